This design comes from an exercise in tuning for small area and a short achievable clock period on the open sky130 flow, not from production work.
Where RTL was checked, it was by simulation tests only, not by an equivalence proof against the original.
The runs stand in the order in which they began. Some may have run side by side, so a run need not build on the results above it, and the first need not be the original design.
The series may have gaps, and a smaller design here may also do less where the tests do not look.
No functional check of the RTL was part of runs 3 to 8, 11, 12 and 15 to 17.

<file path="design/flow/run.sh">
#!/bin/bash
# synth_recipe.tcl (not shown) runs the flow's synth.tcl, then flattens the netlist and writes it again
# the make line also repeats each setting of config.mk as NAME=value (left out here)
make -C /OpenROAD-flow-scripts/flow DESIGN_CONFIG=/design/flow/config.mk WORK_HOME=/design/flow/orfs CLKGATE_MAP_FILE= SYNTH_SCRIPT=/design/flow/synth_recipe.tcl finish
</file>
<file path="design/flow/config.mk">
export PLATFORM = sky130hd
export DESIGN_NAME = fir_xifu_ex_simd
export DESIGN_NICKNAME = fir_xifu_ex_simd
export VERILOG_FILES = /design/flow/design.v
export SDC_FILE = /design/flow/constraint.sdc
export NUM_CORES = 4
export LEC_CHECK = 0
export CAP_MARGIN = 20
export CORE_MARGIN = 2
export CORE_UTILIZATION = 40
export SLEW_MARGIN = 20
</file>
<file path="design/flow/constraint.sdc">
create_clock -name core_clock -period 12.5 [get_ports {clk_i}]
set_input_delay 2.5000 -clock core_clock [delete_from_list [all_inputs] [get_ports {clk_i}]]
set_output_delay 2.5000 -clock core_clock [all_outputs]
set_load 0.01 [all_outputs]
</file>
<file path="design/flow/design.v">
package fir_xifu_pkg;
  typedef enum logic [1:0] {
    OpNop   = 2'd0,
    OpLoad  = 2'd1,
    OpStore = 2'd2,
    OpDotp  = 2'd3
  } fir_op_e;
  typedef enum logic [2:0] {
    StIdle,
    StMac,
    StWaitCommit,
    StMem,
    StDone
  } fir_ex_state_e;
  localparam logic Mode16 = 1'b0;
  localparam logic Mode8  = 1'b1;
  typedef struct packed {
    logic [31:0] addr;
    logic        we;
  } mem_req_t;
  function automatic logic [31:0] post_inc(input logic [31:0] base, input logic [11:0] imm);
    post_inc = base + {{20{imm[11]}}, imm};
  endfunction
endpackage
module fir_xifu_simd_dotp #(
  parameter int unsigned XLEN = 32
) (
  input  logic [XLEN-1:0] a_i,
  input  logic [XLEN-1:0] b_i,
  input  logic [XLEN-1:0] c_i,
  input  logic            mode_i,
  input  logic            sat_i,
  output logic [XLEN-1:0] result_o
);
  localparam int unsigned AccW    = XLEN + 4;
  localparam int unsigned Lanes16 = XLEN / 16;
  localparam int unsigned Lanes8  = XLEN / 8;
  logic [AccW-1:0] acc;
  logic [31:0]     ea16, eb16, p16;
  logic [15:0]     ea8, eb8, p8;
  logic            ovf;
  always_comb begin
    acc  = {{4{c_i[XLEN-1]}}, c_i};
    ea16 = '0;
    eb16 = '0;
    p16  = '0;
    ea8  = '0;
    eb8  = '0;
    p8   = '0;
    if (mode_i == fir_xifu_pkg::Mode8) begin
      for (int unsigned i = 0; i < Lanes8; i++) begin
        ea8 = {{8{a_i[8*i+7]}}, a_i[8*i+:8]};
        eb8 = {{8{b_i[8*i+7]}}, b_i[8*i+:8]};
        p8  = ea8 * eb8;
        acc = acc + {{(AccW-16){p8[15]}}, p8};
      end
    end else begin
      for (int unsigned i = 0; i < Lanes16; i++) begin
        ea16 = {{16{a_i[16*i+15]}}, a_i[16*i+:16]};
        eb16 = {{16{b_i[16*i+15]}}, b_i[16*i+:16]};
        p16  = ea16 * eb16;
        acc  = acc + {{(AccW-32){p16[31]}}, p16};
      end
    end
  end
  assign ovf = ~(&acc[AccW-1:XLEN-1]) & (|acc[AccW-1:XLEN-1]);
  always_comb begin
    result_o = acc[XLEN-1:0];
    if (sat_i && ovf) begin
      result_o = acc[AccW-1] ? {1'b1, {(XLEN-1){1'b0}}} : {1'b0, {(XLEN-1){1'b1}}};
    end
  end
endmodule
module fir_xifu_ex_simd #(
  parameter int unsigned XLEN    = 32,
  parameter int unsigned MAC_LAT = 3,
  parameter int unsigned ID_W    = 4
) (
  input  logic            clk_i,
  input  logic            rst_i,
  input  logic            clear_i,
  input  logic            in_valid_i,
  output logic            in_ready_o,
  input  logic [1:0]      in_op_i,
  input  logic            in_mode_i,
  input  logic            in_sat_i,
  input  logic [ID_W-1:0] in_id_i,
  input  logic [4:0]      in_rd_i,
  input  logic [4:0]      in_rs1_i,
  input  logic [XLEN-1:0] in_base_i,
  input  logic [11:0]     in_imm_i,
  input  logic [4:0]      in_shamt_i,
  input  logic [XLEN-1:0] op_a_i,
  input  logic [XLEN-1:0] op_b_i,
  input  logic [XLEN-1:0] op_c_i,
  input  logic            commit_valid_i,
  input  logic [ID_W-1:0] commit_id_i,
  input  logic            commit_kill_i,
  input  logic            fwd_we_i,
  input  logic [4:0]      fwd_rd_i,
  input  logic [XLEN-1:0] fwd_result_i,
  output logic            mem_valid_o,
  input  logic            mem_ready_i,
  output logic [31:0]     mem_addr_o,
  output logic            mem_we_o,
  output logic [XLEN-1:0] mem_wdata_o,
  output logic [ID_W-1:0] mem_id_o,
  output logic            out_valid_o,
  input  logic            out_ready_i,
  output logic [1:0]      out_op_o,
  output logic [4:0]      out_rd_o,
  output logic [ID_W-1:0] out_id_o,
  output logic [XLEN-1:0] out_result_o,
  output logic [31:0]     out_next_addr_o
);
  localparam logic [1:0] MacCnt = (MAC_LAT > 1) ? 2'(MAC_LAT - 2) : 2'd0;
  fir_xifu_pkg::fir_ex_state_e   state_q;
  fir_xifu_pkg::fir_op_e         op_q;
  logic [4:0]      rd_q;
  logic [ID_W-1:0] id_q;
  fir_xifu_pkg::mem_req_t        req_q;
  logic [XLEN-1:0] wdata_q;
  logic [XLEN-1:0] result_q;
  logic [31:0]     next_addr_q;
  logic [1:0]      cnt_q;
  fir_xifu_pkg::fir_op_e         in_op;
  logic [XLEN-1:0] base_full;
  logic [31:0]     base;
  logic [XLEN-1:0] dotp_result;
  logic [XLEN-1:0] store_data;
  logic            accept_commit;
  logic            wait_hit;
  assign in_op         = fir_xifu_pkg::fir_op_e'(in_op_i);
  assign base_full     = (fwd_we_i && (fwd_rd_i == in_rs1_i)) ? fwd_result_i : in_base_i;
  assign base          = base_full[31:0];
  assign store_data    = $signed(op_c_i) >>> in_shamt_i;
  assign accept_commit = commit_valid_i && (commit_id_i == in_id_i) && !commit_kill_i;
  assign wait_hit      = commit_valid_i && (commit_id_i == id_q);
  fir_xifu_simd_dotp #(
    .XLEN(XLEN)
  ) u_dotp (
    .a_i     (op_a_i),
    .b_i     (op_b_i),
    .c_i     (op_c_i),
    .mode_i  (in_mode_i),
    .sat_i   (in_sat_i),
    .result_o(dotp_result)
  );
  always_ff @(posedge clk_i) begin
    if (rst_i || clear_i) begin
      state_q     <= fir_xifu_pkg::StIdle;
      op_q        <= fir_xifu_pkg::OpNop;
      rd_q        <= '0;
      id_q        <= '0;
      req_q       <= '0;
      wdata_q     <= '0;
      result_q    <= '0;
      next_addr_q <= '0;
      cnt_q       <= '0;
    end else begin
      unique case (state_q)
        fir_xifu_pkg::StIdle: begin
          if (in_valid_i) begin
            op_q        <= in_op;
            rd_q        <= in_rd_i;
            id_q        <= in_id_i;
            req_q.addr  <= base;
            req_q.we    <= (in_op == fir_xifu_pkg::OpStore);
            wdata_q     <= store_data;
            result_q    <= (in_op == fir_xifu_pkg::OpDotp) ? dotp_result : '0;
            next_addr_q <= ((in_op == fir_xifu_pkg::OpLoad) || (in_op == fir_xifu_pkg::OpStore)) ?
                           fir_xifu_pkg::post_inc(base, in_imm_i) : '0;
            cnt_q       <= MacCnt;
            unique case (in_op)
              fir_xifu_pkg::OpNop:   state_q <= fir_xifu_pkg::StDone;
              fir_xifu_pkg::OpDotp:  state_q <= (MAC_LAT > 1) ? fir_xifu_pkg::StMac : fir_xifu_pkg::StDone;
              fir_xifu_pkg::OpLoad:  state_q <= fir_xifu_pkg::StMem;
              fir_xifu_pkg::OpStore: state_q <= accept_commit ? fir_xifu_pkg::StMem : fir_xifu_pkg::StWaitCommit;
              default: state_q <= fir_xifu_pkg::StIdle;
            endcase
          end
        end
        fir_xifu_pkg::StMac: begin
          if (cnt_q == 2'd0) begin
            state_q <= fir_xifu_pkg::StDone;
          end else begin
            cnt_q <= cnt_q - 2'd1;
          end
        end
        fir_xifu_pkg::StWaitCommit: begin
          if (wait_hit) begin
            state_q <= commit_kill_i ? fir_xifu_pkg::StIdle : fir_xifu_pkg::StMem;
          end
        end
        fir_xifu_pkg::StMem: begin
          if (mem_ready_i) begin
            state_q <= fir_xifu_pkg::StDone;
          end
        end
        fir_xifu_pkg::StDone: begin
          if (out_ready_i) begin
            state_q <= fir_xifu_pkg::StIdle;
          end
        end
        default: state_q <= fir_xifu_pkg::StIdle;
      endcase
    end
  end
  always_comb begin
    in_ready_o      = (state_q == fir_xifu_pkg::StIdle);
    mem_valid_o     = 1'b0;
    mem_addr_o      = '0;
    mem_we_o        = 1'b0;
    mem_wdata_o     = '0;
    mem_id_o        = '0;
    out_valid_o     = 1'b0;
    out_op_o        = '0;
    out_rd_o        = '0;
    out_id_o        = '0;
    out_result_o    = '0;
    out_next_addr_o = '0;
    if (state_q == fir_xifu_pkg::StMem) begin
      mem_valid_o = 1'b1;
      mem_addr_o  = req_q.addr;
      mem_we_o    = req_q.we;
      mem_wdata_o = wdata_q;
      mem_id_o    = id_q;
    end
    if (state_q == fir_xifu_pkg::StDone) begin
      out_valid_o     = 1'b1;
      out_op_o        = op_q;
      out_rd_o        = rd_q;
      out_id_o        = id_q;
      out_result_o    = result_q;
      out_next_addr_o = next_addr_q;
    end
  end
endmodule
</file>
==> results.cfg, run 1 <==
[sta]
fin_crit_sh = 0.969
rsz0062_at_grt = false
setup_slack_ps = 392
setup_viol = 0
slew_headroom = 0.317
period_minus_slack_ps = 12110
tightest_slew_ps = 1030
report.final.slew_viol_count = 0
hold_viol = 0
fmax_mhz = 82.6
fin_worst_skew_ps = 16.9

[worst_setup_path]
slowest_stage = clkdlybuf4s50_1
rrSetupSlack_ps = 9270
crit_path_end_kind = register
cp.arrival_ps = 12420
cp.required_ps = 12810
crit_type = primary input to register
r2r-end = wdata_q[18]
cp_max_fo = 23
crit_top_cell = fa_1
r2r-start = state_q[1]
reg2reg_depth = 8
cpPeakStageDelay_ps = 780
start_kind = primary input

[yosys]
synth_edf_count = 0
yosysTopAreaCellShare = 0.375
syn_avg_cell_area_um2 = 8.53
yosysTopAreaCell = fa_1
ys_ff_latch = 145
ys_types = 80
ys_async_sr_fraction = 0
synth_fp_nets = 6990
synth_warnings = 2
syn_area_um2 = 46600
synth-seq-area-share = 0.0623
synth_ff_type = dfxtp_1
syn_inst = 5462
ys_top_cells_by_area = fa_1 (37%), ha_1 (12%), inv_1 (10%)

[routing]
via_per_inst = 5.11
ant_nets = 0
drc = 0
dr.pass1.iters = 5
wl_mm = 141
num_vias = 37640
drtIter0Drc = 2167
routedWlPerCell_um = 19.1

[floorplan]
row_count = 125
die_area_um2 = 119000
core_area_um2 = 116000
die_height_um = 345
floorplan.initialDensity = 0.402
die_x_um = 345
ios = 360

[placement]
hpwlAfterDp_mm = 123
io_buffers = 359
dpl_worst_slack_ps = -49.6
gp_congestion = 0.973

[global_routing]
grt_usage = 0.240
grt.overflow.total = 0
antenna_found_initial = 5
first_global_vias = 39608
grt_pass1_wl_mm = 225
grt_max_degree = 90

[layout]
drive_gt1_frac = 0.0512
n_fill_cell = 11385
ff_latch_area_um2 = 2900
multi_input_area_um2 = 38300
fin_nets = 7353
antennaDiodeCount = 0
syn2layout_area_growth_pct = 14.5

[worst_hold_path]
min_to = result_q[14]
hold_start = result_q[14]
hold_depth = 2
hp-class = register to register

[clock_network]
cts_tree = done
htreeDepth = 4
clock_sinks = 145
clock_path_buffers = 2
clock_latency_ps = 450
cts_made_buffers = 17
cts_root_buffer = clkbuf_16
clkTransAtPathRegs_ps = 70

[run]
maxCapViolations = 0

[outcome]
status = finished clean
[final cells by class]
| type | count | area share |
|---|---|---|
| inverter | 1262 | 0.0888 |
| tap | 1524 | 0.0357 |
| clock inverter | 14 | 0.00317 |
| multi-input combinational | 3872 | 0.718 |
| timing repair buffer | 527 | 0.0915 |
| sequential | 145 | 0.0544 |
| clock buffer | 18 | 0.00823 |
[registers in the layout (all words and copies together) (netlist names)]
register     flops
state_q          3
next_addr_q     32
id_q             4
result_q        32
rd_q             5
req_q           33
cnt_q            2
op_q             2
wdata_q         32
[critical path: cells and delay by family]
kind                     cells  cell delay (ps)
AO/OA/AOI/OAI                5             1560
adder cells (fa/ha/maj)      8             3740
buffers and inverters        7             2050
AND/OR/NAND/NOR             12             2550
[cell families after synthesis]
logic type               after synthesis  synth area share
XOR/XNOR                             233            0.0438
flip-flops                           145            0.0623
AO/OA/AOI/OAI                        791             0.110
adder cells (fa/ha/maj)             1315             0.494
buffers and inverters               1445             0.117
multiplexers                          77            0.0212
AND/OR/NAND/NOR                     1456             0.153
[layer usage]
layer	track usage	part of all wire	wire (um)	vias up
met3	0.0271	0.049	6890	154
met2	0.422	0.49	69300	960
met4	0.0594	0.027	3760	10
met5	0	0.00035	49	-
met1	0.313	0.43	60800	18729
li1	-	-	-	17787
[worst max path at each step]
stage                    start            to  slack, ps
global placement     op_b_i[1]  result_q[22]         10
detailed placement   op_a_i[8]  result_q[22]        -50
CTS                  op_b_i[1]  result_q[22]        400
finish              op_b_i[19]  result_q[22]        390
floorplan            op_b_i[0]  result_q[30]        180
global route         op_b_i[1]  result_q[22]          3
[stage by stage]
step           hold WS [ps]  utilization  instances  instance area [um^2]  TNS [ps]
6_report                444        0.460       7362                 53400         0
3_5_place_dp            438        0.455       7330                 52700      -373
5_1_grt                 471        0.460       7362                 53400         0
3_3_place_gp            433        0.455       7330                 52700         0
2_1_floorplan           417            -       5462                 46600         0
4_1_cts                 447        0.460       7362                 53300         0
[cell usage after synthesis, drive strengths merged, types with 33 or more instances]
| cell type | n |
|---|---|
| inv | 1260 |
| fa | 873 |
| nand2 | 467 |
| ha | 442 |
| and2 | 352 |
| nor2 | 298 |
| a21oi | 249 |
| clkbuf | 162 |
| xnor2 | 152 |
| o21ai | 146 |
| dfxtp | 145 |
| and3 | 101 |
| xor2 | 81 |
| a21o | 75 |
| nor3 | 73 |
| a31oi | 44 |
| a211oi | 43 |
| nand3 | 43 |
| mux2 | 34 |
| o211ai | 34 |
| o21a | 33 |
[cells in the final DEF, fill, tap and decap left out, types with 124 or more instances in the layout]
cell,n
buf_4,165
xnor2_1,152
nand2_1,465
o21ai_0,124
clkdlybuf4s50_1,357
dfxtp_1,144
fa_1,873
and2_1,350
nor2_1,296
a21oi_1,245
inv_1,1259
ha_1,442
[what timing repair did]
action                                  in CTS  in global routing
hold buffers                                 0                  0
endpoints found under the setup margin       0                 31
setup buffers                                0                  0
gates resized for setup                      0                  5
Power of run 1 is left out: the tool's default activity adds up to more than one toggle a clock period on the data nets, which glitch-free logic cannot reach.
==> run 2, diff against run 1 <==
==> design/flow/design.v (replaced) <==
package fir_xifu_pkg;
  typedef enum logic [1:0] {
    OpNop   = 2'd0,
    OpLoad  = 2'd1,
    OpStore = 2'd2,
    OpDotp  = 2'd3
  } fir_op_e;
  localparam logic Mode16 = 1'b0;
  localparam logic Mode8  = 1'b1;
endpackage
module fir_xifu_simd_dotp (
  input  logic [31:0] a_i,      
  input  logic [31:0] b_i,      
  input  logic [32:0] d_i,      
  input  logic        mode8_i,
  input  logic        step1_i,
  input  logic        sat_i,
  output logic [32:0] x_o,      
  output logic [31:0] res_o     
);
  logic signed [15:0] m0, m1;
  logic signed [8:0]  q0, q1;
  logic               qs;
  logic signed [32:0] x;
  logic [32:0]        v;
  logic               ovf;
  assign qs = mode8_i | step1_i;
  assign m0 = {mode8_i ? {8{a_i[7]}}  : a_i[15:8],  a_i[7:0]};
  assign m1 = {mode8_i ? {8{a_i[23]}} : a_i[31:24], a_i[23:16]};
  assign q0 = {qs & b_i[7],  b_i[7:0]};
  assign q1 = {qs & b_i[23], b_i[23:16]};
  assign x   = $signed(d_i) + m0 * q0 + m1 * q1;
  assign x_o = x;
  assign v   = mode8_i ? x : {x[24:0], b_i[15:8]};
  assign ovf = v[32] ^ v[31];
  assign res_o = (sat_i && ovf) ? {v[32], {31{~v[32]}}} : v[31:0];
endmodule
module fir_xifu_ex_simd #(
  parameter int unsigned XLEN    = 32,
  parameter int unsigned MAC_LAT = 3,
  parameter int unsigned ID_W    = 4
) (
  input  logic            clk_i,
  input  logic            rst_i,
  input  logic            clear_i,
  input  logic            in_valid_i,
  output logic            in_ready_o,
  input  logic [1:0]      in_op_i,
  input  logic            in_mode_i,
  input  logic            in_sat_i,
  input  logic [ID_W-1:0] in_id_i,
  input  logic [4:0]      in_rd_i,
  input  logic [4:0]      in_rs1_i,
  input  logic [XLEN-1:0] in_base_i,
  input  logic [11:0]     in_imm_i,
  input  logic [4:0]      in_shamt_i,
  input  logic [XLEN-1:0] op_a_i,
  input  logic [XLEN-1:0] op_b_i,
  input  logic [XLEN-1:0] op_c_i,
  input  logic            commit_valid_i,
  input  logic [ID_W-1:0] commit_id_i,
  input  logic            commit_kill_i,
  input  logic            fwd_we_i,
  input  logic [4:0]      fwd_rd_i,
  input  logic [XLEN-1:0] fwd_result_i,
  output logic            mem_valid_o,
  input  logic            mem_ready_i,
  output logic [31:0]     mem_addr_o,
  output logic            mem_we_o,
  output logic [XLEN-1:0] mem_wdata_o,
  output logic [ID_W-1:0] mem_id_o,
  output logic            out_valid_o,
  input  logic            out_ready_i,
  output logic [1:0]      out_op_o,
  output logic [4:0]      out_rd_o,
  output logic [ID_W-1:0] out_id_o,
  output logic [XLEN-1:0] out_result_o,
  output logic [31:0]     out_next_addr_o
);
  logic st_idle_q, st_mac0_q, st_mac1_q, st_wait_q, st_mem_q, st_done_q;
  logic [1:0]      op_q;
  logic [4:0]      rd_q;
  logic [ID_W-1:0] id_q;
  logic            mode8_q, sat_q;
  logic [31:0]     a_q, b_q;
  logic [32:0]     d_q;
  logic            accept, is_dotp, is_mem, is_store;
  logic [31:0]     base, store_data;
  logic            accept_commit, wait_hit;
  logic [32:0]     x;
  logic [31:0]     res;
  assign accept        = st_idle_q & in_valid_i;
  assign is_dotp       = (in_op_i == fir_xifu_pkg::OpDotp);
  assign is_store      = (in_op_i == fir_xifu_pkg::OpStore);
  assign is_mem        = (in_op_i == fir_xifu_pkg::OpLoad) | is_store;
  assign base          = (fwd_we_i && (fwd_rd_i == in_rs1_i)) ? fwd_result_i : in_base_i;
  assign store_data    = $signed(op_c_i) >>> in_shamt_i;
  assign accept_commit = commit_valid_i && (commit_id_i == in_id_i) && !commit_kill_i;
  assign wait_hit      = commit_valid_i && (commit_id_i == id_q);
  fir_xifu_simd_dotp u_dotp (
    .a_i    (a_q),
    .b_i    (b_q),
    .d_i    (d_q),
    .mode8_i(mode8_q),
    .step1_i(st_mac1_q),
    .sat_i  (sat_q),
    .x_o    (x),
    .res_o  (res)
  );
  always_ff @(posedge clk_i) begin
    if (rst_i || clear_i) begin
      st_idle_q <= 1'b1;
      st_mac0_q <= 1'b0;
      st_mac1_q <= 1'b0;
      st_wait_q <= 1'b0;
      st_mem_q  <= 1'b0;
      st_done_q <= 1'b0;
    end else begin
      st_idle_q <= (st_idle_q & ~in_valid_i) | (st_done_q & out_ready_i) |
                   (st_wait_q & wait_hit & commit_kill_i);
      st_mac0_q <= accept & is_dotp;
      st_mac1_q <= st_mac0_q;
      st_wait_q <= (accept & is_store & ~accept_commit) | (st_wait_q & ~wait_hit);
      st_mem_q  <= (accept & (in_op_i == fir_xifu_pkg::OpLoad)) |
                   (accept & is_store & accept_commit) |
                   (st_wait_q & wait_hit & ~commit_kill_i) | (st_mem_q & ~mem_ready_i);
      st_done_q <= (accept & (in_op_i == fir_xifu_pkg::OpNop)) | st_mac1_q |
                   (st_mem_q & mem_ready_i) | (st_done_q & ~out_ready_i);
    end
  end
  always_ff @(posedge clk_i) begin
    if (accept) begin
      op_q    <= in_op_i;
      rd_q    <= in_rd_i;
      id_q    <= in_id_i;
      mode8_q <= in_mode_i;
      sat_q   <= in_sat_i;
      a_q     <= is_dotp ? op_a_i : (is_mem ? base : 32'd0);
      b_q     <= {op_b_i[31:12], is_dotp ? op_b_i[11:0] : in_imm_i};
      d_q     <= {op_c_i[31], is_dotp ? op_c_i : (is_mem ? store_data : 32'd0)};
    end else if (st_mac0_q) begin
      d_q <= mode8_q ? x : {{8{x[32]}}, x[32:8]};
      b_q <= {b_q[31:24], b_q[31:24], x[7:0], b_q[15:8]};
      if (mode8_q) begin
        a_q[7:0]   <= a_q[15:8];
        a_q[23:16] <= a_q[31:24];
      end
    end else if (st_mac1_q) begin
      d_q <= {1'b0, res};
      a_q <= 32'd0;
    end else if (st_mem_q && mem_ready_i) begin
      d_q <= 33'd0;
      a_q <= a_q + {{20{b_q[11]}}, b_q[11:0]};
    end
  end
  assign in_ready_o      = st_idle_q;
  assign mem_valid_o     = st_mem_q;
  assign out_valid_o     = st_done_q;
  assign mem_addr_o      = a_q;
  assign mem_we_o        = (op_q == fir_xifu_pkg::OpStore);
  assign mem_wdata_o     = d_q[31:0];
  assign mem_id_o        = id_q;
  assign out_op_o        = op_q;
  assign out_rd_o        = rd_q;
  assign out_id_o        = id_q;
  assign out_result_o    = d_q[31:0];
  assign out_next_addr_o = a_q;
endmodule
==> results.cfg, run 2 <==
[yosys]
synth_common_cells = inv_1 (365), fa_1 (310), nand2_1 (283)
syn_inst = 2500
yosysTopAreaCell = fa_1
syn_avg_cell_area_um2 = 9.13
ys_top_cells_by_area = fa_1 (27%), edfxtp_1 (14%), ha_1 (9.2%)
ys_types = 76
ys_async_sr_fraction = 0
synth_edf_count = 110
yosysTopAreaCellShare = 0.272
synth_fp_nets = 3191
synth_warnings = 1
syn_area_um2 = 22800
synth.most_common_cell = inv_1
synth_ff_type = edfxtp_1
synth-seq-area-share = 0.150
ys_ff_latch = 116

[sta]
period_minus_slack_ps = 11470
fin_worst_skew_ps = 10.0
hold_viol = 0
tightest_slew_ps = 1090
report.final.slew_viol_count = 0
setup_viol = 0
rsz0062_at_grt = false
tns_ps = 0
fmax_mhz = 87.2
fin_crit_sh = 0.918
slew_headroom = 0.275

[placement]
gp_congestion = 0.941
hpwlAfterDp_mm = 66.9
io_buffers = 359

[floorplan]
die_area_um2 = 59000
core_area_um2 = 56400
die_x_um = 243
die_height_um = 243
floorplan.initialDensity = 0.405
ios = 360
row_count = 87

[routing]
num_vias = 19121
ant_nets = 0
wl_mm = 79.5
via_per_inst = 5.51
routedWlPerCell_um = 22.9
dr.pass1.iters = 6
drtIter0Drc = 1674
drc = 0

[worst_setup_path]
crit_path_end_kind = register
crit_top_cell = fa_1
crit_type = register to register
cp_max_fo = 17
cp.required_ps = 12660
start_kind = register
cpPeakStageDelay_ps = 610
slowest_stage = nor4b_1
cp.arrival_ps = 11630

[layout]
largest_reg_flops = 33
drive_gt1_frac = 0.0571
syn2layout_area_growth_pct = 18.5
reg.largest.list = d_q: 33 flops, a_q: 32 flops, b_q: 32 flops
antennaDiodeCount = 0
final_common_cell = inv_1
top_register = d_q
final_cell_mix = inv_1 (365), clkdlybuf4s50_1 (358), fa_1 (310)
fin_nets = 3393

[clock_network]
cts_root_buffer = clkbuf_16
cts_tree = done
cts_made_buffers = 17
hold_buffers = 0
clkTransAtPathRegs_ps = 60
htreeDepth = 4
clock_path_buffers = 2
clock_sinks = 116
cts_setup_buffers = 0
cts_resized = 0
clock_latency_ps = 440

[global_routing]
grt.overflow.total = 0
first_global_vias = 19494
antenna_found_initial = 1
grt_pass1_wl_mm = 121
grt_max_degree = 62
grt_usage = 0.270

[worst_hold_path]
hp-class = register to register

[outcome]
status = finished clean

[run]
maxCapViolations = 0
==> run 2: changes by cell type after synthesis, sizes merged, moves of 95 or more <==
cell,change
a21oi,-149
and2,-218
buf,+99
dfxtp,-139
edfxtp,+110
fa,-563
ha,-274
inv,-893
nand2,-184
nor2,-213
xnor2,-95
==> run 2: final timing paths <==
kind                                  end      start  slack (ps)  cells after the start
worst max-delay path               d_q[4]     a_q[7]        1030                     39
worst min register to register  st_idle_q  st_wait_q         550                      2
worst max register to register     d_q[4]     a_q[7]        1030                     39
worst min-delay path            st_idle_q  st_wait_q         550                      2
==> run 2: metrics by stage <==
stage           util  cell area (um^2)  cells  hold WS, ps  setup slack [ps]
3_3_place_gp   0.469             26400   3439          525              1300
4_1_cts        0.480             27100   3471          547              1030
3_5_place_dp   0.469             26400   3439          529              1060
2_1_floorplan      -             22800   2500          491              2070
5_1_grt        0.480             27100   3471          564               179
6_report       0.480             27100   3471          552              1030
==> run 2: critical path, delay by kind of cell (launching register included) <==
family / cells / cell delay (ps)
AOI/OAI and AO/OA: 14 / 3090
xor gates and xnor gates: 1 / 180
adders and majority gates: 11 / 5000
buffers and inverters: 8 / 850
DFF: 1 / 580
and+or+nand+nor: 5 / 1480
==> run 2: final cells by class <==
| type | instances | area, um^2 |
|---|---|---|
| fillers | 5509 | 29300 |
| multi-input cells | 1810 | 16900 |
| repair buffers | 389 | 3810 |
| flip-flops and latches | 116 | 3420 |
| inverters | 368 | 1380 |
| well taps | 756 | 946 |
| clock buffers | 19 | 433 |
| clock inverters | 13 | 180 |
==> run 2: per-layer routing <==
layer,part of all wire,GRT usage,routed length (um)
met1,0.45,0.387,35800
met2,0.46,0.428,36500
met3,0.072,0.0406,5730
met4,0.019,0.0617,1530
met5,0,0,0
==> run 2: kinds of logic after synthesis <==
| kind of cell | synth area share |
|---|---|
| adder cells (fa/ha/maj) | 0.364 |
| buffers and inverters | 0.111 |
| AO/OA/AOI/OAI | 0.140 |
| multiplexers | 0.0640 |
| AND/OR/NAND/NOR | 0.134 |
| XOR/XNOR | 0.0372 |
| flip-flops | 0.150 |
Power of run 2 is left out for the same reason.
==> run 3, diff against run 2 <==
--- a/design/flow/design.v
+++ b/design/flow/design.v
@@ -9,31 +9,482 @@
   localparam logic Mode8  = 1'b1;
 endpackage
 module fir_xifu_simd_dotp (
-  input  logic [31:0] a_i,      
-  input  logic [31:0] b_i,      
-  input  logic [32:0] d_i,      
+  input  logic [31:0] a_i,
+  input  logic [31:0] b_i,
+  input  logic [1:0]  qm1_i,
+  input  logic [32:0] d_i,
   input  logic        mode8_i,
-  input  logic        step1_i,
-  input  logic        sat_i,
-  output logic [32:0] x_o,      
-  output logic [31:0] res_o     
+  output logic [32:0] x_o
 );
-  logic signed [15:0] m0, m1;
-  logic signed [8:0]  q0, q1;
-  logic               qs;
-  logic signed [32:0] x;
-  logic [32:0]        v;
-  logic               ovf;
-  assign qs = mode8_i | step1_i;
-  assign m0 = {mode8_i ? {8{a_i[7]}}  : a_i[15:8],  a_i[7:0]};
-  assign m1 = {mode8_i ? {8{a_i[23]}} : a_i[31:24], a_i[23:16]};
-  assign q0 = {qs & b_i[7],  b_i[7:0]};
-  assign q1 = {qs & b_i[23], b_i[23:16]};
-  assign x   = $signed(d_i) + m0 * q0 + m1 * q1;
-  assign x_o = x;
-  assign v   = mode8_i ? x : {x[24:0], b_i[15:8]};
-  assign ovf = v[32] ^ v[31];
-  assign res_o = (sat_i && ovf) ? {v[32], {31{~v[32]}}} : v[31:0];
+  wire [16:0] m0;
+  assign m0[7:0]  = a_i[7:0];
+  assign m0[15:8] = mode8_i ? {8{a_i[7]}} : a_i[15:8];
+  assign m0[16]   = m0[15];
+  wire [8:0] q0 = {b_i[7:0], qm1_i[0]};   
+  wire neg0_0 = q0[2];
+  wire one0_0 = q0[1] ^ q0[0];
+  wire two0_0 = (q0[2] & ~q0[1] & ~q0[0]) | (~q0[2] & q0[1] & q0[0]);
+  wire [16:0] pp0_0;
+  assign pp0_0[0] = ((one0_0 & m0[0]) | (two0_0 & 1'b0)) ^ neg0_0;
+  assign pp0_0[1] = ((one0_0 & m0[1]) | (two0_0 & m0[0])) ^ neg0_0;
+  assign pp0_0[2] = ((one0_0 & m0[2]) | (two0_0 & m0[1])) ^ neg0_0;
+  assign pp0_0[3] = ((one0_0 & m0[3]) | (two0_0 & m0[2])) ^ neg0_0;
+  assign pp0_0[4] = ((one0_0 & m0[4]) | (two0_0 & m0[3])) ^ neg0_0;
+  assign pp0_0[5] = ((one0_0 & m0[5]) | (two0_0 & m0[4])) ^ neg0_0;
+  assign pp0_0[6] = ((one0_0 & m0[6]) | (two0_0 & m0[5])) ^ neg0_0;
+  assign pp0_0[7] = ((one0_0 & m0[7]) | (two0_0 & m0[6])) ^ neg0_0;
+  assign pp0_0[8] = ((one0_0 & m0[8]) | (two0_0 & m0[7])) ^ neg0_0;
+  assign pp0_0[9] = ((one0_0 & m0[9]) | (two0_0 & m0[8])) ^ neg0_0;
+  assign pp0_0[10] = ((one0_0 & m0[10]) | (two0_0 & m0[9])) ^ neg0_0;
+  assign pp0_0[11] = ((one0_0 & m0[11]) | (two0_0 & m0[10])) ^ neg0_0;
+  assign pp0_0[12] = ((one0_0 & m0[12]) | (two0_0 & m0[11])) ^ neg0_0;
+  assign pp0_0[13] = ((one0_0 & m0[13]) | (two0_0 & m0[12])) ^ neg0_0;
+  assign pp0_0[14] = ((one0_0 & m0[14]) | (two0_0 & m0[13])) ^ neg0_0;
+  assign pp0_0[15] = ((one0_0 & m0[15]) | (two0_0 & m0[14])) ^ neg0_0;
+  assign pp0_0[16] = ((one0_0 & m0[16]) | (two0_0 & m0[15])) ^ neg0_0;
+  wire neg0_1 = q0[4];
+  wire one0_1 = q0[3] ^ q0[2];
+  wire two0_1 = (q0[4] & ~q0[3] & ~q0[2]) | (~q0[4] & q0[3] & q0[2]);
+  wire [16:0] pp0_1;
+  assign pp0_1[0] = ((one0_1 & m0[0]) | (two0_1 & 1'b0)) ^ neg0_1;
+  assign pp0_1[1] = ((one0_1 & m0[1]) | (two0_1 & m0[0])) ^ neg0_1;
+  assign pp0_1[2] = ((one0_1 & m0[2]) | (two0_1 & m0[1])) ^ neg0_1;
+  assign pp0_1[3] = ((one0_1 & m0[3]) | (two0_1 & m0[2])) ^ neg0_1;
+  assign pp0_1[4] = ((one0_1 & m0[4]) | (two0_1 & m0[3])) ^ neg0_1;
+  assign pp0_1[5] = ((one0_1 & m0[5]) | (two0_1 & m0[4])) ^ neg0_1;
+  assign pp0_1[6] = ((one0_1 & m0[6]) | (two0_1 & m0[5])) ^ neg0_1;
+  assign pp0_1[7] = ((one0_1 & m0[7]) | (two0_1 & m0[6])) ^ neg0_1;
+  assign pp0_1[8] = ((one0_1 & m0[8]) | (two0_1 & m0[7])) ^ neg0_1;
+  assign pp0_1[9] = ((one0_1 & m0[9]) | (two0_1 & m0[8])) ^ neg0_1;
+  assign pp0_1[10] = ((one0_1 & m0[10]) | (two0_1 & m0[9])) ^ neg0_1;
+  assign pp0_1[11] = ((one0_1 & m0[11]) | (two0_1 & m0[10])) ^ neg0_1;
+  assign pp0_1[12] = ((one0_1 & m0[12]) | (two0_1 & m0[11])) ^ neg0_1;
+  assign pp0_1[13] = ((one0_1 & m0[13]) | (two0_1 & m0[12])) ^ neg0_1;
+  assign pp0_1[14] = ((one0_1 & m0[14]) | (two0_1 & m0[13])) ^ neg0_1;
+  assign pp0_1[15] = ((one0_1 & m0[15]) | (two0_1 & m0[14])) ^ neg0_1;
+  assign pp0_1[16] = ((one0_1 & m0[16]) | (two0_1 & m0[15])) ^ neg0_1;
+  wire neg0_2 = q0[6];
+  wire one0_2 = q0[5] ^ q0[4];
+  wire two0_2 = (q0[6] & ~q0[5] & ~q0[4]) | (~q0[6] & q0[5] & q0[4]);
+  wire [16:0] pp0_2;
+  assign pp0_2[0] = ((one0_2 & m0[0]) | (two0_2 & 1'b0)) ^ neg0_2;
+  assign pp0_2[1] = ((one0_2 & m0[1]) | (two0_2 & m0[0])) ^ neg0_2;
+  assign pp0_2[2] = ((one0_2 & m0[2]) | (two0_2 & m0[1])) ^ neg0_2;
+  assign pp0_2[3] = ((one0_2 & m0[3]) | (two0_2 & m0[2])) ^ neg0_2;
+  assign pp0_2[4] = ((one0_2 & m0[4]) | (two0_2 & m0[3])) ^ neg0_2;
+  assign pp0_2[5] = ((one0_2 & m0[5]) | (two0_2 & m0[4])) ^ neg0_2;
+  assign pp0_2[6] = ((one0_2 & m0[6]) | (two0_2 & m0[5])) ^ neg0_2;
+  assign pp0_2[7] = ((one0_2 & m0[7]) | (two0_2 & m0[6])) ^ neg0_2;
+  assign pp0_2[8] = ((one0_2 & m0[8]) | (two0_2 & m0[7])) ^ neg0_2;
+  assign pp0_2[9] = ((one0_2 & m0[9]) | (two0_2 & m0[8])) ^ neg0_2;
+  assign pp0_2[10] = ((one0_2 & m0[10]) | (two0_2 & m0[9])) ^ neg0_2;
+  assign pp0_2[11] = ((one0_2 & m0[11]) | (two0_2 & m0[10])) ^ neg0_2;
+  assign pp0_2[12] = ((one0_2 & m0[12]) | (two0_2 & m0[11])) ^ neg0_2;
+  assign pp0_2[13] = ((one0_2 & m0[13]) | (two0_2 & m0[12])) ^ neg0_2;
+  assign pp0_2[14] = ((one0_2 & m0[14]) | (two0_2 & m0[13])) ^ neg0_2;
+  assign pp0_2[15] = ((one0_2 & m0[15]) | (two0_2 & m0[14])) ^ neg0_2;
+  assign pp0_2[16] = ((one0_2 & m0[16]) | (two0_2 & m0[15])) ^ neg0_2;
+  wire neg0_3 = q0[8];
+  wire one0_3 = q0[7] ^ q0[6];
+  wire two0_3 = (q0[8] & ~q0[7] & ~q0[6]) | (~q0[8] & q0[7] & q0[6]);
+  wire [16:0] pp0_3;
+  assign pp0_3[0] = ((one0_3 & m0[0]) | (two0_3 & 1'b0)) ^ neg0_3;
+  assign pp0_3[1] = ((one0_3 & m0[1]) | (two0_3 & m0[0])) ^ neg0_3;
+  assign pp0_3[2] = ((one0_3 & m0[2]) | (two0_3 & m0[1])) ^ neg0_3;
+  assign pp0_3[3] = ((one0_3 & m0[3]) | (two0_3 & m0[2])) ^ neg0_3;
+  assign pp0_3[4] = ((one0_3 & m0[4]) | (two0_3 & m0[3])) ^ neg0_3;
+  assign pp0_3[5] = ((one0_3 & m0[5]) | (two0_3 & m0[4])) ^ neg0_3;
+  assign pp0_3[6] = ((one0_3 & m0[6]) | (two0_3 & m0[5])) ^ neg0_3;
+  assign pp0_3[7] = ((one0_3 & m0[7]) | (two0_3 & m0[6])) ^ neg0_3;
+  assign pp0_3[8] = ((one0_3 & m0[8]) | (two0_3 & m0[7])) ^ neg0_3;
+  assign pp0_3[9] = ((one0_3 & m0[9]) | (two0_3 & m0[8])) ^ neg0_3;
+  assign pp0_3[10] = ((one0_3 & m0[10]) | (two0_3 & m0[9])) ^ neg0_3;
+  assign pp0_3[11] = ((one0_3 & m0[11]) | (two0_3 & m0[10])) ^ neg0_3;
+  assign pp0_3[12] = ((one0_3 & m0[12]) | (two0_3 & m0[11])) ^ neg0_3;
+  assign pp0_3[13] = ((one0_3 & m0[13]) | (two0_3 & m0[12])) ^ neg0_3;
+  assign pp0_3[14] = ((one0_3 & m0[14]) | (two0_3 & m0[13])) ^ neg0_3;
+  assign pp0_3[15] = ((one0_3 & m0[15]) | (two0_3 & m0[14])) ^ neg0_3;
+  assign pp0_3[16] = ((one0_3 & m0[16]) | (two0_3 & m0[15])) ^ neg0_3;
+  wire [16:0] m1;
+  assign m1[7:0]  = a_i[23:16];
+  assign m1[15:8] = mode8_i ? {8{a_i[23]}} : a_i[31:24];
+  assign m1[16]   = m1[15];
+  wire [8:0] q1 = {b_i[23:16], qm1_i[1]};   
+  wire neg1_0 = q1[2];
+  wire one1_0 = q1[1] ^ q1[0];
+  wire two1_0 = (q1[2] & ~q1[1] & ~q1[0]) | (~q1[2] & q1[1] & q1[0]);
+  wire [16:0] pp1_0;
+  assign pp1_0[0] = ((one1_0 & m1[0]) | (two1_0 & 1'b0)) ^ neg1_0;
+  assign pp1_0[1] = ((one1_0 & m1[1]) | (two1_0 & m1[0])) ^ neg1_0;
+  assign pp1_0[2] = ((one1_0 & m1[2]) | (two1_0 & m1[1])) ^ neg1_0;
+  assign pp1_0[3] = ((one1_0 & m1[3]) | (two1_0 & m1[2])) ^ neg1_0;
+  assign pp1_0[4] = ((one1_0 & m1[4]) | (two1_0 & m1[3])) ^ neg1_0;
+  assign pp1_0[5] = ((one1_0 & m1[5]) | (two1_0 & m1[4])) ^ neg1_0;
+  assign pp1_0[6] = ((one1_0 & m1[6]) | (two1_0 & m1[5])) ^ neg1_0;
+  assign pp1_0[7] = ((one1_0 & m1[7]) | (two1_0 & m1[6])) ^ neg1_0;
+  assign pp1_0[8] = ((one1_0 & m1[8]) | (two1_0 & m1[7])) ^ neg1_0;
+  assign pp1_0[9] = ((one1_0 & m1[9]) | (two1_0 & m1[8])) ^ neg1_0;
+  assign pp1_0[10] = ((one1_0 & m1[10]) | (two1_0 & m1[9])) ^ neg1_0;
+  assign pp1_0[11] = ((one1_0 & m1[11]) | (two1_0 & m1[10])) ^ neg1_0;
+  assign pp1_0[12] = ((one1_0 & m1[12]) | (two1_0 & m1[11])) ^ neg1_0;
+  assign pp1_0[13] = ((one1_0 & m1[13]) | (two1_0 & m1[12])) ^ neg1_0;
+  assign pp1_0[14] = ((one1_0 & m1[14]) | (two1_0 & m1[13])) ^ neg1_0;
+  assign pp1_0[15] = ((one1_0 & m1[15]) | (two1_0 & m1[14])) ^ neg1_0;
+  assign pp1_0[16] = ((one1_0 & m1[16]) | (two1_0 & m1[15])) ^ neg1_0;
+  wire neg1_1 = q1[4];
+  wire one1_1 = q1[3] ^ q1[2];
+  wire two1_1 = (q1[4] & ~q1[3] & ~q1[2]) | (~q1[4] & q1[3] & q1[2]);
+  wire [16:0] pp1_1;
+  assign pp1_1[0] = ((one1_1 & m1[0]) | (two1_1 & 1'b0)) ^ neg1_1;
+  assign pp1_1[1] = ((one1_1 & m1[1]) | (two1_1 & m1[0])) ^ neg1_1;
+  assign pp1_1[2] = ((one1_1 & m1[2]) | (two1_1 & m1[1])) ^ neg1_1;
+  assign pp1_1[3] = ((one1_1 & m1[3]) | (two1_1 & m1[2])) ^ neg1_1;
+  assign pp1_1[4] = ((one1_1 & m1[4]) | (two1_1 & m1[3])) ^ neg1_1;
+  assign pp1_1[5] = ((one1_1 & m1[5]) | (two1_1 & m1[4])) ^ neg1_1;
+  assign pp1_1[6] = ((one1_1 & m1[6]) | (two1_1 & m1[5])) ^ neg1_1;
+  assign pp1_1[7] = ((one1_1 & m1[7]) | (two1_1 & m1[6])) ^ neg1_1;
+  assign pp1_1[8] = ((one1_1 & m1[8]) | (two1_1 & m1[7])) ^ neg1_1;
+  assign pp1_1[9] = ((one1_1 & m1[9]) | (two1_1 & m1[8])) ^ neg1_1;
+  assign pp1_1[10] = ((one1_1 & m1[10]) | (two1_1 & m1[9])) ^ neg1_1;
+  assign pp1_1[11] = ((one1_1 & m1[11]) | (two1_1 & m1[10])) ^ neg1_1;
+  assign pp1_1[12] = ((one1_1 & m1[12]) | (two1_1 & m1[11])) ^ neg1_1;
+  assign pp1_1[13] = ((one1_1 & m1[13]) | (two1_1 & m1[12])) ^ neg1_1;
+  assign pp1_1[14] = ((one1_1 & m1[14]) | (two1_1 & m1[13])) ^ neg1_1;
+  assign pp1_1[15] = ((one1_1 & m1[15]) | (two1_1 & m1[14])) ^ neg1_1;
+  assign pp1_1[16] = ((one1_1 & m1[16]) | (two1_1 & m1[15])) ^ neg1_1;
+  wire neg1_2 = q1[6];
+  wire one1_2 = q1[5] ^ q1[4];
+  wire two1_2 = (q1[6] & ~q1[5] & ~q1[4]) | (~q1[6] & q1[5] & q1[4]);
+  wire [16:0] pp1_2;
+  assign pp1_2[0] = ((one1_2 & m1[0]) | (two1_2 & 1'b0)) ^ neg1_2;
+  assign pp1_2[1] = ((one1_2 & m1[1]) | (two1_2 & m1[0])) ^ neg1_2;
+  assign pp1_2[2] = ((one1_2 & m1[2]) | (two1_2 & m1[1])) ^ neg1_2;
+  assign pp1_2[3] = ((one1_2 & m1[3]) | (two1_2 & m1[2])) ^ neg1_2;
+  assign pp1_2[4] = ((one1_2 & m1[4]) | (two1_2 & m1[3])) ^ neg1_2;
+  assign pp1_2[5] = ((one1_2 & m1[5]) | (two1_2 & m1[4])) ^ neg1_2;
+  assign pp1_2[6] = ((one1_2 & m1[6]) | (two1_2 & m1[5])) ^ neg1_2;
+  assign pp1_2[7] = ((one1_2 & m1[7]) | (two1_2 & m1[6])) ^ neg1_2;
+  assign pp1_2[8] = ((one1_2 & m1[8]) | (two1_2 & m1[7])) ^ neg1_2;
+  assign pp1_2[9] = ((one1_2 & m1[9]) | (two1_2 & m1[8])) ^ neg1_2;
+  assign pp1_2[10] = ((one1_2 & m1[10]) | (two1_2 & m1[9])) ^ neg1_2;
+  assign pp1_2[11] = ((one1_2 & m1[11]) | (two1_2 & m1[10])) ^ neg1_2;
+  assign pp1_2[12] = ((one1_2 & m1[12]) | (two1_2 & m1[11])) ^ neg1_2;
+  assign pp1_2[13] = ((one1_2 & m1[13]) | (two1_2 & m1[12])) ^ neg1_2;
+  assign pp1_2[14] = ((one1_2 & m1[14]) | (two1_2 & m1[13])) ^ neg1_2;
+  assign pp1_2[15] = ((one1_2 & m1[15]) | (two1_2 & m1[14])) ^ neg1_2;
+  assign pp1_2[16] = ((one1_2 & m1[16]) | (two1_2 & m1[15])) ^ neg1_2;
+  wire neg1_3 = q1[8];
+  wire one1_3 = q1[7] ^ q1[6];
+  wire two1_3 = (q1[8] & ~q1[7] & ~q1[6]) | (~q1[8] & q1[7] & q1[6]);
+  wire [16:0] pp1_3;
+  assign pp1_3[0] = ((one1_3 & m1[0]) | (two1_3 & 1'b0)) ^ neg1_3;
+  assign pp1_3[1] = ((one1_3 & m1[1]) | (two1_3 & m1[0])) ^ neg1_3;
+  assign pp1_3[2] = ((one1_3 & m1[2]) | (two1_3 & m1[1])) ^ neg1_3;
+  assign pp1_3[3] = ((one1_3 & m1[3]) | (two1_3 & m1[2])) ^ neg1_3;
+  assign pp1_3[4] = ((one1_3 & m1[4]) | (two1_3 & m1[3])) ^ neg1_3;
+  assign pp1_3[5] = ((one1_3 & m1[5]) | (two1_3 & m1[4])) ^ neg1_3;
+  assign pp1_3[6] = ((one1_3 & m1[6]) | (two1_3 & m1[5])) ^ neg1_3;
+  assign pp1_3[7] = ((one1_3 & m1[7]) | (two1_3 & m1[6])) ^ neg1_3;
+  assign pp1_3[8] = ((one1_3 & m1[8]) | (two1_3 & m1[7])) ^ neg1_3;
+  assign pp1_3[9] = ((one1_3 & m1[9]) | (two1_3 & m1[8])) ^ neg1_3;
+  assign pp1_3[10] = ((one1_3 & m1[10]) | (two1_3 & m1[9])) ^ neg1_3;
+  assign pp1_3[11] = ((one1_3 & m1[11]) | (two1_3 & m1[10])) ^ neg1_3;
+  assign pp1_3[12] = ((one1_3 & m1[12]) | (two1_3 & m1[11])) ^ neg1_3;
+  assign pp1_3[13] = ((one1_3 & m1[13]) | (two1_3 & m1[12])) ^ neg1_3;
+  assign pp1_3[14] = ((one1_3 & m1[14]) | (two1_3 & m1[13])) ^ neg1_3;
+  assign pp1_3[15] = ((one1_3 & m1[15]) | (two1_3 & m1[14])) ^ neg1_3;
+  assign pp1_3[16] = ((one1_3 & m1[16]) | (two1_3 & m1[15])) ^ neg1_3;
+  wire s0 = d_i[6] ^ neg0_3 ^ neg1_3;
+  wire c0 = (d_i[6] & neg0_3) | (d_i[6] & neg1_3) | (neg0_3 & neg1_3);
+  wire s1 = d_i[7] ^ pp0_0[7];
+  wire c1 = d_i[7] & pp0_0[7];
+  wire s2 = d_i[8] ^ pp0_0[8];
+  wire c2 = d_i[8] & pp0_0[8];
+  wire s3 = d_i[9] ^ pp0_0[9];
+  wire c3 = d_i[9] & pp0_0[9];
+  wire s4 = d_i[10] ^ pp0_0[10];
+  wire c4 = d_i[10] & pp0_0[10];
+  wire s5 = d_i[11] ^ pp0_0[11];
+  wire c5 = d_i[11] & pp0_0[11];
+  wire s6 = d_i[12] ^ pp0_0[12];
+  wire c6 = d_i[12] & pp0_0[12];
+  wire s7 = d_i[13] ^ pp0_0[13];
+  wire c7 = d_i[13] & pp0_0[13];
+  wire s8 = d_i[14] ^ pp0_0[14];
+  wire c8 = d_i[14] & pp0_0[14];
+  wire s9 = d_i[15] ^ pp0_0[15];
+  wire c9 = d_i[15] & pp0_0[15];
+  wire s10 = d_i[16] ^ ~pp0_0[16];
+  wire c10 = d_i[16] & ~pp0_0[16];
+  wire s11 = d_i[2] ^ neg0_1;
+  wire c11 = d_i[2] & neg0_1;
+  wire s12 = d_i[4] ^ neg0_2 ^ neg1_2;
+  wire c12 = (d_i[4] & neg0_2) | (d_i[4] & neg1_2) | (neg0_2 & neg1_2);
+  wire s13 = pp0_0[4] ^ pp0_1[2];
+  wire c13 = pp0_0[4] & pp0_1[2];
+  wire s14 = d_i[5] ^ pp0_0[5] ^ pp0_1[3];
+  wire c14 = (d_i[5] & pp0_0[5]) | (d_i[5] & pp0_1[3]) | (pp0_0[5] & pp0_1[3]);
+  wire s15 = pp0_2[1] ^ pp1_0[5];
+  wire c15 = pp0_2[1] & pp1_0[5];
+  wire s16 = s0 ^ pp0_0[6] ^ pp0_1[4];
+  wire c16 = (s0 & pp0_0[6]) | (s0 & pp0_1[4]) | (pp0_0[6] & pp0_1[4]);
+  wire s17 = pp0_2[2] ^ pp0_3[0] ^ pp1_0[6];
+  wire c17 = (pp0_2[2] & pp0_3[0]) | (pp0_2[2] & pp1_0[6]) | (pp0_3[0] & pp1_0[6]);
+  wire s18 = pp1_1[4] ^ pp1_2[2];
+  wire c18 = pp1_1[4] & pp1_2[2];
+  wire s19 = c0 ^ pp0_1[5] ^ pp0_2[3];
+  wire c19 = (c0 & pp0_1[5]) | (c0 & pp0_2[3]) | (pp0_1[5] & pp0_2[3]);
+  wire s20 = pp0_3[1] ^ pp1_0[7] ^ pp1_1[5];
+  wire c20 = (pp0_3[1] & pp1_0[7]) | (pp0_3[1] & pp1_1[5]) | (pp1_0[7] & pp1_1[5]);
+  wire s21 = pp1_2[3] ^ pp1_3[1] ^ s1;
+  wire c21 = (pp1_2[3] & pp1_3[1]) | (pp1_2[3] & s1) | (pp1_3[1] & s1);
+  wire s22 = pp0_1[6] ^ pp0_2[4] ^ pp0_3[2];
+  wire c22 = (pp0_1[6] & pp0_2[4]) | (pp0_1[6] & pp0_3[2]) | (pp0_2[4] & pp0_3[2]);
+  wire s23 = pp1_0[8] ^ pp1_1[6] ^ pp1_2[4];
+  wire c23 = (pp1_0[8] & pp1_1[6]) | (pp1_0[8] & pp1_2[4]) | (pp1_1[6] & pp1_2[4]);
+  wire s24 = pp1_3[2] ^ c1 ^ s2;
+  wire c24 = (pp1_3[2] & c1) | (pp1_3[2] & s2) | (c1 & s2);
+  wire s25 = pp0_1[7] ^ pp0_2[5] ^ pp0_3[3];
+  wire c25 = (pp0_1[7] & pp0_2[5]) | (pp0_1[7] & pp0_3[3]) | (pp0_2[5] & pp0_3[3]);
+  wire s26 = pp1_0[9] ^ pp1_1[7] ^ pp1_2[5];
+  wire c26 = (pp1_0[9] & pp1_1[7]) | (pp1_0[9] & pp1_2[5]) | (pp1_1[7] & pp1_2[5]);
+  wire s27 = pp1_3[3] ^ c2 ^ s3;
+  wire c27 = (pp1_3[3] & c2) | (pp1_3[3] & s3) | (c2 & s3);
+  wire s28 = pp0_1[8] ^ pp0_2[6] ^ pp0_3[4];
+  wire c28 = (pp0_1[8] & pp0_2[6]) | (pp0_1[8] & pp0_3[4]) | (pp0_2[6] & pp0_3[4]);
+  wire s29 = pp1_0[10] ^ pp1_1[8] ^ pp1_2[6];
+  wire c29 = (pp1_0[10] & pp1_1[8]) | (pp1_0[10] & pp1_2[6]) | (pp1_1[8] & pp1_2[6]);
+  wire s30 = pp1_3[4] ^ c3 ^ s4;
+  wire c30 = (pp1_3[4] & c3) | (pp1_3[4] & s4) | (c3 & s4);
+  wire s31 = pp0_1[9] ^ pp0_2[7] ^ pp0_3[5];
+  wire c31 = (pp0_1[9] & pp0_2[7]) | (pp0_1[9] & pp0_3[5]) | (pp0_2[7] & pp0_3[5]);
+  wire s32 = pp1_0[11] ^ pp1_1[9] ^ pp1_2[7];
+  wire c32 = (pp1_0[11] & pp1_1[9]) | (pp1_0[11] & pp1_2[7]) | (pp1_1[9] & pp1_2[7]);
+  wire s33 = pp1_3[5] ^ c4 ^ s5;
+  wire c33 = (pp1_3[5] & c4) | (pp1_3[5] & s5) | (c4 & s5);
+  wire s34 = pp0_1[10] ^ pp0_2[8] ^ pp0_3[6];
+  wire c34 = (pp0_1[10] & pp0_2[8]) | (pp0_1[10] & pp0_3[6]) | (pp0_2[8] & pp0_3[6]);
+  wire s35 = pp1_0[12] ^ pp1_1[10] ^ pp1_2[8];
+  wire c35 = (pp1_0[12] & pp1_1[10]) | (pp1_0[12] & pp1_2[8]) | (pp1_1[10] & pp1_2[8]);
+  wire s36 = pp1_3[6] ^ c5 ^ s6;
+  wire c36 = (pp1_3[6] & c5) | (pp1_3[6] & s6) | (c5 & s6);
+  wire s37 = pp0_1[11] ^ pp0_2[9] ^ pp0_3[7];
+  wire c37 = (pp0_1[11] & pp0_2[9]) | (pp0_1[11] & pp0_3[7]) | (pp0_2[9] & pp0_3[7]);
+  wire s38 = pp1_0[13] ^ pp1_1[11] ^ pp1_2[9];
+  wire c38 = (pp1_0[13] & pp1_1[11]) | (pp1_0[13] & pp1_2[9]) | (pp1_1[11] & pp1_2[9]);
+  wire s39 = pp1_3[7] ^ c6 ^ s7;
+  wire c39 = (pp1_3[7] & c6) | (pp1_3[7] & s7) | (c6 & s7);
+  wire s40 = pp0_1[12] ^ pp0_2[10] ^ pp0_3[8];
+  wire c40 = (pp0_1[12] & pp0_2[10]) | (pp0_1[12] & pp0_3[8]) | (pp0_2[10] & pp0_3[8]);
+  wire s41 = pp1_0[14] ^ pp1_1[12] ^ pp1_2[10];
+  wire c41 = (pp1_0[14] & pp1_1[12]) | (pp1_0[14] & pp1_2[10]) | (pp1_1[12] & pp1_2[10]);
+  wire s42 = pp1_3[8] ^ c7 ^ s8;
+  wire c42 = (pp1_3[8] & c7) | (pp1_3[8] & s8) | (c7 & s8);
+  wire s43 = pp0_1[13] ^ pp0_2[11] ^ pp0_3[9];
+  wire c43 = (pp0_1[13] & pp0_2[11]) | (pp0_1[13] & pp0_3[9]) | (pp0_2[11] & pp0_3[9]);
+  wire s44 = pp1_0[15] ^ pp1_1[13] ^ pp1_2[11];
+  wire c44 = (pp1_0[15] & pp1_1[13]) | (pp1_0[15] & pp1_2[11]) | (pp1_1[13] & pp1_2[11]);
+  wire s45 = pp1_3[9] ^ c8 ^ s9;
+  wire c45 = (pp1_3[9] & c8) | (pp1_3[9] & s9) | (c8 & s9);
+  wire s46 = pp0_1[14] ^ pp0_2[12] ^ pp0_3[10];
+  wire c46 = (pp0_1[14] & pp0_2[12]) | (pp0_1[14] & pp0_3[10]) | (pp0_2[12] & pp0_3[10]);
+  wire s47 = ~pp1_0[16] ^ pp1_1[14] ^ pp1_2[12];
+  wire c47 = (~pp1_0[16] & pp1_1[14]) | (~pp1_0[16] & pp1_2[12]) | (pp1_1[14] & pp1_2[12]);
+  wire s48 = pp1_3[10] ^ c9 ^ s10;
+  wire c48 = (pp1_3[10] & c9) | (pp1_3[10] & s10) | (c9 & s10);
+  wire s49 = 1'b1 ^ d_i[17] ^ pp0_1[15];
+  wire c49 = (1'b1 & d_i[17]) | (1'b1 & pp0_1[15]) | (d_i[17] & pp0_1[15]);
+  wire s50 = pp0_2[13] ^ pp0_3[11] ^ pp1_1[15];
+  wire c50 = (pp0_2[13] & pp0_3[11]) | (pp0_2[13] & pp1_1[15]) | (pp0_3[11] & pp1_1[15]);
+  wire s51 = pp1_2[13] ^ pp1_3[11] ^ c10;
+  wire c51 = (pp1_2[13] & pp1_3[11]) | (pp1_2[13] & c10) | (pp1_3[11] & c10);
+  wire s52 = 1'b1 ^ d_i[18] ^ ~pp0_1[16];
+  wire c52 = (1'b1 & d_i[18]) | (1'b1 & ~pp0_1[16]) | (d_i[18] & ~pp0_1[16]);
+  wire s53 = pp0_2[14] ^ pp0_3[12] ^ ~pp1_1[16];
+  wire c53 = (pp0_2[14] & pp0_3[12]) | (pp0_2[14] & ~pp1_1[16]) | (pp0_3[12] & ~pp1_1[16]);
+  wire s54 = pp1_2[14] ^ pp1_3[12];
+  wire c54 = pp1_2[14] & pp1_3[12];
+  wire s55 = d_i[19] ^ pp0_2[15] ^ pp0_3[13];
+  wire c55 = (d_i[19] & pp0_2[15]) | (d_i[19] & pp0_3[13]) | (pp0_2[15] & pp0_3[13]);
+  wire s56 = 1'b1 ^ d_i[20];
+  wire c56 = 1'b1 & d_i[20];
+  wire s57 = d_i[0] ^ neg0_0;
+  wire c57 = d_i[0] & neg0_0;
+  wire s58 = neg1_1 ^ s11 ^ pp0_0[2];
+  wire c58 = (neg1_1 & s11) | (neg1_1 & pp0_0[2]) | (s11 & pp0_0[2]);
+  wire s59 = d_i[3] ^ c11 ^ pp0_0[3];
+  wire c59 = (d_i[3] & c11) | (d_i[3] & pp0_0[3]) | (c11 & pp0_0[3]);
+  wire s60 = pp0_1[1] ^ pp1_0[3];
+  wire c60 = pp0_1[1] & pp1_0[3];
+  wire s61 = s12 ^ pp0_2[0] ^ pp1_0[4];
+  wire c61 = (s12 & pp0_2[0]) | (s12 & pp1_0[4]) | (pp0_2[0] & pp1_0[4]);
+  wire s62 = pp1_1[2] ^ pp1_2[0] ^ s13;
+  wire c62 = (pp1_1[2] & pp1_2[0]) | (pp1_1[2] & s13) | (pp1_2[0] & s13);
+  wire s63 = c12 ^ pp1_1[3] ^ pp1_2[1];
+  wire c63 = (c12 & pp1_1[3]) | (c12 & pp1_2[1]) | (pp1_1[3] & pp1_2[1]);
+  wire s64 = c13 ^ s15 ^ s14;
+  wire c64 = (c13 & s15) | (c13 & s14) | (s15 & s14);
+  wire s65 = pp1_3[0] ^ c15 ^ s18;
+  wire c65 = (pp1_3[0] & c15) | (pp1_3[0] & s18) | (c15 & s18);
+  wire s66 = c14 ^ s16 ^ s17;
+  wire c66 = (c14 & s16) | (c14 & s17) | (s16 & s17);
+  wire s67 = c18 ^ c16 ^ c17;
+  wire c67 = (c18 & c16) | (c18 & c17) | (c16 & c17);
+  wire s68 = s19 ^ s20 ^ s21;
+  wire c68 = (s19 & s20) | (s19 & s21) | (s20 & s21);
+  wire s69 = c19 ^ c20 ^ s22;
+  wire c69 = (c19 & c20) | (c19 & s22) | (c20 & s22);
+  wire s70 = s23 ^ c21 ^ s24;
+  wire c70 = (s23 & c21) | (s23 & s24) | (c21 & s24);
+  wire s71 = c22 ^ c23 ^ s25;
+  wire c71 = (c22 & c23) | (c22 & s25) | (c23 & s25);
+  wire s72 = s26 ^ c24 ^ s27;
+  wire c72 = (s26 & c24) | (s26 & s27) | (c24 & s27);
+  wire s73 = c25 ^ c26 ^ s28;
+  wire c73 = (c25 & c26) | (c25 & s28) | (c26 & s28);
+  wire s74 = s29 ^ c27 ^ s30;
+  wire c74 = (s29 & c27) | (s29 & s30) | (c27 & s30);
+  wire s75 = c28 ^ c29 ^ s31;
+  wire c75 = (c28 & c29) | (c28 & s31) | (c29 & s31);
+  wire s76 = s32 ^ c30 ^ s33;
+  wire c76 = (s32 & c30) | (s32 & s33) | (c30 & s33);
+  wire s77 = c31 ^ c32 ^ s34;
+  wire c77 = (c31 & c32) | (c31 & s34) | (c32 & s34);
+  wire s78 = s35 ^ c33 ^ s36;
+  wire c78 = (s35 & c33) | (s35 & s36) | (c33 & s36);
+  wire s79 = c34 ^ c35 ^ s37;
+  wire c79 = (c34 & c35) | (c34 & s37) | (c35 & s37);
+  wire s80 = s38 ^ c36 ^ s39;
+  wire c80 = (s38 & c36) | (s38 & s39) | (c36 & s39);
+  wire s81 = c37 ^ c38 ^ s40;
+  wire c81 = (c37 & c38) | (c37 & s40) | (c38 & s40);
+  wire s82 = s41 ^ c39 ^ s42;
+  wire c82 = (s41 & c39) | (s41 & s42) | (c39 & s42);
+  wire s83 = c40 ^ c41 ^ s43;
+  wire c83 = (c40 & c41) | (c40 & s43) | (c41 & s43);
+  wire s84 = s44 ^ c42 ^ s45;
+  wire c84 = (s44 & c42) | (s44 & s45) | (c42 & s45);
+  wire s85 = c43 ^ c44 ^ s46;
+  wire c85 = (c43 & c44) | (c43 & s46) | (c44 & s46);
+  wire s86 = s47 ^ c45 ^ s48;
+  wire c86 = (s47 & c45) | (s47 & s48) | (c45 & s48);
+  wire s87 = c46 ^ c47 ^ s49;
+  wire c87 = (c46 & c47) | (c46 & s49) | (c47 & s49);
+  wire s88 = s50 ^ c48 ^ s51;
+  wire c88 = (s50 & c48) | (s50 & s51) | (c48 & s51);
+  wire s89 = s54 ^ c49 ^ c50;
+  wire c89 = (s54 & c49) | (s54 & c50) | (c49 & c50);
+  wire s90 = s52 ^ s53 ^ c51;
+  wire c90 = (s52 & s53) | (s52 & c51) | (s53 & c51);
+  wire s91 = pp1_2[15] ^ pp1_3[13] ^ c54;
+  wire c91 = (pp1_2[15] & pp1_3[13]) | (pp1_2[15] & c54) | (pp1_3[13] & c54);
+  wire s92 = c52 ^ c53 ^ s55;
+  wire c92 = (c52 & c53) | (c52 & s55) | (c53 & s55);
+  wire s93 = s56 ^ ~pp0_2[16] ^ pp0_3[14];
+  wire c93 = (s56 & ~pp0_2[16]) | (s56 & pp0_3[14]) | (~pp0_2[16] & pp0_3[14]);
+  wire s94 = ~pp1_2[16] ^ pp1_3[14] ^ c55;
+  wire c94 = (~pp1_2[16] & pp1_3[14]) | (~pp1_2[16] & c55) | (pp1_3[14] & c55);
+  wire s95 = d_i[21] ^ c56 ^ pp0_3[15];
+  wire c95 = (d_i[21] & c56) | (d_i[21] & pp0_3[15]) | (c56 & pp0_3[15]);
+  wire s96 = 1'b1 ^ d_i[22];
+  wire c96 = 1'b1 & d_i[22];
+  wire s97 = neg1_0 ^ s57;
+  wire c97 = neg1_0 & s57;
+  wire s98 = d_i[1] ^ c57 ^ pp0_0[1];
+  wire c98 = (d_i[1] & c57) | (d_i[1] & pp0_0[1]) | (c57 & pp0_0[1]);
+  wire s99 = pp0_1[0] ^ pp1_0[2] ^ pp1_1[0];
+  wire c99 = (pp0_1[0] & pp1_0[2]) | (pp0_1[0] & pp1_1[0]) | (pp1_0[2] & pp1_1[0]);
+  wire s100 = pp1_1[1] ^ s60 ^ c58;
+  wire c100 = (pp1_1[1] & s60) | (pp1_1[1] & c58) | (s60 & c58);
+  wire s101 = c60 ^ c59 ^ s61;
+  wire c101 = (c60 & c59) | (c60 & s61) | (c59 & s61);
+  wire s102 = c61 ^ s63 ^ c62;
+  wire c102 = (c61 & s63) | (c61 & c62) | (s63 & c62);
+  wire s103 = c63 ^ s65 ^ c64;
+  wire c103 = (c63 & s65) | (c63 & c64) | (s65 & c64);
+  wire s104 = c65 ^ c66 ^ s67;
+  wire c104 = (c65 & c66) | (c65 & s67) | (c66 & s67);
+  wire s105 = c67 ^ s69 ^ c68;
+  wire c105 = (c67 & s69) | (c67 & c68) | (s69 & c68);
+  wire s106 = c69 ^ s71 ^ c70;
+  wire c106 = (c69 & s71) | (c69 & c70) | (s71 & c70);
+  wire s107 = c71 ^ s73 ^ c72;
+  wire c107 = (c71 & s73) | (c71 & c72) | (s73 & c72);
+  wire s108 = c73 ^ s75 ^ c74;
+  wire c108 = (c73 & s75) | (c73 & c74) | (s75 & c74);
+  wire s109 = c75 ^ s77 ^ c76;
+  wire c109 = (c75 & s77) | (c75 & c76) | (s77 & c76);
+  wire s110 = c77 ^ s79 ^ c78;
+  wire c110 = (c77 & s79) | (c77 & c78) | (s79 & c78);
+  wire s111 = c79 ^ s81 ^ c80;
+  wire c111 = (c79 & s81) | (c79 & c80) | (s81 & c80);
+  wire s112 = c81 ^ s83 ^ c82;
+  wire c112 = (c81 & s83) | (c81 & c82) | (s83 & c82);
+  wire s113 = c83 ^ s85 ^ c84;
+  wire c113 = (c83 & s85) | (c83 & c84) | (s85 & c84);
+  wire s114 = c85 ^ s87 ^ c86;
+  wire c114 = (c85 & s87) | (c85 & c86) | (s87 & c86);
+  wire s115 = c87 ^ s89 ^ c88;
+  wire c115 = (c87 & s89) | (c87 & c88) | (s89 & c88);
+  wire s116 = s91 ^ c89 ^ s92;
+  wire c116 = (s91 & c89) | (s91 & s92) | (c89 & s92);
+  wire s117 = s93 ^ c91 ^ c92;
+  wire c117 = (s93 & c91) | (s93 & c92) | (c91 & c92);
+  wire s118 = pp1_3[15] ^ c93 ^ s95;
+  wire c118 = (pp1_3[15] & c93) | (pp1_3[15] & s95) | (c93 & s95);
+  wire s119 = s96 ^ ~pp0_3[16] ^ ~pp1_3[16];
+  wire c119 = (s96 & ~pp0_3[16]) | (s96 & ~pp1_3[16]) | (~pp0_3[16] & ~pp1_3[16]);
+  wire s120 = s97 ^ pp0_0[0];
+  wire c120 = s97 & pp0_0[0];
+  wire s121 = c97 ^ pp1_0[1] ^ s98;
+  wire c121 = (c97 & pp1_0[1]) | (c97 & s98) | (pp1_0[1] & s98);
+  wire s122 = c98 ^ s99 ^ s58;
+  wire c122 = (c98 & s99) | (c98 & s58) | (s99 & s58);
+  wire s123 = c99 ^ s59 ^ s100;
+  wire c123 = (c99 & s59) | (c99 & s100) | (s59 & s100);
+  wire s124 = s62 ^ c100 ^ s101;
+  wire c124 = (s62 & c100) | (s62 & s101) | (c100 & s101);
+  wire s125 = c101 ^ s64 ^ s102;
+  wire c125 = (c101 & s64) | (c101 & s102) | (s64 & s102);
+  wire s126 = s66 ^ c102 ^ s103;
+  wire c126 = (s66 & c102) | (s66 & s103) | (c102 & s103);
+  wire s127 = s68 ^ c103 ^ s104;
+  wire c127 = (s68 & c103) | (s68 & s104) | (c103 & s104);
+  wire s128 = s70 ^ c104 ^ s105;
+  wire c128 = (s70 & c104) | (s70 & s105) | (c104 & s105);
+  wire s129 = s72 ^ c105 ^ s106;
+  wire c129 = (s72 & c105) | (s72 & s106) | (c105 & s106);
+  wire s130 = s74 ^ c106 ^ s107;
+  wire c130 = (s74 & c106) | (s74 & s107) | (c106 & s107);
+  wire s131 = s76 ^ c107 ^ s108;
+  wire c131 = (s76 & c107) | (s76 & s108) | (c107 & s108);
+  wire s132 = s78 ^ c108 ^ s109;
+  wire c132 = (s78 & c108) | (s78 & s109) | (c108 & s109);
+  wire s133 = s80 ^ c109 ^ s110;
+  wire c133 = (s80 & c109) | (s80 & s110) | (c109 & s110);
+  wire s134 = s82 ^ c110 ^ s111;
+  wire c134 = (s82 & c110) | (s82 & s111) | (c110 & s111);
+  wire s135 = s84 ^ c111 ^ s112;
+  wire c135 = (s84 & c111) | (s84 & s112) | (c111 & s112);
+  wire s136 = s86 ^ c112 ^ s113;
+  wire c136 = (s86 & c112) | (s86 & s113) | (c112 & s113);
+  wire s137 = s88 ^ c113 ^ s114;
+  wire c137 = (s88 & c113) | (s88 & s114) | (c113 & s114);
+  wire s138 = s90 ^ c114 ^ s115;
+  wire c138 = (s90 & c114) | (s90 & s115) | (c114 & s115);
+  wire s139 = c90 ^ s116 ^ c115;
+  wire c139 = (c90 & s116) | (c90 & c115) | (s116 & c115);
+  wire s140 = s94 ^ c116 ^ s117;
+  wire c140 = (s94 & c116) | (s94 & s117) | (c116 & s117);
+  wire s141 = c94 ^ s118 ^ c117;
+  wire c141 = (c94 & s118) | (c94 & c117) | (s118 & c117);
+  wire s142 = c95 ^ s119 ^ c118;
+  wire c142 = (c95 & s119) | (c95 & c118) | (s119 & c118);
+  wire s143 = d_i[23] ^ c96 ^ c119;
+  wire c143 = (d_i[23] & c96) | (d_i[23] & c119) | (c96 & c119);
+  wire [32:0] row0 = {d_i[32], d_i[31], d_i[30], d_i[29], d_i[28], d_i[27], d_i[26], d_i[25], c143, c142, c141, c140, c139, c138, c137, c136, c135, c134, c133, c132, c131, c130, c129, c128, c127, c126, c125, c124, c123, c122, c121, c120, s120};
+  wire [32:0] row1 = {1'b0, 1'b0, 1'b0, 1'b0, 1'b0, 1'b0, 1'b0, 1'b0, d_i[24], s143, s142, s141, s140, s139, s138, s137, s136, s135, s134, s133, s132, s131, s130, s129, s128, s127, s126, s125, s124, s123, s122, s121, pp1_0[0]};
+  assign x_o = row0 + row1;
 endmodule
 module fir_xifu_ex_simd #(
   parameter int unsigned XLEN    = 32,
@@ -87,8 +538,8 @@
   logic            accept, is_dotp, is_mem, is_store;
   logic [31:0]     base, store_data;
   logic            accept_commit, wait_hit;
-  logic [32:0]     x;
-  logic [31:0]     res;
+  logic [32:0]     x, c_biased;
+  logic            ovf;
   assign accept        = st_idle_q & in_valid_i;
   assign is_dotp       = (in_op_i == fir_xifu_pkg::OpDotp);
   assign is_store      = (in_op_i == fir_xifu_pkg::OpStore);
@@ -97,15 +548,14 @@
   assign store_data    = $signed(op_c_i) >>> in_shamt_i;
   assign accept_commit = commit_valid_i && (commit_id_i == in_id_i) && !commit_kill_i;
   assign wait_hit      = commit_valid_i && (commit_id_i == id_q);
+  assign c_biased = {op_c_i[31], op_c_i} - (in_mode_i ? 33'h2000000 : 33'h1000000);
   fir_xifu_simd_dotp u_dotp (
     .a_i    (a_q),
     .b_i    (b_q),
+    .qm1_i  ({2{st_mac1_q}} & b_q[25:24]),
     .d_i    (d_q),
     .mode8_i(mode8_q),
-    .step1_i(st_mac1_q),
-    .sat_i  (sat_q),
-    .x_o    (x),
-    .res_o  (res)
+    .x_o    (x)
   );
   always_ff @(posedge clk_i) begin
     if (rst_i || clear_i) begin
@@ -137,16 +587,16 @@
       sat_q   <= in_sat_i;
       a_q     <= is_dotp ? op_a_i : (is_mem ? base : 32'd0);
       b_q     <= {op_b_i[31:12], is_dotp ? op_b_i[11:0] : in_imm_i};
-      d_q     <= {op_c_i[31], is_dotp ? op_c_i : (is_mem ? store_data : 32'd0)};
+      d_q     <= is_dotp ? c_biased : (is_mem ? {1'b0, store_data} : 33'd0);
     end else if (st_mac0_q) begin
       d_q <= mode8_q ? x : {{8{x[32]}}, x[32:8]};
-      b_q <= {b_q[31:24], b_q[31:24], x[7:0], b_q[15:8]};
+      b_q <= {b_q[31:26], b_q[23] & ~mode8_q, b_q[7] & ~mode8_q, b_q[31:24], x[7:0], b_q[15:8]};
       if (mode8_q) begin
         a_q[7:0]   <= a_q[15:8];
         a_q[23:16] <= a_q[31:24];
       end
     end else if (st_mac1_q) begin
-      d_q <= {1'b0, res};
+      d_q <= mode8_q ? x : {~x[24], x[23:0], b_q[15:8]};
       a_q <= 32'd0;
     end else if (st_mem_q && mem_ready_i) begin
       d_q <= 33'd0;
@@ -163,6 +613,7 @@
   assign out_op_o        = op_q;
   assign out_rd_o        = rd_q;
   assign out_id_o        = id_q;
-  assign out_result_o    = d_q[31:0];
+  assign ovf             = d_q[32] ^ d_q[31];
+  assign out_result_o    = (sat_q && ovf) ? {d_q[32], {31{~d_q[32]}}} : d_q[31:0];
   assign out_next_addr_o = a_q;
 endmodule
==> results.cfg, run 3 <==
[sta]
hold_viol = 0
whs_ps = 520
rsz0062_at_grt = false
slew_headroom = 0.310
fin_worst_skew_ps = 11.5
fmax_mhz = 125
setup_viol = 0
report.final.slew_viol_count = 0
tightest_slew_ps = 1030
period_minus_slack_ps = 7990
fin_crit_sh = 0.640
tns_ps = 0

[layout]
drive_gt1_frac = 0.0604
fin_nets = 3154
final_cells = 3428
largest_reg_flops = 33
top_register = d_q
final_common_cell = clkdlybuf4s50_1
syn2layout_area_growth_pct = 19.2
final_cell_mix = clkdlybuf4s50_1 (359), a21oi_1 (284), nand2_1 (252)
reg.largest.list = d_q: 33 flops, a_q: 32 flops, b_q: 32 flops
n_fill_cell = 5109

[placement]
placed_cells = 3395
io_buffers = 359
hpwlAfterDp_mm = 66.7
gp_congestion = 0.949

[clock_network]
hold_buffers = 0
clkTransAtPathRegs_ps = 60
cts_made_buffers = 17
cts_setup_buffers = 0
clock_sinks = 116
cts_root_buffer = clkbuf_16
cts_resized = 0
clock_latency_ps = 450
htreeDepth = 4
cts_tree = done
clock_path_buffers = 2

[floorplan]
die_height_um = 231
die_area_um2 = 53300
core_area_um2 = 51100
row_count = 83
floorplan.initialDensity = 0.403
ios = 360
die_x_um = 231

[yosys]
ys_async_sr_fraction = 0
synth_edf_count = 110
yosysTopAreaCell = edfxtp_1
synth-seq-area-share = 0.166
synth_warnings = 1
ys_types = 92
syn_inst = 2619
syn_avg_cell_area_um2 = 7.86
ys_ff_latch = 116
yosysTopAreaCellShare = 0.160
synth_common_cells = a21oi_1 (284), nand2_1 (253), nor2_1 (198)
synth.most_common_cell = a21oi_1
syn_area_um2 = 20600
synth_ff_type = edfxtp_1
ys_top_cells_by_area = edfxtp_1 (16%), fa_1 (12%), a21oi_1 (6.9%)
synth_fp_nets = 3039

[run]
maxCapViolations = 0

[worst_setup_path]
start_kind = register
crit_start = a_q[7]
cp_max_fo = 19
reg2reg_depth = 23
r2r-start = a_q[7]
cp.arrival_ps = 8150
crit_path_end_kind = register
r2r-end = d_q[22]
cp-endpoint = d_q[22]
crit_type = register to register
rrSetupSlack_ps = 4510
cp.required_ps = 12660

[global_routing]
grt_pass1_wl_mm = 130
antenna_found_initial = 1
first_global_vias = 20504
grt.overflow.total = 0
grt_usage = 0.318
grt_max_degree = 70

[routing]
drc = 0
wl_mm = 86.1
via_per_inst = 6.26
dr.pass1.iters = 8
ant_nets = 0
num_vias = 21470
routedWlPerCell_um = 25.1
drtIter0Drc = 2446

[outcome]
status = finished clean

[worst_hold_path]
hp-class = register to register
[run 3: cells by family (layout without fill, tap and decap cells)]
logic type,count (synthesis),after routing,share of synthesized area
AO/OA/AOI/OAI,950,950,0.309
XOR/XNOR,82,82,0.0349
adder cells (fa/ha/maj),227,227,0.181
buffers and inverters,506,634,0.106
flip-flops,116,116,0.166
multiplexers,115,115,0.0699
other,0,1,0
AND/OR/NAND/NOR,623,623,0.133
[run 3: worst min-delay path by stage]
stage,start,end,slack [ps],cells after the start
final,b_q[27],b_q[19],520,2
after global routing,b_q[27],b_q[19],550,2
after CTS,b_q[27],b_q[19],520,2
after detailed placement,b_q[27],b_q[19],500,2
after global placement,b_q[27],b_q[19],500,2
after floorplan,st_wait_q,st_idle_q,480,2
[run 3: layer usage]
metal / global-route usage / up-vias / part of all wire
li1: - / 9751 / -
met1: 0.433 / 10504 / 0.43
met2: 0.502 / 1088 / 0.45
met3: 0.0501 / 127 / 0.078
met4: 0.133 / 0 / 0.042
met5: 0 / - / 0
[run 3: layout make-up]
class | count | area [um^2] | share of cell area
multi-input cells | 1997 | 15000 | 0.611
repair buffers | 406 | 3950 | 0.161
flip-flops and latches | 116 | 3420 | 0.140
well taps | 680 | 851 | 0.0347
inverters | 196 | 736 | 0.0300
clock buffers | 19 | 433 | 0.0176
clock inverters | 13 | 156 | 0.00637
diodes | 1 | 2.50 | 0.000102
[run 3: worst max-delay path, stage by stage (launching register included)]
cell	delay, ps
edfxtp_1	830
inv_1	280
nor2_1	760
a21o_1	520
o22ai_1	170
nor2_1	130
nor2_1	50
a221oi_1	270
ha_1	310
fa_1	540
inv_1	60
fa_1	410
inv_1	90
fa_1	430
fa_1	500
ha_1	380
a21oi_1	210
o21a_1	220
nor2_1	60
or4_1	470
o22ai_1	240
o21ai_0	150
xnor2_1	400
o221ai_1	220
[run 3: stage by stage]
stage	utilization	instance area, um^2	setup slack [ps]
2_1_floorplan	-	20600	6200
3_3_place_gp	0.469	23900	4950
3_5_place_dp	0.469	23900	4660
4_1_cts	0.480	24500	4650
5_1_grt	0.480	24500	3990
6_report	0.480	24500	4510
Power of run 3 is left out for the same reason.
==> run 4, diff against run 3 <==
--- a/design/flow/config.mk
+++ b/design/flow/config.mk
@@ -5,7 +5,9 @@
 export SDC_FILE = /design/flow/constraint.sdc
 export NUM_CORES = 4
 export LEC_CHECK = 0
+export ABC_CLOCK_PERIOD_IN_PS = 4000
 export CAP_MARGIN = 20
 export CORE_MARGIN = 2
 export CORE_UTILIZATION = 40
+export SETUP_SLACK_MARGIN = 5
 export SLEW_MARGIN = 20
==> results.cfg, run 4 <==
[global_routing]
grt.overflow.total = 0
first_global_vias = 20490
antenna_found_initial = 1
grt_usage = 0.319
grt_max_degree = 70
grt_pass1_wl_mm = 130

[routing]
ant_nets = 0
wl_mm = 86.1
via_per_inst = 6.27
drc = 0
dr.pass1.iters = 9
drtIter0Drc = 2609
routedWlPerCell_um = 25.1
num_vias = 21532

[placement]
io_buffers = 359
hpwlAfterDp_mm = 66.7
gp_congestion = 0.949
placed_area_um2 = 23900

[sta]
period_minus_slack_ps = 7210
fin_crit_sh = 0.577
tightest_slew_ps = 1020
fin_worst_skew_ps = 8.95
slew_headroom = 0.319
hold_viol = 0
setup_viol = 0
whs_ps = 520
fmax_mhz = 139
report.final.slew_viol_count = 0
tns_ps = 0
rsz0062_at_grt = false

[yosys]
ys_async_sr_fraction = 0
ys_top_cells_by_area = edfxtp_1 (16%), fa_1 (12%), a21oi_1 (6.9%)
yosysTopAreaCell = edfxtp_1
syn_avg_cell_area_um2 = 7.86
ys_ff_latch = 116
synth-seq-area-share = 0.166
ys_types = 92
synth.most_common_cell = a21oi_1
synth_common_cells = a21oi_1 (284), nand2_1 (253), nor2_1 (198)
yosysTopAreaCellShare = 0.160
syn_area_um2 = 20600
synth_fp_nets = 3039
synth_ff_type = edfxtp_1
syn_inst = 2619
synth_edf_count = 110
synth_warnings = 1

[worst_setup_path]
start_kind = register
cpPeakStageDelay_ps = 590
cp.required_ps = 12660
slowest_stage = fa_1
cp_max_fo = 47
crit_path_end_kind = register
crit_top_cell = fa_1
cp.arrival_ps = 7370
cp_num_buf_inv = 5
cpLargestDelayFamily = adder cells
cp_cell_sequence = buf_4, inv_1, buf_6, nor2_4, a21o_2, o22ai_1, nor2_1, nor2_1, a221oi_1, fa_1, inv_1, fa_1, inv_1, fa_1, fa_1, ha_1, a21oi_1, o21a_1, nor2_1, or4_1, o22ai_1, o21ai_0, xnor2_1, o221ai_1
crit_type = register to register

[floorplan]
die_height_um = 231
core_area_um2 = 51100
floorplan.initialDensity = 0.403
ios = 360
row_count = 83
die_area_um2 = 53300
die_x_um = 231

[layout]
largest_reg_flops = 33
reg.largest.list = d_q: 33 flops, a_q: 32 flops, b_q: 32 flops
syn2layout_area_growth_pct = 19.7
drive_gt1_frac = 0.0690
final_common_cell = clkdlybuf4s50_1
final_cell_mix = clkdlybuf4s50_1 (359), a21oi_1 (283), nand2_1 (252)
final_area_um2 = 24600
top_register = d_q
fin_nets = 3159
n_fill_cell = 5115

[clock_network]
htreeDepth = 4
clock_path_buffers = 2
clkTransAtPathRegs_ps = 60
cts_tree = done
clock_latency_ps = 450
clock_sinks = 116
cts_made_buffers = 17
cts_root_buffer = clkbuf_16

[outcome]
status = finished clean

[run]
maxCapViolations = 0

[worst_hold_path]
hp-class = register to register
-- run 4: cell counts after synthesis --
No cell type changed its count.
-- run 4: what timing repair did --
action / in CTS / in global routing
resized for setup: 2 / 22
endpoints found under the setup margin: 22 / 24
hold buffers: 0 / 0
setup buffers: 1 / 4
endpoints found under the hold margin: 0 / 0
-- run 4: layout make-up --
cell class	count	area [um^2]	area share
Antenna cell	1	2.50	0.000102
Clock buffer	19	433	0.0176
Clock inverter	13	156	0.00635
Inverter	196	736	0.0299
Multi-Input combinational cell	1997	15000	0.611
Sequential cell	116	3420	0.139
Tap cell	680	851	0.0345
Timing Repair Buffer	411	3990	0.162
-- run 4: cells by family (layout without fill, tap and decap cells) --
kind of cell | count (synthesis) | count (layout) | synth area share
AND/OR/NAND/NOR | 623 | 623 | 0.133
AO/OA/AOI/OAI | 950 | 950 | 0.309
flip-flops | 116 | 116 | 0.166
adder cells (fa/ha/maj) | 227 | 227 | 0.181
buffers and inverters | 506 | 639 | 0.106
XOR/XNOR | 82 | 82 | 0.0349
multiplexers | 115 | 115 | 0.0699
other | 0 | 1 | 0
-- run 4: stage by stage --
step / utilization / worst slack, ps / cells
3_5_place_dp: 0.469 / 4660 / 3395
6_report: 0.482 / 5290 / 3433
4_1_cts: 0.480 / 5060 / 3428
3_3_place_gp: 0.469 / 4950 / 3395
2_1_floorplan: - / 6200 / 2619
5_1_grt: 0.482 / 5020 / 3433
-- run 4: routing by layer --
metal | part of all wire | vias up | track usage
li1 | - | 9775 | -
met1 | 0.42 | 10529 | 0.435
met2 | 0.46 | 1094 | 0.502
met3 | 0.082 | 134 | 0.0501
met4 | 0.041 | 0 | 0.129
met5 | 0 | - | 0
-- run 4: path summary, 6_finish.rpt --
path | start | to | slack [ps] | depth (start not counted)
worst max-delay path | mode8_q | d_q[22] | 5290 | 24
worst min-delay path | b_q[27] | b_q[19] | 520 | 2
worst max register to register | mode8_q | d_q[22] | 5290 | 24
worst min register to register | b_q[27] | b_q[19] | 520 | 2
-- run 4: tightest hold or removal path: cells and delay by family, from the launching register on --
kind,cells,cell delay [ps]
flip-flops,1,320
AND/OR/NAND/NOR,2,90
Power of run 4 is left out for the same reason.
==> run 5, diff against run 4 <==
==> design/flow/flow/run.sh (new file) <==
#!/bin/bash
set -euo pipefail
bash standard.sh SETUP_SLACK_MARGIN=7.5 finish > standard_flow.log 2>&1
==> design/flow/standard.sh (new file) <==
#!/bin/bash
# synth_recipe.tcl (not shown) runs the flow's synth.tcl, then flattens the netlist and writes it again
# the make line also repeats each setting of config.mk as NAME=value (left out here)
make -C /OpenROAD-flow-scripts/flow DESIGN_CONFIG=/design/flow/config.mk WORK_HOME=/design/flow/orfs CLKGATE_MAP_FILE= SYNTH_SCRIPT=/design/flow/synth_recipe.tcl "${@:-finish}"
--- a/design/flow/config.mk
+++ b/design/flow/config.mk
@@ -5,9 +5,7 @@
 export SDC_FILE = /design/flow/constraint.sdc
 export NUM_CORES = 4
 export LEC_CHECK = 0
-export ABC_CLOCK_PERIOD_IN_PS = 4000
 export CAP_MARGIN = 20
 export CORE_MARGIN = 2
 export CORE_UTILIZATION = 40
-export SETUP_SLACK_MARGIN = 5
 export SLEW_MARGIN = 20
removed: design/flow/run.sh
==> results.cfg, run 5 <==
[outcome]
status = finished clean

[floorplan]
ios = 360
die_area_um2 = 53300
floorplan.initialDensity = 0.403
die_height_um = 231
row_count = 83
die_x_um = 231
core_area_um2 = 51100

[clock_network]
cts_made_buffers = 17
htreeDepth = 4
clkTransAtPathRegs_ps = 60
clock_path_buffers = 2
cts_tree = done
clock_latency_ps = 440
clock_sinks = 116
cts_root_buffer = clkbuf_16

[layout]
n_fill_cell = 4627
final_common_cell = clkdlybuf4s50_1
fin_nets = 3378
syn2layout_area_growth_pct = 39.4
final_area_um2 = 28700
largest_reg_flops = 33
reg.largest.list = d_q: 33 flops, a_q: 32 flops, b_q: 32 flops
multi_input_area_um2 = 16800
drive_gt1_frac = 0.223
final_cell_mix = clkdlybuf4s50_1 (359), a21oi_1 (250), nand2_1 (241)
ff_latch_area_um2 = 3430
top_register = d_q

[sta]
fin_crit_sh = 0.478
setup_viol = 0
tightest_slew_ps = 998
fin_worst_skew_ps = 17.2
period_minus_slack_ps = 5980
rsz0062_at_grt = true
fmax_mhz = 167
report.final.slew_viol_count = 0
tns_ps = 0
hold_viol = 0
slew_headroom = 0.328

[worst_hold_path]
hp-class = register to register
hold_depth = 2

[global_routing]
grt.overflow.total = 0
grt_usage = 0.341
antenna_found_initial = 1
first_global_vias = 21617
grt_pass1_wl_mm = 139
grt_max_degree = 70

[yosys]
synth.most_common_cell = a21oi_1
synth_edf_count = 110
synth_warnings = 1
ys_async_sr_fraction = 0
ys_ff_latch = 116
synth_fp_nets = 3039
synth-seq-area-share = 0.166
syn_inst = 2619
synth_common_cells = a21oi_1 (284), nand2_1 (253), nor2_1 (198)
yosysTopAreaCell = edfxtp_1
ys_types = 92
syn_avg_cell_area_um2 = 7.86
syn_area_um2 = 20600
synth_ff_type = edfxtp_1
yosysTopAreaCellShare = 0.160
ys_top_cells_by_area = edfxtp_1 (16%), fa_1 (12%), a21oi_1 (6.9%)

[worst_setup_path]
reg2reg_depth = 22
slowest_stage = fa_2
cp_cell_sequence = inv_4, buf_12, buf_8, a21o_4, buf_4, buf_4, o311a_1, o22ai_2, fa_1, fa_1, inv_1, fa_2, fa_1, ha_4, a21oi_2, o21a_1, nor2_1, or4_4, o22ai_4, o21ai_2, xnor2_2, o221ai_1
cp_max_fo = 5
cpPeakStageDelay_ps = 570
cp.arrival_ps = 6130
crit_top_cell = fa_1
cp_num_buf_inv = 6
crit_type = register to register
start_kind = register
rrSetupSlack_ps = 6520
cpLargestDelayFamily = adder cells
cp.required_ps = 12650
crit_path_end_kind = register
path_depth = 22

[routing]
ant_nets = 0
via_per_inst = 6.43
drc = 0
num_vias = 23485
routedWlPerCell_um = 26.7
wl_mm = 97.7
dr.pass1.iters = 10
drtIter0Drc = 3248

[placement]
io_buffers = 359
hpwlAfterDp_mm = 66.9
placed_area_um2 = 24200
gp_congestion = 0.966

[run]
maxCapViolations = 0
run 5: cell counts after synthesis:
No cell type changed its count.
run 5: metrics by stage:
step / hold WS, ps / cells / setup WS (ps) / utilization
after global routing: 540 / 3652 / 6340 / 0.561
final: 515 / 3653 / 6520 / 0.561
after detailed placement: 502 / 3390 / 5070 / 0.473
after floorplan: 478 / 2619 / 6890 / -
after CTS: 515 / 3531 / 6590 / 0.525
after global placement: 497 / 3390 / 5290 / 0.473
run 5: logic make-up after synthesis:
group,count (synthesis),synth area share
DFF,116,0.166
and+or+nand+nor,623,0.133
muxes,115,0.0699
adders and majority gates,227,0.181
buffers and inverters,506,0.106
AOI/OAI and AO/OA,950,0.309
xor gates and xnor gates,82,0.0349
run 5: worst paths after layout:
path,start,to
setup / recovery,mode8_q,d_q[14]
hold / removal,b_q[27],b_q[19]
setup reg to reg,mode8_q,d_q[14]
hold reg to reg,b_q[27],b_q[19]
run 5: final cells by class:
class,instances,share of cell area
tap,680,0.0297
antenna,2,0.000174
clock inverter,15,0.00707
multi-input combinational,2003,0.585
inverter,196,0.0266
sequential,116,0.119
timing repair buffer,624,0.217
clock buffer,17,0.0148
run 5: metal layers:
| metal | GRT usage | vias up | part of all wire |
|---|---|---|---|
| met2 | 0.537 | 1553 | 0.45 |
| met4 | 0.138 | 0 | 0.050 |
| met5 | 0 | - | 0 |
| met1 | 0.461 | 11447 | 0.39 |
| li1 | - | 10216 | - |
| met3 | 0.0627 | 269 | 0.11 |
run 5: what timing repair did:
action | in CTS | in global routing
setup buffers | 101 | 110
setup endpoints to repair | 103 | 56
pin swaps | 64 | 72
gates resized for setup | 215 | 199
cloned | 8 | 10
hold buffers | 0 | 0
run 5: worst register-to-register path, cell delays in order (launching register included):
cell      delay, ps
edfxtp_1        420
inv_4            70
buf_12          150
buf_8           140
a21o_4          230
buf_4           160
buf_4           140
o311a_1         290
o22ai_2         160
fa_1            500
fa_1            510
inv_1            60
fa_2            570
fa_1            470
ha_4            300
a21oi_2         170
o21a_1          180
nor2_1           50
or4_4           440
o22ai_4         200
o21ai_2         110
xnor2_2         280
o221ai_1        140
Power of run 5 is left out for the same reason.
==> run 6, diff against run 5 <==
==> design/flow/flow/run.sh (replaced) <==
#!/bin/bash
set -euo pipefail
bash standard.sh SETUP_SLACK_MARGIN=7.5 "BUFFER_PORTS_ARGS=-buffer_cell sky130_fd_sc_hd__buf_1" finish > standard_flow.log 2>&1
==> results.cfg, run 6 <==
[outcome]
status = finished clean

[yosys]
ys_async_sr_fraction = 0
synth_ff_type = edfxtp_1
syn_avg_cell_area_um2 = 7.86
ys_types = 92
syn_inst = 2619
synth.most_common_cell = a21oi_1
ys_ff_latch = 116
ys_top_cells_by_area = edfxtp_1 (16%), fa_1 (12%), a21oi_1 (6.9%)
synth-seq-area-share = 0.166
yosysTopAreaCell = edfxtp_1
synth_common_cells = a21oi_1 (284), nand2_1 (253), nor2_1 (198)
yosysTopAreaCellShare = 0.160
synth_edf_count = 110
synth_warnings = 1
synth_fp_nets = 3039
syn_area_um2 = 20600

[layout]
syn2layout_area_growth_pct = 23.8
drive_gt1_frac = 0.189
top_register = d_q
largest_reg_flops = 33
fin_nets = 3316
final_area_um2 = 25500
reg.largest.list = d_q: 33 flops, a_q: 32 flops, b_q: 32 flops
final_common_cell = buf_1
final_cell_mix = buf_1 (357), a21oi_1 (260), nand2_1 (241)
finish.utilization = 0.499

[floorplan]
die_x_um = 231
die_area_um2 = 53300
ios = 360
row_count = 83
core_area_um2 = 51100
floorplan.initialDensity = 0.403
die_height_um = 231

[clock_network]
cts_made_buffers = 17
clock_path_buffers = 2
clock_latency_ps = 460
cts_root_buffer = clkbuf_16
clock_sinks = 116
clkTransAtPathRegs_ps = 60
hold_buffers = 0
cts_tree = done
htreeDepth = 4

[routing]
wl_mm = 91.8
num_vias = 22990
drc = 0
via_per_inst = 6.40
dr.pass1.iters = 8
ant_nets = 0
routedWlPerCell_um = 25.6
drtIter0Drc = 3269

[worst_setup_path]
r2r-end = d_q[14]
cp_max_fo = 6
cp.required_ps = 12670
crit_type = register to register
crit_path_end_kind = register
cp.arrival_ps = 6210
crit_start = mode8_q
slowest_stage = fa_1
reg2reg_depth = 23
cp_cell_sequence = inv_4, buf_12, buf_4, buf_4, a21o_4, buf_4, a21oi_1, a21oi_1, o22ai_2, fa_1, fa_1, inv_1, fa_1, fa_1, ha_4, a21oi_4, o21a_1, nor2_1, or4_4, o22ai_4, o21ai_2, xnor2_2, o221ai_1
start_kind = register
r2r-start = mode8_q
cpPeakStageDelay_ps = 550
crit_top_cell = fa_1
rrSetupSlack_ps = 6460
cp-endpoint = d_q[14]

[sta]
period_minus_slack_ps = 6040
rsz0062_at_grt = true
setup_viol = 0
tns_ps = 0
tightest_slew_ps = 1010
slew_headroom = 0.320
fin_worst_skew_ps = 17.2
report.final.slew_viol_count = 0
fmax_mhz = 165
hold_viol = 0
fin_crit_sh = 0.483

[run]
maxCapViolations = 0

[global_routing]
grt.busiest_layer = met2
grt_usage = 0.334
antenna_found_initial = 5
first_global_vias = 21484
globalRouteMet3Util = 0.0676
use_met2 = 0.517
grt_max_degree = 70
grt.overflow.total = 0
use_met1 = 0.450
grt_pass1_wl_mm = 136

[worst_hold_path]
hp-class = register to register

[placement]
hpwlAfterDp_mm = 64.9
gp_congestion = 0.971
io_buffers = 359
placed_area_um2 = 22000
run 6: cell counts after synthesis:
No cell type changed its count.
run 6: kinds of logic (layout without fill, tap and decap cells):
logic type,after synthesis,in the layout,share of synthesized area
flops,116,116,0.166
fa+ha+maj,227,227,0.181
simple gates,623,623,0.133
compound gates,950,954,0.309
other cells,0,4,0
xor+xnor,82,82,0.0349
buf+inv,506,791,0.106
mux,115,115,0.0699
run 6: timing repair:
| action | in CTS | in global routing |
|---|---|---|
| setup endpoints to repair | 55 | 52 |
| gates resized for setup | 260 | 75 |
| setup buffers | 120 | 34 |
| pin swaps | 69 | 36 |
| gates cloned | 9 | 1 |
run 6: layout make-up:
type	instances	area, um^2
clock inverter	14	128
multi-input combinational	2001	16600
clock buffer	17	425
fill	4891	25600
antenna	4	10.0
sequential	116	3430
timing repair buffer	564	3300
inverter	196	758
tap	680	851
run 6: how the worst min path moves through the flow:
stage / startpoint / end / slack [ps] / depth (start not counted)
2_1_floorplan: st_wait_q / st_idle_q / 480 / 2
3_3_place_gp: b_q[27] / b_q[19] / 500 / 2
3_5_place_dp: b_q[27] / b_q[19] / 500 / 2
4_1_cts: b_q[27] / b_q[19] / 520 / 2
5_1_grt: st_mem_q / st_mem_q / 560 / 2
6_report: b_q[27] / b_q[19] / 520 / 2
run 6: layer usage:
metal / wire, um / vias up
met5: 0 / -
met4: 4850 / 0
met3: 9960 / 254
met2: 40500 / 1496
met1: 36500 / 11160
li1: - / 10080
run 6: through the flow:
step	std cells	setup WS (ps)	hold slack, ps
floorplan	2619	6890	478
global placement	3393	5340	502
detailed placement	3393	5140	504
CTS	3553	6600	520
global route	3591	6320	556
finish	3592	6460	517
run 6: critical path, delay by kind of cell, from the launching register on:
kind | cells | cell delay (ps)
adder cells (fa/ha/maj) | 5 | 2290
AO/OA/AOI/OAI | 9 | 1480
buffers and inverters | 6 | 720
AND/OR/NAND/NOR | 2 | 490
flip-flops | 1 | 410
XOR/XNOR | 1 | 330
Power of run 6 is left out for the same reason.
==> run 7, diff against run 6 <==
==> design/flow/design.v (replaced) <==
package fir_xifu_pkg;
  typedef enum logic [1:0] {
    OpNop   = 2'd0,
    OpLoad  = 2'd1,
    OpStore = 2'd2,
    OpDotp  = 2'd3
  } fir_op_e;
  localparam logic Mode16 = 1'b0;
  localparam logic Mode8  = 1'b1;
endpackage
module fir_xifu_simd_dotp (
  input  logic [15:0] ml_i,
  input  logic [15:0] mh_i,
  input  logic [23:0] dig_i,
  input  logic [32:0] d_i,
  output logic [32:0] x_o
);
  wire [16:0] m0 = {mh_i[7], mh_i[7:0], ml_i[7:0]};
  wire [16:0] pp0_0;
  assign pp0_0[0] = ((dig_i[1] & m0[0]) | (dig_i[0] & 1'b0)) ^ dig_i[2];
  assign pp0_0[1] = ((dig_i[1] & m0[1]) | (dig_i[0] & m0[0])) ^ dig_i[2];
  assign pp0_0[2] = ((dig_i[1] & m0[2]) | (dig_i[0] & m0[1])) ^ dig_i[2];
  assign pp0_0[3] = ((dig_i[1] & m0[3]) | (dig_i[0] & m0[2])) ^ dig_i[2];
  assign pp0_0[4] = ((dig_i[1] & m0[4]) | (dig_i[0] & m0[3])) ^ dig_i[2];
  assign pp0_0[5] = ((dig_i[1] & m0[5]) | (dig_i[0] & m0[4])) ^ dig_i[2];
  assign pp0_0[6] = ((dig_i[1] & m0[6]) | (dig_i[0] & m0[5])) ^ dig_i[2];
  assign pp0_0[7] = ((dig_i[1] & m0[7]) | (dig_i[0] & m0[6])) ^ dig_i[2];
  assign pp0_0[8] = ((dig_i[1] & m0[8]) | (dig_i[0] & m0[7])) ^ dig_i[2];
  assign pp0_0[9] = ((dig_i[1] & m0[9]) | (dig_i[0] & m0[8])) ^ dig_i[2];
  assign pp0_0[10] = ((dig_i[1] & m0[10]) | (dig_i[0] & m0[9])) ^ dig_i[2];
  assign pp0_0[11] = ((dig_i[1] & m0[11]) | (dig_i[0] & m0[10])) ^ dig_i[2];
  assign pp0_0[12] = ((dig_i[1] & m0[12]) | (dig_i[0] & m0[11])) ^ dig_i[2];
  assign pp0_0[13] = ((dig_i[1] & m0[13]) | (dig_i[0] & m0[12])) ^ dig_i[2];
  assign pp0_0[14] = ((dig_i[1] & m0[14]) | (dig_i[0] & m0[13])) ^ dig_i[2];
  assign pp0_0[15] = ((dig_i[1] & m0[15]) | (dig_i[0] & m0[14])) ^ dig_i[2];
  assign pp0_0[16] = ((dig_i[1] & m0[16]) | (dig_i[0] & m0[15])) ^ dig_i[2];
  wire [16:0] pp0_1;
  assign pp0_1[0] = ((dig_i[4] & m0[0]) | (dig_i[3] & 1'b0)) ^ dig_i[5];
  assign pp0_1[1] = ((dig_i[4] & m0[1]) | (dig_i[3] & m0[0])) ^ dig_i[5];
  assign pp0_1[2] = ((dig_i[4] & m0[2]) | (dig_i[3] & m0[1])) ^ dig_i[5];
  assign pp0_1[3] = ((dig_i[4] & m0[3]) | (dig_i[3] & m0[2])) ^ dig_i[5];
  assign pp0_1[4] = ((dig_i[4] & m0[4]) | (dig_i[3] & m0[3])) ^ dig_i[5];
  assign pp0_1[5] = ((dig_i[4] & m0[5]) | (dig_i[3] & m0[4])) ^ dig_i[5];
  assign pp0_1[6] = ((dig_i[4] & m0[6]) | (dig_i[3] & m0[5])) ^ dig_i[5];
  assign pp0_1[7] = ((dig_i[4] & m0[7]) | (dig_i[3] & m0[6])) ^ dig_i[5];
  assign pp0_1[8] = ((dig_i[4] & m0[8]) | (dig_i[3] & m0[7])) ^ dig_i[5];
  assign pp0_1[9] = ((dig_i[4] & m0[9]) | (dig_i[3] & m0[8])) ^ dig_i[5];
  assign pp0_1[10] = ((dig_i[4] & m0[10]) | (dig_i[3] & m0[9])) ^ dig_i[5];
  assign pp0_1[11] = ((dig_i[4] & m0[11]) | (dig_i[3] & m0[10])) ^ dig_i[5];
  assign pp0_1[12] = ((dig_i[4] & m0[12]) | (dig_i[3] & m0[11])) ^ dig_i[5];
  assign pp0_1[13] = ((dig_i[4] & m0[13]) | (dig_i[3] & m0[12])) ^ dig_i[5];
  assign pp0_1[14] = ((dig_i[4] & m0[14]) | (dig_i[3] & m0[13])) ^ dig_i[5];
  assign pp0_1[15] = ((dig_i[4] & m0[15]) | (dig_i[3] & m0[14])) ^ dig_i[5];
  assign pp0_1[16] = ((dig_i[4] & m0[16]) | (dig_i[3] & m0[15])) ^ dig_i[5];
  wire [16:0] pp0_2;
  assign pp0_2[0] = ((dig_i[7] & m0[0]) | (dig_i[6] & 1'b0)) ^ dig_i[8];
  assign pp0_2[1] = ((dig_i[7] & m0[1]) | (dig_i[6] & m0[0])) ^ dig_i[8];
  assign pp0_2[2] = ((dig_i[7] & m0[2]) | (dig_i[6] & m0[1])) ^ dig_i[8];
  assign pp0_2[3] = ((dig_i[7] & m0[3]) | (dig_i[6] & m0[2])) ^ dig_i[8];
  assign pp0_2[4] = ((dig_i[7] & m0[4]) | (dig_i[6] & m0[3])) ^ dig_i[8];
  assign pp0_2[5] = ((dig_i[7] & m0[5]) | (dig_i[6] & m0[4])) ^ dig_i[8];
  assign pp0_2[6] = ((dig_i[7] & m0[6]) | (dig_i[6] & m0[5])) ^ dig_i[8];
  assign pp0_2[7] = ((dig_i[7] & m0[7]) | (dig_i[6] & m0[6])) ^ dig_i[8];
  assign pp0_2[8] = ((dig_i[7] & m0[8]) | (dig_i[6] & m0[7])) ^ dig_i[8];
  assign pp0_2[9] = ((dig_i[7] & m0[9]) | (dig_i[6] & m0[8])) ^ dig_i[8];
  assign pp0_2[10] = ((dig_i[7] & m0[10]) | (dig_i[6] & m0[9])) ^ dig_i[8];
  assign pp0_2[11] = ((dig_i[7] & m0[11]) | (dig_i[6] & m0[10])) ^ dig_i[8];
  assign pp0_2[12] = ((dig_i[7] & m0[12]) | (dig_i[6] & m0[11])) ^ dig_i[8];
  assign pp0_2[13] = ((dig_i[7] & m0[13]) | (dig_i[6] & m0[12])) ^ dig_i[8];
  assign pp0_2[14] = ((dig_i[7] & m0[14]) | (dig_i[6] & m0[13])) ^ dig_i[8];
  assign pp0_2[15] = ((dig_i[7] & m0[15]) | (dig_i[6] & m0[14])) ^ dig_i[8];
  assign pp0_2[16] = ((dig_i[7] & m0[16]) | (dig_i[6] & m0[15])) ^ dig_i[8];
  wire [16:0] pp0_3;
  assign pp0_3[0] = ((dig_i[10] & m0[0]) | (dig_i[9] & 1'b0)) ^ dig_i[11];
  assign pp0_3[1] = ((dig_i[10] & m0[1]) | (dig_i[9] & m0[0])) ^ dig_i[11];
  assign pp0_3[2] = ((dig_i[10] & m0[2]) | (dig_i[9] & m0[1])) ^ dig_i[11];
  assign pp0_3[3] = ((dig_i[10] & m0[3]) | (dig_i[9] & m0[2])) ^ dig_i[11];
  assign pp0_3[4] = ((dig_i[10] & m0[4]) | (dig_i[9] & m0[3])) ^ dig_i[11];
  assign pp0_3[5] = ((dig_i[10] & m0[5]) | (dig_i[9] & m0[4])) ^ dig_i[11];
  assign pp0_3[6] = ((dig_i[10] & m0[6]) | (dig_i[9] & m0[5])) ^ dig_i[11];
  assign pp0_3[7] = ((dig_i[10] & m0[7]) | (dig_i[9] & m0[6])) ^ dig_i[11];
  assign pp0_3[8] = ((dig_i[10] & m0[8]) | (dig_i[9] & m0[7])) ^ dig_i[11];
  assign pp0_3[9] = ((dig_i[10] & m0[9]) | (dig_i[9] & m0[8])) ^ dig_i[11];
  assign pp0_3[10] = ((dig_i[10] & m0[10]) | (dig_i[9] & m0[9])) ^ dig_i[11];
  assign pp0_3[11] = ((dig_i[10] & m0[11]) | (dig_i[9] & m0[10])) ^ dig_i[11];
  assign pp0_3[12] = ((dig_i[10] & m0[12]) | (dig_i[9] & m0[11])) ^ dig_i[11];
  assign pp0_3[13] = ((dig_i[10] & m0[13]) | (dig_i[9] & m0[12])) ^ dig_i[11];
  assign pp0_3[14] = ((dig_i[10] & m0[14]) | (dig_i[9] & m0[13])) ^ dig_i[11];
  assign pp0_3[15] = ((dig_i[10] & m0[15]) | (dig_i[9] & m0[14])) ^ dig_i[11];
  assign pp0_3[16] = ((dig_i[10] & m0[16]) | (dig_i[9] & m0[15])) ^ dig_i[11];
  wire [16:0] m1 = {mh_i[15], mh_i[15:8], ml_i[15:8]};
  wire [16:0] pp1_0;
  assign pp1_0[0] = ((dig_i[13] & m1[0]) | (dig_i[12] & 1'b0)) ^ dig_i[14];
  assign pp1_0[1] = ((dig_i[13] & m1[1]) | (dig_i[12] & m1[0])) ^ dig_i[14];
  assign pp1_0[2] = ((dig_i[13] & m1[2]) | (dig_i[12] & m1[1])) ^ dig_i[14];
  assign pp1_0[3] = ((dig_i[13] & m1[3]) | (dig_i[12] & m1[2])) ^ dig_i[14];
  assign pp1_0[4] = ((dig_i[13] & m1[4]) | (dig_i[12] & m1[3])) ^ dig_i[14];
  assign pp1_0[5] = ((dig_i[13] & m1[5]) | (dig_i[12] & m1[4])) ^ dig_i[14];
  assign pp1_0[6] = ((dig_i[13] & m1[6]) | (dig_i[12] & m1[5])) ^ dig_i[14];
  assign pp1_0[7] = ((dig_i[13] & m1[7]) | (dig_i[12] & m1[6])) ^ dig_i[14];
  assign pp1_0[8] = ((dig_i[13] & m1[8]) | (dig_i[12] & m1[7])) ^ dig_i[14];
  assign pp1_0[9] = ((dig_i[13] & m1[9]) | (dig_i[12] & m1[8])) ^ dig_i[14];
  assign pp1_0[10] = ((dig_i[13] & m1[10]) | (dig_i[12] & m1[9])) ^ dig_i[14];
  assign pp1_0[11] = ((dig_i[13] & m1[11]) | (dig_i[12] & m1[10])) ^ dig_i[14];
  assign pp1_0[12] = ((dig_i[13] & m1[12]) | (dig_i[12] & m1[11])) ^ dig_i[14];
  assign pp1_0[13] = ((dig_i[13] & m1[13]) | (dig_i[12] & m1[12])) ^ dig_i[14];
  assign pp1_0[14] = ((dig_i[13] & m1[14]) | (dig_i[12] & m1[13])) ^ dig_i[14];
  assign pp1_0[15] = ((dig_i[13] & m1[15]) | (dig_i[12] & m1[14])) ^ dig_i[14];
  assign pp1_0[16] = ((dig_i[13] & m1[16]) | (dig_i[12] & m1[15])) ^ dig_i[14];
  wire [16:0] pp1_1;
  assign pp1_1[0] = ((dig_i[16] & m1[0]) | (dig_i[15] & 1'b0)) ^ dig_i[17];
  assign pp1_1[1] = ((dig_i[16] & m1[1]) | (dig_i[15] & m1[0])) ^ dig_i[17];
  assign pp1_1[2] = ((dig_i[16] & m1[2]) | (dig_i[15] & m1[1])) ^ dig_i[17];
  assign pp1_1[3] = ((dig_i[16] & m1[3]) | (dig_i[15] & m1[2])) ^ dig_i[17];
  assign pp1_1[4] = ((dig_i[16] & m1[4]) | (dig_i[15] & m1[3])) ^ dig_i[17];
  assign pp1_1[5] = ((dig_i[16] & m1[5]) | (dig_i[15] & m1[4])) ^ dig_i[17];
  assign pp1_1[6] = ((dig_i[16] & m1[6]) | (dig_i[15] & m1[5])) ^ dig_i[17];
  assign pp1_1[7] = ((dig_i[16] & m1[7]) | (dig_i[15] & m1[6])) ^ dig_i[17];
  assign pp1_1[8] = ((dig_i[16] & m1[8]) | (dig_i[15] & m1[7])) ^ dig_i[17];
  assign pp1_1[9] = ((dig_i[16] & m1[9]) | (dig_i[15] & m1[8])) ^ dig_i[17];
  assign pp1_1[10] = ((dig_i[16] & m1[10]) | (dig_i[15] & m1[9])) ^ dig_i[17];
  assign pp1_1[11] = ((dig_i[16] & m1[11]) | (dig_i[15] & m1[10])) ^ dig_i[17];
  assign pp1_1[12] = ((dig_i[16] & m1[12]) | (dig_i[15] & m1[11])) ^ dig_i[17];
  assign pp1_1[13] = ((dig_i[16] & m1[13]) | (dig_i[15] & m1[12])) ^ dig_i[17];
  assign pp1_1[14] = ((dig_i[16] & m1[14]) | (dig_i[15] & m1[13])) ^ dig_i[17];
  assign pp1_1[15] = ((dig_i[16] & m1[15]) | (dig_i[15] & m1[14])) ^ dig_i[17];
  assign pp1_1[16] = ((dig_i[16] & m1[16]) | (dig_i[15] & m1[15])) ^ dig_i[17];
  wire [16:0] pp1_2;
  assign pp1_2[0] = ((dig_i[19] & m1[0]) | (dig_i[18] & 1'b0)) ^ dig_i[20];
  assign pp1_2[1] = ((dig_i[19] & m1[1]) | (dig_i[18] & m1[0])) ^ dig_i[20];
  assign pp1_2[2] = ((dig_i[19] & m1[2]) | (dig_i[18] & m1[1])) ^ dig_i[20];
  assign pp1_2[3] = ((dig_i[19] & m1[3]) | (dig_i[18] & m1[2])) ^ dig_i[20];
  assign pp1_2[4] = ((dig_i[19] & m1[4]) | (dig_i[18] & m1[3])) ^ dig_i[20];
  assign pp1_2[5] = ((dig_i[19] & m1[5]) | (dig_i[18] & m1[4])) ^ dig_i[20];
  assign pp1_2[6] = ((dig_i[19] & m1[6]) | (dig_i[18] & m1[5])) ^ dig_i[20];
  assign pp1_2[7] = ((dig_i[19] & m1[7]) | (dig_i[18] & m1[6])) ^ dig_i[20];
  assign pp1_2[8] = ((dig_i[19] & m1[8]) | (dig_i[18] & m1[7])) ^ dig_i[20];
  assign pp1_2[9] = ((dig_i[19] & m1[9]) | (dig_i[18] & m1[8])) ^ dig_i[20];
  assign pp1_2[10] = ((dig_i[19] & m1[10]) | (dig_i[18] & m1[9])) ^ dig_i[20];
  assign pp1_2[11] = ((dig_i[19] & m1[11]) | (dig_i[18] & m1[10])) ^ dig_i[20];
  assign pp1_2[12] = ((dig_i[19] & m1[12]) | (dig_i[18] & m1[11])) ^ dig_i[20];
  assign pp1_2[13] = ((dig_i[19] & m1[13]) | (dig_i[18] & m1[12])) ^ dig_i[20];
  assign pp1_2[14] = ((dig_i[19] & m1[14]) | (dig_i[18] & m1[13])) ^ dig_i[20];
  assign pp1_2[15] = ((dig_i[19] & m1[15]) | (dig_i[18] & m1[14])) ^ dig_i[20];
  assign pp1_2[16] = ((dig_i[19] & m1[16]) | (dig_i[18] & m1[15])) ^ dig_i[20];
  wire [16:0] pp1_3;
  assign pp1_3[0] = ((dig_i[22] & m1[0]) | (dig_i[21] & 1'b0)) ^ dig_i[23];
  assign pp1_3[1] = ((dig_i[22] & m1[1]) | (dig_i[21] & m1[0])) ^ dig_i[23];
  assign pp1_3[2] = ((dig_i[22] & m1[2]) | (dig_i[21] & m1[1])) ^ dig_i[23];
  assign pp1_3[3] = ((dig_i[22] & m1[3]) | (dig_i[21] & m1[2])) ^ dig_i[23];
  assign pp1_3[4] = ((dig_i[22] & m1[4]) | (dig_i[21] & m1[3])) ^ dig_i[23];
  assign pp1_3[5] = ((dig_i[22] & m1[5]) | (dig_i[21] & m1[4])) ^ dig_i[23];
  assign pp1_3[6] = ((dig_i[22] & m1[6]) | (dig_i[21] & m1[5])) ^ dig_i[23];
  assign pp1_3[7] = ((dig_i[22] & m1[7]) | (dig_i[21] & m1[6])) ^ dig_i[23];
  assign pp1_3[8] = ((dig_i[22] & m1[8]) | (dig_i[21] & m1[7])) ^ dig_i[23];
  assign pp1_3[9] = ((dig_i[22] & m1[9]) | (dig_i[21] & m1[8])) ^ dig_i[23];
  assign pp1_3[10] = ((dig_i[22] & m1[10]) | (dig_i[21] & m1[9])) ^ dig_i[23];
  assign pp1_3[11] = ((dig_i[22] & m1[11]) | (dig_i[21] & m1[10])) ^ dig_i[23];
  assign pp1_3[12] = ((dig_i[22] & m1[12]) | (dig_i[21] & m1[11])) ^ dig_i[23];
  assign pp1_3[13] = ((dig_i[22] & m1[13]) | (dig_i[21] & m1[12])) ^ dig_i[23];
  assign pp1_3[14] = ((dig_i[22] & m1[14]) | (dig_i[21] & m1[13])) ^ dig_i[23];
  assign pp1_3[15] = ((dig_i[22] & m1[15]) | (dig_i[21] & m1[14])) ^ dig_i[23];
  assign pp1_3[16] = ((dig_i[22] & m1[16]) | (dig_i[21] & m1[15])) ^ dig_i[23];
  wire s0, c0;
  assign {c0, s0} = {d_i[6]} + {dig_i[11]} + {dig_i[23]};
  wire s1 = d_i[7] ^ pp0_0[7];
  wire c1 = d_i[7] & pp0_0[7];
  wire s2 = d_i[8] ^ pp0_0[8];
  wire c2 = d_i[8] & pp0_0[8];
  wire s3 = d_i[9] ^ pp0_0[9];
  wire c3 = d_i[9] & pp0_0[9];
  wire s4 = d_i[10] ^ pp0_0[10];
  wire c4 = d_i[10] & pp0_0[10];
  wire s5 = d_i[11] ^ pp0_0[11];
  wire c5 = d_i[11] & pp0_0[11];
  wire s6 = d_i[12] ^ pp0_0[12];
  wire c6 = d_i[12] & pp0_0[12];
  wire s7 = d_i[13] ^ pp0_0[13];
  wire c7 = d_i[13] & pp0_0[13];
  wire s8 = d_i[14] ^ pp0_0[14];
  wire c8 = d_i[14] & pp0_0[14];
  wire s9 = d_i[15] ^ pp0_0[15];
  wire c9 = d_i[15] & pp0_0[15];
  wire s10 = d_i[16] ^ ~pp0_0[16];
  wire c10 = d_i[16] & ~pp0_0[16];
  wire s11 = d_i[2] ^ dig_i[5];
  wire c11 = d_i[2] & dig_i[5];
  wire s12, c12;
  assign {c12, s12} = {d_i[4]} + {dig_i[8]} + {dig_i[20]};
  wire s13 = pp0_0[4] ^ pp0_1[2];
  wire c13 = pp0_0[4] & pp0_1[2];
  wire s14, c14;
  assign {c14, s14} = {d_i[5]} + {pp0_0[5]} + {pp0_1[3]};
  wire s15 = pp0_2[1] ^ pp1_0[5];
  wire c15 = pp0_2[1] & pp1_0[5];
  wire s16, c16;
  assign {c16, s16} = {s0} + {pp0_0[6]} + {pp0_1[4]};
  wire s17, c17;
  assign {c17, s17} = {pp0_2[2]} + {pp0_3[0]} + {pp1_0[6]};
  wire s18 = pp1_1[4] ^ pp1_2[2];
  wire c18 = pp1_1[4] & pp1_2[2];
  wire s19, c19;
  assign {c19, s19} = {c0} + {pp0_1[5]} + {pp0_2[3]};
  wire s20, c20;
  assign {c20, s20} = {pp0_3[1]} + {pp1_0[7]} + {pp1_1[5]};
  wire s21, c21;
  assign {c21, s21} = {pp1_2[3]} + {pp1_3[1]} + {s1};
  wire s22, c22;
  assign {c22, s22} = {pp0_1[6]} + {pp0_2[4]} + {pp0_3[2]};
  wire s23, c23;
  assign {c23, s23} = {pp1_0[8]} + {pp1_1[6]} + {pp1_2[4]};
  wire s24, c24;
  assign {c24, s24} = {pp1_3[2]} + {c1} + {s2};
  wire s25, c25;
  assign {c25, s25} = {pp0_1[7]} + {pp0_2[5]} + {pp0_3[3]};
  wire s26, c26;
  assign {c26, s26} = {pp1_0[9]} + {pp1_1[7]} + {pp1_2[5]};
  wire s27, c27;
  assign {c27, s27} = {pp1_3[3]} + {c2} + {s3};
  wire s28, c28;
  assign {c28, s28} = {pp0_1[8]} + {pp0_2[6]} + {pp0_3[4]};
  wire s29, c29;
  assign {c29, s29} = {pp1_0[10]} + {pp1_1[8]} + {pp1_2[6]};
  wire s30, c30;
  assign {c30, s30} = {pp1_3[4]} + {c3} + {s4};
  wire s31, c31;
  assign {c31, s31} = {pp0_1[9]} + {pp0_2[7]} + {pp0_3[5]};
  wire s32, c32;
  assign {c32, s32} = {pp1_0[11]} + {pp1_1[9]} + {pp1_2[7]};
  wire s33, c33;
  assign {c33, s33} = {pp1_3[5]} + {c4} + {s5};
  wire s34, c34;
  assign {c34, s34} = {pp0_1[10]} + {pp0_2[8]} + {pp0_3[6]};
  wire s35, c35;
  assign {c35, s35} = {pp1_0[12]} + {pp1_1[10]} + {pp1_2[8]};
  wire s36, c36;
  assign {c36, s36} = {pp1_3[6]} + {c5} + {s6};
  wire s37, c37;
  assign {c37, s37} = {pp0_1[11]} + {pp0_2[9]} + {pp0_3[7]};
  wire s38, c38;
  assign {c38, s38} = {pp1_0[13]} + {pp1_1[11]} + {pp1_2[9]};
  wire s39, c39;
  assign {c39, s39} = {pp1_3[7]} + {c6} + {s7};
  wire s40, c40;
  assign {c40, s40} = {pp0_1[12]} + {pp0_2[10]} + {pp0_3[8]};
  wire s41, c41;
  assign {c41, s41} = {pp1_0[14]} + {pp1_1[12]} + {pp1_2[10]};
  wire s42, c42;
  assign {c42, s42} = {pp1_3[8]} + {c7} + {s8};
  wire s43, c43;
  assign {c43, s43} = {pp0_1[13]} + {pp0_2[11]} + {pp0_3[9]};
  wire s44, c44;
  assign {c44, s44} = {pp1_0[15]} + {pp1_1[13]} + {pp1_2[11]};
  wire s45, c45;
  assign {c45, s45} = {pp1_3[9]} + {c8} + {s9};
  wire s46, c46;
  assign {c46, s46} = {pp0_1[14]} + {pp0_2[12]} + {pp0_3[10]};
  wire s47, c47;
  assign {c47, s47} = {~pp1_0[16]} + {pp1_1[14]} + {pp1_2[12]};
  wire s48, c48;
  assign {c48, s48} = {pp1_3[10]} + {c9} + {s10};
  wire s49, c49;
  assign {c49, s49} = {1'b1} + {d_i[17]} + {pp0_1[15]};
  wire s50, c50;
  assign {c50, s50} = {pp0_2[13]} + {pp0_3[11]} + {pp1_1[15]};
  wire s51, c51;
  assign {c51, s51} = {pp1_2[13]} + {pp1_3[11]} + {c10};
  wire s52, c52;
  assign {c52, s52} = {1'b1} + {d_i[18]} + {~pp0_1[16]};
  wire s53, c53;
  assign {c53, s53} = {pp0_2[14]} + {pp0_3[12]} + {~pp1_1[16]};
  wire s54 = pp1_2[14] ^ pp1_3[12];
  wire c54 = pp1_2[14] & pp1_3[12];
  wire s55, c55;
  assign {c55, s55} = {d_i[19]} + {pp0_2[15]} + {pp0_3[13]};
  wire s56 = 1'b1 ^ d_i[20];
  wire c56 = 1'b1 & d_i[20];
  wire s57 = d_i[0] ^ dig_i[2];
  wire c57 = d_i[0] & dig_i[2];
  wire s58, c58;
  assign {c58, s58} = {dig_i[17]} + {s11} + {pp0_0[2]};
  wire s59, c59;
  assign {c59, s59} = {d_i[3]} + {c11} + {pp0_0[3]};
  wire s60 = pp0_1[1] ^ pp1_0[3];
  wire c60 = pp0_1[1] & pp1_0[3];
  wire s61, c61;
  assign {c61, s61} = {s12} + {pp0_2[0]} + {pp1_0[4]};
  wire s62, c62;
  assign {c62, s62} = {pp1_1[2]} + {pp1_2[0]} + {s13};
  wire s63, c63;
  assign {c63, s63} = {c12} + {pp1_1[3]} + {pp1_2[1]};
  wire s64, c64;
  assign {c64, s64} = {c13} + {s15} + {s14};
  wire s65, c65;
  assign {c65, s65} = {pp1_3[0]} + {c15} + {s18};
  wire s66, c66;
  assign {c66, s66} = {c14} + {s16} + {s17};
  wire s67, c67;
  assign {c67, s67} = {c18} + {c16} + {c17};
  wire s68, c68;
  assign {c68, s68} = {s19} + {s20} + {s21};
  wire s69, c69;
  assign {c69, s69} = {c19} + {c20} + {s22};
  wire s70, c70;
  assign {c70, s70} = {s23} + {c21} + {s24};
  wire s71, c71;
  assign {c71, s71} = {c22} + {c23} + {s25};
  wire s72, c72;
  assign {c72, s72} = {s26} + {c24} + {s27};
  wire s73, c73;
  assign {c73, s73} = {c25} + {c26} + {s28};
  wire s74, c74;
  assign {c74, s74} = {s29} + {c27} + {s30};
  wire s75, c75;
  assign {c75, s75} = {c28} + {c29} + {s31};
  wire s76, c76;
  assign {c76, s76} = {s32} + {c30} + {s33};
  wire s77, c77;
  assign {c77, s77} = {c31} + {c32} + {s34};
  wire s78, c78;
  assign {c78, s78} = {s35} + {c33} + {s36};
  wire s79, c79;
  assign {c79, s79} = {c34} + {c35} + {s37};
  wire s80, c80;
  assign {c80, s80} = {s38} + {c36} + {s39};
  wire s81, c81;
  assign {c81, s81} = {c37} + {c38} + {s40};
  wire s82, c82;
  assign {c82, s82} = {s41} + {c39} + {s42};
  wire s83, c83;
  assign {c83, s83} = {c40} + {c41} + {s43};
  wire s84, c84;
  assign {c84, s84} = {s44} + {c42} + {s45};
  wire s85, c85;
  assign {c85, s85} = {c43} + {c44} + {s46};
  wire s86, c86;
  assign {c86, s86} = {s47} + {c45} + {s48};
  wire s87, c87;
  assign {c87, s87} = {c46} + {c47} + {s49};
  wire s88, c88;
  assign {c88, s88} = {s50} + {c48} + {s51};
  wire s89, c89;
  assign {c89, s89} = {s54} + {c49} + {c50};
  wire s90, c90;
  assign {c90, s90} = {s52} + {s53} + {c51};
  wire s91, c91;
  assign {c91, s91} = {pp1_2[15]} + {pp1_3[13]} + {c54};
  wire s92, c92;
  assign {c92, s92} = {c52} + {c53} + {s55};
  wire s93, c93;
  assign {c93, s93} = {s56} + {~pp0_2[16]} + {pp0_3[14]};
  wire s94, c94;
  assign {c94, s94} = {~pp1_2[16]} + {pp1_3[14]} + {c55};
  wire s95, c95;
  assign {c95, s95} = {d_i[21]} + {c56} + {pp0_3[15]};
  wire s96 = 1'b1 ^ d_i[22];
  wire c96 = 1'b1 & d_i[22];
  wire s97 = dig_i[14] ^ s57;
  wire c97 = dig_i[14] & s57;
  wire s98, c98;
  assign {c98, s98} = {d_i[1]} + {c57} + {pp0_0[1]};
  wire s99, c99;
  assign {c99, s99} = {pp0_1[0]} + {pp1_0[2]} + {pp1_1[0]};
  wire s100, c100;
  assign {c100, s100} = {pp1_1[1]} + {s60} + {c58};
  wire s101, c101;
  assign {c101, s101} = {c60} + {c59} + {s61};
  wire s102, c102;
  assign {c102, s102} = {c61} + {s63} + {c62};
  wire s103, c103;
  assign {c103, s103} = {c63} + {s65} + {c64};
  wire s104, c104;
  assign {c104, s104} = {c65} + {c66} + {s67};
  wire s105, c105;
  assign {c105, s105} = {c67} + {s69} + {c68};
  wire s106, c106;
  assign {c106, s106} = {c69} + {s71} + {c70};
  wire s107, c107;
  assign {c107, s107} = {c71} + {s73} + {c72};
  wire s108, c108;
  assign {c108, s108} = {c73} + {s75} + {c74};
  wire s109, c109;
  assign {c109, s109} = {c75} + {s77} + {c76};
  wire s110, c110;
  assign {c110, s110} = {c77} + {s79} + {c78};
  wire s111, c111;
  assign {c111, s111} = {c79} + {s81} + {c80};
  wire s112, c112;
  assign {c112, s112} = {c81} + {s83} + {c82};
  wire s113, c113;
  assign {c113, s113} = {c83} + {s85} + {c84};
  wire s114, c114;
  assign {c114, s114} = {c85} + {s87} + {c86};
  wire s115, c115;
  assign {c115, s115} = {c87} + {s89} + {c88};
  wire s116, c116;
  assign {c116, s116} = {s91} + {c89} + {s92};
  wire s117, c117;
  assign {c117, s117} = {s93} + {c91} + {c92};
  wire s118, c118;
  assign {c118, s118} = {pp1_3[15]} + {c93} + {s95};
  wire s119, c119;
  assign {c119, s119} = {s96} + {~pp0_3[16]} + {~pp1_3[16]};
  wire s120 = pp0_0[0] ^ pp1_0[0];
  wire c120 = pp0_0[0] & pp1_0[0];
  wire s121, c121;
  assign {c121, s121} = {pp1_0[1]} + {c97} + {s98};
  wire s122, c122;
  assign {c122, s122} = {c98} + {s99} + {s58};
  wire s123, c123;
  assign {c123, s123} = {c99} + {s59} + {s100};
  wire s124, c124;
  assign {c124, s124} = {s62} + {c100} + {s101};
  wire s125, c125;
  assign {c125, s125} = {c101} + {s64} + {s102};
  wire s126, c126;
  assign {c126, s126} = {s66} + {c102} + {s103};
  wire s127, c127;
  assign {c127, s127} = {s68} + {c103} + {s104};
  wire s128, c128;
  assign {c128, s128} = {s70} + {c104} + {s105};
  wire s129, c129;
  assign {c129, s129} = {s72} + {c105} + {s106};
  wire s130, c130;
  assign {c130, s130} = {s74} + {c106} + {s107};
  wire s131, c131;
  assign {c131, s131} = {s76} + {c107} + {s108};
  wire s132, c132;
  assign {c132, s132} = {s78} + {c108} + {s109};
  wire s133, c133;
  assign {c133, s133} = {s80} + {c109} + {s110};
  wire s134, c134;
  assign {c134, s134} = {s82} + {c110} + {s111};
  wire s135, c135;
  assign {c135, s135} = {s84} + {c111} + {s112};
  wire s136, c136;
  assign {c136, s136} = {s86} + {c112} + {s113};
  wire s137, c137;
  assign {c137, s137} = {s88} + {c113} + {s114};
  wire s138, c138;
  assign {c138, s138} = {s90} + {c114} + {s115};
  wire s139, c139;
  assign {c139, s139} = {c90} + {s116} + {c115};
  wire s140, c140;
  assign {c140, s140} = {s94} + {c116} + {s117};
  wire s141, c141;
  assign {c141, s141} = {c94} + {s118} + {c117};
  wire s142, c142;
  assign {c142, s142} = {c95} + {s119} + {c118};
  wire s143, c143;
  assign {c143, s143} = {d_i[23]} + {c96} + {c119};
  wire [32:0] row0 = {d_i[32], d_i[31], d_i[30], d_i[29], d_i[28], d_i[27], d_i[26], d_i[25], c143, c142, c141, c140, c139, c138, c137, c136, c135, c134, c133, c132, c131, c130, c129, c128, c127, c126, c125, c124, c123, c122, c121, c120, s120};
  wire [32:0] row1 = {1'b0, 1'b0, 1'b0, 1'b0, 1'b0, 1'b0, 1'b0, 1'b0, d_i[24], s143, s142, s141, s140, s139, s138, s137, s136, s135, s134, s133, s132, s131, s130, s129, s128, s127, s126, s125, s124, s123, s122, s121, s97};
  assign x_o = row0 + row1;
endmodule
module fir_xifu_ex_simd #(
  parameter int unsigned XLEN    = 32,
  parameter int unsigned MAC_LAT = 3,
  parameter int unsigned ID_W    = 4
) (
  input  logic            clk_i,
  input  logic            rst_i,
  input  logic            clear_i,
  input  logic            in_valid_i,
  output logic            in_ready_o,
  input  logic [1:0]      in_op_i,
  input  logic            in_mode_i,
  input  logic            in_sat_i,
  input  logic [ID_W-1:0] in_id_i,
  input  logic [4:0]      in_rd_i,
  input  logic [4:0]      in_rs1_i,
  input  logic [XLEN-1:0] in_base_i,
  input  logic [11:0]     in_imm_i,
  input  logic [4:0]      in_shamt_i,
  input  logic [XLEN-1:0] op_a_i,
  input  logic [XLEN-1:0] op_b_i,
  input  logic [XLEN-1:0] op_c_i,
  input  logic            commit_valid_i,
  input  logic [ID_W-1:0] commit_id_i,
  input  logic            commit_kill_i,
  input  logic            fwd_we_i,
  input  logic [4:0]      fwd_rd_i,
  input  logic [XLEN-1:0] fwd_result_i,
  output logic            mem_valid_o,
  input  logic            mem_ready_i,
  output logic [31:0]     mem_addr_o,
  output logic            mem_we_o,
  output logic [XLEN-1:0] mem_wdata_o,
  output logic [ID_W-1:0] mem_id_o,
  output logic            out_valid_o,
  input  logic            out_ready_i,
  output logic [1:0]      out_op_o,
  output logic [4:0]      out_rd_o,
  output logic [ID_W-1:0] out_id_o,
  output logic [XLEN-1:0] out_result_o,
  output logic [31:0]     out_next_addr_o
);
  logic st_idle_q, st_mac0_q, st_mac1_q, st_wait_q, st_mem_q, st_done_q;
  logic [1:0]      op_q;
  logic [4:0]      rd_q;
  logic [ID_W-1:0] id_q;
  logic            mode8_q, sat_q;
  logic [31:0]     a_q;
  logic [15:0]     mh_q;
  logic [23:0]     dig_q;
  logic [17:0]     r_q;
  logic [32:0]     d_q;
  logic            accept, is_dotp, is_mem, is_store;
  logic [31:0]     base, store_data;
  logic            accept_commit, wait_hit;
  logic [32:0]     x, c_biased;
  logic [23:0]     dig_acc, dig_mac0;
  logic            ovf;
  assign accept        = st_idle_q & in_valid_i;
  assign is_dotp       = (in_op_i == fir_xifu_pkg::OpDotp);
  assign is_store      = (in_op_i == fir_xifu_pkg::OpStore);
  assign is_mem        = (in_op_i == fir_xifu_pkg::OpLoad) | is_store;
  assign base          = (fwd_we_i && (fwd_rd_i == in_rs1_i)) ? fwd_result_i : in_base_i;
  assign store_data    = $signed(op_c_i) >>> in_shamt_i;
  assign accept_commit = commit_valid_i && (commit_id_i == in_id_i) && !commit_kill_i;
  assign wait_hit      = commit_valid_i && (commit_id_i == id_q);
  assign c_biased = {op_c_i[31], op_c_i} - (in_mode_i ? 33'h2000000 : 33'h1000000);
  function automatic logic [11:0] booth4(input logic [7:0] q, input logic qm1);
    logic [8:0] e;
    e = {q, qm1};
    for (int k = 0; k < 4; k++) begin
      booth4[3*k+2] = e[2*k+2];
      booth4[3*k+1] = e[2*k+1] ^ e[2*k];
      booth4[3*k]   = (e[2*k+2] & ~e[2*k+1] & ~e[2*k]) | (~e[2*k+2] & e[2*k+1] & e[2*k]);
    end
  endfunction
  assign dig_acc  = {booth4(op_b_i[23:16], 1'b0), booth4(op_b_i[7:0], 1'b0)};
  assign dig_mac0 = {booth4(r_q[15:8], r_q[17]), booth4(r_q[7:0], r_q[16])};
  fir_xifu_simd_dotp u_dotp (
    .ml_i ({a_q[23:16], a_q[7:0]}),
    .mh_i (mh_q),
    .dig_i(dig_q),
    .d_i  (d_q),
    .x_o  (x)
  );
  always_ff @(posedge clk_i) begin
    if (rst_i || clear_i) begin
      st_idle_q <= 1'b1;
      st_mac0_q <= 1'b0;
      st_mac1_q <= 1'b0;
      st_wait_q <= 1'b0;
      st_mem_q  <= 1'b0;
      st_done_q <= 1'b0;
    end else begin
      st_idle_q <= (st_idle_q & ~in_valid_i) | (st_done_q & out_ready_i) |
                   (st_wait_q & wait_hit & commit_kill_i);
      st_mac0_q <= accept & is_dotp;
      st_mac1_q <= st_mac0_q;
      st_wait_q <= (accept & is_store & ~accept_commit) | (st_wait_q & ~wait_hit);
      st_mem_q  <= (accept & (in_op_i == fir_xifu_pkg::OpLoad)) |
                   (accept & is_store & accept_commit) |
                   (st_wait_q & wait_hit & ~commit_kill_i) | (st_mem_q & ~mem_ready_i);
      st_done_q <= (accept & (in_op_i == fir_xifu_pkg::OpNop)) | st_mac1_q |
                   (st_mem_q & mem_ready_i) | (st_done_q & ~out_ready_i);
    end
  end
  always_ff @(posedge clk_i) begin
    if (accept) begin
      op_q    <= in_op_i;
      rd_q    <= in_rd_i;
      id_q    <= in_id_i;
      mode8_q <= in_mode_i;
      sat_q   <= in_sat_i;
      a_q     <= is_dotp ? op_a_i : (is_mem ? base : 32'd0);
      mh_q    <= in_mode_i ? {{8{op_a_i[23]}}, {8{op_a_i[7]}}} : {op_a_i[31:24], op_a_i[15:8]};
      dig_q   <= dig_acc;
      r_q     <= {op_b_i[23] & ~in_mode_i, op_b_i[7] & ~in_mode_i, op_b_i[31:24],
                  is_dotp ? op_b_i[15:8] : in_imm_i[7:0]};
      if (!is_dotp) r_q[11:8] <= in_imm_i[11:8];
      d_q     <= is_dotp ? c_biased : (is_mem ? {1'b0, store_data} : 33'd0);
    end else if (st_mac0_q) begin
      d_q        <= mode8_q ? x : {{8{x[32]}}, x[32:8]};
      dig_q      <= dig_mac0;
      r_q[7:0]   <= x[7:0];
      if (mode8_q) begin
        a_q[7:0]   <= a_q[15:8];
        a_q[23:16] <= a_q[31:24];
        mh_q       <= {{8{a_q[31]}}, {8{a_q[15]}}};
      end
    end else if (st_mac1_q) begin
      d_q <= mode8_q ? x : {~x[24], x[23:0], r_q[7:0]};
      a_q <= 32'd0;
    end else if (st_mem_q && mem_ready_i) begin
      d_q <= 33'd0;
      a_q <= a_q + {{20{r_q[11]}}, r_q[11:0]};
    end
  end
  assign in_ready_o      = st_idle_q;
  assign mem_valid_o     = st_mem_q;
  assign out_valid_o     = st_done_q;
  assign mem_addr_o      = a_q;
  assign mem_we_o        = (op_q == fir_xifu_pkg::OpStore);
  assign mem_wdata_o     = d_q[31:0];
  assign mem_id_o        = id_q;
  assign out_op_o        = op_q;
  assign out_rd_o        = rd_q;
  assign out_id_o        = id_q;
  assign ovf             = d_q[32] ^ d_q[31];
  assign out_result_o    = (sat_q && ovf) ? {d_q[32], {31{~d_q[32]}}} : d_q[31:0];
  assign out_next_addr_o = a_q;
endmodule
--- a/design/flow/config.mk
+++ b/design/flow/config.mk
@@ -7,5 +7,5 @@
 export LEC_CHECK = 0
 export CAP_MARGIN = 20
 export CORE_MARGIN = 2
-export CORE_UTILIZATION = 40
+export CORE_UTILIZATION = 60
 export SLEW_MARGIN = 20
==> results.cfg, run 7 <==
[outcome]
status = finished clean

[yosys]
yosysTopAreaCellShare = 0.219
synth.most_common_cell = nand2_1
synth_warnings = 1
ys_types = 81
syn_avg_cell_area_um2 = 9.25
synth_fp_nets = 2439
synth_ff_type = edfxtp_1
ys_async_sr_fraction = 0
synth_edf_count = 136
synth-seq-area-share = 0.225
syn_inst = 2019
yosysTopAreaCell = edfxtp_1
ys_ff_latch = 142
synth_common_cells = nand2_1 (158), edfxtp_1 (136), inv_1 (131)
syn_area_um2 = 18700
ys_top_cells_by_area = edfxtp_1 (22%), fa_1 (13%), xor2_1 (6.0%)

[sta]
fmax_mhz = 176
tns_ps = 0
period_minus_slack_ps = 5700
tightest_slew_ps = 1170
hold_viol = 0
slew_headroom = 0.219
fin_worst_skew_ps = 11.5
fin_crit_sh = 0.456
rsz0062_at_grt = true
report.final.slew_viol_count = 0
setup_viol = 0

[layout]
reg.largest.list = d_q: 33 flops, a_q: 32 flops, dig_q: 24 flops
largest_reg_flops = 33
drive_gt1_frac = 0.182
final_common_cell = buf_1
fin_nets = 2783
n_fill_cell = 2184
final_area_um2 = 22500
syn2layout_area_growth_pct = 20.3
top_register = d_q
final_cell_mix = buf_1 (355), buf_4 (170), nand2_1 (157)

[global_routing]
grt_pass1_wl_mm = 105
first_global_vias = 17560
antenna_found_initial = 3
grt_usage = 0.419
grt_max_degree = 65
grt.overflow.total = 0

[clock_network]
clkTransAtPathRegs_ps = 60
cts_made_buffers = 17
cts_tree = done
clock_latency_ps = 440
htreeDepth = 4
cts_root_buffer = clkbuf_16
clock_sinks = 142
hold_buffers = 0
clock_path_buffers = 2

[placement]
placed_area_um2 = 19700
gp_congestion = 1.07
hpwlAfterDp_mm = 52.2
io_buffers = 359

[routing]
via_per_inst = 6.64
ant_nets = 0
routedWlPerCell_um = 25.8
drc = 0
wl_mm = 71.5
num_vias = 18433
dr.pass1.iters = 9
drtIter0Drc = 2661

[floorplan]
core_area_um2 = 30600
row_count = 64
die_x_um = 180
die_area_um2 = 32600
die_height_um = 180
ios = 360
floorplan.initialDensity = 0.611

[worst_setup_path]
cp.required_ps = 12660
start_kind = register
cp_max_fo = 7
reg2reg_depth = 19
crit_path_end_kind = register
cp.arrival_ps = 5860
crit_type = register to register

[run]
maxCapViolations = 0

[worst_hold_path]
hold_depth = 2
hp-class = register to register
[run 7: worst max-delay path, stage by stage, from the launching register on]
cell and delay, ps:
edfxtp_1 510, buf_6 170, buf_4 140, a22oi_1 290
xor2_1 240, fa_1 460, fa_1 490, fa_1 560
fa_1 570, inv_1 70, ha_4 250, nand2_1 100
o21ai_1 130, a221oi_2 340, o21ai_2 160, a311oi_4 280
buf_6 180, o21ai_4 60, xnor2_2 270, o221ai_1 140
[run 7: through the flow]
stage | std cells | util | setup WS (ps) | hold WS [ps]
floorplan | 2019 | - | 7170 | 447
global placement | 2565 | 0.644 | 6570 | 468
detailed placement | 2565 | 0.644 | 6400 | 466
CTS | 2735 | 0.714 | 6960 | 478
global route | 2774 | 0.734 | 6630 | 518
finish | 2774 | 0.734 | 6800 | 487
[run 7: repair_timing]
item / CTS / global route
gates resized for setup: 74 / 62
gates cloned: 1 / 0
setup buffers: 138 / 36
setup endpoints to repair: 35 / 34
pin swaps: 86 / 62
[run 7: cell type report]
cell class	count	area (um^2)	share of cell area
Antenna cell	3	7.51	0.000334
Sequential cell	142	4200	0.187
Clock inverter	14	175	0.00780
Inverter	135	507	0.0226
Tap cell	396	495	0.0221
Multi-Input combinational cell	1519	13700	0.610
Clock buffer	17	425	0.0189
Timing Repair Buffer	548	2950	0.131
[run 7: worst paths after layout]
check                           startpoint         to  slack (ps)
worst max register to register      a_q[7]    d_q[21]        6800
worst max-delay path                a_q[7]    d_q[21]        6800
worst min register to register   st_wait_q  st_idle_q         490
worst min-delay path             st_wait_q  st_idle_q         490
[run 7: cells by family (layout without fill, tap and decap cells)]
group | count (synthesis) | in the layout | share of synthesized area
AO/OA/AOI/OAI | 598 | 598 | 0.219
AND/OR/NAND/NOR | 379 | 379 | 0.0963
buffers and inverters | 358 | 714 | 0.0878
XOR/XNOR | 217 | 217 | 0.102
adder cells (fa/ha/maj) | 207 | 207 | 0.189
flip-flops | 142 | 142 | 0.225
multiplexers | 118 | 118 | 0.0816
other | 0 | 3 | 0
[run 7: per-layer routing]
layer	track usage	vias to the layer above	share of wire
met5	0	-	0
met4	0.198	0	0.060
met3	0.0821	265	0.12
met2	0.668	1372	0.46
met1	0.553	8862	0.36
li1	-	7934	-
Power of run 7 is left out for the same reason.
==> run 8, diff against run 7 <==
--- a/design/flow/config.mk
+++ b/design/flow/config.mk
@@ -7,5 +7,5 @@
 export LEC_CHECK = 0
 export CAP_MARGIN = 20
 export CORE_MARGIN = 2
-export CORE_UTILIZATION = 60
+export CORE_UTILIZATION = 40
 export SLEW_MARGIN = 20
==> results.cfg, run 8 <==
[outcome]
status = finished clean

[clock_network]
hold_buffers = 0
cts_made_buffers = 17
clock_path_buffers = 2
clkTransAtPathRegs_ps = 70
cts_tree = done
cts_root_buffer = clkbuf_16
clock_latency_ps = 460
htreeDepth = 4
clock_sinks = 142

[worst_setup_path]
slowest_stage = fa_2
reg2reg_depth = 21
start_kind = register
crit_type = register to register
crit_path_end_kind = register
cp_cell_sequence = buf_6, buf_16, a22oi_2, xnor2_1, ha_1, fa_1, inv_1, fa_2, fa_2, fa_1, inv_2, ha_4, a21o_1, a31o_1, a2111oi_4, o21bai_4, o21ai_4, a21oi_4, xnor2_2, nand2b_4, o2111ai_1
cp.arrival_ps = 5840
rrSetupSlack_ps = 6830
cp.required_ps = 12660
r2r-start = dig_q[1]
r2r-end = d_q[25]
cp_max_fo = 7
cpPeakStageDelay_ps = 580

[layout]
syn2layout_area_growth_pct = 20.3
top_register = d_q
antennaDiodeCount = 0
final_common_cell = buf_1
fin_nets = 2745
drive_gt1_frac = 0.164
n_fill_cell = 4288
largest_reg_flops = 33
reg.largest.list = d_q: 33 flops, a_q: 32 flops, dig_q: 24 flops
final_cell_mix = buf_1 (357), nand2_1 (158), edfxtp_1 (136)

[yosys]
ys_async_sr_fraction = 0
ys_ff_latch = 142
syn_area_um2 = 18700
syn_inst = 2019
synth_ff_type = edfxtp_1
ys_types = 81
yosysTopAreaCell = edfxtp_1
yosysTopAreaCellShare = 0.219
synth_edf_count = 136
synth_warnings = 1
synth-seq-area-share = 0.225
ys_top_cells_by_area = edfxtp_1 (22%), fa_1 (13%), xor2_1 (6.0%)
synth.most_common_cell = nand2_1
synth_fp_nets = 2439
synth_common_cells = nand2_1 (158), edfxtp_1 (136), inv_1 (131)
syn_avg_cell_area_um2 = 9.25

[placement]
io_buffers = 359
hpwlAfterDp_mm = 56.3
gp_congestion = 0.984
dpl_worst_slack_ps = 6340

[global_routing]
antenna_found_initial = 0
grt_pass1_wl_mm = 108
grt.overflow.total = 0
grt_usage = 0.301
grt_max_degree = 65
first_global_vias = 17202

[floorplan]
core_area_um2 = 46400
ios = 360
die_area_um2 = 48400
floorplan.initialDensity = 0.403
die_height_um = 220
row_count = 79
die_x_um = 220

[sta]
fin_worst_skew_ps = 10.8
tns_ps = 0
fin_crit_sh = 0.454
fmax_mhz = 176
hold_viol = 0
setup_viol = 0
tightest_slew_ps = 1160
setup_slack_ps = 6830
period_minus_slack_ps = 5670
report.final.slew_viol_count = 0
slew_headroom = 0.221
rsz0062_at_grt = true

[worst_hold_path]
hold_depth = 2
hp-class = register to register
min_to = st_idle_q
hold_start = st_wait_q

[routing]
wl_mm = 73.3
ant_nets = 0
num_vias = 17672
routedWlPerCell_um = 24.9
drtIter0Drc = 2164
via_per_inst = 6.00
dr.pass1.iters = 6
drc = 0

[run]
maxCapViolations = 0
-- run 8: cell counts after synthesis --
Identical to the previous run, type by type.
-- run 8: cells by family (layout without fill, tap and decap cells) --
logic type                 Yosys count  after routing  share of synthesized area
xor gates and xnor gates           217            217                      0.102
and+or+nand+nor                    379            379                     0.0963
adders and majority gates          207            207                      0.189
buffers and inverters              358            677                     0.0878
muxes                              118            118                     0.0816
DFF                                142            142                      0.225
AOI/OAI and AO/OA                  598            598                      0.219
-- run 8: worst max-delay path by stage --
stage / from / to / slack, ps / depth (start not counted)
2_1_floorplan: dig_q[1] / d_q[32] / 7170 / 22
3_3_place_gp: dig_q[1] / d_q[23] / 6390 / 17
3_5_place_dp: dig_q[1] / d_q[29] / 6340 / 18
4_1_cts: dig_q[1] / d_q[29] / 6940 / 22
5_1_grt: dig_q[1] / d_q[28] / 6620 / 21
6_report: dig_q[1] / d_q[25] / 6830 / 21
-- run 8: final cells by class --
type	count	area [um^2]	area share
timing repair buffer	510	2800	0.124
clock inverter	13	140	0.00624
sequential	142	4200	0.187
clock buffer	19	433	0.0193
tap	607	759	0.0338
multi-input combinational	1519	13600	0.606
inverter	135	507	0.0226
-- run 8: worst max-delay path, delay by kind of cell (launching register included) --
kind / cells / cell delay (ps)
buffers and inverters: 4 / 430
adders and majority gates: 6 / 2300
and+or+nand+nor: 1 / 210
AOI/OAI and AO/OA: 8 / 1610
xor gates and xnor gates: 2 / 380
DFF: 1 / 440
-- run 8: stage by stage --
stage / hold slack [ps] / cells / utilization / instance area, um^2
after floorplan: 447 / 2019 / - / 19000
after global placement: 488 / 2779 / 0.431 / 20000
after detailed placement: 483 / 2779 / 0.431 / 20000
after CTS: 498 / 2933 / 0.479 / 22200
after global routing: 531 / 2945 / 0.484 / 22500
final: 497 / 2945 / 0.484 / 22500
-- run 8: timing repair --
item                       in CTS  in global routing
gates resized for setup        96                 24
setup endpoints to repair      38                 33
setup buffers                 121                 12
pin swaps                     106                 27
cloned                          1                  0
-- run 8: metal layers --
layer | wire length (um) | GRT usage
met1 | 30400 | 0.410
met2 | 32500 | 0.450
met3 | 7130 | 0.0783
met4 | 3160 | 0.130
met5 | 0 | 0
Power of run 8 is left out for the same reason.
==> run 9, diff against run 8 <==
--- a/design/flow/design.v
+++ b/design/flow/design.v
@@ -161,296 +161,275 @@
   assign pp1_3[14] = ((dig_i[22] & m1[14]) | (dig_i[21] & m1[13])) ^ dig_i[23];
   assign pp1_3[15] = ((dig_i[22] & m1[15]) | (dig_i[21] & m1[14])) ^ dig_i[23];
   assign pp1_3[16] = ((dig_i[22] & m1[16]) | (dig_i[21] & m1[15])) ^ dig_i[23];
-  wire s0, c0;
-  assign {c0, s0} = {d_i[6]} + {dig_i[11]} + {dig_i[23]};
-  wire s1 = d_i[7] ^ pp0_0[7];
-  wire c1 = d_i[7] & pp0_0[7];
-  wire s2 = d_i[8] ^ pp0_0[8];
-  wire c2 = d_i[8] & pp0_0[8];
-  wire s3 = d_i[9] ^ pp0_0[9];
-  wire c3 = d_i[9] & pp0_0[9];
-  wire s4 = d_i[10] ^ pp0_0[10];
-  wire c4 = d_i[10] & pp0_0[10];
-  wire s5 = d_i[11] ^ pp0_0[11];
-  wire c5 = d_i[11] & pp0_0[11];
-  wire s6 = d_i[12] ^ pp0_0[12];
-  wire c6 = d_i[12] & pp0_0[12];
-  wire s7 = d_i[13] ^ pp0_0[13];
-  wire c7 = d_i[13] & pp0_0[13];
-  wire s8 = d_i[14] ^ pp0_0[14];
-  wire c8 = d_i[14] & pp0_0[14];
-  wire s9 = d_i[15] ^ pp0_0[15];
-  wire c9 = d_i[15] & pp0_0[15];
-  wire s10 = d_i[16] ^ ~pp0_0[16];
-  wire c10 = d_i[16] & ~pp0_0[16];
-  wire s11 = d_i[2] ^ dig_i[5];
-  wire c11 = d_i[2] & dig_i[5];
+  wire [11:0] dn = {1'b0, d_i[16:6]} + {11'd0, dig_i[11]} + {11'd0, dig_i[23]};
+  wire s0 = d_i[2] ^ dig_i[5];
+  wire c0 = d_i[2] & dig_i[5];
+  wire s1, c1;
+  assign {c1, s1} = {d_i[4]} + {dig_i[8]} + {dig_i[20]};
+  wire s2 = pp0_0[4] ^ pp0_1[2];
+  wire c2 = pp0_0[4] & pp0_1[2];
+  wire s3, c3;
+  assign {c3, s3} = {d_i[5]} + {pp0_0[5]} + {pp0_1[3]};
+  wire s4 = pp0_2[1] ^ pp1_0[5];
+  wire c4 = pp0_2[1] & pp1_0[5];
+  wire s5, c5;
+  assign {c5, s5} = {pp0_0[6]} + {pp0_1[4]} + {pp0_2[2]};
+  wire s6, c6;
+  assign {c6, s6} = {pp0_3[0]} + {pp1_0[6]} + {pp1_1[4]};
+  wire s7 = pp1_2[2] ^ pp1_3[0];
+  wire c7 = pp1_2[2] & pp1_3[0];
+  wire s8, c8;
+  assign {c8, s8} = {pp0_0[7]} + {pp0_1[5]} + {pp0_2[3]};
+  wire s9, c9;
+  assign {c9, s9} = {pp0_3[1]} + {pp1_0[7]} + {pp1_1[5]};
+  wire s10, c10;
+  assign {c10, s10} = {pp1_2[3]} + {pp1_3[1]} + {dn[1]};
+  wire s11, c11;
+  assign {c11, s11} = {pp0_0[8]} + {pp0_1[6]} + {pp0_2[4]};
   wire s12, c12;
-  assign {c12, s12} = {d_i[4]} + {dig_i[8]} + {dig_i[20]};
-  wire s13 = pp0_0[4] ^ pp0_1[2];
-  wire c13 = pp0_0[4] & pp0_1[2];
+  assign {c12, s12} = {pp0_3[2]} + {pp1_0[8]} + {pp1_1[6]};
+  wire s13, c13;
+  assign {c13, s13} = {pp1_2[4]} + {pp1_3[2]} + {dn[2]};
   wire s14, c14;
-  assign {c14, s14} = {d_i[5]} + {pp0_0[5]} + {pp0_1[3]};
-  wire s15 = pp0_2[1] ^ pp1_0[5];
-  wire c15 = pp0_2[1] & pp1_0[5];
+  assign {c14, s14} = {pp0_0[9]} + {pp0_1[7]} + {pp0_2[5]};
+  wire s15, c15;
+  assign {c15, s15} = {pp0_3[3]} + {pp1_0[9]} + {pp1_1[7]};
   wire s16, c16;
-  assign {c16, s16} = {s0} + {pp0_0[6]} + {pp0_1[4]};
+  assign {c16, s16} = {pp1_2[5]} + {pp1_3[3]} + {dn[3]};
   wire s17, c17;
-  assign {c17, s17} = {pp0_2[2]} + {pp0_3[0]} + {pp1_0[6]};
-  wire s18 = pp1_1[4] ^ pp1_2[2];
-  wire c18 = pp1_1[4] & pp1_2[2];
+  assign {c17, s17} = {pp0_0[10]} + {pp0_1[8]} + {pp0_2[6]};
+  wire s18, c18;
+  assign {c18, s18} = {pp0_3[4]} + {pp1_0[10]} + {pp1_1[8]};
   wire s19, c19;
-  assign {c19, s19} = {c0} + {pp0_1[5]} + {pp0_2[3]};
+  assign {c19, s19} = {pp1_2[6]} + {pp1_3[4]} + {dn[4]};
   wire s20, c20;
-  assign {c20, s20} = {pp0_3[1]} + {pp1_0[7]} + {pp1_1[5]};
+  assign {c20, s20} = {pp0_0[11]} + {pp0_1[9]} + {pp0_2[7]};
   wire s21, c21;
-  assign {c21, s21} = {pp1_2[3]} + {pp1_3[1]} + {s1};
+  assign {c21, s21} = {pp0_3[5]} + {pp1_0[11]} + {pp1_1[9]};
   wire s22, c22;
-  assign {c22, s22} = {pp0_1[6]} + {pp0_2[4]} + {pp0_3[2]};
+  assign {c22, s22} = {pp1_2[7]} + {pp1_3[5]} + {dn[5]};
   wire s23, c23;
-  assign {c23, s23} = {pp1_0[8]} + {pp1_1[6]} + {pp1_2[4]};
+  assign {c23, s23} = {pp0_0[12]} + {pp0_1[10]} + {pp0_2[8]};
   wire s24, c24;
-  assign {c24, s24} = {pp1_3[2]} + {c1} + {s2};
+  assign {c24, s24} = {pp0_3[6]} + {pp1_0[12]} + {pp1_1[10]};
   wire s25, c25;
-  assign {c25, s25} = {pp0_1[7]} + {pp0_2[5]} + {pp0_3[3]};
+  assign {c25, s25} = {pp1_2[8]} + {pp1_3[6]} + {dn[6]};
   wire s26, c26;
-  assign {c26, s26} = {pp1_0[9]} + {pp1_1[7]} + {pp1_2[5]};
+  assign {c26, s26} = {pp0_0[13]} + {pp0_1[11]} + {pp0_2[9]};
   wire s27, c27;
-  assign {c27, s27} = {pp1_3[3]} + {c2} + {s3};
+  assign {c27, s27} = {pp0_3[7]} + {pp1_0[13]} + {pp1_1[11]};
   wire s28, c28;
-  assign {c28, s28} = {pp0_1[8]} + {pp0_2[6]} + {pp0_3[4]};
+  assign {c28, s28} = {pp1_2[9]} + {pp1_3[7]} + {dn[7]};
   wire s29, c29;
-  assign {c29, s29} = {pp1_0[10]} + {pp1_1[8]} + {pp1_2[6]};
+  assign {c29, s29} = {pp0_0[14]} + {pp0_1[12]} + {pp0_2[10]};
   wire s30, c30;
-  assign {c30, s30} = {pp1_3[4]} + {c3} + {s4};
+  assign {c30, s30} = {pp0_3[8]} + {pp1_0[14]} + {pp1_1[12]};
   wire s31, c31;
-  assign {c31, s31} = {pp0_1[9]} + {pp0_2[7]} + {pp0_3[5]};
+  assign {c31, s31} = {pp1_2[10]} + {pp1_3[8]} + {dn[8]};
   wire s32, c32;
-  assign {c32, s32} = {pp1_0[11]} + {pp1_1[9]} + {pp1_2[7]};
+  assign {c32, s32} = {pp0_0[15]} + {pp0_1[13]} + {pp0_2[11]};
   wire s33, c33;
-  assign {c33, s33} = {pp1_3[5]} + {c4} + {s5};
+  assign {c33, s33} = {pp0_3[9]} + {pp1_0[15]} + {pp1_1[13]};
   wire s34, c34;
-  assign {c34, s34} = {pp0_1[10]} + {pp0_2[8]} + {pp0_3[6]};
+  assign {c34, s34} = {pp1_2[11]} + {pp1_3[9]} + {dn[9]};
   wire s35, c35;
-  assign {c35, s35} = {pp1_0[12]} + {pp1_1[10]} + {pp1_2[8]};
+  assign {c35, s35} = {~pp0_0[16]} + {pp0_1[14]} + {pp0_2[12]};
   wire s36, c36;
-  assign {c36, s36} = {pp1_3[6]} + {c5} + {s6};
+  assign {c36, s36} = {pp0_3[10]} + {~pp1_0[16]} + {pp1_1[14]};
   wire s37, c37;
-  assign {c37, s37} = {pp0_1[11]} + {pp0_2[9]} + {pp0_3[7]};
+  assign {c37, s37} = {pp1_2[12]} + {pp1_3[10]} + {dn[10]};
   wire s38, c38;
-  assign {c38, s38} = {pp1_0[13]} + {pp1_1[11]} + {pp1_2[9]};
+  assign {c38, s38} = {1'b1} + {d_i[17]} + {pp0_1[15]};
   wire s39, c39;
-  assign {c39, s39} = {pp1_3[7]} + {c6} + {s7};
+  assign {c39, s39} = {pp0_2[13]} + {pp0_3[11]} + {pp1_1[15]};
   wire s40, c40;
-  assign {c40, s40} = {pp0_1[12]} + {pp0_2[10]} + {pp0_3[8]};
+  assign {c40, s40} = {pp1_2[13]} + {pp1_3[11]} + {dn[11]};
   wire s41, c41;
-  assign {c41, s41} = {pp1_0[14]} + {pp1_1[12]} + {pp1_2[10]};
+  assign {c41, s41} = {1'b1} + {d_i[18]} + {~pp0_1[16]};
   wire s42, c42;
-  assign {c42, s42} = {pp1_3[8]} + {c7} + {s8};
-  wire s43, c43;
-  assign {c43, s43} = {pp0_1[13]} + {pp0_2[11]} + {pp0_3[9]};
+  assign {c42, s42} = {pp0_2[14]} + {pp0_3[12]} + {~pp1_1[16]};
+  wire s43 = pp1_2[14] ^ pp1_3[12];
+  wire c43 = pp1_2[14] & pp1_3[12];
   wire s44, c44;
-  assign {c44, s44} = {pp1_0[15]} + {pp1_1[13]} + {pp1_2[11]};
-  wire s45, c45;
-  assign {c45, s45} = {pp1_3[9]} + {c8} + {s9};
-  wire s46, c46;
-  assign {c46, s46} = {pp0_1[14]} + {pp0_2[12]} + {pp0_3[10]};
+  assign {c44, s44} = {d_i[19]} + {pp0_2[15]} + {pp0_3[13]};
+  wire s45 = 1'b1 ^ d_i[20];
+  wire c45 = 1'b1 & d_i[20];
+  wire s46 = d_i[0] ^ dig_i[2];
+  wire c46 = d_i[0] & dig_i[2];
   wire s47, c47;
-  assign {c47, s47} = {~pp1_0[16]} + {pp1_1[14]} + {pp1_2[12]};
+  assign {c47, s47} = {dig_i[17]} + {s0} + {pp0_0[2]};
   wire s48, c48;
-  assign {c48, s48} = {pp1_3[10]} + {c9} + {s10};
-  wire s49, c49;
-  assign {c49, s49} = {1'b1} + {d_i[17]} + {pp0_1[15]};
+  assign {c48, s48} = {d_i[3]} + {c0} + {pp0_0[3]};
+  wire s49 = pp0_1[1] ^ pp1_0[3];
+  wire c49 = pp0_1[1] & pp1_0[3];
   wire s50, c50;
-  assign {c50, s50} = {pp0_2[13]} + {pp0_3[11]} + {pp1_1[15]};
+  assign {c50, s50} = {s1} + {pp0_2[0]} + {pp1_0[4]};
   wire s51, c51;
-  assign {c51, s51} = {pp1_2[13]} + {pp1_3[11]} + {c10};
+  assign {c51, s51} = {pp1_1[2]} + {pp1_2[0]} + {s2};
   wire s52, c52;
-  assign {c52, s52} = {1'b1} + {d_i[18]} + {~pp0_1[16]};
+  assign {c52, s52} = {c1} + {pp1_1[3]} + {pp1_2[1]};
   wire s53, c53;
-  assign {c53, s53} = {pp0_2[14]} + {pp0_3[12]} + {~pp1_1[16]};
-  wire s54 = pp1_2[14] ^ pp1_3[12];
-  wire c54 = pp1_2[14] & pp1_3[12];
+  assign {c53, s53} = {c2} + {s4} + {s3};
+  wire s54, c54;
+  assign {c54, s54} = {dn[0]} + {c4} + {s7};
   wire s55, c55;
-  assign {c55, s55} = {d_i[19]} + {pp0_2[15]} + {pp0_3[13]};
-  wire s56 = 1'b1 ^ d_i[20];
-  wire c56 = 1'b1 & d_i[20];
-  wire s57 = d_i[0] ^ dig_i[2];
-  wire c57 = d_i[0] & dig_i[2];
+  assign {c55, s55} = {c3} + {s5} + {s6};
+  wire s56, c56;
+  assign {c56, s56} = {c7} + {c5} + {c6};
+  wire s57, c57;
+  assign {c57, s57} = {s8} + {s9} + {s10};
   wire s58, c58;
-  assign {c58, s58} = {dig_i[17]} + {s11} + {pp0_0[2]};
+  assign {c58, s58} = {c8} + {c9} + {c10};
   wire s59, c59;
-  assign {c59, s59} = {d_i[3]} + {c11} + {pp0_0[3]};
-  wire s60 = pp0_1[1] ^ pp1_0[3];
-  wire c60 = pp0_1[1] & pp1_0[3];
+  assign {c59, s59} = {s11} + {s12} + {s13};
+  wire s60, c60;
+  assign {c60, s60} = {c11} + {c12} + {c13};
   wire s61, c61;
-  assign {c61, s61} = {s12} + {pp0_2[0]} + {pp1_0[4]};
+  assign {c61, s61} = {s14} + {s15} + {s16};
   wire s62, c62;
-  assign {c62, s62} = {pp1_1[2]} + {pp1_2[0]} + {s13};
+  assign {c62, s62} = {c14} + {c15} + {c16};
   wire s63, c63;
-  assign {c63, s63} = {c12} + {pp1_1[3]} + {pp1_2[1]};
+  assign {c63, s63} = {s17} + {s18} + {s19};
   wire s64, c64;
-  assign {c64, s64} = {c13} + {s15} + {s14};
+  assign {c64, s64} = {c17} + {c18} + {c19};
   wire s65, c65;
-  assign {c65, s65} = {pp1_3[0]} + {c15} + {s18};
+  assign {c65, s65} = {s20} + {s21} + {s22};
   wire s66, c66;
-  assign {c66, s66} = {c14} + {s16} + {s17};
+  assign {c66, s66} = {c20} + {c21} + {c22};
   wire s67, c67;
-  assign {c67, s67} = {c18} + {c16} + {c17};
+  assign {c67, s67} = {s23} + {s24} + {s25};
   wire s68, c68;
-  assign {c68, s68} = {s19} + {s20} + {s21};
+  assign {c68, s68} = {c23} + {c24} + {c25};
   wire s69, c69;
-  assign {c69, s69} = {c19} + {c20} + {s22};
+  assign {c69, s69} = {s26} + {s27} + {s28};
   wire s70, c70;
-  assign {c70, s70} = {s23} + {c21} + {s24};
+  assign {c70, s70} = {c26} + {c27} + {c28};
   wire s71, c71;
-  assign {c71, s71} = {c22} + {c23} + {s25};
+  assign {c71, s71} = {s29} + {s30} + {s31};
   wire s72, c72;
-  assign {c72, s72} = {s26} + {c24} + {s27};
+  assign {c72, s72} = {c29} + {c30} + {c31};
   wire s73, c73;
-  assign {c73, s73} = {c25} + {c26} + {s28};
+  assign {c73, s73} = {s32} + {s33} + {s34};
   wire s74, c74;
-  assign {c74, s74} = {s29} + {c27} + {s30};
+  assign {c74, s74} = {c32} + {c33} + {c34};
   wire s75, c75;
-  assign {c75, s75} = {c28} + {c29} + {s31};
+  assign {c75, s75} = {s35} + {s36} + {s37};
   wire s76, c76;
-  assign {c76, s76} = {s32} + {c30} + {s33};
+  assign {c76, s76} = {c35} + {c36} + {c37};
   wire s77, c77;
-  assign {c77, s77} = {c31} + {c32} + {s34};
+  assign {c77, s77} = {s38} + {s39} + {s40};
   wire s78, c78;
-  assign {c78, s78} = {s35} + {c33} + {s36};
+  assign {c78, s78} = {s43} + {c38} + {c39};
   wire s79, c79;
-  assign {c79, s79} = {c34} + {c35} + {s37};
+  assign {c79, s79} = {c40} + {s41} + {s42};
   wire s80, c80;
-  assign {c80, s80} = {s38} + {c36} + {s39};
+  assign {c80, s80} = {pp1_2[15]} + {pp1_3[13]} + {c43};
   wire s81, c81;
-  assign {c81, s81} = {c37} + {c38} + {s40};
+  assign {c81, s81} = {c41} + {c42} + {s44};
   wire s82, c82;
-  assign {c82, s82} = {s41} + {c39} + {s42};
+  assign {c82, s82} = {s45} + {~pp0_2[16]} + {pp0_3[14]};
   wire s83, c83;
-  assign {c83, s83} = {c40} + {c41} + {s43};
+  assign {c83, s83} = {~pp1_2[16]} + {pp1_3[14]} + {c44};
   wire s84, c84;
-  assign {c84, s84} = {s44} + {c42} + {s45};
-  wire s85, c85;
-  assign {c85, s85} = {c43} + {c44} + {s46};
-  wire s86, c86;
-  assign {c86, s86} = {s47} + {c45} + {s48};
+  assign {c84, s84} = {d_i[21]} + {c45} + {pp0_3[15]};
+  wire s85 = 1'b1 ^ d_i[22];
+  wire c85 = 1'b1 & d_i[22];
+  wire s86 = dig_i[14] ^ s46;
+  wire c86 = dig_i[14] & s46;
   wire s87, c87;
-  assign {c87, s87} = {c46} + {c47} + {s49};
+  assign {c87, s87} = {d_i[1]} + {c46} + {pp0_0[1]};
   wire s88, c88;
-  assign {c88, s88} = {s50} + {c48} + {s51};
+  assign {c88, s88} = {pp0_1[0]} + {pp1_0[2]} + {pp1_1[0]};
   wire s89, c89;
-  assign {c89, s89} = {s54} + {c49} + {c50};
+  assign {c89, s89} = {pp1_1[1]} + {s49} + {c47};
   wire s90, c90;
-  assign {c90, s90} = {s52} + {s53} + {c51};
+  assign {c90, s90} = {c49} + {c48} + {s50};
   wire s91, c91;
-  assign {c91, s91} = {pp1_2[15]} + {pp1_3[13]} + {c54};
+  assign {c91, s91} = {c50} + {s52} + {c51};
   wire s92, c92;
-  assign {c92, s92} = {c52} + {c53} + {s55};
+  assign {c92, s92} = {c52} + {s54} + {c53};
   wire s93, c93;
-  assign {c93, s93} = {s56} + {~pp0_2[16]} + {pp0_3[14]};
+  assign {c93, s93} = {c54} + {c55} + {s56};
   wire s94, c94;
-  assign {c94, s94} = {~pp1_2[16]} + {pp1_3[14]} + {c55};
+  assign {c94, s94} = {c56} + {c57} + {s58};
   wire s95, c95;
-  assign {c95, s95} = {d_i[21]} + {c56} + {pp0_3[15]};
-  wire s96 = 1'b1 ^ d_i[22];
-  wire c96 = 1'b1 & d_i[22];
-  wire s97 = dig_i[14] ^ s57;
-  wire c97 = dig_i[14] & s57;
+  assign {c95, s95} = {c58} + {c59} + {s60};
+  wire s96, c96;
+  assign {c96, s96} = {c60} + {c61} + {s62};
+  wire s97, c97;
+  assign {c97, s97} = {c62} + {c63} + {s64};
   wire s98, c98;
-  assign {c98, s98} = {d_i[1]} + {c57} + {pp0_0[1]};
+  assign {c98, s98} = {c64} + {c65} + {s66};
   wire s99, c99;
-  assign {c99, s99} = {pp0_1[0]} + {pp1_0[2]} + {pp1_1[0]};
+  assign {c99, s99} = {c66} + {c67} + {s68};
   wire s100, c100;
-  assign {c100, s100} = {pp1_1[1]} + {s60} + {c58};
+  assign {c100, s100} = {c68} + {c69} + {s70};
   wire s101, c101;
-  assign {c101, s101} = {c60} + {c59} + {s61};
+  assign {c101, s101} = {c70} + {c71} + {s72};
   wire s102, c102;
-  assign {c102, s102} = {c61} + {s63} + {c62};
+  assign {c102, s102} = {c72} + {c73} + {s74};
   wire s103, c103;
-  assign {c103, s103} = {c63} + {s65} + {c64};
+  assign {c103, s103} = {c74} + {c75} + {s76};
   wire s104, c104;
-  assign {c104, s104} = {c65} + {c66} + {s67};
+  assign {c104, s104} = {c76} + {c77} + {s78};
   wire s105, c105;
-  assign {c105, s105} = {c67} + {s69} + {c68};
+  assign {c105, s105} = {s80} + {c78} + {c79};
   wire s106, c106;
-  assign {c106, s106} = {c69} + {s71} + {c70};
+  assign {c106, s106} = {s82} + {c80} + {c81};
   wire s107, c107;
-  assign {c107, s107} = {c71} + {s73} + {c72};
+  assign {c107, s107} = {pp1_3[15]} + {c82} + {s84};
   wire s108, c108;
-  assign {c108, s108} = {c73} + {s75} + {c74};
-  wire s109, c109;
-  assign {c109, s109} = {c75} + {s77} + {c76};
+  assign {c108, s108} = {s85} + {~pp0_3[16]} + {~pp1_3[16]};
+  wire s109 = pp0_0[0] ^ pp1_0[0];
+  wire c109 = pp0_0[0] & pp1_0[0];
   wire s110, c110;
-  assign {c110, s110} = {c77} + {s79} + {c78};
+  assign {c110, s110} = {pp1_0[1]} + {c86} + {s87};
   wire s111, c111;
-  assign {c111, s111} = {c79} + {s81} + {c80};
+  assign {c111, s111} = {c87} + {s88} + {s47};
   wire s112, c112;
-  assign {c112, s112} = {c81} + {s83} + {c82};
+  assign {c112, s112} = {c88} + {s48} + {s89};
   wire s113, c113;
-  assign {c113, s113} = {c83} + {s85} + {c84};
+  assign {c113, s113} = {s51} + {c89} + {s90};
   wire s114, c114;
-  assign {c114, s114} = {c85} + {s87} + {c86};
+  assign {c114, s114} = {c90} + {s53} + {s91};
   wire s115, c115;
-  assign {c115, s115} = {c87} + {s89} + {c88};
+  assign {c115, s115} = {s55} + {c91} + {s92};
   wire s116, c116;
-  assign {c116, s116} = {s91} + {c89} + {s92};
+  assign {c116, s116} = {s57} + {c92} + {s93};
   wire s117, c117;
-  assign {c117, s117} = {s93} + {c91} + {c92};
+  assign {c117, s117} = {s59} + {c93} + {s94};
   wire s118, c118;
-  assign {c118, s118} = {pp1_3[15]} + {c93} + {s95};
+  assign {c118, s118} = {s61} + {c94} + {s95};
   wire s119, c119;
-  assign {c119, s119} = {s96} + {~pp0_3[16]} + {~pp1_3[16]};
-  wire s120 = pp0_0[0] ^ pp1_0[0];
-  wire c120 = pp0_0[0] & pp1_0[0];
+  assign {c119, s119} = {s63} + {c95} + {s96};
+  wire s120, c120;
+  assign {c120, s120} = {s65} + {c96} + {s97};
   wire s121, c121;
-  assign {c121, s121} = {pp1_0[1]} + {c97} + {s98};
+  assign {c121, s121} = {s67} + {c97} + {s98};
   wire s122, c122;
-  assign {c122, s122} = {c98} + {s99} + {s58};
+  assign {c122, s122} = {s69} + {c98} + {s99};
   wire s123, c123;
-  assign {c123, s123} = {c99} + {s59} + {s100};
+  assign {c123, s123} = {s71} + {c99} + {s100};
   wire s124, c124;
-  assign {c124, s124} = {s62} + {c100} + {s101};
+  assign {c124, s124} = {s73} + {c100} + {s101};
   wire s125, c125;
-  assign {c125, s125} = {c101} + {s64} + {s102};
+  assign {c125, s125} = {s75} + {c101} + {s102};
   wire s126, c126;
-  assign {c126, s126} = {s66} + {c102} + {s103};
+  assign {c126, s126} = {s77} + {c102} + {s103};
   wire s127, c127;
-  assign {c127, s127} = {s68} + {c103} + {s104};
+  assign {c127, s127} = {s79} + {c103} + {s104};
   wire s128, c128;
-  assign {c128, s128} = {s70} + {c104} + {s105};
+  assign {c128, s128} = {s81} + {c104} + {s105};
   wire s129, c129;
-  assign {c129, s129} = {s72} + {c105} + {s106};
+  assign {c129, s129} = {s83} + {c105} + {s106};
   wire s130, c130;
-  assign {c130, s130} = {s74} + {c106} + {s107};
+  assign {c130, s130} = {c83} + {s107} + {c106};
   wire s131, c131;
-  assign {c131, s131} = {s76} + {c107} + {s108};
+  assign {c131, s131} = {c84} + {s108} + {c107};
   wire s132, c132;
-  assign {c132, s132} = {s78} + {c108} + {s109};
-  wire s133, c133;
-  assign {c133, s133} = {s80} + {c109} + {s110};
-  wire s134, c134;
-  assign {c134, s134} = {s82} + {c110} + {s111};
-  wire s135, c135;
-  assign {c135, s135} = {s84} + {c111} + {s112};
-  wire s136, c136;
-  assign {c136, s136} = {s86} + {c112} + {s113};
-  wire s137, c137;
-  assign {c137, s137} = {s88} + {c113} + {s114};
-  wire s138, c138;
-  assign {c138, s138} = {s90} + {c114} + {s115};
-  wire s139, c139;
-  assign {c139, s139} = {c90} + {s116} + {c115};
-  wire s140, c140;
-  assign {c140, s140} = {s94} + {c116} + {s117};
-  wire s141, c141;
-  assign {c141, s141} = {c94} + {s118} + {c117};
-  wire s142, c142;
-  assign {c142, s142} = {c95} + {s119} + {c118};
-  wire s143, c143;
-  assign {c143, s143} = {d_i[23]} + {c96} + {c119};
-  wire [32:0] row0 = {d_i[32], d_i[31], d_i[30], d_i[29], d_i[28], d_i[27], d_i[26], d_i[25], c143, c142, c141, c140, c139, c138, c137, c136, c135, c134, c133, c132, c131, c130, c129, c128, c127, c126, c125, c124, c123, c122, c121, c120, s120};
-  wire [32:0] row1 = {1'b0, 1'b0, 1'b0, 1'b0, 1'b0, 1'b0, 1'b0, 1'b0, d_i[24], s143, s142, s141, s140, s139, s138, s137, s136, s135, s134, s133, s132, s131, s130, s129, s128, s127, s126, s125, s124, s123, s122, s121, s97};
+  assign {c132, s132} = {d_i[23]} + {c85} + {c108};
+  wire [32:0] row0 = {d_i[32], d_i[31], d_i[30], d_i[29], d_i[28], d_i[27], d_i[26], d_i[25], c132, c131, c130, c129, c128, c127, c126, c125, c124, c123, c122, c121, c120, c119, c118, c117, c116, c115, c114, c113, c112, c111, c110, c109, s109};
+  wire [32:0] row1 = {1'b0, 1'b0, 1'b0, 1'b0, 1'b0, 1'b0, 1'b0, 1'b0, d_i[24], s132, s131, s130, s129, s128, s127, s126, s125, s124, s123, s122, s121, s120, s119, s118, s117, s116, s115, s114, s113, s112, s111, s110, s86};
   assign x_o = row0 + row1;
 endmodule
 module fir_xifu_ex_simd #(
@@ -511,6 +490,9 @@
   logic [32:0]     x, c_biased;
   logic [23:0]     dig_acc, dig_mac0;
   logic            ovf;
+  logic [31:0]     next_addr;
+  logic            addr_c12, addr_inc, addr_dec;
+  logic [19:0]     addr_ones, addr_zeros;
   assign accept        = st_idle_q & in_valid_i;
   assign is_dotp       = (in_op_i == fir_xifu_pkg::OpDotp);
   assign is_store      = (in_op_i == fir_xifu_pkg::OpStore);
@@ -519,7 +501,7 @@
   assign store_data    = $signed(op_c_i) >>> in_shamt_i;
   assign accept_commit = commit_valid_i && (commit_id_i == in_id_i) && !commit_kill_i;
   assign wait_hit      = commit_valid_i && (commit_id_i == id_q);
-  assign c_biased = {op_c_i[31], op_c_i} - (in_mode_i ? 33'h2000000 : 33'h1000000);
+  assign c_biased = {{op_c_i[31], op_c_i[31:24]} - (in_mode_i ? 9'd2 : 9'd1), op_c_i[23:0]};
   function automatic logic [11:0] booth4(input logic [7:0] q, input logic qm1);
     logic [8:0] e;
     e = {q, qm1};
@@ -538,6 +520,18 @@
     .d_i  (d_q),
     .x_o  (x)
   );
+  assign {addr_c12, next_addr[11:0]} = {1'b0, a_q[11:0]} + {1'b0, r_q[11:0]};
+  assign addr_inc = addr_c12 & ~r_q[11];
+  assign addr_dec = ~addr_c12 & r_q[11];
+  always_comb begin
+    addr_ones[0]  = 1'b1;
+    addr_zeros[0] = 1'b1;
+    for (int k = 1; k < 20; k++) begin
+      addr_ones[k]  = addr_ones[k-1] & a_q[11+k];
+      addr_zeros[k] = addr_zeros[k-1] & ~a_q[11+k];
+    end
+  end
+  assign next_addr[31:12] = a_q[31:12] ^ (({20{addr_inc}} & addr_ones) | ({20{addr_dec}} & addr_zeros));
   always_ff @(posedge clk_i) begin
     if (rst_i || clear_i) begin
       st_idle_q <= 1'b1;
@@ -587,7 +581,7 @@
       a_q <= 32'd0;
     end else if (st_mem_q && mem_ready_i) begin
       d_q <= 33'd0;
-      a_q <= a_q + {{20{r_q[11]}}, r_q[11:0]};
+      a_q <= next_addr;
     end
   end
   assign in_ready_o      = st_idle_q;
==> results.cfg, run 9 <==
[layout]
reg.largest.list = d_q: 33 flops, a_q: 32 flops, dig_q: 24 flops
largest_reg_flops = 33
final_common_cell = buf_1
fin_nets = 2712
final_cells = 2930
final_cell_mix = buf_1 (357), nand2_1 (173), buf_4 (160)
top_register = d_q
syn2layout_area_growth_pct = 24.0
final_area_um2 = 22500
drive_gt1_frac = 0.195

[yosys]
synth_ff_type = edfxtp_1
syn_inst = 1971
syn_area_um2 = 18200
yosysTopAreaCell = edfxtp_1
ys_async_sr_fraction = 0
synth.most_common_cell = nand2_1
syn_avg_cell_area_um2 = 9.22
ys_ff_latch = 142
synth_warnings = 1
synth_fp_nets = 2366
yosysTopAreaCellShare = 0.225
synth_edf_count = 136
synth-seq-area-share = 0.231
ys_top_cells_by_area = edfxtp_1 (22%), fa_1 (14%), xor2_1 (7.3%)
ys_types = 76
synth_common_cells = nand2_1 (179), xor2_1 (152), edfxtp_1 (136)

[worst_setup_path]
crit_path_end_kind = register
crit_type = register to register
cp.required_ps = 12690
r2r-end = d_q[25]
rrSetupSlack_ps = 6910
r2r-start = dig_q[11]
reg2reg_depth = 21
cp_max_fo = 5
cp.arrival_ps = 5780
start_kind = register

[sta]
fmax_mhz = 179
report.final.slew_viol_count = 0
slew_headroom = 0.297
period_minus_slack_ps = 5590
tns_ps = 0
fin_crit_sh = 0.447
rsz0062_at_grt = true
hold_viol = 0
whs_ps = 479
fin_worst_skew_ps = 11.3
tightest_slew_ps = 1050
setup_viol = 0

[placement]
hpwlAfterDp_mm = 52.0
io_buffers = 359
gp_congestion = 0.936
placed_area_um2 = 19500
placed_cells = 2723

[routing]
routedWlPerCell_um = 23.8
via_per_inst = 5.93
drtIter0Drc = 2055
ant_nets = 0
wl_mm = 69.7
dr.pass1.iters = 8
drc = 0
num_vias = 17385

[worst_hold_path]
hold_start = st_wait_q
hp-class = register to register
hold_depth = 2
min_to = st_idle_q

[clock_network]
htreeDepth = 4
cts_root_buffer = clkbuf_16
clock_latency_ps = 450
clkTransAtPathRegs_ps = 70
cts_made_buffers = 17
clock_path_buffers = 2
clock_sinks = 142
cts_tree = done

[global_routing]
grt.overflow.total = 0
grt_usage = 0.288
first_global_vias = 16679
grt_max_degree = 60
antenna_found_initial = 2
grt_pass1_wl_mm = 103

[outcome]
status = finished clean

[floorplan]
ios = 360
floorplan.initialDensity = 0.403
die_area_um2 = 47100
die_height_um = 217
row_count = 78
core_area_um2 = 45100
die_x_um = 217

[run]
maxCapViolations = 0
==> run 9: kinds of logic (layout without fill, tap and decap cells) <==
| family | count (synthesis) | after routing | synth area share |
|---|---|---|---|
| compound gates | 543 | 543 | 0.203 |
| xor+xnor | 228 | 228 | 0.110 |
| fa+ha+maj | 182 | 182 | 0.177 |
| buf+inv | 337 | 695 | 0.0852 |
| flops | 142 | 142 | 0.231 |
| mux | 121 | 121 | 0.0852 |
| other cells | 0 | 1 | 0 |
| simple gates | 418 | 418 | 0.109 |
==> run 9: worst max path at each step <==
stage	start	to	slack [ps]	cells past startpoint
after floorplan	dig_q[23]	d_q[25]	7110	20
after global placement	dig_q[23]	d_q[25]	6150	18
after detailed placement	dig_q[23]	d_q[25]	5970	18
after CTS	dig_q[11]	d_q[26]	6900	22
after global routing	dig_q[11]	d_q[25]	6760	21
final	dig_q[11]	d_q[25]	6910	21
==> run 9: layout make-up <==
class                           count  area (um^2)
Fill cell                        4179        22600
Antenna cell                        1         2.50
Multi-Input combinational cell   1492        13500
Tap cell                          600          751
Sequential cell                   142         4200
Clock inverter                     14          191
Inverter                          116          440
Clock buffer                       17          425
Timing Repair Buffer              548         3060
==> run 9: critical path: stages, from the launching register on <==
cell and delay, ps:
edfxtp_1 430, buf_12 160, fa_2 440, ha_4 200, nand2_2 50, nor2_2 50
xnor2_2 130, fa_2 410, fa_2 540, fa_1 440, fa_1 530, inv_2 50
ha_4 250, and3_4 150, and3_4 190, a22o_4 240, nor3b_2 160, a211oi_2 140
buf_4 160, mux2i_4 290, o21ai_2 90, a211o_1 230
==> run 9: metal layers <==
metal / part of all wire / up-vias / GRT usage
li1: - / 7713 / -
met1: 0.41 / 8621 / 0.399
met2: 0.47 / 907 / 0.455
met3: 0.086 / 142 / 0.0436
met4: 0.039 / 2 / 0.111
met5: 0.00016 / - / 0
==> run 9: what timing repair did <==
item / CTS / global route
gates resized for setup: 113 / 70
gates cloned: 0 / 1
setup buffers: 134 / 40
setup endpoints to repair: 38 / 36
pin swaps: 99 / 60
hold buffers: 0 / 0
==> run 9: metrics by stage <==
| step | utilization | setup slack (ps) |
|---|---|---|
| CTS | 0.484 | 6900 |
| finish | 0.500 | 6910 |
| detailed placement | 0.432 | 5970 |
| floorplan | - | 7110 |
| global placement | 0.432 | 6150 |
| global route | 0.500 | 6760 |
Power of run 9 is left out for the same reason.
==> run 10, diff against run 9 <==
==> design/flow/flow/run.sh (replaced) <==
#!/bin/bash
set -euo pipefail
bash standard.sh SETUP_SLACK_MARGIN=8.5 "BUFFER_PORTS_ARGS=-buffer_cell sky130_fd_sc_hd__buf_1" finish > standard_flow.log 2>&1
==> results.cfg, run 10 <==
[outcome]
status = finished clean

[worst_setup_path]
path_depth = 21
cpPeakStageDelay_ps = 590
cp.required_ps = 12670
cp_num_buf_inv = 5
start_kind = register
crit_top_cell = fa_2
cp_cell_sequence = buf_12, fa_2, ha_4, buf_12, xnor2_4, fa_2, fa_2, fa_1, fa_1, inv_2, ha_4, nor3_2, o31ai_4, nand4_1, buf_4, a211oi_4, o31ai_4, buf_4, a21oi_4, xnor2_2, o211ai_1
crit_type = register to register
cp_max_fo = 4
reg2reg_depth = 21
slowest_stage = fa_2
cp.arrival_ps = 5840
crit_path_end_kind = register
cpLargestDelayFamily = adder cells

[global_routing]
grt.overflow.total = 0
grt_usage = 0.296
grt_max_degree = 60
first_global_vias = 17154
antenna_found_initial = 1
grt_pass1_wl_mm = 106

[run]
maxCapViolations = 0

[placement]
io_buffers = 359
dpl_worst_slack_ps = 6060
gp_congestion = 0.951
hpwlAfterDp_mm = 52.2

[yosys]
synth.most_common_cell = nand2_1
ys_async_sr_fraction = 0
synth_comb_area_leader = compound AO/OA/AOI/OAI gates
synth_common_cells = nand2_1 (179), xor2_1 (152), edfxtp_1 (136)
yosys.area_share.simple = 0.109
syn_avg_cell_area_um2 = 9.22
yosysTopAreaCell = edfxtp_1
synth_mux_area_frac = 0.0852
synth-xor-area-share = 0.110
synth_compound_area_frac = 0.203
ys_ff_latch = 142
ys_types = 76
syn_area_um2 = 18200
synth-adder-area-share = 0.177
synth_fp_nets = 2366
yosysTopAreaCellShare = 0.225
synth-seq-area-share = 0.231
synth_ff_type = edfxtp_1
ys_top_cells_by_area = edfxtp_1 (22%), fa_1 (14%), xor2_1 (7.3%)
synth_warnings = 1
synth_edf_count = 136
syn_inst = 1971

[sta]
setup_slack_ps = 6830
setup_viol = 0
rsz0062_at_grt = true
period_minus_slack_ps = 5670
tns_ps = 0
slew_headroom = 0.402
tightest_slew_ps = 894
fin_crit_sh = 0.454
fin_worst_skew_ps = 23.7
report.final.slew_viol_count = 0
hold_viol = 0
fmax_mhz = 176

[clock_network]
cts_made_buffers = 17
cts_tree = done
clock_sinks = 142
hold_buffers = 0
clock_latency_ps = 460
clock_path_buffers = 2
clkTransAtPathRegs_ps = 70
htreeDepth = 4
cts_root_buffer = clkbuf_16

[routing]
num_vias = 17518
routedWlPerCell_um = 24.0
drc = 0
via_per_inst = 5.90
drtIter0Drc = 1656
ant_nets = 0
wl_mm = 71.4
dr.pass1.iters = 6

[floorplan]
row_count = 78
floorplan.initialDensity = 0.403
die_height_um = 217
core_area_um2 = 45100
die_area_um2 = 47100
die_x_um = 217
ios = 360

[layout]
largest_reg_flops = 33
n_fill_cell = 4138
antennaDiodeCount = 0
fin_nets = 2753
multi_input_area_um2 = 14000
syn2layout_area_growth_pct = 29.7
reg.largest.list = d_q: 33 flops, a_q: 32 flops, dig_q: 24 flops
top_register = d_q
ff_latch_area_um2 = 4200
final_common_cell = buf_1
final_cell_mix = buf_1 (326), buf_4 (168), nand2_1 (166)
drive_gt1_frac = 0.246

[worst_hold_path]
hp-class = register to register
hold_depth = 2
-- run 10: kinds of logic (layout without fill, tap and decap cells) --
kind of cell | Yosys count | in the layout
AOI/OAI and AO/OA | 543 | 543
adders and majority gates | 182 | 182
xor gates and xnor gates | 228 | 228
DFF | 142 | 142
buffers and inverters | 337 | 731
muxes | 121 | 121
and+or+nand+nor | 418 | 423
-- run 10: worst reg2reg max path: cells and delay by family (launching register included) --
kind	cells	cell delay, ps
xor gates and xnor gates	2	260
and+or+nand+nor	2	230
adders and majority gates	7	2870
buffers and inverters	5	690
DFF	1	420
AOI/OAI and AO/OA	5	930
-- run 10: repair_timing --
item | CTS | global route
setup buffers | 167 | 42
endpoints found under the setup margin | 166 | 118
gates cloned | 7 | 0
resized for setup | 209 | 117
pin swaps | 119 | 101
-- run 10: path summary, 6_finish.rpt --
kind	start	to	slack, ps
setup / recovery	dig_q[11]	d_q[31]	6830
hold / removal	st_wait_q	st_idle_q	480
setup reg to reg	dig_q[11]	d_q[31]	6830
hold reg to reg	st_wait_q	st_idle_q	480
-- run 10: layout make-up --
class                   instances  area share
repair buffers                583       0.151
multi-input cells            1497       0.592
well taps                     600      0.0319
clock inverters                13     0.00897
repair inverters                1    0.000319
clock buffers                  18      0.0182
flip-flops and latches        142       0.178
inverters                     116      0.0187
-- run 10: layer usage --
metal,vias up,track usage,share of wire
met1,8744,0.404,0.41
met5,-,0,0.00015
met2,811,0.462,0.47
met3,151,0.0577,0.082
met4,2,0.120,0.040
li1,7810,-,-
-- run 10: per-stage QoR --
step                area, um^2  cells  utilization  hold slack [ps]
global route             23600   2970        0.523              510
global placement         19600   2723        0.434              474
detailed placement       19600   2723        0.434              481
floorplan                18600   1971            -              447
CTS                      22800   2928        0.505              485
finish                   23600   2970        0.523              481
Power of run 10 is left out for the same reason.
==> run 11, diff against run 10 <==
--- a/design/flow/design.v
+++ b/design/flow/design.v
@@ -161,7 +161,26 @@
   assign pp1_3[14] = ((dig_i[22] & m1[14]) | (dig_i[21] & m1[13])) ^ dig_i[23];
   assign pp1_3[15] = ((dig_i[22] & m1[15]) | (dig_i[21] & m1[14])) ^ dig_i[23];
   assign pp1_3[16] = ((dig_i[22] & m1[16]) | (dig_i[21] & m1[15])) ^ dig_i[23];
-  wire [11:0] dn = {1'b0, d_i[16:6]} + {11'd0, dig_i[11]} + {11'd0, dig_i[23]};
+  wire dn_t = dig_i[11] ^ dig_i[23];
+  wire dn_c = (dig_i[11] & dig_i[23]) | (d_i[6] & dn_t);
+  wire [10:0] dn_p;   
+  assign dn_p[0] = 1'b1;
+  assign dn_p[1] = 1'b1;
+  assign dn_p[2] = &d_i[7:7];
+  assign dn_p[3] = &d_i[8:7];
+  assign dn_p[4] = &d_i[9:7];
+  assign dn_p[5] = &d_i[10:7];
+  assign dn_p[6] = &d_i[11:7];
+  assign dn_p[7] = &d_i[12:7];
+  assign dn_p[8] = &d_i[13:7];
+  assign dn_p[9] = &d_i[14:7];
+  assign dn_p[10] = &d_i[15:7];
+  wire [11:0] dn;
+  assign dn[0] = d_i[6] ^ dn_t;
+  for (genvar k = 1; k < 11; k++) begin : g_dn
+    assign dn[k] = d_i[6+k] ^ (dn_c & dn_p[k]);
+  end
+  assign dn[11] = dn_c & dn_p[10] & d_i[16];
   wire s0 = d_i[2] ^ dig_i[5];
   wire c0 = d_i[2] & dig_i[5];
   wire s1, c1;
==> design/flow/flow/run.sh (replaced) <==
#!/bin/bash
set -euo pipefail
bash standard.sh SETUP_SLACK_MARGIN=7.5 "BUFFER_PORTS_ARGS=-buffer_cell sky130_fd_sc_hd__buf_1" finish > standard_flow.log 2>&1
==> results.cfg, run 11 <==
[yosys]
ys_async_sr_fraction = 0
synth_edf_count = 136
ys_ff_latch = 142
synth_fp_nets = 2417
synth_warnings = 1
syn_inst = 2022
synth.most_common_cell = nand2_1
ys_types = 72
yosysTopAreaCellShare = 0.224
synth-seq-area-share = 0.231
synth_common_cells = nand2_1 (251), edfxtp_1 (136), a22oi_1 (128)
synth_ff_type = edfxtp_1
syn_avg_cell_area_um2 = 9.00
syn_area_um2 = 18200
yosysTopAreaCell = edfxtp_1
ys_top_cells_by_area = edfxtp_1 (22%), fa_1 (14%), xor2_1 (6.0%)

[worst_setup_path]
crit_type = register to register
slowest_stage = fa_1
cp.arrival_ps = 6260
cp_cell_sequence = clkinv_8, fa_2, inv_2, and3_4, and3_4, nand3_4, nor2_4, xnor2_1, fa_1, fa_1, fa_1, fa_1, inv_1, ha_4, nand2_1, o311ai_4, o211a_1, mux2i_4, a21o_1, o211ai_1, a311o_1
cpPeakStageDelay_ps = 570
cp_max_fo = 7
cp_num_buf_inv = 3
start_kind = register
cp.required_ps = 12700
cpLargestDelayFamily = adder cells
crit_top_cell = fa_1
crit_path_end_kind = register

[floorplan]
die_x_um = 217
row_count = 78
die_area_um2 = 47200
floorplan.initialDensity = 0.403
die_height_um = 217
core_area_um2 = 45200
ios = 360

[routing]
drtIter0Drc = 2339
wl_mm = 71.2
drc = 0
num_vias = 17606
ant_nets = 0
routedWlPerCell_um = 24.1
via_per_inst = 5.96
dr.pass1.iters = 9

[sta]
slew_headroom = 0.282
period_minus_slack_ps = 6070
hold_viol = 0
rsz0062_at_grt = true
tightest_slew_ps = 1080
fin_crit_sh = 0.485
setup_viol = 0
tns_ps = 0
report.final.slew_viol_count = 0
fin_worst_skew_ps = 17.2
fmax_mhz = 165

[global_routing]
grt_usage = 0.294
grt_max_degree = 60
first_global_vias = 16698
grt_pass1_wl_mm = 104
antenna_found_initial = 2
grt.overflow.total = 0

[placement]
io_buffers = 359
gp_congestion = 0.972
hpwlAfterDp_mm = 53.1

[clock_network]
cts_made_buffers = 17
htreeDepth = 4
hold_buffers = 0
clkTransAtPathRegs_ps = 70
cts_tree = done
clock_latency_ps = 460
cts_root_buffer = clkbuf_16
clock_path_buffers = 2
clock_sinks = 142

[layout]
syn2layout_area_growth_pct = 21.9
drive_gt1_frac = 0.174
reg.largest.list = d_q: 33 flops, a_q: 32 flops, dig_q: 24 flops
top_register = d_q
largest_reg_flops = 33
fin_nets = 2738
antennaDiodeCount = 0
final_common_cell = buf_1
final_cell_mix = buf_1 (355), nand2_1 (245), buf_4 (139)

[run]
maxCapViolations = 0

[worst_hold_path]
hp-class = register to register

[outcome]
status = finished clean
## run 11: area by class of cell
cell class | instances | area (um^2)
tap | 600 | 751
timing repair buffer | 526 | 2840
sequential | 142 | 4200
fill | 4258 | 23000
clock buffer | 18 | 429
multi-input combinational | 1538 | 13400
clock inverter | 14 | 143
inverter | 118 | 460
## run 11: worst min-delay path: cells and delay by family (launching register included)
| kind | cells | cell delay [ps] |
|---|---|---|
| DFF | 1 | 350 |
| and+or+nand+nor | 1 | 80 |
| AOI/OAI and AO/OA | 1 | 80 |
## run 11: timing repair
item / CTS / global route
pin swaps: 43 / 43
resized for setup: 52 / 85
gates cloned: 0 / 1
setup buffers: 102 / 47
setup endpoints to repair: 41 / 40
## run 11: cell families (layout without fill, tap and decap cells)
| logic type | Yosys count | in the layout | share of synthesized area |
|---|---|---|---|
| multiplexers | 122 | 122 | 0.0823 |
| buffers and inverters | 342 | 676 | 0.0863 |
| adder cells (fa/ha/maj) | 182 | 182 | 0.176 |
| flip-flops | 142 | 142 | 0.231 |
| AO/OA/AOI/OAI | 509 | 509 | 0.190 |
| XOR/XNOR | 229 | 229 | 0.110 |
| AND/OR/NAND/NOR | 496 | 496 | 0.124 |
## run 11: final timing paths
path / startpoint / endpoint / slack, ps / cells after the start
setup / recovery: dig_q[11] / d_q[29] / 6430 / 21
hold / removal: st_wait_q / st_idle_q / 540 / 2
setup reg to reg: dig_q[11] / d_q[29] / 6430 / 21
hold reg to reg: st_wait_q / st_idle_q / 540 / 2
## run 11: layer usage
layer  vias to the layer above  part of all wire  GRT usage
met1                      8690              0.42      0.413
li1                       7779                 -          -
met5                         -           0.00038          0
met3                       143             0.099     0.0618
met4                         4             0.030     0.0861
met2                       990              0.45      0.454
## run 11: stage by stage
step / hold WS (ps) / cell area (um^2) / utilization / std cells / worst slack, ps
floorplan: 476 / 18600 / - / 2022 / 6650
global placement: 496 / 19700 / 0.435 / 2774 / 6230
detailed placement: 528 / 19700 / 0.435 / 2774 / 6090
CTS: 542 / 21400 / 0.473 / 2908 / 6480
global route: 588 / 22200 / 0.491 / 2956 / 6240
finish: 541 / 22200 / 0.491 / 2956 / 6430
Power of run 11 is left out for the same reason.
==> run 12, diff against run 11 <==
==> design/flow/flow/run.sh (replaced) <==
#!/bin/bash
set -euo pipefail
bash standard.sh SETUP_SLACK_MARGIN=6.5 "BUFFER_PORTS_ARGS=-buffer_cell sky130_fd_sc_hd__buf_1" finish > standard_flow.log 2>&1
==> results.cfg, run 12 <==
[yosys]
synth_fp_nets = 2417
ys_async_sr_fraction = 0
yosys.area_share.simple = 0.124
syn_avg_cell_area_um2 = 9.00
synth_comb_area_leader = compound AO/OA/AOI/OAI gates
synth_edf_count = 136
ys_top_cells_by_area = edfxtp_1 (22%), fa_1 (14%), xor2_1 (6.0%)
syn_inst = 2022
synth_warnings = 1
syn_area_um2 = 18200
synth-xor-area-share = 0.110
ys_types = 72
synth_mux_area_frac = 0.0823
synth_common_cells = nand2_1 (251), edfxtp_1 (136), a22oi_1 (128)
synth-seq-area-share = 0.231
ys_ff_latch = 142
synth_ff_type = edfxtp_1
synth-adder-area-share = 0.176
yosysTopAreaCell = edfxtp_1
synth_compound_area_frac = 0.190
synth.most_common_cell = nand2_1
yosysTopAreaCellShare = 0.224

[floorplan]
die_area_um2 = 47200
floorplan.initialDensity = 0.403
ios = 360
die_x_um = 217
die_height_um = 217
core_area_um2 = 45200
row_count = 78

[layout]
final_cells = 2879
top_register = d_q
final_cell_mix = buf_1 (355), nand2_1 (247), edfxtp_1 (136)
antennaDiodeCount = 0
reg.largest.list = d_q: 33 flops, a_q: 32 flops, dig_q: 24 flops
syn2layout_area_growth_pct = 16.6
multi_input_area_um2 = 13000
fin_nets = 2662
largest_reg_flops = 33
n_fill_cell = 4293
ff_latch_area_um2 = 4200
final_common_cell = buf_1
drive_gt1_frac = 0.124

[sta]
period_minus_slack_ps = 6110
setup_slack_ps = 6390
tns_ps = 0
fin_crit_sh = 0.489
report.final.slew_viol_count = 0
fin_worst_skew_ps = 12.6
setup_viol = 0
fmax_mhz = 164
tightest_slew_ps = 1130
hold_viol = 0
slew_headroom = 0.246
rsz0062_at_grt = true

[run]
maxCapViolations = 0

[routing]
drc = 0
ant_nets = 0
drtIter0Drc = 2059
num_vias = 17115
via_per_inst = 5.94
wl_mm = 68.9
routedWlPerCell_um = 23.9
dr.pass1.iters = 8

[outcome]
status = finished clean

[clock_network]
clkTransAtPathRegs_ps = 70
clock_sinks = 142
clock_latency_ps = 450
clock_path_buffers = 2
cts_root_buffer = clkbuf_16
htreeDepth = 4
cts_made_buffers = 17
cts_tree = done

[global_routing]
grt_pass1_wl_mm = 101
grt_max_degree = 60
grt_usage = 0.284
antenna_found_initial = 0
grt.overflow.total = 0
first_global_vias = 16292

[worst_hold_path]
hp-class = register to register

[placement]
io_buffers = 359
hpwlAfterDp_mm = 52.5
placed_cells = 2775
dpl_worst_slack_ps = 5840
gp_congestion = 0.948

[worst_setup_path]
cp_max_fo = 5
cp.arrival_ps = 6260
start_kind = register
crit_path_end_kind = register
crit_type = register to register
cp.required_ps = 12650
[run 12: routing by layer]
layer  vias up  GRT usage  routed length (um)
met1      8389      0.402               29400
li1       7630          -                   -
met4         0      0.112                2250
met2       979      0.434               31200
met3       117     0.0467                5960
met5         -          0                   0
[run 12: path summary, 6_finish.rpt]
| check | from | endpoint | slack, ps | cells past startpoint |
|---|---|---|---|---|
| worst min register to register | st_idle_q | st_idle_q | 530 | 2 |
| worst max-delay path | dig_q[11] | d_q[17] | 6390 | 24 |
| worst max register to register | dig_q[11] | d_q[17] | 6390 | 24 |
| worst min-delay path | st_idle_q | st_idle_q | 530 | 2 |
[run 12: layout make-up]
type,instances,area share
Inverter,118,0.0218
Timing Repair Buffer,450,0.101
Clock buffer,18,0.0202
Clock inverter,13,0.00890
Tap cell,600,0.0354
Sequential cell,142,0.198
Multi-Input combinational cell,1538,0.615
[run 12: repair_timing]
item / 4_1_cts / 5_1_grt
setup endpoints to repair: 28 / 29
pin swaps: 26 / 50
resized for setup: 48 / 51
endpoints found under the hold margin: 0 / 0
hold buffers: 0 / 0
setup buffers: 36 / 36
[run 12: cell families (layout without fill, tap and decap cells)]
group / after synthesis / in the layout
buf+inv: 342 / 599
xor+xnor: 229 / 229
simple gates: 496 / 496
mux: 122 / 122
flops: 142 / 142
compound gates: 509 / 509
fa+ha+maj: 182 / 182
[run 12: per-stage QoR]
stage / hold slack [ps] / utilization / area (um^2)
detailed placement: 527 / 0.431 / 19500
floorplan: 476 / - / 18400
global route: 566 / 0.470 / 21200
finish: 531 / 0.470 / 21200
global placement: 498 / 0.431 / 19500
CTS: 534 / 0.457 / 20600
[run 12: critical path: stages, from the launching register on]
cell and delay (ps):
edfxtp_1 480, clkinv_8 70, fa_2 350, inv_2 60, and3_4 200, and3_4 220, nand3_4 90, nor2_4 150
buf_4 120, nand2_2 60, xor2_2 180, fa_2 390, fa_1 460, fa_1 510, fa_1 540, inv_2 50
ha_4 220, and3_4 200, and3_4 190, nand4_1 110, buf_6 140, nor3_4 50, a2111oi_4 470, xor2_1 300
o221ai_1 170
Power of run 12 is left out for the same reason.
==> run 13, diff against run 12 <==
--- a/design/flow/design.v
+++ b/design/flow/design.v
@@ -161,26 +161,7 @@
   assign pp1_3[14] = ((dig_i[22] & m1[14]) | (dig_i[21] & m1[13])) ^ dig_i[23];
   assign pp1_3[15] = ((dig_i[22] & m1[15]) | (dig_i[21] & m1[14])) ^ dig_i[23];
   assign pp1_3[16] = ((dig_i[22] & m1[16]) | (dig_i[21] & m1[15])) ^ dig_i[23];
-  wire dn_t = dig_i[11] ^ dig_i[23];
-  wire dn_c = (dig_i[11] & dig_i[23]) | (d_i[6] & dn_t);
-  wire [10:0] dn_p;   
-  assign dn_p[0] = 1'b1;
-  assign dn_p[1] = 1'b1;
-  assign dn_p[2] = &d_i[7:7];
-  assign dn_p[3] = &d_i[8:7];
-  assign dn_p[4] = &d_i[9:7];
-  assign dn_p[5] = &d_i[10:7];
-  assign dn_p[6] = &d_i[11:7];
-  assign dn_p[7] = &d_i[12:7];
-  assign dn_p[8] = &d_i[13:7];
-  assign dn_p[9] = &d_i[14:7];
-  assign dn_p[10] = &d_i[15:7];
-  wire [11:0] dn;
-  assign dn[0] = d_i[6] ^ dn_t;
-  for (genvar k = 1; k < 11; k++) begin : g_dn
-    assign dn[k] = d_i[6+k] ^ (dn_c & dn_p[k]);
-  end
-  assign dn[11] = dn_c & dn_p[10] & d_i[16];
+  wire [11:0] dn = {1'b0, d_i[16:6]} + {11'd0, dig_i[11]} + {11'd0, dig_i[23]};
   wire s0 = d_i[2] ^ dig_i[5];
   wire c0 = d_i[2] & dig_i[5];
   wire s1, c1;
==> design/flow/flow/run.sh (replaced) <==
#!/bin/bash
set -euo pipefail
bash standard.sh SETUP_SLACK_MARGIN=7.5 "BUFFER_PORTS_ARGS=-buffer_cell sky130_fd_sc_hd__buf_1" finish > standard_flow.log 2>&1
--- a/design/flow/config.mk
+++ b/design/flow/config.mk
@@ -8,4 +8,5 @@
 export CAP_MARGIN = 20
 export CORE_MARGIN = 2
 export CORE_UTILIZATION = 40
+export CTS_BUF_LIST = sky130_fd_sc_hd__clkbuf_4 sky130_fd_sc_hd__clkbuf_8
 export SLEW_MARGIN = 20
==> results.cfg, run 13 <==
[yosys]
ys_top_cells_by_area = edfxtp_1 (22%), fa_1 (14%), xor2_1 (7.3%)
synth_edf_count = 136
ys_async_sr_fraction = 0
syn_avg_cell_area_um2 = 9.22
synth-seq-area-share = 0.231
ys_ff_latch = 142
yosysTopAreaCell = edfxtp_1
synth_fp_nets = 2366
yosysTopAreaCellShare = 0.225
synth_warnings = 1
synth.most_common_cell = nand2_1
ys_types = 76
synth_ff_type = edfxtp_1
syn_area_um2 = 18200
syn_inst = 1971
synth_common_cells = nand2_1 (179), xor2_1 (152), edfxtp_1 (136)

[routing]
routedWlPerCell_um = 23.9
via_per_inst = 5.95
drc = 0
num_vias = 17445
ant_nets = 0
dr.pass1.iters = 10
drtIter0Drc = 2174
wl_mm = 70.0

[floorplan]
die_x_um = 217
die_height_um = 217
die_area_um2 = 47100
floorplan.initialDensity = 0.403
ios = 360
core_area_um2 = 45100
row_count = 78

[sta]
report.final.slew_viol_count = 0
rsz0062_at_grt = true
fmax_mhz = 176
period_minus_slack_ps = 5680
hold_viol = 0
whs_ps = 484
setup_viol = 0
fin_crit_sh = 0.454
fin_worst_skew_ps = 17.6
tightest_slew_ps = 1080
slew_headroom = 0.280
tns_ps = 0

[clock_network]
cts_root_buffer = clkbuf_8
hold_buffers = 0
clock_path_buffers = 2
htreeDepth = 4
clock_latency_ps = 510
clkTransAtPathRegs_ps = 100
cts_made_buffers = 17
cts_tree = done
clock_sinks = 142

[worst_setup_path]
cp.arrival_ps = 5920
cp_max_fo = 5
crit_type = register to register
cp.required_ps = 12740
crit_path_end_kind = register
crit_start = dig_q[11]
start_kind = register
r2r-start = dig_q[11]

[outcome]
status = finished clean

[global_routing]
grt_max_degree = 60
grt_pass1_wl_mm = 103
grt_usage = 0.289
grt.overflow.total = 0
antenna_found_initial = 2
first_global_vias = 16672

[layout]
final_cell_mix = buf_1 (357), nand2_1 (172), buf_4 (159)
finish.utilization = 0.495
drive_gt1_frac = 0.196
reg.largest.list = d_q: 33 flops, a_q: 32 flops, dig_q: 24 flops
largest_reg_flops = 33
top_register = d_q
final_common_cell = buf_1
syn2layout_area_growth_pct = 22.8
fin_nets = 2710

[run]
maxCapViolations = 0

[placement]
io_buffers = 359
gp_congestion = 0.936
hpwlAfterDp_mm = 52.0

[worst_hold_path]
hp-class = register to register
hold_start = st_wait_q
run 13: logic make-up after synthesis:
| family | share of synthesized area |
|---|---|
| adder cells (fa/ha/maj) | 0.177 |
| XOR/XNOR | 0.110 |
| AND/OR/NAND/NOR | 0.109 |
| AO/OA/AOI/OAI | 0.203 |
| flip-flops | 0.231 |
| buffers and inverters | 0.0852 |
| multiplexers | 0.0852 |
run 13: layout make-up:
class | instances | area (um^2)
Sequential cell | 142 | 4200
Clock buffer | 17 | 234
Timing Repair Buffer | 546 | 3040
Antenna cell | 3 | 7.51
Fill cell | 4215 | 22800
Inverter | 116 | 440
Clock inverter | 14 | 191
Tap cell | 600 | 751
Multi-Input combinational cell | 1492 | 13400
run 13: worst max-delay path, stage by stage (launching register included):
cell and delay (ps):
edfxtp_1 440, buf_12 160, fa_2 440, nand4_1 180, xor2_2 180, fa_2 470, fa_2 350, fa_1 480
fa_1 560, inv_2 60, ha_4 250, buf_4 150, nand3_1 100, o211ai_1 110, buf_4 170, a41oi_1 320
o21ai_2 150, a31oi_2 240, xnor2_2 170, a221oi_2 310, o21ai_1 100
run 13: path summary, 6_finish.rpt:
check                           slack (ps)         to  cells after the start
worst max-delay path                  6820    d_q[20]                     20
worst min-delay path                   480  st_idle_q                      2
worst max register to register        6820    d_q[20]                     20
worst min register to register         480  st_idle_q                      2
run 13: routing by layer:
metal,wire length (um),global-route usage,share of wire,up-vias
met4,2570,0.0977,0.037,0
met5,0,0,0,-
met1,29000,0.403,0.41,8677
met3,5730,0.0419,0.082,144
li1,-,-,-,7702
met2,32700,0.461,0.47,922
run 13: timing repair:
item / in CTS / in global routing
resized for setup: 116 / 67
setup buffers: 138 / 34
pin swaps: 101 / 61
cloned: 0 / 1
endpoints found under the setup margin: 38 / 47
run 13: through the flow:
stage | area [um^2] | setup WS (ps) | instances
finish | 22300 | 6820 | 2930
global placement | 19500 | 6150 | 2723
global route | 22300 | 6670 | 2927
floorplan | 18400 | 7110 | 1971
CTS | 21700 | 6890 | 2892
detailed placement | 19500 | 5970 | 2723
Power of run 13 is left out for the same reason.
==> run 14, diff against run 13 <==
--- a/design/flow/design.v
+++ b/design/flow/design.v
@@ -561,20 +561,16 @@
       mode8_q <= in_mode_i;
       sat_q   <= in_sat_i;
       a_q     <= is_dotp ? op_a_i : (is_mem ? base : 32'd0);
-      mh_q    <= in_mode_i ? {{8{op_a_i[23]}}, {8{op_a_i[7]}}} : {op_a_i[31:24], op_a_i[15:8]};
-      dig_q   <= dig_acc;
       r_q     <= {op_b_i[23] & ~in_mode_i, op_b_i[7] & ~in_mode_i, op_b_i[31:24],
                   is_dotp ? op_b_i[15:8] : in_imm_i[7:0]};
       if (!is_dotp) r_q[11:8] <= in_imm_i[11:8];
       d_q     <= is_dotp ? c_biased : (is_mem ? {1'b0, store_data} : 33'd0);
     end else if (st_mac0_q) begin
       d_q        <= mode8_q ? x : {{8{x[32]}}, x[32:8]};
-      dig_q      <= dig_mac0;
       r_q[7:0]   <= x[7:0];
       if (mode8_q) begin
         a_q[7:0]   <= a_q[15:8];
         a_q[23:16] <= a_q[31:24];
-        mh_q       <= {{8{a_q[31]}}, {8{a_q[15]}}};
       end
     end else if (st_mac1_q) begin
       d_q <= mode8_q ? x : {~x[24], x[23:0], r_q[7:0]};
@@ -584,6 +580,15 @@
       a_q <= next_addr;
     end
   end
+  always_ff @(posedge clk_i) begin
+    if (st_mac0_q) begin
+      dig_q <= dig_mac0;
+      mh_q  <= mode8_q ? {{8{a_q[31]}}, {8{a_q[15]}}} : {a_q[31:24], a_q[15:8]};
+    end else begin
+      dig_q <= dig_acc;
+      mh_q  <= in_mode_i ? {{8{op_a_i[23]}}, {8{op_a_i[7]}}} : {op_a_i[31:24], op_a_i[15:8]};
+    end
+  end
   assign in_ready_o      = st_idle_q;
   assign mem_valid_o     = st_mem_q;
   assign out_valid_o     = st_done_q;
--- a/design/flow/config.mk
+++ b/design/flow/config.mk
@@ -8,5 +8,4 @@
 export CAP_MARGIN = 20
 export CORE_MARGIN = 2
 export CORE_UTILIZATION = 40
-export CTS_BUF_LIST = sky130_fd_sc_hd__clkbuf_4 sky130_fd_sc_hd__clkbuf_8
 export SLEW_MARGIN = 20
==> results.cfg, run 14 <==
[global_routing]
grt_pass1_wl_mm = 107
grt.overflow.total = 0
antenna_found_initial = 2
first_global_vias = 17099
grt_max_degree = 57
grt.busiest_layer = met2
use_met1 = 0.410
grt_usage = 0.299
use_met2 = 0.474
globalRouteMet3Util = 0.0563

[layout]
top_register = d_q
antennaDiodeCount = 0
multi_input_area_um2 = 14100
final_cell_mix = buf_1 (356), nand2_1 (170), xor2_1 (138)
reg.largest.list = d_q: 33 flops, a_q: 32 flops, dig_q: 24 flops
fin_nets = 2726
ff_latch_area_um2 = 3850
final_common_cell = buf_1
drive_gt1_frac = 0.213
syn2layout_area_growth_pct = 23.5
largest_reg_flops = 33
n_fill_cell = 4188

[yosys]
synth_ff_type = edfxtp_1
ys_types = 81
synth_compound_area_frac = 0.212
synth_common_cells = nand2_1 (184), xor2_1 (154), a22oi_1 (144)
ys_async_sr_fraction = 0
synth_mux_area_frac = 0.0895
synth-seq-area-share = 0.210
synth_edf_count = 96
yosys.area_share.simple = 0.114
synth_fp_nets = 2413
ys_ff_latch = 142
syn_area_um2 = 18100
synth-adder-area-share = 0.177
ys_top_cells_by_area = edfxtp_1 (16%), fa_1 (14%), xor2_1 (7.4%)
syn_avg_cell_area_um2 = 8.98
synth_comb_area_leader = compound AO/OA/AOI/OAI gates
yosysTopAreaCell = edfxtp_1
synth.most_common_cell = nand2_1
synth-xor-area-share = 0.109
syn_inst = 2018
synth_warnings = 1
yosysTopAreaCellShare = 0.159

[worst_hold_path]
hp-class = register to register

[routing]
ant_nets = 0
drc = 0
num_vias = 17543
routedWlPerCell_um = 24.4
via_per_inst = 5.98
wl_mm = 71.6
drtIter0Drc = 2033
dr.pass1.iters = 9

[outcome]
status = finished clean

[run]
maxCapViolations = 0

[worst_setup_path]
cp_num_buf_inv = 2
crit_type = register to register
cpLargestDelayFamily = adder cells
cp_cell_sequence = and3_4, and2_4, and3_4, nand4_1, xor2_2, fa_2, fa_2, fa_2, fa_1, inv_2, ha_4, buf_6, a21oi_4, o31ai_4, a32o_2, o41ai_4, xnor2_2, nor2_1, or4_1
crit_top_cell = fa_2
start_kind = register
cp.required_ps = 12710
cp_max_fo = 3
crit_path_end_kind = register
cp.arrival_ps = 5860
slowest_stage = fa_1
cpPeakStageDelay_ps = 560

[sta]
setup_viol = 0
hold_viol = 0
slew_headroom = 0.293
fin_crit_sh = 0.452
period_minus_slack_ps = 5650
tns_ps = 0
report.final.slew_viol_count = 0
fmax_mhz = 177
rsz0062_at_grt = true
fin_worst_skew_ps = 10.0
tightest_slew_ps = 1060

[clock_network]
cts_root_buffer = clkbuf_16
cts_tree = done
clock_latency_ps = 470
cts_made_buffers = 17
clock_path_buffers = 2
clock_sinks = 142
htreeDepth = 4
clkTransAtPathRegs_ps = 70

[placement]
io_buffers = 359
hpwlAfterDp_mm = 53.7
gp_congestion = 0.940

[floorplan]
floorplan.initialDensity = 0.407
core_area_um2 = 44500
die_x_um = 217
die_height_um = 217
row_count = 77
die_area_um2 = 47000
ios = 360
run 14: cell types whose count changed in the layout (fill, tap and decap cells not counted), moves of 16 or more:
cell,delta
a21oi_1,-20
buf_12,-18
buf_4,-28
buf_6,+18
clkbuf_16,+16
clkbuf_8,-17
dfxtp_2,+17
edfxtp_1,-40
run 14: final cells by class:
| type | count | area share |
|---|---|---|
| Multi-Input combinational cell | 1526 | 0.629 |
| Sequential cell | 142 | 0.172 |
| Timing Repair Buffer | 519 | 0.119 |
| Tap cell | 592 | 0.0331 |
| Inverter | 125 | 0.0212 |
| Clock buffer | 17 | 0.0190 |
| Clock inverter | 15 | 0.00643 |
run 14: cells by family (layout without fill, tap and decap cells):
family                     after synthesis  after routing
adders and majority gates              182            182
DFF                                    142            142
and+or+nand+nor                        435            435
AOI/OAI and AO/OA                      551            551
buffers and inverters                  350            676
xor gates and xnor gates               225            225
muxes                                  133            133
run 14: repair_timing:
item	CTS	global route
resized for setup	175	118
setup buffers	88	57
hold buffers	0	0
pin swaps	94	89
setup endpoints to repair	54	55
endpoints found under the hold margin	0	0
run 14: metal layers:
metal | part of all wire | wire, um
met1 | 0.42 | 30000
met2 | 0.46 | 32700
met3 | 0.088 | 6330
met4 | 0.036 | 2540
met5 | 0.00018 | 13
run 14: path summary, 6_finish.rpt:
| path | start | slack [ps] | cells past startpoint | to |
|---|---|---|---|---|
| setup / recovery | d_q[10] | 6850 | 19 | d_q[25] |
| hold reg to reg | st_idle_q | 530 | 2 | st_idle_q |
| setup reg to reg | d_q[10] | 6850 | 19 | d_q[25] |
| hold / removal | st_idle_q | 530 | 2 | st_idle_q |
run 14: worst min-delay path: cells and delay by family, from the launching register on:
family                 cells  cell delay (ps)
AO/OA/AOI/OAI              1               90
flip-flops                 1              330
buffers and inverters      1               60
run 14: stage by stage:
stage | worst slack (ps) | hold WS [ps] | instances | util | area (um^2)
detailed placement | 5990 | 522 | 2759 | 0.436 | 19400
global route | 6680 | 572 | 2936 | 0.503 | 22400
global placement | 6060 | 509 | 2759 | 0.436 | 19400
floorplan | 7140 | 478 | 2018 | - | 18400
CTS | 6880 | 532 | 2879 | 0.482 | 21400
finish | 6850 | 533 | 2936 | 0.503 | 22400
Power of run 14 is left out for the same reason.
==> run 15, diff against run 14 <==
--- a/design/flow/design.v
+++ b/design/flow/design.v
@@ -161,7 +161,6 @@
   assign pp1_3[14] = ((dig_i[22] & m1[14]) | (dig_i[21] & m1[13])) ^ dig_i[23];
   assign pp1_3[15] = ((dig_i[22] & m1[15]) | (dig_i[21] & m1[14])) ^ dig_i[23];
   assign pp1_3[16] = ((dig_i[22] & m1[16]) | (dig_i[21] & m1[15])) ^ dig_i[23];
-  wire [11:0] dn = {1'b0, d_i[16:6]} + {11'd0, dig_i[11]} + {11'd0, dig_i[23]};
   wire s0 = d_i[2] ^ dig_i[5];
   wire c0 = d_i[2] & dig_i[5];
   wire s1, c1;
@@ -173,77 +172,77 @@
   wire s4 = pp0_2[1] ^ pp1_0[5];
   wire c4 = pp0_2[1] & pp1_0[5];
   wire s5, c5;
-  assign {c5, s5} = {pp0_0[6]} + {pp0_1[4]} + {pp0_2[2]};
+  assign {c5, s5} = {d_i[6]} + {pp0_0[6]} + {pp0_1[4]};
   wire s6, c6;
-  assign {c6, s6} = {pp0_3[0]} + {pp1_0[6]} + {pp1_1[4]};
-  wire s7 = pp1_2[2] ^ pp1_3[0];
-  wire c7 = pp1_2[2] & pp1_3[0];
+  assign {c6, s6} = {pp0_2[2]} + {pp0_3[0]} + {pp1_0[6]};
+  wire s7 = pp1_1[4] ^ pp1_2[2];
+  wire c7 = pp1_1[4] & pp1_2[2];
   wire s8, c8;
-  assign {c8, s8} = {pp0_0[7]} + {pp0_1[5]} + {pp0_2[3]};
+  assign {c8, s8} = {d_i[7]} + {pp0_0[7]} + {pp0_1[5]};
   wire s9, c9;
-  assign {c9, s9} = {pp0_3[1]} + {pp1_0[7]} + {pp1_1[5]};
+  assign {c9, s9} = {pp0_2[3]} + {pp0_3[1]} + {pp1_0[7]};
   wire s10, c10;
-  assign {c10, s10} = {pp1_2[3]} + {pp1_3[1]} + {dn[1]};
+  assign {c10, s10} = {pp1_1[5]} + {pp1_2[3]} + {pp1_3[1]};
   wire s11, c11;
-  assign {c11, s11} = {pp0_0[8]} + {pp0_1[6]} + {pp0_2[4]};
+  assign {c11, s11} = {d_i[8]} + {pp0_0[8]} + {pp0_1[6]};
   wire s12, c12;
-  assign {c12, s12} = {pp0_3[2]} + {pp1_0[8]} + {pp1_1[6]};
+  assign {c12, s12} = {pp0_2[4]} + {pp0_3[2]} + {pp1_0[8]};
   wire s13, c13;
-  assign {c13, s13} = {pp1_2[4]} + {pp1_3[2]} + {dn[2]};
+  assign {c13, s13} = {pp1_1[6]} + {pp1_2[4]} + {pp1_3[2]};
   wire s14, c14;
-  assign {c14, s14} = {pp0_0[9]} + {pp0_1[7]} + {pp0_2[5]};
+  assign {c14, s14} = {d_i[9]} + {pp0_0[9]} + {pp0_1[7]};
   wire s15, c15;
-  assign {c15, s15} = {pp0_3[3]} + {pp1_0[9]} + {pp1_1[7]};
+  assign {c15, s15} = {pp0_2[5]} + {pp0_3[3]} + {pp1_0[9]};
   wire s16, c16;
-  assign {c16, s16} = {pp1_2[5]} + {pp1_3[3]} + {dn[3]};
+  assign {c16, s16} = {pp1_1[7]} + {pp1_2[5]} + {pp1_3[3]};
   wire s17, c17;
-  assign {c17, s17} = {pp0_0[10]} + {pp0_1[8]} + {pp0_2[6]};
+  assign {c17, s17} = {d_i[10]} + {pp0_0[10]} + {pp0_1[8]};
   wire s18, c18;
-  assign {c18, s18} = {pp0_3[4]} + {pp1_0[10]} + {pp1_1[8]};
+  assign {c18, s18} = {pp0_2[6]} + {pp0_3[4]} + {pp1_0[10]};
   wire s19, c19;
-  assign {c19, s19} = {pp1_2[6]} + {pp1_3[4]} + {dn[4]};
+  assign {c19, s19} = {pp1_1[8]} + {pp1_2[6]} + {pp1_3[4]};
   wire s20, c20;
-  assign {c20, s20} = {pp0_0[11]} + {pp0_1[9]} + {pp0_2[7]};
+  assign {c20, s20} = {d_i[11]} + {pp0_0[11]} + {pp0_1[9]};
   wire s21, c21;
-  assign {c21, s21} = {pp0_3[5]} + {pp1_0[11]} + {pp1_1[9]};
+  assign {c21, s21} = {pp0_2[7]} + {pp0_3[5]} + {pp1_0[11]};
   wire s22, c22;
-  assign {c22, s22} = {pp1_2[7]} + {pp1_3[5]} + {dn[5]};
+  assign {c22, s22} = {pp1_1[9]} + {pp1_2[7]} + {pp1_3[5]};
   wire s23, c23;
-  assign {c23, s23} = {pp0_0[12]} + {pp0_1[10]} + {pp0_2[8]};
+  assign {c23, s23} = {d_i[12]} + {pp0_0[12]} + {pp0_1[10]};
   wire s24, c24;
-  assign {c24, s24} = {pp0_3[6]} + {pp1_0[12]} + {pp1_1[10]};
+  assign {c24, s24} = {pp0_2[8]} + {pp0_3[6]} + {pp1_0[12]};
   wire s25, c25;
-  assign {c25, s25} = {pp1_2[8]} + {pp1_3[6]} + {dn[6]};
+  assign {c25, s25} = {pp1_1[10]} + {pp1_2[8]} + {pp1_3[6]};
   wire s26, c26;
-  assign {c26, s26} = {pp0_0[13]} + {pp0_1[11]} + {pp0_2[9]};
+  assign {c26, s26} = {d_i[13]} + {pp0_0[13]} + {pp0_1[11]};
   wire s27, c27;
-  assign {c27, s27} = {pp0_3[7]} + {pp1_0[13]} + {pp1_1[11]};
+  assign {c27, s27} = {pp0_2[9]} + {pp0_3[7]} + {pp1_0[13]};
   wire s28, c28;
-  assign {c28, s28} = {pp1_2[9]} + {pp1_3[7]} + {dn[7]};
+  assign {c28, s28} = {pp1_1[11]} + {pp1_2[9]} + {pp1_3[7]};
   wire s29, c29;
-  assign {c29, s29} = {pp0_0[14]} + {pp0_1[12]} + {pp0_2[10]};
+  assign {c29, s29} = {d_i[14]} + {pp0_0[14]} + {pp0_1[12]};
   wire s30, c30;
-  assign {c30, s30} = {pp0_3[8]} + {pp1_0[14]} + {pp1_1[12]};
+  assign {c30, s30} = {pp0_2[10]} + {pp0_3[8]} + {pp1_0[14]};
   wire s31, c31;
-  assign {c31, s31} = {pp1_2[10]} + {pp1_3[8]} + {dn[8]};
+  assign {c31, s31} = {pp1_1[12]} + {pp1_2[10]} + {pp1_3[8]};
   wire s32, c32;
-  assign {c32, s32} = {pp0_0[15]} + {pp0_1[13]} + {pp0_2[11]};
+  assign {c32, s32} = {d_i[15]} + {pp0_0[15]} + {pp0_1[13]};
   wire s33, c33;
-  assign {c33, s33} = {pp0_3[9]} + {pp1_0[15]} + {pp1_1[13]};
+  assign {c33, s33} = {pp0_2[11]} + {pp0_3[9]} + {pp1_0[15]};
   wire s34, c34;
-  assign {c34, s34} = {pp1_2[11]} + {pp1_3[9]} + {dn[9]};
+  assign {c34, s34} = {pp1_1[13]} + {pp1_2[11]} + {pp1_3[9]};
   wire s35, c35;
-  assign {c35, s35} = {~pp0_0[16]} + {pp0_1[14]} + {pp0_2[12]};
+  assign {c35, s35} = {d_i[16]} + {~pp0_0[16]} + {pp0_1[14]};
   wire s36, c36;
-  assign {c36, s36} = {pp0_3[10]} + {~pp1_0[16]} + {pp1_1[14]};
+  assign {c36, s36} = {pp0_2[12]} + {pp0_3[10]} + {~pp1_0[16]};
   wire s37, c37;
-  assign {c37, s37} = {pp1_2[12]} + {pp1_3[10]} + {dn[10]};
+  assign {c37, s37} = {pp1_1[14]} + {pp1_2[12]} + {pp1_3[10]};
   wire s38, c38;
   assign {c38, s38} = {1'b1} + {d_i[17]} + {pp0_1[15]};
   wire s39, c39;
   assign {c39, s39} = {pp0_2[13]} + {pp0_3[11]} + {pp1_1[15]};
-  wire s40, c40;
-  assign {c40, s40} = {pp1_2[13]} + {pp1_3[11]} + {dn[11]};
+  wire s40 = pp1_2[13] ^ pp1_3[11];
+  wire c40 = pp1_2[13] & pp1_3[11];
   wire s41, c41;
   assign {c41, s41} = {1'b1} + {d_i[18]} + {~pp0_1[16]};
   wire s42, c42;
@@ -271,7 +270,7 @@
   wire s53, c53;
   assign {c53, s53} = {c2} + {s4} + {s3};
   wire s54, c54;
-  assign {c54, s54} = {dn[0]} + {c4} + {s7};
+  assign {c54, s54} = {pp1_3[0]} + {c4} + {s7};
   wire s55, c55;
   assign {c55, s55} = {c3} + {s5} + {s6};
   wire s56, c56;
@@ -315,13 +314,13 @@
   wire s75, c75;
   assign {c75, s75} = {s35} + {s36} + {s37};
   wire s76, c76;
-  assign {c76, s76} = {c35} + {c36} + {c37};
+  assign {c76, s76} = {s40} + {c35} + {c36};
   wire s77, c77;
-  assign {c77, s77} = {s38} + {s39} + {s40};
+  assign {c77, s77} = {c37} + {s38} + {s39};
   wire s78, c78;
-  assign {c78, s78} = {s43} + {c38} + {c39};
+  assign {c78, s78} = {c40} + {s43} + {c38};
   wire s79, c79;
-  assign {c79, s79} = {c40} + {s41} + {s42};
+  assign {c79, s79} = {c39} + {s41} + {s42};
   wire s80, c80;
   assign {c80, s80} = {pp1_2[15]} + {pp1_3[13]} + {c43};
   wire s81, c81;
@@ -488,6 +487,7 @@
   logic [31:0]     base, store_data;
   logic            accept_commit, wait_hit;
   logic [32:0]     x, c_biased;
+  logic [2:0]      nb_lo, nb_hi;
   logic [23:0]     dig_acc, dig_mac0;
   logic            ovf;
   logic [31:0]     next_addr;
@@ -501,7 +501,11 @@
   assign store_data    = $signed(op_c_i) >>> in_shamt_i;
   assign accept_commit = commit_valid_i && (commit_id_i == in_id_i) && !commit_kill_i;
   assign wait_hit      = commit_valid_i && (commit_id_i == id_q);
-  assign c_biased = {{op_c_i[31], op_c_i[31:24]} - (in_mode_i ? 9'd2 : 9'd1), op_c_i[23:0]};
+  assign nb_lo = {1'b0, op_b_i[7] & op_b_i[23], op_b_i[7] ^ op_b_i[23]};
+  assign nb_hi = {1'b0, op_b_i[15] & op_b_i[31], op_b_i[15] ^ op_b_i[31]};
+  assign c_biased = {op_c_i[31], op_c_i} +
+                    (in_mode_i ? {8'hff, 16'd0, nb_lo + nb_hi, 6'd0}
+                               : {9'h1ff, 8'd0, nb_hi[1:0], 6'd0, nb_lo[1:0], 6'd0});
   function automatic logic [11:0] booth4(input logic [7:0] q, input logic qm1);
     logic [8:0] e;
     e = {q, qm1};
==> results.cfg, run 15 <==
[yosys]
syn_avg_cell_area_um2 = 8.93
syn_area_um2 = 18300
syn_inst = 2050
ys_top_cells_by_area = edfxtp_1 (16%), fa_1 (13%), xor2_1 (6.8%)
synth_fp_nets = 2450
synth_common_cells = nand2_1 (189), a22oi_1 (146), xor2_1 (143)
ys_types = 75
synth_warnings = 1
yosysTopAreaCell = edfxtp_1
synth_ff_type = edfxtp_1
synth.most_common_cell = nand2_1
ys_async_sr_fraction = 0
synth_edf_count = 96
synth-seq-area-share = 0.208
ys_ff_latch = 142
yosysTopAreaCellShare = 0.158

[worst_hold_path]
hp-class = register to register

[routing]
routedWlPerCell_um = 24.7
ant_nets = 0
dr.pass1.iters = 6
wl_mm = 72.5
via_per_inst = 6.07
drc = 0
num_vias = 17821
drtIter0Drc = 2100

[worst_setup_path]
crit_type = primary input to register
cpPeakStageDelay_ps = 440
slowest_stage = fa_1
cp_max_fo = 3
cp_num_buf_inv = 1
cpLargestDelayFamily = compound AO/OA/AOI/OAI gates
start_kind = primary input
crit_top_cell = ha_4
cp_cell_sequence = buf_8, ha_4, ha_4, fa_1, mux2_4, ha_4, a21o_1, a21o_1, a211oi_2, nor2_2, and4_1, xor2_1, a222oi_1, o221ai_1
cp.required_ps = 12660
cp.arrival_ps = 5530
crit_path_end_kind = register

[placement]
gp_congestion = 0.938
io_buffers = 359
placed_cells = 2799
hpwlAfterDp_mm = 54.5
placed_area_um2 = 19600

[layout]
ff_latch_area_um2 = 3910
final_cells = 2938
syn2layout_area_growth_pct = 22.2
multi_input_area_um2 = 14200
fin_nets = 2725
antennaDiodeCount = 0
final_area_um2 = 22400
largest_reg_flops = 33
reg.largest.list = d_q: 33 flops, a_q: 32 flops, dig_q: 24 flops
n_fill_cell = 4304
final_cell_mix = buf_1 (353), nand2_1 (184), xor2_1 (128)
drive_gt1_frac = 0.201
top_register = d_q
finish.utilization = 0.494
final_common_cell = buf_1

[run]
maxCapViolations = 0

[floorplan]
die_x_um = 218
die_height_um = 218
die_area_um2 = 47500
core_area_um2 = 45300
floorplan.initialDensity = 0.404
ios = 360
row_count = 78

[sta]
fin_worst_skew_ps = 16.6
report.final.slew_viol_count = 0
tns_ps = 0
slew_headroom = 0.271
fmax_mhz = 186
rsz0062_at_grt = true
period_minus_slack_ps = 5370
tightest_slew_ps = 1090
setup_viol = 0
fin_crit_sh = 0.429
hold_viol = 0

[global_routing]
grt.overflow.total = 0
use_met2 = 0.473
grt_usage = 0.296
grt_max_degree = 57
grt_pass1_wl_mm = 107
grt.busiest_layer = met2
globalRouteMet3Util = 0.0435
first_global_vias = 17144
use_met1 = 0.406
antenna_found_initial = 2

[clock_network]
clock_latency_ps = 440
clock_sinks = 142
clock_path_buffers = 2
clkTransAtPathRegs_ps = 70
htreeDepth = 4
cts_root_buffer = clkbuf_16
hold_buffers = 0
cts_made_buffers = 17
cts_tree = done

[outcome]
status = finished clean
==> run 15: cell count changes after synthesis, sizes merged, moves of 6 or more <==
| cell | delta |
|---|---|
| xnor2 | +29 |
| mux2i | -15 |
| xor2 | -11 |
| o211ai | -9 |
| a21oi | +8 |
| nand3 | +8 |
| clkbuf | +7 |
| ha | +6 |
| inv | +6 |
| nand4 | +6 |
==> run 15: logic make-up (layout without fill, tap and decap cells) <==
group | Yosys count | count (layout) | synth area share
xor gates and xnor gates | 243 | 243 | 0.116
and+or+nand+nor | 442 | 442 | 0.115
muxes | 121 | 121 | 0.0848
DFF | 142 | 142 | 0.208
adders and majority gates | 187 | 187 | 0.178
AOI/OAI and AO/OA | 552 | 552 | 0.207
buffers and inverters | 363 | 651 | 0.0907
==> run 15: layer usage <==
layer	vias to the layer above	share of wire	wire, um
met4	2	0.036	2620
met1	8873	0.41	29700
met5	-	0.00018	13
met3	127	0.083	6040
li1	7816	-	-
met2	1003	0.47	34200
==> run 15: what timing repair did <==
action                                  in CTS  in global routing
endpoints found under the setup margin      38                 41
resized for setup                          220                 98
gates cloned                                 0                  0
pin swaps                                   89                 71
setup buffers                               75                 32
==> run 15: worst min-delay path, delay by kind of cell, from the launching register on <==
family	cells	cell delay [ps]
DFF	1	340
and+or+nand+nor	2	150
==> run 15: final timing paths <==
check | from | endpoint | slack (ps) | cells past startpoint
max reg2reg | a_q[3] | d_q[18] | 7200 | 19
min reg2reg | st_wait_q | st_idle_q | 540 | 2
max | op_b_i[15] | d_q[21] | 7130 | 14
min | st_wait_q | st_idle_q | 540 | 2
==> run 15: final cells by class <==
class                      instances  share of cell area
sequential                       142               0.175
inverter                         132              0.0222
tap                              600              0.0336
clock buffer                      19              0.0203
multi-input combinational       1545               0.635
timing repair buffer             487               0.110
clock inverter                    13             0.00448
==> run 15: metrics by stage <==
stage               hold slack (ps)  setup WS (ps)
floorplan                       447           7050
finish                          538           7130
global placement                519           6250
detailed placement              516           6110
global route                    544           6990
CTS                             535           7160
Power of run 15 is left out for the same reason.
==> run 16, diff against run 15 <==
--- a/design/flow/design.v
+++ b/design/flow/design.v
@@ -429,7 +429,9 @@
   assign {c132, s132} = {d_i[23]} + {c85} + {c108};
   wire [32:0] row0 = {d_i[32], d_i[31], d_i[30], d_i[29], d_i[28], d_i[27], d_i[26], d_i[25], c132, c131, c130, c129, c128, c127, c126, c125, c124, c123, c122, c121, c120, c119, c118, c117, c116, c115, c114, c113, c112, c111, c110, c109, s109};
   wire [32:0] row1 = {1'b0, 1'b0, 1'b0, 1'b0, 1'b0, 1'b0, 1'b0, 1'b0, d_i[24], s132, s131, s130, s129, s128, s127, s126, s125, s124, s123, s122, s121, s120, s119, s118, s117, s116, s115, s114, s113, s112, s111, s110, s86};
-  assign x_o = row0 + row1;
+  wire [25:0] lo = {1'b0, row0[24:0]} + {1'b0, row1[24:0]};
+  wire [7:0] hi_inc = row0[32:25] + 1'b1;
+  assign x_o = {lo[25] ? hi_inc : row0[32:25], lo[24:0]};
 endmodule
 module fir_xifu_ex_simd #(
   parameter int unsigned XLEN    = 32,
@@ -487,7 +489,8 @@
   logic [31:0]     base, store_data;
   logic            accept_commit, wait_hit;
   logic [32:0]     x, c_biased;
-  logic [2:0]      nb_lo, nb_hi;
+  logic            nb_x1, nb_a1, nb_x2, nb_a2;
+  logic [2:0]      nb_cnt;
   logic [23:0]     dig_acc, dig_mac0;
   logic            ovf;
   logic [31:0]     next_addr;
@@ -501,11 +504,16 @@
   assign store_data    = $signed(op_c_i) >>> in_shamt_i;
   assign accept_commit = commit_valid_i && (commit_id_i == in_id_i) && !commit_kill_i;
   assign wait_hit      = commit_valid_i && (commit_id_i == id_q);
-  assign nb_lo = {1'b0, op_b_i[7] & op_b_i[23], op_b_i[7] ^ op_b_i[23]};
-  assign nb_hi = {1'b0, op_b_i[15] & op_b_i[31], op_b_i[15] ^ op_b_i[31]};
+  assign nb_x1 = op_b_i[7] ^ op_b_i[23];
+  assign nb_a1 = op_b_i[7] & op_b_i[23];
+  assign nb_x2 = op_b_i[15] ^ op_b_i[31];
+  assign nb_a2 = op_b_i[15] & op_b_i[31];
+  assign nb_cnt = {(nb_a1 & nb_a2) | ((nb_a1 ^ nb_a2) & nb_x1 & nb_x2),
+                   (nb_a1 ^ nb_a2) ^ (nb_x1 & nb_x2),
+                   nb_x1 ^ nb_x2};
   assign c_biased = {op_c_i[31], op_c_i} +
-                    (in_mode_i ? {8'hff, 16'd0, nb_lo + nb_hi, 6'd0}
-                               : {9'h1ff, 8'd0, nb_hi[1:0], 6'd0, nb_lo[1:0], 6'd0});
+                    (in_mode_i ? {8'hff, 16'd0, nb_cnt, 6'd0}
+                               : {9'h1ff, 8'd0, nb_a2, nb_x2, 6'd0, nb_a1, nb_x1, 6'd0});
   function automatic logic [11:0] booth4(input logic [7:0] q, input logic qm1);
     logic [8:0] e;
     e = {q, qm1};
==> results.cfg, run 16 <==
[outcome]
status = finished clean

[placement]
io_buffers = 359
gp_congestion = 0.985
hpwlAfterDp_mm = 54.5
dpl_worst_slack_ps = 6230
placed_area_um2 = 19800

[yosys]
syn_avg_cell_area_um2 = 8.88
synth_edf_count = 96
synth_common_cells = nand2_1 (248), a22oi_1 (144), xor2_1 (135)
synth_warnings = 1
ys_top_cells_by_area = edfxtp_1 (16%), fa_1 (13%), xor2_1 (6.4%)
syn_inst = 2065
ys_ff_latch = 142
yosysTopAreaCell = edfxtp_1
ys_types = 80
synth.most_common_cell = nand2_1
yosysTopAreaCellShare = 0.157
synth_ff_type = edfxtp_1
synth_fp_nets = 2466
ys_async_sr_fraction = 0
synth-seq-area-share = 0.207
syn_area_um2 = 18300

[worst_setup_path]
cp_cell_sequence = buf_6, buf_12, buf_4, a22oi_1, xor2_1, fa_1, fa_2, fa_1, fa_1, inv_2, ha_4, and3_4, nand3_1, or3b_4, buf_12, a211oi_1, xnor2_1, o221a_2, o211ai_1
crit_type = register to register
cp.required_ps = 12670
rrSetupSlack_ps = 7020
crit_top_cell = fa_1
r2r-start = a_q[5]
r2r-end = d_q[28]
start_kind = register
reg2reg_depth = 19
cp.arrival_ps = 5660
slowest_stage = fa_1
cpPeakStageDelay_ps = 520
crit_path_end_kind = register
cp_max_fo = 5

[run]
maxCapViolations = 0

[clock_network]
cts_root_buffer = clkbuf_16
clkTransAtPathRegs_ps = 80
clock_latency_ps = 450
cts_made_buffers = 17
htreeDepth = 4
cts_tree = done
clock_path_buffers = 2
clock_sinks = 142

[routing]
drc = 0
wl_mm = 72.2
dr.pass1.iters = 9
drtIter0Drc = 2305
num_vias = 17829
ant_nets = 0
routedWlPerCell_um = 24.3
via_per_inst = 5.99

[sta]
setup_slack_ps = 7020
fin_worst_skew_ps = 19.2
whs_ps = 521
fin_crit_sh = 0.439
hold_viol = 0
slew_headroom = 0.328
period_minus_slack_ps = 5480
fmax_mhz = 182
report.final.slew_viol_count = 0
tightest_slew_ps = 1000
setup_viol = 0
tns_ps = 0
rsz0062_at_grt = true

[global_routing]
antenna_found_initial = 3
grt_max_degree = 57
grt_pass1_wl_mm = 106
grt.overflow.total = 0
first_global_vias = 17202
grt_usage = 0.296

[floorplan]
row_count = 78
die_x_um = 218
ios = 360
floorplan.initialDensity = 0.405
die_height_um = 218
core_area_um2 = 45300
die_area_um2 = 47600

[layout]
final_common_cell = buf_1
syn2layout_area_growth_pct = 23.1
antennaDiodeCount = 0
largest_reg_flops = 33
drive_gt1_frac = 0.214
reg.largest.list = d_q: 33 flops, a_q: 32 flops, dig_q: 24 flops
final_cell_mix = buf_1 (353), nand2_1 (240), inv_1 (127)
final_area_um2 = 22600
n_fill_cell = 4283
top_register = d_q
fin_nets = 2762

[worst_hold_path]
hold_start = st_wait_q
min_to = st_idle_q
hold_depth = 2
hp-class = register to register
run 16: cell count changes after synthesis, sizes merged, moves of 8 or more:
cell	before	now
a21o	48	14
buf	88	104
clkbuf	143	120
inv	129	137
nand2	189	248
nand3	29	20
xor2	143	135
run 16: worst max-delay path: cells and delay by family, from the launching register on:
family	cells	cell delay (ps)
simple gates	3	770
compound gates	4	800
buf+inv	5	590
flops	1	380
fa+ha+maj	5	2230
xor+xnor	2	430
run 16: metrics by stage:
| step | utilization | instances |
|---|---|---|
| detailed placement | 0.437 | 2815 |
| floorplan | - | 2065 |
| CTS | 0.477 | 2931 |
| global route | 0.498 | 2974 |
| finish | 0.498 | 2974 |
| global placement | 0.437 | 2815 |
run 16: worst max path at each step:
stage	from	endpoint	slack (ps)
2_1_floorplan	op_b_i[15]	d_q[20]	7140
3_3_place_gp	op_b_i[23]	d_q[20]	6230
3_5_place_dp	op_b_i[23]	d_q[20]	6230
4_1_cts	a_q[21]	d_q[26]	7090
5_1_grt	a_q[21]	d_q[31]	6900
6_report	a_q[5]	d_q[28]	7020
run 16: logic make-up (layout without fill, tap and decap cells):
logic type,count (synthesis),count (layout),synth area share
AOI/OAI and AO/OA,512,512,0.192
xor gates and xnor gates,237,237,0.113
adders and majority gates,188,188,0.178
buffers and inverters,361,670,0.0914
DFF,142,142,0.207
muxes,126,126,0.0915
and+or+nand+nor,499,499,0.126
run 16: per-layer routing:
| metal | track usage | up-vias | share of wire |
|---|---|---|---|
| li1 | - | 7861 | - |
| met1 | 0.399 | 8804 | 0.41 |
| met2 | 0.466 | 1023 | 0.46 |
| met3 | 0.0615 | 141 | 0.093 |
| met4 | 0.112 | 0 | 0.036 |
| met5 | 0 | - | 0 |
run 16: what timing repair did:
action | in CTS | in global routing
gates resized for setup | 171 | 124
cloned | 0 | 0
endpoints found under the setup margin | 54 | 57
hold buffers | 0 | 0
setup buffers | 84 | 42
pin swaps | 63 | 86
run 16: final cells by class:
cell class	instances	area (um^2)	share of cell area
multi-input cells	1562	14100	0.627
flip-flops and latches	142	3920	0.174
inverters	137	523	0.0232
clock inverters	14	135	0.00599
well taps	600	751	0.0333
clock buffers	18	429	0.0190
repair buffers	501	2660	0.118
Power of run 16 is left out for the same reason.
==> run 17, diff against run 16 <==
--- a/design/flow/design.v
+++ b/design/flow/design.v
@@ -493,6 +493,7 @@
   logic [2:0]      nb_cnt;
   logic [23:0]     dig_acc, dig_mac0;
   logic            ovf;
+  logic [32:0]     res_exact;
   logic [31:0]     next_addr;
   logic            addr_c12, addr_inc, addr_dec;
   logic [19:0]     addr_ones, addr_zeros;
@@ -570,7 +571,7 @@
       op_q    <= in_op_i;
       rd_q    <= in_rd_i;
       id_q    <= in_id_i;
-      mode8_q <= in_mode_i;
+      mode8_q <= in_mode_i | ~is_dotp;   
       sat_q   <= in_sat_i;
       a_q     <= is_dotp ? op_a_i : (is_mem ? base : 32'd0);
       r_q     <= {op_b_i[23] & ~in_mode_i, op_b_i[7] & ~in_mode_i, op_b_i[31:24],
@@ -585,7 +586,7 @@
         a_q[23:16] <= a_q[31:24];
       end
     end else if (st_mac1_q) begin
-      d_q <= mode8_q ? x : {~x[24], x[23:0], r_q[7:0]};
+      d_q <= x;
       a_q <= 32'd0;
     end else if (st_mem_q && mem_ready_i) begin
       d_q <= 33'd0;
@@ -611,7 +612,8 @@
   assign out_op_o        = op_q;
   assign out_rd_o        = rd_q;
   assign out_id_o        = id_q;
-  assign ovf             = d_q[32] ^ d_q[31];
-  assign out_result_o    = (sat_q && ovf) ? {d_q[32], {31{~d_q[32]}}} : d_q[31:0];
+  assign res_exact       = mode8_q ? d_q : {~d_q[24], d_q[23:0], r_q[7:0]};
+  assign ovf             = res_exact[32] ^ res_exact[31];
+  assign out_result_o    = (sat_q && ovf) ? {res_exact[32], {31{~res_exact[32]}}} : res_exact[31:0];
   assign out_next_addr_o = a_q;
 endmodule
==> results.cfg, run 17 <==
[floorplan]
die_height_um = 218
die_x_um = 218
ios = 360
core_area_um2 = 45400
row_count = 78
die_area_um2 = 47700
floorplan.initialDensity = 0.405

[yosys]
synth.most_common_cell = nand2_1
synth_edf_count = 96
yosysTopAreaCellShare = 0.157
ys_top_cells_by_area = edfxtp_1 (16%), fa_1 (13%), xor2_1 (6.7%)
ys_types = 72
ys_async_sr_fraction = 0
ys_ff_latch = 142
yosysTopAreaCell = edfxtp_1
synth_warnings = 1
synth-seq-area-share = 0.207
syn_area_um2 = 18400
syn_inst = 2051
synth_common_cells = nand2_1 (159), a22oi_1 (147), xor2_1 (141)
synth_fp_nets = 2452
syn_avg_cell_area_um2 = 8.96
synth_ff_type = edfxtp_1

[routing]
ant_nets = 0
dr.pass1.iters = 6
drtIter0Drc = 1894
via_per_inst = 5.93
wl_mm = 68.8
num_vias = 17403
routedWlPerCell_um = 23.4
drc = 0

[worst_hold_path]
hp-class = register to register
hold_start = st_wait_q
hold_depth = 2
min_to = st_idle_q

[worst_setup_path]
cp.required_ps = 12700
cp_cell_sequence = buf_6, a22oi_2, xor2_1, fa_2, fa_2, fa_1, fa_1, inv_1, ha_4, nand2_4, nor2_4, nand3_4, a2111o_1, a21oi_4, buf_12, nor2_4, mux2_4, a221o_1
slowest_stage = edfxtp_1
r2r-start = a_q[0]
cp_max_fo = 5
cp.arrival_ps = 5620
crit_type = register to register
crit_start = a_q[0]
cpLargestDelayFamily = adder cells
r2r-end = d_q[20]
cp_num_buf_inv = 3
start_kind = register
crit_path_end_kind = register
cpPeakStageDelay_ps = 560
rrSetupSlack_ps = 7080
reg2reg_depth = 18

[layout]
syn2layout_area_growth_pct = 19.8
final_cell_mix = buf_1 (354), nand2_1 (151), xor2_1 (129)
largest_reg_flops = 33
antennaDiodeCount = 0
final_common_cell = buf_1
reg.largest.list = d_q: 33 flops, a_q: 32 flops, dig_q: 24 flops
drive_gt1_frac = 0.188
fin_nets = 2723
top_register = d_q

[clock_network]
clock_sinks = 142
clock_latency_ps = 460
cts_root_buffer = clkbuf_16
clkTransAtPathRegs_ps = 70
hold_buffers = 0
htreeDepth = 4
cts_made_buffers = 17
clock_path_buffers = 2
cts_tree = done

[sta]
rsz0062_at_grt = true
fin_worst_skew_ps = 17.1
tightest_slew_ps = 883
setup_viol = 0
fmax_mhz = 185
report.final.slew_viol_count = 0
hold_viol = 0
fin_crit_sh = 0.433
period_minus_slack_ps = 5420
slew_headroom = 0.411
tns_ps = 0

[global_routing]
grt_usage = 0.285
antenna_found_initial = 1
grt_pass1_wl_mm = 103
grt_max_degree = 60
first_global_vias = 16671
grt.overflow.total = 0

[placement]
hpwlAfterDp_mm = 52.8
io_buffers = 359
gp_congestion = 0.927

[outcome]
status = finished clean

[run]
maxCapViolations = 0
[run 17: cell count changes after synthesis, sizes merged, moves of 11 or more]
cell | before | now
o21ai | 110 | 140
buf | 104 | 91
mux2i | 64 | 105
a21oi | 87 | 98
inv | 137 | 122
clkbuf | 120 | 146
nand2 | 248 | 159
nand2b | 12 | 27
[run 17: timing repair]
item                                    in CTS  in global routing
endpoints found under the setup margin     148                 47
resized for setup                          162                 95
setup buffers                               74                 42
endpoints found under the hold margin        0                  0
pin swaps                                   32                 59
[run 17: logic make-up after synthesis]
logic type / Yosys count / synth area share
AOI/OAI and AO/OA: 541 / 0.194
xor gates and xnor gates: 240 / 0.114
adders and majority gates: 188 / 0.178
buffers and inverters: 363 / 0.0899
DFF: 142 / 0.207
muxes: 164 / 0.108
and+or+nand+nor: 413 / 0.108
[run 17: worst max path at each step]
stage | end | slack [ps] | cells past startpoint
finish | d_q[20] | 7080 | 18
global route | d_q[27] | 6920 | 18
CTS | d_q[20] | 7170 | 17
detailed placement | d_q[25] | 6510 | 13
global placement | d_q[28] | 6570 | 10
floorplan | d_q[20] | 7290 | 18
[run 17: layout make-up]
type	instances	area, um^2
fillers	4287	23400
multi-input cells	1546	13900
flip-flops and latches	142	3910
repair buffers	490	2460
well taps	600	751
inverters	125	477
clock buffers	18	450
clock inverters	14	101
[run 17: tightest hold or removal path, cell delays in order (launching register included)]
cell and delay, ps:
dfxtp_1 330, nand3_1 70, o2111ai_1 90
[run 17: through the flow]
step / hold WS (ps) / setup slack (ps) / util / std cells / cell area [um^2]
final: 543 / 7080 / 0.485 / 2935 / 22000
after global routing: 560 / 6920 / 0.485 / 2935 / 22000
after CTS: 535 / 7170 / 0.468 / 2892 / 21200
after detailed placement: 520 / 6510 / 0.431 / 2786 / 19600
after global placement: 509 / 6570 / 0.431 / 2786 / 19600
after floorplan: 476 / 7290 / - / 2051 / 18700
[run 17: per-layer routing]
layer	vias up	GRT usage	routed length, um
met3	115	0.0355	5390
met1	8663	0.402	29400
met5	-	0	13
met2	836	0.448	31700
li1	7787	-	-
met4	2	0.0982	2280
Power of run 17 is left out for the same reason.
==> run 18, diff against run 17 <==
--- a/design/flow/design.v
+++ b/design/flow/design.v
@@ -429,9 +429,7 @@
   assign {c132, s132} = {d_i[23]} + {c85} + {c108};
   wire [32:0] row0 = {d_i[32], d_i[31], d_i[30], d_i[29], d_i[28], d_i[27], d_i[26], d_i[25], c132, c131, c130, c129, c128, c127, c126, c125, c124, c123, c122, c121, c120, c119, c118, c117, c116, c115, c114, c113, c112, c111, c110, c109, s109};
   wire [32:0] row1 = {1'b0, 1'b0, 1'b0, 1'b0, 1'b0, 1'b0, 1'b0, 1'b0, d_i[24], s132, s131, s130, s129, s128, s127, s126, s125, s124, s123, s122, s121, s120, s119, s118, s117, s116, s115, s114, s113, s112, s111, s110, s86};
-  wire [25:0] lo = {1'b0, row0[24:0]} + {1'b0, row1[24:0]};
-  wire [7:0] hi_inc = row0[32:25] + 1'b1;
-  assign x_o = {lo[25] ? hi_inc : row0[32:25], lo[24:0]};
+  assign x_o = row0 + row1;
 endmodule
 module fir_xifu_ex_simd #(
   parameter int unsigned XLEN    = 32,
@@ -493,7 +491,6 @@
   logic [2:0]      nb_cnt;
   logic [23:0]     dig_acc, dig_mac0;
   logic            ovf;
-  logic [32:0]     res_exact;
   logic [31:0]     next_addr;
   logic            addr_c12, addr_inc, addr_dec;
   logic [19:0]     addr_ones, addr_zeros;
@@ -571,7 +568,7 @@
       op_q    <= in_op_i;
       rd_q    <= in_rd_i;
       id_q    <= in_id_i;
-      mode8_q <= in_mode_i | ~is_dotp;   
+      mode8_q <= in_mode_i;
       sat_q   <= in_sat_i;
       a_q     <= is_dotp ? op_a_i : (is_mem ? base : 32'd0);
       r_q     <= {op_b_i[23] & ~in_mode_i, op_b_i[7] & ~in_mode_i, op_b_i[31:24],
@@ -586,7 +583,7 @@
         a_q[23:16] <= a_q[31:24];
       end
     end else if (st_mac1_q) begin
-      d_q <= x;
+      d_q <= mode8_q ? x : {~x[24], x[23:0], r_q[7:0]};
       a_q <= 32'd0;
     end else if (st_mem_q && mem_ready_i) begin
       d_q <= 33'd0;
@@ -612,8 +609,7 @@
   assign out_op_o        = op_q;
   assign out_rd_o        = rd_q;
   assign out_id_o        = id_q;
-  assign res_exact       = mode8_q ? d_q : {~d_q[24], d_q[23:0], r_q[7:0]};
-  assign ovf             = res_exact[32] ^ res_exact[31];
-  assign out_result_o    = (sat_q && ovf) ? {res_exact[32], {31{~res_exact[32]}}} : res_exact[31:0];
+  assign ovf             = d_q[32] ^ d_q[31];
+  assign out_result_o    = (sat_q && ovf) ? {d_q[32], {31{~d_q[32]}}} : d_q[31:0];
   assign out_next_addr_o = a_q;
 endmodule
==> results.cfg, run 18 <==
[layout]
reg.largest.list = d_q: 33 flops, a_q: 32 flops, dig_q: 24 flops
top_register = d_q
fin_nets = 2761
drive_gt1_frac = 0.234
largest_reg_flops = 33
final_cell_mix = buf_1 (352), nand2_1 (169), buf_4 (139)
syn2layout_area_growth_pct = 26.1
final_common_cell = buf_1

[clock_network]
cts_root_buffer = clkbuf_16
clkTransAtPathRegs_ps = 70
clock_sinks = 142
htreeDepth = 4
cts_made_buffers = 17
clock_path_buffers = 2
cts_tree = done
clock_latency_ps = 450

[yosys]
synth_comb_area_leader = compound AO/OA/AOI/OAI gates
yosysTopAreaCell = edfxtp_1
synth_warnings = 1
synth-xor-area-share = 0.116
syn_avg_cell_area_um2 = 8.98
ys_async_sr_fraction = 0
syn_inst = 2034
synth.most_common_cell = nand2_1
synth_edf_count = 96
synth-adder-area-share = 0.178
synth_compound_area_frac = 0.203
synth_fp_nets = 2434
synth_mux_area_frac = 0.0995
yosys.area_share.simple = 0.108
syn_area_um2 = 18300
synth_common_cells = nand2_1 (176), a22oi_1 (144), xor2_1 (140)
ys_top_cells_by_area = edfxtp_1 (16%), fa_1 (13%), xor2_1 (6.7%)
synth-seq-area-share = 0.208
synth_ff_type = edfxtp_1
ys_ff_latch = 142
yosysTopAreaCellShare = 0.158
ys_types = 75

[routing]
dr.pass1.iters = 6
wl_mm = 71.6
via_per_inst = 5.97
num_vias = 17755
drtIter0Drc = 2121
ant_nets = 0
routedWlPerCell_um = 24.1
drc = 0

[floorplan]
core_area_um2 = 45200
die_x_um = 218
die_height_um = 218
row_count = 78
ios = 360
die_area_um2 = 47400
floorplan.initialDensity = 0.404

[sta]
fmax_mhz = 194
tightest_slew_ps = 994
period_minus_slack_ps = 5150
setup_viol = 0
fin_crit_sh = 0.412
slew_headroom = 0.338
report.final.slew_viol_count = 0
hold_viol = 0
tns_ps = 0
rsz0062_at_grt = true
fin_worst_skew_ps = 19.8

[global_routing]
grt_max_degree = 56
grt_pass1_wl_mm = 105
antenna_found_initial = 4
first_global_vias = 16997
grt_usage = 0.292
grt.overflow.total = 0

[run]
maxCapViolations = 0

[placement]
io_buffers = 359
gp_congestion = 0.921
hpwlAfterDp_mm = 53.5

[worst_setup_path]
cp_max_fo = 6
crit_type = primary input to register
crit_path_end_kind = register
rrSetupSlack_ps = 7360
start_kind = primary input
cp.required_ps = 12680
cp.arrival_ps = 5330

[worst_hold_path]
hp-class = register to register

[outcome]
status = finished clean
## run 18: changes by cell type in the layout (fill, tap and decap cells not counted), sizes merged, moves of 10 or more
cell and delta:
nand2 +17, o21ai -27, mux2 +12, mux2i -10, a21o +30, buf +40, nand2b -13
## run 18: final timing paths
path / endpoint / cells past startpoint / startpoint
setup reg to reg: d_q[24] / 18 / a_q[18]
setup / recovery: d_q[28] / 14 / op_b_i[23]
hold reg to reg: st_idle_q / 2 / st_idle_q
hold / removal: st_idle_q / 2 / st_idle_q
## run 18: critical path: stages
cell	delay, ps
buf_12	110
ha_4	240
ha_4	220
mux2_4	270
ha_4	170
fa_2	370
a21oi_2	180
nor2b_4	70
a31o_4	280
or3b_4	270
nand2b_4	70
xnor2_4	140
a221oi_2	300
o211ai_1	130
## run 18: metal layers
layer / wire, um / GRT usage / part of all wire
met4: 2410 / 0.107 / 0.034
met3: 5770 / 0.0399 / 0.081
met2: 33400 / 0.465 / 0.47
met1: 30000 / 0.405 / 0.42
met5: 13 / 0 / 0.00018
## run 18: kinds of logic (layout without fill, tap and decap cells)
group / Yosys count / after routing
other cells: 0 / 1
fa+ha+maj: 187 / 187
simple gates: 414 / 414
mux: 157 / 157
xor+xnor: 241 / 241
compound gates: 545 / 545
flops: 142 / 142
buf+inv: 348 / 688
## run 18: through the flow
| step | hold WS, ps | instance area, um^2 | worst slack [ps] | util | instances |
|---|---|---|---|---|---|
| finish | 539 | 23000 | 7350 | 0.509 | 2975 |
| global route | 589 | 23000 | 7160 | 0.509 | 2975 |
| CTS | 539 | 22100 | 7380 | 0.489 | 2924 |
| detailed placement | 517 | 19600 | 6100 | 0.434 | 2790 |
| global placement | 516 | 19600 | 6150 | 0.434 | 2790 |
| floorplan | 478 | 18700 | 7170 | - | 2034 |
## run 18: area by class of cell
| type | count | area, um^2 |
|---|---|---|
| Antenna cell | 1 | 2.50 |
| Clock buffer | 17 | 425 |
| Clock inverter | 15 | 189 |
| Fill cell | 4151 | 22200 |
| Inverter | 126 | 499 |
| Multi-Input combinational cell | 1544 | 14400 |
| Sequential cell | 142 | 3900 |
| Tap cell | 600 | 751 |
| Timing Repair Buffer | 530 | 2880 |
## run 18: timing repair
item                                    CTS  global route
hold buffers                              0             0
endpoints found under the setup margin   50            54
setup buffers                           101            50
resized for setup                       248           125
pin swaps                               117           102
gates cloned                              1             0
Power of run 18 is left out for the same reason.
==> run 19, diff against run 18 <==
--- a/design/flow/design.v
+++ b/design/flow/design.v
@@ -491,6 +491,7 @@
   logic [2:0]      nb_cnt;
   logic [23:0]     dig_acc, dig_mac0;
   logic            ovf;
+  logic [32:0]     res_exact;
   logic [31:0]     next_addr;
   logic            addr_c12, addr_inc, addr_dec;
   logic [19:0]     addr_ones, addr_zeros;
@@ -568,7 +569,7 @@
       op_q    <= in_op_i;
       rd_q    <= in_rd_i;
       id_q    <= in_id_i;
-      mode8_q <= in_mode_i;
+      mode8_q <= in_mode_i | ~is_dotp;   
       sat_q   <= in_sat_i;
       a_q     <= is_dotp ? op_a_i : (is_mem ? base : 32'd0);
       r_q     <= {op_b_i[23] & ~in_mode_i, op_b_i[7] & ~in_mode_i, op_b_i[31:24],
@@ -583,7 +584,7 @@
         a_q[23:16] <= a_q[31:24];
       end
     end else if (st_mac1_q) begin
-      d_q <= mode8_q ? x : {~x[24], x[23:0], r_q[7:0]};
+      d_q <= x;
       a_q <= 32'd0;
     end else if (st_mem_q && mem_ready_i) begin
       d_q <= 33'd0;
@@ -609,7 +610,8 @@
   assign out_op_o        = op_q;
   assign out_rd_o        = rd_q;
   assign out_id_o        = id_q;
-  assign ovf             = d_q[32] ^ d_q[31];
-  assign out_result_o    = (sat_q && ovf) ? {d_q[32], {31{~d_q[32]}}} : d_q[31:0];
+  assign res_exact       = mode8_q ? d_q : {~d_q[24], d_q[23:0], r_q[7:0]};
+  assign ovf             = res_exact[32] ^ res_exact[31];
+  assign out_result_o    = (sat_q && ovf) ? {res_exact[32], {31{~res_exact[32]}}} : res_exact[31:0];
   assign out_next_addr_o = a_q;
 endmodule
==> design/flow/flow/run.sh (replaced) <==
#!/bin/bash
set -euo pipefail
bash standard.sh SETUP_SLACK_MARGIN=7.0 "BUFFER_PORTS_ARGS=-buffer_cell sky130_fd_sc_hd__buf_1" finish > standard_flow.log 2>&1
==> results.cfg, run 19 <==
[sta]
period_minus_slack_ps = 5570
fmax_mhz = 180
rsz0062_at_grt = true
tightest_slew_ps = 1100
report.final.slew_viol_count = 0
fin_crit_sh = 0.445
tns_ps = 0
slew_headroom = 0.265
hold_viol = 0
setup_viol = 0
fin_worst_skew_ps = 18.7

[worst_hold_path]
min_to = st_idle_q
hp-class = register to register
hold_depth = 2
hold_start = st_wait_q

[yosys]
synth_warnings = 1
ys_top_cells_by_area = edfxtp_1 (16%), fa_1 (13%), xor2_1 (6.4%)
synth_ff_type = edfxtp_1
ys_types = 82
ys_ff_latch = 142
synth_common_cells = nand2_1 (191), o21ai_0 (146), a22oi_1 (139)
ys_async_sr_fraction = 0
syn_area_um2 = 18400
synth.most_common_cell = nand2_1
syn_inst = 2050
synth-seq-area-share = 0.207
synth_edf_count = 96
yosysTopAreaCellShare = 0.157
yosysTopAreaCell = edfxtp_1
synth_fp_nets = 2450
syn_avg_cell_area_um2 = 8.96

[worst_setup_path]
crit_type = register to register
r2r-end = d_q[30]
rrSetupSlack_ps = 6930
start_kind = register
r2r-start = a_q[6]
crit_path_end_kind = register
cp.arrival_ps = 5730
cp_max_fo = 8
reg2reg_depth = 17
cp.required_ps = 12660

[clock_network]
cts_made_buffers = 17
cts_tree = done
clock_path_buffers = 2
htreeDepth = 4
clkTransAtPathRegs_ps = 80
cts_root_buffer = clkbuf_16
clock_sinks = 142
clock_latency_ps = 440

[global_routing]
grt_max_degree = 59
first_global_vias = 16686
grt.overflow.total = 0
grt_usage = 0.291
grt_pass1_wl_mm = 105
antenna_found_initial = 1

[layout]
syn2layout_area_growth_pct = 16.1
final_common_cell = buf_1
antennaDiodeCount = 0
top_register = d_q
largest_reg_flops = 33
drive_gt1_frac = 0.154
fin_nets = 2701
reg.largest.list = d_q: 33 flops, a_q: 32 flops, dig_q: 24 flops
final_cell_mix = buf_1 (354), nand2_1 (188), o21ai_0 (130)

[placement]
gp_congestion = 0.922
hpwlAfterDp_mm = 54.3
io_buffers = 359

[floorplan]
die_height_um = 218
die_area_um2 = 47700
row_count = 78
die_x_um = 218
ios = 360
floorplan.initialDensity = 0.405
core_area_um2 = 45400

[routing]
drc = 0
routedWlPerCell_um = 24.2
via_per_inst = 5.92
num_vias = 17263
dr.pass1.iters = 8
ant_nets = 0
drtIter0Drc = 1808
wl_mm = 70.4

[outcome]
status = finished clean

[run]
maxCapViolations = 0
## run 19: changes by cell type in the layout (fill, tap and decap cells not counted), sizes merged, moves of 11 or more
cell,before,now
mux2,47,30
inv,127,142
a21o,46,17
mux2i,95,109
o21ai,113,147
nor2,94,83
nand2,176,192
a21oi,94,71
nand2b,14,29
buf,528,454
## run 19: kinds of logic (layout without fill, tap and decap cells)
logic type	count (synthesis)	in the layout	share of synthesized area
muxes	160	160	0.104
adders and majority gates	187	187	0.177
DFF	142	142	0.207
AOI/OAI and AO/OA	520	520	0.190
xor gates and xnor gates	237	237	0.113
and+or+nand+nor	445	445	0.116
buffers and inverters	359	623	0.0931
## run 19: area by class of cell
class	count	area [um^2]
fill	4408	24000
timing repair buffer	457	2130
tap	600	751
sequential	142	3910
multi-input combinational	1549	13500
clock buffer	18	439
inverter	134	504
clock inverter	14	120
## run 19: worst max path at each step
stage,startpoint,end,slack (ps),cells past startpoint
after floorplan,dig_q[23],d_q[30],7000,17
after global placement,dig_q[17],d_q[30],6290,15
after detailed placement,dig_q[17],d_q[30],6190,15
after CTS,a_q[2],d_q[30],6970,17
after global routing,a_q[6],d_q[30],6630,17
final,a_q[6],d_q[30],6930,17
## run 19: metal layers
layer / global-route usage / share of wire
met3: 0.0383 / 0.075
met4: 0.0785 / 0.025
met2: 0.457 / 0.47
met5: 0 / 0.00018
met1: 0.419 / 0.43
## run 19: worst max-delay path: stages (launching register included)
cell	delay [ps]
edfxtp_1	530
buf_6	200
a22oi_2	170
xor2_1	210
fa_1	480
fa_2	410
fa_1	510
fa_1	620
inv_2	60
ha_4	230
o21ai_2	140
inv_2	70
a2111oi_4	330
a21bo_2	270
a221o_1	380
nor3b_4	190
mux2i_4	320
o2111ai_2	170
## run 19: metrics by stage
stage	setup slack, ps	instance area (um^2)	hold slack (ps)	utilization	std cells
floorplan	7000	18400	447	-	2050
global placement	6290	19400	517	0.427	2800
detailed placement	6190	19400	507	0.427	2800
CTS	6970	20800	529	0.458	2896
global route	6630	21300	557	0.470	2914
finish	6930	21300	543	0.470	2914
## run 19: timing repair
item | in CTS | in global routing
pin swaps | 26 | 58
hold buffers | 0 | 0
setup endpoints to repair | 34 | 38
setup buffers | 64 | 18
resized for setup | 111 | 98
endpoints found under the hold margin | 0 | 0
Power of run 19 is left out for the same reason.
==> run 20, diff against run 19 <==
==> design/flow/flow/run.sh (replaced) <==
#!/bin/bash
set -euo pipefail
bash standard.sh SETUP_SLACK_MARGIN=7.5 "BUFFER_PORTS_ARGS=-buffer_cell sky130_fd_sc_hd__buf_1" finish > standard_flow.log 2>&1
==> results.cfg, run 20 <==
[clock_network]
clock_path_buffers = 2
htreeDepth = 4
cts_tree = done
clkTransAtPathRegs_ps = 70
cts_made_buffers = 17
cts_root_buffer = clkbuf_16
clock_sinks = 142
clock_latency_ps = 450

[worst_setup_path]
cp.arrival_ps = 5700
crit_path_end_kind = register
slowest_stage = fa_1
cpPeakStageDelay_ps = 550
start_kind = register
reg2reg_depth = 17
rrSetupSlack_ps = 7080
r2r-end = d_q[30]
crit_top_cell = fa_1
cp_max_fo = 6
cp.required_ps = 12780
crit_type = register to register
r2r-start = a_q[23]
cp_cell_sequence = buf_4, a22oi_2, xor2_2, fa_2, fa_1, fa_1, fa_1, inv_1, ha_4, a21o_1, a2111oi_2, a21bo_2, a221o_1, buf_4, and2_4, mux2_2, o2111ai_2

[floorplan]
row_count = 78
floorplan.initialDensity = 0.405
ios = 360
die_x_um = 218
die_height_um = 218
core_area_um2 = 45400
die_area_um2 = 47700

[layout]
reg.largest.list = d_q: 33 flops, a_q: 32 flops, dig_q: 24 flops
final_cells = 2921
syn2layout_area_growth_pct = 19.2
top_register = d_q
final_cell_mix = buf_1 (354), nand2_1 (187), inv_1 (128)
final_common_cell = buf_1
drive_gt1_frac = 0.179
largest_reg_flops = 33
final_area_um2 = 21900
fin_nets = 2703

[routing]
wl_mm = 70.0
dr.pass1.iters = 7
via_per_inst = 5.89
num_vias = 17197
ant_nets = 0
drtIter0Drc = 1962
routedWlPerCell_um = 24.0
drc = 0

[sta]
hold_viol = 0
slew_headroom = 0.401
fmax_mhz = 185
fin_worst_skew_ps = 17.8
report.final.slew_viol_count = 0
setup_viol = 0
tightest_slew_ps = 898
period_minus_slack_ps = 5420
tns_ps = 0
fin_crit_sh = 0.433
rsz0062_at_grt = true

[yosys]
synth_comb_area_leader = compound AO/OA/AOI/OAI gates
syn_inst = 2050
ys_async_sr_fraction = 0
ys_types = 82
synth_warnings = 1
synth-xor-area-share = 0.113
synth_common_cells = nand2_1 (191), o21ai_0 (146), a22oi_1 (139)
yosysTopAreaCellShare = 0.157
synth_ff_type = edfxtp_1
synth-adder-area-share = 0.177
ys_ff_latch = 142
syn_area_um2 = 18400
synth_fp_nets = 2450
yosys.area_share.simple = 0.116
synth_edf_count = 96
synth.most_common_cell = nand2_1
synth-seq-area-share = 0.207
ys_top_cells_by_area = edfxtp_1 (16%), fa_1 (13%), xor2_1 (6.4%)
syn_avg_cell_area_um2 = 8.96
yosysTopAreaCell = edfxtp_1
synth_compound_area_frac = 0.190
synth_mux_area_frac = 0.104

[run]
maxCapViolations = 0

[global_routing]
grt_usage = 0.287
grt.overflow.total = 0
grt_pass1_wl_mm = 103
grt_max_degree = 59
antenna_found_initial = 6
first_global_vias = 16620

[worst_hold_path]
hold_depth = 2
hold_start = st_wait_q
min_to = st_idle_q
hp-class = register to register

[outcome]
status = finished clean

[placement]
placed_cells = 2802
gp_congestion = 0.958
hpwlAfterDp_mm = 54.5
placed_area_um2 = 19700
io_buffers = 359
[run 20: worst max-delay path by stage]
stage	start	to	slack, ps
detailed placement	dig_q[14]	d_q[30]	6360
finish	a_q[23]	d_q[30]	7080
CTS	a_q[23]	d_q[30]	7070
global route	a_q[23]	d_q[30]	6900
floorplan	a_q[23]	d_q[30]	7250
global placement	in_mode_i	d_q[31]	6450
[run 20: per-stage QoR]
stage | hold WS (ps) | setup WS, ps | utilization
floorplan | 447 | 7250 | -
global placement | 495 | 6450 | 0.434
detailed placement | 505 | 6360 | 0.434
CTS | 517 | 7070 | 0.469
global route | 567 | 6900 | 0.483
finish | 513 | 7080 | 0.483
[run 20: area by class of cell]
class                           count  area, um^2
Timing Repair Buffer              459        2200
Antenna cell                        5        12.5
Inverter                          134         504
Tap cell                          600         751
Sequential cell                   142        3910
Multi-Input combinational cell   1549       13900
Fill cell                        4370       23500
Clock inverter                     12         110
Clock buffer                       20         479
[run 20: cell families after synthesis]
group	after synthesis
AO/OA/AOI/OAI	520
multiplexers	160
AND/OR/NAND/NOR	445
adder cells (fa/ha/maj)	187
XOR/XNOR	237
flip-flops	142
buffers and inverters	359
[run 20: what timing repair did]
item                       CTS  global route
hold buffers                 0             0
cloned                       0             1
pin swaps                   73            46
setup endpoints to repair   87            60
setup buffers               64            17
gates resized for setup    148            96
[run 20: metal layers]
layer / wire length, um / global-route usage / up-vias
met5: 0 / 0 / -
met4: 2200 / 0.0995 / 0
met3: 5500 / 0.0394 / 111
met2: 32400 / 0.451 / 844
met1: 29900 / 0.404 / 8506
li1: - / - / 7736
[run 20: critical path: cells and delay by family, from the launching register on]
kind | cells | cell delay (ps)
fa+ha+maj | 5 | 2200
compound gates | 6 | 1610
flops | 1 | 450
buf+inv | 3 | 420
mux | 1 | 280
simple gates | 1 | 180
xor+xnor | 1 | 110
Power of run 20 is left out for the same reason.

static timing again, ports no longer ideal:
How much do the figures lean on ideal ports? The routed layouts below were timed once more, with nothing changed but the port constraints.
Step 1 assumes that a clkbuf_16 drives the clock port and a buf_2 every other input.
Step 2 times the ports against the registers' clock, not the clock port: input delays grow and output delays shrink by t, the midpoint of the rising clock arrivals with the driver on.
a / b / c = ideal ports / drivers / drivers and shift; a / b = the first two.
run	shift t [ns]	setup WS [ns]	latest minus earliest clock arrival (ns)
run 1	0.488	0.392 / 0.418 / -0.071	0.019 / 0.019
run 2	0.496	1.029 / 1.029 / 1.029	0.010 / 0.010
run 3	0.493	4.506 / 4.506 / 4.506	0.012 / 0.012
run 4	0.495	5.291 / 5.291 / 5.291	0.010 / 0.010
run 5	0.480	6.519 / 6.519 / 6.519	0.017 / 0.018
run 6	0.499	6.457 / 6.457 / 6.457	0.018 / 0.018
run 7	0.489	6.802 / 6.802 / 6.782	0.012 / 0.011
run 8	0.516	6.827 / 6.827 / 6.827	0.010 / 0.011
run 9	0.500	6.914 / 6.914 / 6.696	0.012 / 0.011
run 10	0.495	6.828 / 6.828 / 6.765	0.024 / 0.023
run 11	0.502	6.434 / 6.434 / 6.296	0.018 / 0.018
run 12	0.496	6.394 / 6.394 / 6.046	0.013 / 0.013
run 13	0.552	6.822 / 6.822 / 6.713	0.019 / 0.019
run 14	0.518	6.847 / 6.847 / 6.735	0.011 / 0.010
run 15	0.482	7.131 / 7.135 / 6.652	0.017 / 0.017
run 16	0.501	7.019 / 7.019 / 6.619	0.019 / 0.020
run 17	0.508	7.083 / 7.083 / 6.751	0.017 / 0.017
run 18	0.493	7.352 / 7.335 / 6.842	0.021 / 0.022
run 19	0.493	6.935 / 6.935 / 6.598	0.019 / 0.019
run 20	0.489	7.083 / 7.083 / 6.826	0.019 / 0.019
Met with ideal ports but missed after step 2: setup timing in run 1. The setup slack of run 18, which loses most, moves by -0.017 ns with the drivers and by -0.510 ns with both steps.
